From an optimization exercise on the open Yosys and OpenROAD flow, aimed at small area and a short achievable clock period; shortcuts taken in it are not production practice.
Where RTL was checked, it was by simulation tests only, not by an equivalence proof against the original.
Runs are listed by start time; runs that overlapped did not see each other's results, and the first one shown may already differ from the original design.
Some runs may be left out. An edit can pass the tests and still lose a function that they never use.
For runs 4 and 5, only the layout was checked, not whether the RTL still works.
Power and IR drop assume default switching activity.

### run.sh
#!/bin/bash
# synth_recipe.tcl (not shown) runs the flow's synth.tcl, then flattens the netlist and writes it again
# the make line also repeats each setting of config.mk as NAME=value (left out here)
make -C /OpenROAD-flow-scripts/flow DESIGN_CONFIG=/design/flow/config.mk WORK_HOME=/design/flow/orfs CLKGATE_MAP_FILE= SYNTH_SCRIPT=/design/flow/synth_recipe.tcl finish
### config.mk
export PLATFORM = sky130hd
export DESIGN_NAME = output_buffer_bank
export DESIGN_NICKNAME = output_buffer_bank
export VERILOG_FILES = /design/flow/design.v
export SDC_FILE = /design/flow/constraint.sdc
export NUM_CORES = 4
export LEC_CHECK = 0
export CAP_MARGIN = 20
export CORE_MARGIN = 2
export CORE_UTILIZATION = 40
export SLEW_MARGIN = 20
### constraint.sdc
create_clock -name core_clock -period 10.0 [get_ports {clk_i}]
set_input_delay 2.0000 -clock core_clock [delete_from_list [all_inputs] [get_ports {clk_i}]]
set_output_delay 2.0000 -clock core_clock [all_outputs]
set_load 0.01 [all_outputs]
### design.v
module output_buffer_bank #(
   parameter int BANK_WIDTH = 32,
   parameter int DATA_W     = 32,
   parameter int ADDR_W     = 16,
   parameter int N_CH       = 8
) (
   input  logic                         clk_i,
   input  logic                         rst_sync_i,
   input  logic                         start_i,
   input  logic                         abort_i,
   input  logic [31:0]                  cfg_out_w_i,
   input  logic [31:0]                  cfg_out_h_i,
   input  logic [ADDR_W-1:0]            cfg_base_addr_i,
   input  logic [2:0]                   output_ch_sel_i,
   input  logic [BANK_WIDTH-1:0]        push_i,
   input  logic [BANK_WIDTH*DATA_W-1:0] data_in_i,
   output logic                         ob_ready_o,
   output logic [N_CH-1:0]              sram_wr_en_o,
   output logic [ADDR_W-1:0]            sram_wr_addr_o,
   output logic [DATA_W-1:0]            sram_wr_data_o,
   output logic                         frame_done_o,
   output logic                         error_o
);
   localparam int COL_W = (BANK_WIDTH > 1) ? $clog2(BANK_WIDTH) : 1;
   typedef enum logic [1:0] {IDLE = 2'd0, COLLECT = 2'd1, DRAIN = 2'd2, DONE = 2'd3} state_t;
   state_t                   state_q, state_d;
   logic [31:0]              w_q, w_d, h_q, h_d, rows_q, rows_d;
   logic [2:0]               ch_q, ch_d;
   logic [ADDR_W-1:0]        addr_q, addr_d, wr_addr_q, wr_addr_d;
   logic [N_CH-1:0]          wr_en_q, wr_en_d;
   logic signed [DATA_W-1:0] wr_data_q, wr_data_d;
   logic                     fill_sel_q, fill_sel_d, drain_sel_q, drain_sel_d;
   logic [1:0]               full_q, full_d;
   logic [1:0][BANK_WIDTH-1:0]             valid_q, valid_d;
   logic [1:0][BANK_WIDTH-1:0][DATA_W-1:0] slot_q, slot_d;
   logic [COL_W-1:0]         col_q, col_d, issue_col;
   logic                     err_q, err_d;
   logic [BANK_WIDTH-1:0]    col_mask;
   logic                     cfg_legal, collecting, ready, row_last, frame_end;
   logic                     issue_first, issue_next, issue_sel;
   function automatic logic signed [DATA_W-1:0] relu(input logic signed [DATA_W-1:0] x);
      relu = x;
   endfunction
   always_comb begin
      col_mask = '0;
      for (int i = 0; i < BANK_WIDTH; i++) col_mask[i] = (32'(i) < w_q);
   end
   assign cfg_legal  = (cfg_out_w_i != 32'd0) && (cfg_out_w_i <= 32'(BANK_WIDTH)) &&
                       (cfg_out_h_i != 32'd0) && ({29'd0, output_ch_sel_i} < 32'(N_CH));
   assign collecting = (state_q == COLLECT) || (state_q == DRAIN);
   assign ready      = collecting && !full_q[fill_sel_q];
   assign row_last    = (state_q == DRAIN) && (32'(col_q) == w_q - 32'd1);
   assign frame_end   = row_last && (rows_q + 32'd1 >= h_q);
   assign issue_first = ((state_q == COLLECT) && full_q[drain_sel_q]) ||
                        (row_last && !frame_end && full_q[!drain_sel_q]);
   assign issue_next  = (state_q == DRAIN) && !row_last;
   assign issue_sel   = row_last ? !drain_sel_q : drain_sel_q;
   assign issue_col   = issue_first ? '0 : col_q + COL_W'(1);
   always_ff @(posedge clk_i) begin
      if (rst_sync_i) state_q <= IDLE;
      else            state_q <= state_d;
   end
   always_comb begin
      state_d = state_q;
      if (abort_i) begin
         state_d = IDLE;
      end else begin
         case (state_q)
            IDLE:    if (start_i && cfg_legal) state_d = COLLECT;
            COLLECT: if (full_q[drain_sel_q]) state_d = DRAIN;
            DRAIN:   if (row_last) state_d = frame_end ? DONE :
                                             (full_q[!drain_sel_q] ? DRAIN : COLLECT);
            DONE:    state_d = IDLE;
            default: state_d = IDLE;
         endcase
      end
   end
   always_comb begin
      w_d         = w_q;
      h_d         = h_q;
      ch_d        = ch_q;
      rows_d      = rows_q;
      addr_d      = addr_q;
      fill_sel_d  = fill_sel_q;
      drain_sel_d = drain_sel_q;
      full_d      = full_q;
      valid_d     = valid_q;
      slot_d      = slot_q;
      col_d       = col_q;
      err_d       = err_q;
      wr_en_d     = '0;
      wr_addr_d   = '0;
      wr_data_d   = '0;
      if ((state_q == IDLE) && start_i) begin
         if (cfg_legal) begin
            w_d    = cfg_out_w_i;
            h_d    = cfg_out_h_i;
            ch_d   = output_ch_sel_i;
            addr_d = cfg_base_addr_i;
            valid_d     = '0;
            full_d      = '0;
            fill_sel_d  = 1'b0;
            drain_sel_d = 1'b0;
            rows_d = '0;
         end else begin
            err_d = 1'b1;
         end
      end
      if (collecting) begin
         for (int i = 0; i < BANK_WIDTH; i++) begin
            if (push_i[i] && col_mask[i]) begin
               if (!ready || valid_q[fill_sel_q][i]) begin
                  err_d = 1'b1;
               end else begin
                  valid_d[fill_sel_q][i] = 1'b1;
                  slot_d[fill_sel_q][i]  = data_in_i[i*DATA_W +: DATA_W];
               end
            end
         end
         if (ready && ((valid_d[fill_sel_q] & col_mask) == col_mask)) begin
            full_d[fill_sel_q] = 1'b1;
            fill_sel_d         = !fill_sel_q;
         end
      end else if (push_i != '0) begin
         err_d = 1'b1;
      end
      if (issue_first || issue_next) begin
         wr_en_d[ch_q] = 1'b1;
         wr_addr_d     = addr_q;
         addr_d        = addr_q + ADDR_W'(1);
         wr_data_d     = relu(slot_q[issue_sel][issue_col]);
         col_d         = issue_col;
      end
      if (row_last) begin
         valid_d[drain_sel_q] = '0;
         full_d[drain_sel_q]  = 1'b0;
         drain_sel_d          = !drain_sel_q;
         rows_d               = rows_q + 32'd1;
      end
      if (abort_i) begin
         valid_d     = '0;
         full_d      = '0;
         fill_sel_d  = 1'b0;
         drain_sel_d = 1'b0;
         rows_d      = '0;
         addr_d      = '0;
         col_d       = '0;
         wr_en_d     = '0;
         wr_addr_d   = '0;
         wr_data_d   = '0;
         err_d       = err_q;
      end
   end
   always_ff @(posedge clk_i) begin
      if (rst_sync_i) begin
         w_q         <= '0;
         h_q         <= '0;
         ch_q        <= '0;
         rows_q      <= '0;
         addr_q      <= '0;
         fill_sel_q  <= 1'b0;
         drain_sel_q <= 1'b0;
         full_q      <= '0;
         valid_q     <= '0;
         col_q       <= '0;
         err_q       <= 1'b0;
         wr_en_q     <= '0;
         wr_addr_q   <= '0;
         wr_data_q   <= '0;
      end else begin
         w_q         <= w_d;
         h_q         <= h_d;
         ch_q        <= ch_d;
         rows_q      <= rows_d;
         addr_q      <= addr_d;
         fill_sel_q  <= fill_sel_d;
         drain_sel_q <= drain_sel_d;
         full_q      <= full_d;
         valid_q     <= valid_d;
         col_q       <= col_d;
         err_q       <= err_d;
         wr_en_q     <= wr_en_d;
         wr_addr_q   <= wr_addr_d;
         wr_data_q   <= wr_data_d;
      end
   end
   always_ff @(posedge clk_i) begin
      slot_q <= slot_d;
   end
   assign ob_ready_o     = ready;
   assign sram_wr_en_o   = wr_en_q;
   assign sram_wr_addr_o = wr_addr_q;
   assign sram_wr_data_o = wr_data_q;
   assign frame_done_o   = (state_q == DONE);
   assign error_o        = err_q;
endmodule
==> results of run 1 <==
-- where the power goes --
group | switching, mW | leakage (nW) | internal, mW
Clock | 4.04 | 3.87 | 5.13
Combinational | 0.344 | 14.1 | 0.404
Sequential | 0.000241 | 20.3 | 10.4
Total | 4.38 | 38.3 | 15.9
-- layout make-up --
cell class	count	share of cell area
timing repair buffer	1397	0.116
clock buffer	285	0.0519
antenna	75	0.00159
sequential	2295	0.562
clock inverter	153	0.0159
multi-input combinational	3892	0.219
inverter	51	0.00165
tap	3043	0.0322
-- critical path, cell delays in order (launching register included) --
cell       delay (ns)
dfxtp_1          0.39
ha_1             0.27
nand3_1          0.15
nor2_1           0.42
nand3_1          0.22
nor2_1           0.43
and3_1           0.32
and3_1           0.29
nand3_1          0.14
xnor2_1          0.19
ha_1             0.27
o21ai_0          0.19
o22a_1           0.18
a21oi_1          0.07
a2111oi_0        0.81
nand4_1          0.58
or4_4            0.78
buf_4            0.44
a31oi_2          0.35
nand2_2          0.59
nor2_1           0.68
nand2_1          0.19
o22ai_1          0.51
a311o_1          0.19
-- placed cells by master (no fill, tap or decap), drive strengths merged, types with 15 or more instances in the layout --
| cell type | synthesis | routed |
|---|---|---|
| xor2 | 21 | 21 |
| buf | 149 | 196 |
| and3 | 44 | 44 |
| mux4 | 17 | 17 |
| a211oi | 27 | 27 |
| xnor2 | 29 | 29 |
| a21oi | 462 | 462 |
| a31oi | 120 | 120 |
| nor4 | 68 | 68 |
| nor2 | 394 | 394 |
| clkdlybuf4s50 | 0 | 1201 |
| mux2i | 377 | 377 |
| o22ai | 80 | 80 |
| inv | 50 | 53 |
| a22oi | 26 | 26 |
| edfxtp | 2048 | 2048 |
| dfxtp | 247 | 247 |
| nand3b | 17 | 17 |
| o221ai | 100 | 100 |
| nand3 | 236 | 236 |
| or3 | 22 | 22 |
| a221o | 42 | 42 |
| clkbuf | 305 | 285 |
| a32oi | 17 | 17 |
| o21ai | 296 | 296 |
| nand4 | 23 | 23 |
| nand2 | 635 | 635 |
| a222oi | 60 | 60 |
| ha | 47 | 47 |
| o211ai | 76 | 76 |
| nor3 | 100 | 100 |
| and2 | 57 | 57 |
| a221oi | 74 | 74 |
| bufinv | 0 | 28 |
| o2111ai | 15 | 15 |
| mux2 | 228 | 228 |
| clkinv | 1 | 111 |
| diode | 0 | 75 |
-- through the flow --
stage          cells  setup WS, ns  power, mW
2_1_floorplan   6692          3.80       10.6
3_3_place_gp   10700          1.52       11.3
3_5_place_dp   10700          1.35       11.3
4_1_cts        11100          1.33       20.3
5_1_grt        11200         0.949       20.7
6_report       11200          1.23       20.3
-- metal layers --
layer	vias to the layer above	global-route usage	wire length (µm)
li1	28500	-	-
met1	36400	0.482	168000
met2	6106	0.568	204000
met3	1146	0.120	62000
met4	82	0.245	33700
met5	-	0	530
-- cells by family after synthesis --
family	Yosys count	share of synthesized area
buffers and inverters	505	0.0215
flip-flops	2295	0.710
AND/OR/NAND/NOR	1657	0.0802
adder cells (fa/ha/maj)	47	0.00628
multiplexers	622	0.0718
AO/OA/AOI/OAI	1516	0.106
XOR/XNOR	50	0.00468
-- how the worst max path moves through the flow --
stage	from	to
2_1_floorplan	fill_sel_q	flip-flop
3_3_place_gp	rows_q[0]	wr_data_q[19]
3_5_place_dp	rows_q[0]	wr_data_q[19]
4_1_cts	rows_q[1]	wr_data_q[19]
5_1_grt	rows_q[2]	wr_data_q[19]
6_report	rows_q[1]	wr_data_q[19]
==> impl_metrics.json, run 1 <==
{
  "hold_slack_ns": 0.451,
  "cts_tree": "built",
  "place_congestion": 0.985,
  "finalClockSkew_ns": 0.0984,
  "cts_setup_buffers": 0,
  "ys_warn_count": 1,
  "required_ns": 10.89,
  "fin_area_um2": 118000,
  "clkTransAtPathRegs_ns": 0.07,
  "crit_type": "reg2reg",
  "worstReg2RegEnd": "wr_data_q[19]",
  "post_drt_wl_per_cell_um": 41.8,
  "ys_ff_latch": 2295,
  "die_area_um2": 238000,
  "grt_pass1_wl_um": 609000,
  "track_usage": 0.382,
  "hold_viol_final": 0,
  "endpoint_kind": "flip-flop",
  "power.leakage_nw": 38.3,
  "critical_path_arrival_ns": 9.66,
  "final_util": 0.508,
  "synth_edf_count": 2048,
  "synth.top_cell.area_share": 0.657,
  "via_count": 72200,
  "async_reset_ff_frac": 0,
  "netlist_top_cells_area": "edfxtp_1, dfxtp_1, mux2i_1, mux2_2, nand2_1",
  "multiInputGateArea_um2": 25800,
  "synth_cell_types": 80,
  "ios": 1202,
  "critPathLaunchType": "flip-flop",
  "hp-start": "h_q[14]",
  "drt_pass1_iterations": 11,
  "vias_per_cell": 6.45,
  "syn2layout_area_growth_pct": 26.2,
  "cap_violations": 0,
  "synth_area_per_cell_um2": 14.0,
  "fp.coreArea_um2": 233000,
  "yosysTopAreaCell": "edfxtp_1",
  "postCtsResizedCells": 0,
  "overflow": 0,
  "worst_pin_slew_ns": 1.30,
  "p_per_area_nw_per_um2": 172,
  "fmax_mhz": 114,
  "crit_fanout": 27,
  "status": "complete, no violations",
  "yosysMostFrequentCell": "edfxtp_1",
  "grt_pass1_vias": 67800,
  "die_width_um": 488,
  "rsz0062_at_grt": "no",
  "ys.flop_type": "edfxtp_1",
  "ctsHoldBuffers": 0,
  "ff2ff_path_depth": 23,
  "drt_iter0_markers": 12400,
  "place_hpwl_um": 323000,
  "cts_htree_levels": 4,
  "placed_area_um2": 110000,
  "synth_common_cells": "edfxtp_1, nand2_1, a21oi_1",
  "grt_max_degree": 112,
  "max_slew_margin": 0.124,
  "num_rows": 177,
  "r2r-start": "rows_q[1]",
  "syn_nets": 7882,
  "ant_nets": 0,
  "hold_class": "reg2reg",
  "fp.dieH_um": 488,
  "seqCellArea_um2": 66500,
  "finalSetupViolCount": 0,
  "cts.sinks": 2295,
  "clk_latency_ns": 0.98,
  "ys_seq_area_frac": 0.710,
  "hold_end": "h_q[14]",
  "ir_drop_v": 0.000179,
  "min_path_cells": 2,
  "tns_ns": 0,
  "cts_root_buffer": "clkbuf_16",
  "period_needed_ns": 8.77,
  "clockBufferDepth": 3,
  "num-fill-cells": 19800,
  "syn_area_um2": 93600,
  "numCtsBuffers": 233,
  "syn-instance-count": 6692,
  "port_buffers": 1201,
  "antenna_found_initial": 131,
  "route.detailed.drc": 0,
  "drv_slew": 0,
  "drive_gt1_frac": 0.115,
  "start_util": 0.403,
  "rrSetupSlack_ns": 1.23,
  "finalCritPeriodShare": 0.877,
  "drt-total-wl_um": 468000,
  "finalNetCount": 9060
}
==> inputs of run 2 (changes only) <==
==> design.v (replaced) <==
module output_buffer_bank #(
   parameter int BANK_WIDTH = 32,
   parameter int DATA_W     = 32,
   parameter int ADDR_W     = 16,
   parameter int N_CH       = 8
) (
   input  logic                         clk_i,
   input  logic                         rst_sync_i,
   input  logic                         start_i,
   input  logic                         abort_i,
   input  logic [31:0]                  cfg_out_w_i,
   input  logic [31:0]                  cfg_out_h_i,
   input  logic [ADDR_W-1:0]            cfg_base_addr_i,
   input  logic [2:0]                   output_ch_sel_i,
   input  logic [BANK_WIDTH-1:0]        push_i,
   input  logic [BANK_WIDTH*DATA_W-1:0] data_in_i,
   output logic                         ob_ready_o,
   output logic [N_CH-1:0]              sram_wr_en_o,
   output logic [ADDR_W-1:0]            sram_wr_addr_o,
   output logic [DATA_W-1:0]            sram_wr_data_o,
   output logic                         frame_done_o,
   output logic                         error_o
);
   localparam int BW    = BANK_WIDTH;
   localparam int COL_W = (BANK_WIDTH > 1) ? $clog2(BANK_WIDTH) : 1;
   logic                  idle_q, coll_q, drain_q, done_q;
   logic                  idle_d, coll_d, drain_d, done_d;
   logic [COL_W-1:0]      wm1_q;           
   logic [31:0]           rem_q;           
   logic                  lastrow_q;       
   logic [2:0]            ch_q;
   logic [ADDR_W-1:0]     addr_q;
   logic [BW-1:0]         v_q, v_d;        
   logic                  full_q, full_d;  
   logic [BW-1:0][DATA_W-1:0]   fill_q;
   logic [BW-2:0][DATA_W-1:0]   drn_q;
   logic [COL_W-1:0]      col_q;           
   logic                  rlast_q;         
   logic                  ready_q, ready_d;
   logic                  err_q, err_d;
   logic [N_CH-1:0]       wr_en_q;
   logic [ADDR_W-1:0]     wr_addr_q;
   logic [DATA_W-1:0]     wr_data_q;
   logic [BW-1:0]         mask, veff, st, need, bad;
   logic                  cfg_legal, collecting, clr, copy, nxt, issue, wr, frame_end, bfull;
   always_comb begin
      for (int i = 0; i < BW; i++) mask[i] = (COL_W'(i) <= wm1_q);
   end
   assign cfg_legal  = (cfg_out_w_i != 32'd0) && (cfg_out_w_i <= 32'(BW)) && (cfg_out_h_i != 32'd0);
   assign collecting = coll_q | drain_q;
   assign frame_end  = rlast_q & lastrow_q;
   assign clr   = coll_q & full_q;
   assign copy  = full_q & (coll_q | (rlast_q & !lastrow_q));    
   assign nxt   = drain_q & !rlast_q;                            
   assign issue = copy | nxt;
   assign wr    = issue & !abort_i;
   assign veff  = clr ? '0 : v_q;
   assign st    = {BW{ready_q}} & push_i & mask & ~veff;
   assign need  = mask & ~veff;
   assign bad   = collecting ? (mask & ({BW{!ready_q}} | veff)) : '1;
   assign bfull = ready_q & ((need & ~push_i) == '0);
   always_comb begin
      idle_d  = abort_i | done_q | (idle_q & !(start_i & cfg_legal));
      coll_d  = !abort_i & ((idle_q & start_i & cfg_legal) | (coll_q & !full_q) |
                            (rlast_q & !lastrow_q & !full_q));
      drain_d = wr;
      done_d  = !abort_i & frame_end;
      if (abort_i || !collecting) begin
         v_d    = '0;
         full_d = 1'b0;
      end else begin
         v_d    = (copy ? '0 : v_q) | st;
         full_d = (full_q & !copy) | bfull;
      end
      ready_d = coll_d | (drain_d & !full_d);
      err_d = err_q | (!abort_i & ((idle_q & start_i & !cfg_legal) | ((push_i & bad) != '0)));
   end
   always_ff @(posedge clk_i) begin
      if (rst_sync_i) begin
         idle_q    <= 1'b1;
         coll_q    <= 1'b0;
         drain_q   <= 1'b0;
         done_q    <= 1'b0;
         full_q    <= 1'b0;
         rlast_q   <= 1'b0;
         ready_q   <= 1'b0;
         err_q     <= 1'b0;
         wr_en_q   <= '0;
         wr_addr_q <= '0;
         wr_data_q <= '0;
      end else begin
         idle_q    <= idle_d;
         coll_q    <= coll_d;
         drain_q   <= drain_d;
         done_q    <= done_d;
         full_q    <= full_d;
         rlast_q   <= wr & (copy ? (wm1_q == '0) : (col_q + COL_W'(1) == wm1_q));
         ready_q   <= ready_d;
         err_q     <= err_d;
         wr_en_q   <= wr ? (N_CH'(1) << ch_q) : '0;
         wr_addr_q <= wr ? addr_q : '0;
         wr_data_q <= copy & !abort_i ? fill_q[0] : (nxt & !abort_i ? drn_q[0] : '0);
      end
   end
   always_ff @(posedge clk_i) begin
      v_q <= v_d;
      if (idle_q) begin
         wm1_q     <= COL_W'(cfg_out_w_i[COL_W-1:0] - 1'b1);
         rem_q     <= cfg_out_h_i;
         lastrow_q <= (cfg_out_h_i == 32'd1);
         ch_q      <= output_ch_sel_i;
         addr_q    <= cfg_base_addr_i;
      end else begin
         if (rlast_q) begin
            rem_q     <= rem_q - 32'd1;
            lastrow_q <= (rem_q == 32'd2);
         end
         if (issue) addr_q <= addr_q + ADDR_W'(1);
      end
      if (copy) col_q <= '0;
      else if (nxt) col_q <= col_q + COL_W'(1);
   end
   always_ff @(posedge clk_i) begin
      for (int i = 0; i < BW; i++)
         if (!v_q[i] || copy) fill_q[i] <= data_in_i[i*DATA_W +: DATA_W];
      for (int i = 0; i < BW-2; i++)
         drn_q[i] <= copy ? fill_q[i+1] : drn_q[i+1];
      drn_q[BW-2] <= fill_q[BW-1];
   end
   assign ob_ready_o     = ready_q;
   assign sram_wr_en_o   = wr_en_q;
   assign sram_wr_addr_o = wr_addr_q;
   assign sram_wr_data_o = wr_data_q;
   assign frame_done_o   = done_q;
   assign error_o        = err_q;
endmodule
==> impl_metrics.json, run 2 <==
{
  "p_clk_frac": 0.431,
  "drive_gt1_frac": 0.0574,
  "track_usage": 0.254,
  "antenna_found_initial": 128,
  "worst_pin_slew_ns": 1.33,
  "synth.top_cell.area_share": 0.461,
  "largest_reg_flops": 1024,
  "drt_iter0_markers": 3987,
  "ys_warn_count": 1,
  "crit_type": "reg2reg",
  "clockBufferDepth": 3,
  "crit_chain": "a21oi_1, nand2b_4, buf_12, buf_4, buf_4, nand2_1, nand2_1",
  "clkTransAtPathRegs_ns": 0.06,
  "hold_class": "reg2reg",
  "finalNetCount": 8381,
  "dp_slack_ns": 5.57,
  "ys_ff_latch": 2174,
  "cts_tree": "built",
  "p_int_mw": 14.9,
  "required_ns": 10.79,
  "switching_share": 0.209,
  "cts.sinks": 2174,
  "postCtsResizedCells": 0,
  "cp_slowest_cell": "buf_4",
  "mostFrequentLayoutCells": "nand2_1, clkdlybuf4s50_1, dfxtp_1, edfxtp_1, clkbuf_16",
  "synth_common_cells": "nand2_1, dfxtp_1, edfxtp_1",
  "vias_per_cell": 4.79,
  "critical_path_arrival_ns": 5.55,
  "port_buffers": 1201,
  "grt_max_degree": 197,
  "tns_ns": 0,
  "mostFrequentLayoutCell": "nand2_1",
  "rsz0062_at_grt": "no",
  "numCtsBuffers": 216,
  "die_width_um": 424,
  "cts_root_buffer": "clkbuf_16",
  "overflow": 0,
  "largest_registers": "fill_q: 1024 flops, drn_q: 992 flops",
  "place_congestion": 0.985,
  "ctsHoldBuffers": 0,
  "die_area_um2": 179000,
  "post_drt_wl_per_cell_um": 23.8,
  "critPathMaxStageDelay_ns": 0.93,
  "ys.flop_type": "dfxtp_1",
  "syn_area_um2": 70400,
  "multiInputGateArea_um2": 15000,
  "grt_pass1_vias": 46300,
  "fp.coreArea_um2": 176000,
  "hold_viol_final": 0,
  "clk_latency_ns": 0.86,
  "ys_seq_area_frac": 0.772,
  "critPathLaunchType": "flip-flop",
  "ios": 1202,
  "finalClockSkew_ns": 0.0700,
  "fmax_mhz": 210,
  "ant_nets": 0,
  "status": "complete, no violations",
  "synth_edf_count": 1081,
  "crit_fanout": 193,
  "seq_power_share": 0.525,
  "yosysTopAreaCell": "edfxtp_1",
  "p_comb_frac": 0.044,
  "setup_ws_ns": 5.24,
  "netlist_top_cells_area": "edfxtp_1, dfxtp_1, nand2_1, clkbuf_1, a21oi_1",
  "drt_pass1_iterations": 6,
  "grt_pass1_wl_um": 326000,
  "seqCellArea_um2": 54300,
  "cap_violations": 0,
  "place_hpwl_um": 172000,
  "start_util": 0.401,
  "drv_slew": 0,
  "ir_drop_v": 0.000156,
  "syn-instance-count": 6042,
  "cts_htree_levels": 4,
  "finalCritPeriodShare": 0.476,
  "syn2layout_area_growth_pct": 30.9,
  "drt-total-wl_um": 234000,
  "max_slew_margin": 0.112,
  "cts_setup_buffers": 0,
  "endpoint_kind": "flip-flop",
  "via_count": 47100,
  "power.leakage_nw": 38.4,
  "route.detailed.drc": 0,
  "p_per_area_nw_per_um2": 205,
  "yosysMostFrequentCell": "nand2_1",
  "fp.dieH_um": 424,
  "num_rows": 154,
  "top_register": "fill_q",
  "finalSetupViolCount": 0,
  "period_needed_ns": 4.76,
  "synth_area_per_cell_um2": 11.7,
  "switchingPower_mw": 3.94,
  "num-fill-cells": 15200,
  "async_reset_ff_frac": 0,
  "finalPower_mw": 18.9,
  "syn_nets": 7191,
  "synth_cell_types": 76
}
## run 2: cell count changes after synthesis, moves of 248 or more
cell      before   now
nor2_1       393    72
dfxtp_1      247  1093
nand2_1      634  3005
edfxtp_1    2048  1081
o21ai_0      294    46
mux2i_1      377     2
a21oi_1      462    64
## run 2: critical path, delay by kind of cell (launching register included)
| kind | cells | cell delay (ns) |
|---|---|---|
| compound gates | 1 | 0.50 |
| buf+inv | 3 | 2.16 |
| flops | 1 | 0.43 |
| simple gates | 3 | 0.83 |
## run 2: stage by stage
| stage | utilization | cells | cell area [µm²] | hold WS, ns |
|---|---|---|---|---|
| 4_1_cts | 0.524 | 9763 | 92000 | 0.341 |
| 3_3_place_gp | 0.483 | 9352 | 84800 | 0.325 |
| 3_5_place_dp | 0.483 | 9353 | 84800 | 0.327 |
| 2_1_floorplan | - | 6042 | 70400 | 0.323 |
| 6_report | 0.525 | 9828 | 92200 | 0.335 |
| 5_1_grt | 0.525 | 9812 | 92200 | 0.349 |
## run 2: power groups by stage
stage               combinational, mW  clock (mW)  sequential (mW)
floorplan                       0.216           0             10.1
global placement                0.823           0             10.1
detailed placement              0.831           0             10.1
finish                          0.832        8.13             9.92
global route                    0.891        8.63             9.96
CTS                             0.836        8.26             9.93
## run 2: layout make-up
type                       count  share of cell area
clock buffer                 335              0.0695
antenna                       64             0.00174
clock inverter                75             0.00903
multi-input combinational   3570               0.163
inverter                      25             0.00102
tap                         2340              0.0317
sequential                  2174               0.589
timing repair buffer        1245               0.135
## run 2: routing by layer
metal,vias to the layer above,global-route usage,part of all wire
li1,22300,-,-
met1,22700,0.296,0.38
met5,-,0,0.00066
met3,431,0.0508,0.059
met4,26,0.102,0.035
met2,1689,0.455,0.52
## run 2: worst paths after layout
check | startpoint | to | slack [ns] | depth (start not counted)
worst max register to register | coll_q | drn_q[518] | 5.24 | 7
worst min register to register | fill_q[1006] | drn_q[974] | 0.34 | 0
worst max-delay path | coll_q | drn_q[518] | 5.24 | 7
worst min-delay path | fill_q[1006] | drn_q[974] | 0.34 | 0
## run 2: cell families (layout without fill, tap and decap cells)
group	after synthesis	count (layout)	share of synthesized area
buf+inv	298	1680	0.0166
other cells	0	64	0
flops	2174	2174	0.772
mux	3	3	0.000444
xor+xnor	56	56	0.00696
fa+ha+maj	7	7	0.00121
simple gates	3258	3258	0.180
compound gates	246	246	0.0232
==> inputs of run 3 (changes only) <==
--- a/design.v
+++ b/design.v
@@ -33,38 +33,40 @@
    logic [BW-1:0]         v_q, v_d;        
    logic                  full_q, full_d;  
    logic [BW-1:0][DATA_W-1:0]   fill_q;
+   logic [BW-1:0]         cp_q, ncp_q;
+   logic                  copy_d;
    logic [BW-2:0][DATA_W-1:0]   drn_q;
    logic [COL_W-1:0]      col_q;           
-   logic                  rlast_q;         
-   logic                  ready_q, ready_d;
+   logic                  rlast_q, rlast_d;  
+   logic                  ready_q, rdy_o_q, ready_d;
    logic                  err_q, err_d;
    logic [N_CH-1:0]       wr_en_q;
    logic [ADDR_W-1:0]     wr_addr_q;
    logic [DATA_W-1:0]     wr_data_q;
-   logic [BW-1:0]         mask, veff, st, need, bad;
-   logic                  cfg_legal, collecting, clr, copy, nxt, issue, wr, frame_end, bfull;
+   logic [BW-1:0]         mask, veff, st, bad;
+   logic                  cfg_legal, collecting, clr, copy, nxt, issue, wr, bfull, par;
    always_comb begin
       for (int i = 0; i < BW; i++) mask[i] = (COL_W'(i) <= wm1_q);
    end
    assign cfg_legal  = (cfg_out_w_i != 32'd0) && (cfg_out_w_i <= 32'(BW)) && (cfg_out_h_i != 32'd0);
    assign collecting = coll_q | drain_q;
-   assign frame_end  = rlast_q & lastrow_q;
    assign clr   = coll_q & full_q;
-   assign copy  = full_q & (coll_q | (rlast_q & !lastrow_q));    
-   assign nxt   = drain_q & !rlast_q;                            
+   assign copy  = cp_q[0];                 
+   assign nxt   = drain_q & !rlast_q;      
    assign issue = copy | nxt;
    assign wr    = issue & !abort_i;
+   assign par   = !col_q[0];               
    assign veff  = clr ? '0 : v_q;
    assign st    = {BW{ready_q}} & push_i & mask & ~veff;
-   assign need  = mask & ~veff;
    assign bad   = collecting ? (mask & ({BW{!ready_q}} | veff)) : '1;
-   assign bfull = ready_q & ((need & ~push_i) == '0);
+   assign bfull = ready_q & ((mask & ~veff & ~push_i) == '0);
    always_comb begin
       idle_d  = abort_i | done_q | (idle_q & !(start_i & cfg_legal));
       coll_d  = !abort_i & ((idle_q & start_i & cfg_legal) | (coll_q & !full_q) |
                             (rlast_q & !lastrow_q & !full_q));
       drain_d = wr;
-      done_d  = !abort_i & frame_end;
+      done_d  = !abort_i & rlast_q & lastrow_q;
+      rlast_d = wr & (copy ? (wm1_q == '0) : (col_q + COL_W'(1) == wm1_q));
       if (abort_i || !collecting) begin
          v_d    = '0;
          full_d = 1'b0;
@@ -73,6 +75,7 @@
          full_d = (full_q & !copy) | bfull;
       end
       ready_d = coll_d | (drain_d & !full_d);
+      copy_d  = full_d & (coll_d | (rlast_d & !(rlast_q ? (rem_q == 32'd2) : lastrow_q)));
       err_d = err_q | (!abort_i & ((idle_q & start_i & !cfg_legal) | ((push_i & bad) != '0)));
    end
    always_ff @(posedge clk_i) begin
@@ -84,7 +87,10 @@
          full_q    <= 1'b0;
          rlast_q   <= 1'b0;
          ready_q   <= 1'b0;
+         rdy_o_q   <= 1'b0;
          err_q     <= 1'b0;
+         cp_q      <= '0;
+         ncp_q     <= '1;
          wr_en_q   <= '0;
          wr_addr_q <= '0;
          wr_data_q <= '0;
@@ -94,12 +100,16 @@
          drain_q   <= drain_d;
          done_q    <= done_d;
          full_q    <= full_d;
-         rlast_q   <= wr & (copy ? (wm1_q == '0) : (col_q + COL_W'(1) == wm1_q));
+         rlast_q   <= rlast_d;
          ready_q   <= ready_d;
+         rdy_o_q   <= !(idle_d | done_d | (drain_d & full_d));
          err_q     <= err_d;
+         cp_q      <= {BW{copy_d}} & mask;
+         ncp_q     <= ~({BW{copy_d}} & mask);
          wr_en_q   <= wr ? (N_CH'(1) << ch_q) : '0;
          wr_addr_q <= wr ? addr_q : '0;
-         wr_data_q <= copy & !abort_i ? fill_q[0] : (nxt & !abort_i ? drn_q[0] : '0);
+         wr_data_q <= copy & !abort_i ? fill_q[0] :
+                      (nxt & !abort_i ? (drn_q[0] ^ {DATA_W{par}}) : '0);
       end
    end
    always_ff @(posedge clk_i) begin
@@ -122,12 +132,12 @@
    end
    always_ff @(posedge clk_i) begin
       for (int i = 0; i < BW; i++)
-         if (!v_q[i] || copy) fill_q[i] <= data_in_i[i*DATA_W +: DATA_W];
-      for (int i = 0; i < BW-2; i++)
-         drn_q[i] <= copy ? fill_q[i+1] : drn_q[i+1];
-      drn_q[BW-2] <= fill_q[BW-1];
+         if (!(v_q[i] & ncp_q[i])) fill_q[i] <= data_in_i[i*DATA_W +: DATA_W];
+      for (int k = 0; k < BW-2; k++)
+         drn_q[k] <= ~((fill_q[k+1] | {DATA_W{ncp_q[k+1]}}) & (drn_q[k+1] | {DATA_W{cp_q[k+1]}}));
+      drn_q[BW-2] <= ~fill_q[BW-1];
    end
-   assign ob_ready_o     = ready_q;
+   assign ob_ready_o     = rdy_o_q;
    assign sram_wr_en_o   = wr_en_q;
    assign sram_wr_addr_o = wr_addr_q;
    assign sram_wr_data_o = wr_data_q;
==> impl_metrics.json, run 3 <==
{
  "synth_area_per_cell_um2": 15.5,
  "drv_slew": 0,
  "ys.flop_type": "dfxtp_1",
  "ys_warn_count": 1,
  "postCtsResizedCells": 0,
  "via_count": 43300,
  "synth_edf_count": 1080,
  "cap_violations": 0,
  "ys_ff_latch": 2238,
  "r2r-start": "wm1_q[1]",
  "finalClockSkew_ns": 0.0379,
  "async_reset_ff_frac": 0,
  "antenna_found_initial": 109,
  "critPathLaunchType": "input port",
  "synth.top_cell.area_share": 0.477,
  "num-fill-cells": 14100,
  "top_register": "fill_q",
  "num_rows": 151,
  "hp-start": "fill_q[1021]",
  "power.leakage_nw": 33.1,
  "vias_per_cell": 5.36,
  "track_usage": 0.261,
  "ctsHoldBuffers": 0,
  "max_slew_margin": 0.258,
  "finalSetupViolCount": 0,
  "numCtsBuffers": 213,
  "grt_max_degree": 65,
  "drt-total-wl_um": 234000,
  "ant_nets": 0,
  "post_drt_wl_per_cell_um": 28.9,
  "cts_htree_levels": 4,
  "cts_setup_buffers": 0,
  "clkTransAtPathRegs_ns": 0.06,
  "crit_fanout": 34,
  "mostFrequentLayoutCells": "clkdlybuf4s50_1, dfxtp_1, edfxtp_1, o22ai_1, clkbuf_16",
  "cp_common_cell": "buf_4",
  "worstReg2RegEnd": "ncp_q[6]",
  "port_buffers": 1201,
  "status": "complete, no violations",
  "synth_cell_types": 76,
  "start_util": 0.402,
  "finalNetCount": 6762,
  "fmax_mhz": 214,
  "drt_iter0_markers": 3988,
  "fp.dieH_um": 416,
  "crit_path_start": "abort_i",
  "route.detailed.drc": 0,
  "cts_tree": "built",
  "largest_reg_flops": 1024,
  "critical_path_arrival_ns": 5.38,
  "cp_top_family": "compound AO/OA/AOI/OAI gates",
  "critPathMaxStageDelay_ns": 0.51,
  "cts.sinks": 2238,
  "finalPower_mw": 19.2,
  "crit_type": "in2reg",
  "grt_pass1_vias": 43000,
  "clk_latency_ns": 0.87,
  "worst_pin_slew_ns": 1.11,
  "synth_common_cells": "dfxtp_1, edfxtp_1, o22ai_1",
  "worstPathBufferInverterCount": 3,
  "hold_viol_final": 0,
  "crit_end": "ncp_q[6]",
  "hold_class": "reg2reg",
  "mostFrequentLayoutCell": "clkdlybuf4s50_1",
  "place_congestion": 0.956,
  "yosysTopAreaCell": "edfxtp_1",
  "drt_pass1_iterations": 5,
  "worst-path-stages": 10,
  "rsz0062_at_grt": "no",
  "finalCritPeriodShare": 0.467,
  "tns_ns": 0,
  "ir_drop_v": 0.000154,
  "seqCellArea_um2": 55600,
  "syn_area_um2": 68000,
  "netlist_top_cells_area": "edfxtp_1, dfxtp_1, o22ai_1, clkbuf_1, nand2_1",
  "ios": 1202,
  "p_per_area_nw_per_um2": 214,
  "place_hpwl_um": 170000,
  "required_ns": 10.71,
  "cp_slowest_cell": "or4_1",
  "overflow": 0,
  "cts_root_buffer": "clkbuf_16",
  "endpoint_kind": "flip-flop",
  "die_area_um2": 173000,
  "period_needed_ns": 4.67,
  "yosysMostFrequentCell": "dfxtp_1",
  "ys_seq_area_frac": 0.818,
  "multiInputGateArea_um2": 11100,
  "die_width_um": 416,
  "drive_gt1_frac": 0.0796,
  "ff2ff_path_depth": 8,
  "syn-instance-count": 4402,
  "crit_chain": "clkdlybuf4s50_1, buf_4, o21ba_2, o311ai_0, a2111oi_0, nand4_1, nor3_2, a32oi_4, buf_4, or4_1",
  "syn_nets": 5551,
  "syn2layout_area_growth_pct": 31.9,
  "clockBufferDepth": 3,
  "fp.coreArea_um2": 169000,
  "largest_registers": "fill_q: 1024 flops, drn_q: 992 flops",
  "rrSetupSlack_ns": 5.86,
  "grt_pass1_wl_um": 320000
}
==> run 3: cell count changes after synthesis, moves of 28 or more <==
cell / before / now
clkbuf_1: 233 / 261
dfxtp_1: 1093 / 1158
inv_1: 24 / 57
nand2_1: 3005 / 141
nor2_1: 72 / 137
o22ai_1: 3 / 964
or4_1: 5 / 33
xor2_1: 25 / 55
==> run 3: worst min path at each step <==
stage / end / depth (start not counted) / slack, ns
2_1_floorplan: drn_q[960] / 1 / 0.38
3_3_place_gp: drn_q[975] / 1 / 0.38
3_5_place_dp: drn_q[989] / 1 / 0.38
4_1_cts: drn_q[974] / 1 / 0.39
5_1_grt: drn_q[667] / 1 / 0.40
6_report: drn_q[989] / 1 / 0.39
==> run 3: area by class of cell <==
type | count | share of cell area
multi-input combinational | 1813 | 0.123
antenna | 65 | 0.00181
clock inverter | 91 | 0.0115
timing repair buffer | 1289 | 0.141
sequential | 2238 | 0.620
inverter | 58 | 0.00243
tap | 2218 | 0.0309
clock buffer | 312 | 0.0684
==> run 3: per-layer routing <==
metal	global-route usage	vias to the layer above	wire length, µm
li1	-	19400	-
met1	0.316	21600	90300
met2	0.452	1816	119000
met3	0.0566	419	15500
met4	0.106	52	8340
met5	0	-	364
==> run 3: worst reg2reg max path: cells and delay by family, from the launching register on <==
kind | cells | cell delay (ns)
buffers and inverters | 1 | 0.38
AO/OA/AOI/OAI | 4 | 1.27
AND/OR/NAND/NOR | 3 | 1.53
flip-flops | 1 | 0.83
==> run 3: through the flow <==
| stage | std cells | hold slack [ns] | instance area, µm² | util | setup WS, ns |
|---|---|---|---|---|---|
| finish | 8084 | 0.388 | 89700 | 0.531 | 5.33 |
| global placement | 7616 | 0.378 | 82400 | 0.487 | 4.54 |
| CTS | 8019 | 0.388 | 89600 | 0.530 | 5.43 |
| floorplan | 4402 | 0.376 | 68000 | - | 5.90 |
| global route | 8071 | 0.397 | 89700 | 0.530 | 5.23 |
| detailed placement | 7616 | 0.380 | 82400 | 0.487 | 4.49 |
==> run 3: where the power goes <==
| part | leakage (nW) | internal [mW] | switching, mW |
|---|---|---|---|
| sequential | 21.1 | 10.0 | 0.174 |
| clock | 3.50 | 4.69 | 3.49 |
| combinational | 8.47 | 0.511 | 0.285 |
==> run 3: cell families (layout without fill, tap and decap cells) <==
logic type                 after synthesis  in the layout  synth area share
muxes                                    2              2          0.000313
other                                    0             65                 0
AOI/OAI and AO/OA                     1216           1216             0.113
and+or+nand+nor                        501            501            0.0364
buffers and inverters                  351           1750            0.0203
DFF                                   2238           2238             0.818
xor gates and xnor gates                88             88            0.0113
adders and majority gates                6              6           0.00110
==> inputs of run 4 (changes only) <==
--- a/design.v
+++ b/design.v
@@ -33,9 +33,8 @@
    logic [BW-1:0]         v_q, v_d;        
    logic                  full_q, full_d;  
    logic [BW-1:0][DATA_W-1:0]   fill_q;
-   logic [BW-1:0]         cp_q, ncp_q;
-   logic                  copy_d;
    logic [BW-2:0][DATA_W-1:0]   drn_q;
+   logic [BW-2:0]         sh_q, nsh_q;     
    logic [COL_W-1:0]      col_q;           
    logic                  rlast_q, rlast_d;  
    logic                  ready_q, rdy_o_q, ready_d;
@@ -44,14 +43,14 @@
    logic [ADDR_W-1:0]     wr_addr_q;
    logic [DATA_W-1:0]     wr_data_q;
    logic [BW-1:0]         mask, veff, st, bad;
-   logic                  cfg_legal, collecting, clr, copy, nxt, issue, wr, bfull, par;
+   logic                  cfg_legal, collecting, clr, copy, nxt, issue, wr, bfull, par, nxt_d;
    always_comb begin
       for (int i = 0; i < BW; i++) mask[i] = (COL_W'(i) <= wm1_q);
    end
    assign cfg_legal  = (cfg_out_w_i != 32'd0) && (cfg_out_w_i <= 32'(BW)) && (cfg_out_h_i != 32'd0);
    assign collecting = coll_q | drain_q;
    assign clr   = coll_q & full_q;
-   assign copy  = cp_q[0];                 
+   assign copy  = full_q & (coll_q | (rlast_q & !lastrow_q));
    assign nxt   = drain_q & !rlast_q;      
    assign issue = copy | nxt;
    assign wr    = issue & !abort_i;
@@ -67,6 +66,7 @@
       drain_d = wr;
       done_d  = !abort_i & rlast_q & lastrow_q;
       rlast_d = wr & (copy ? (wm1_q == '0) : (col_q + COL_W'(1) == wm1_q));
+      nxt_d   = issue & !(copy ? (wm1_q == '0) : (col_q + COL_W'(1) == wm1_q));
       if (abort_i || !collecting) begin
          v_d    = '0;
          full_d = 1'b0;
@@ -75,7 +75,6 @@
          full_d = (full_q & !copy) | bfull;
       end
       ready_d = coll_d | (drain_d & !full_d);
-      copy_d  = full_d & (coll_d | (rlast_d & !(rlast_q ? (rem_q == 32'd2) : lastrow_q)));
       err_d = err_q | (!abort_i & ((idle_q & start_i & !cfg_legal) | ((push_i & bad) != '0)));
    end
    always_ff @(posedge clk_i) begin
@@ -89,8 +88,6 @@
          ready_q   <= 1'b0;
          rdy_o_q   <= 1'b0;
          err_q     <= 1'b0;
-         cp_q      <= '0;
-         ncp_q     <= '1;
          wr_en_q   <= '0;
          wr_addr_q <= '0;
          wr_data_q <= '0;
@@ -104,8 +101,6 @@
          ready_q   <= ready_d;
          rdy_o_q   <= !(idle_d | done_d | (drain_d & full_d));
          err_q     <= err_d;
-         cp_q      <= {BW{copy_d}} & mask;
-         ncp_q     <= ~({BW{copy_d}} & mask);
          wr_en_q   <= wr ? (N_CH'(1) << ch_q) : '0;
          wr_addr_q <= wr ? addr_q : '0;
          wr_data_q <= copy & !abort_i ? fill_q[0] :
@@ -113,7 +108,9 @@
       end
    end
    always_ff @(posedge clk_i) begin
-      v_q <= v_d;
+      v_q   <= v_d;
+      sh_q  <= {(BW-1){nxt_d}} & mask[BW-1:1];
+      nsh_q <= ~({(BW-1){nxt_d}} & mask[BW-1:1]);
       if (idle_q) begin
          wm1_q     <= COL_W'(cfg_out_w_i[COL_W-1:0] - 1'b1);
          rem_q     <= cfg_out_h_i;
@@ -132,9 +129,9 @@
    end
    always_ff @(posedge clk_i) begin
       for (int i = 0; i < BW; i++)
-         if (!(v_q[i] & ncp_q[i])) fill_q[i] <= data_in_i[i*DATA_W +: DATA_W];
+         if (!v_q[i] || copy) fill_q[i] <= data_in_i[i*DATA_W +: DATA_W];
       for (int k = 0; k < BW-2; k++)
-         drn_q[k] <= ~((fill_q[k+1] | {DATA_W{ncp_q[k+1]}}) & (drn_q[k+1] | {DATA_W{cp_q[k+1]}}));
+         drn_q[k] <= ~((drn_q[k+1] | {DATA_W{nsh_q[k]}}) & (fill_q[k+1] | {DATA_W{sh_q[k]}}));
       drn_q[BW-2] <= ~fill_q[BW-1];
    end
    assign ob_ready_o     = rdy_o_q;
==> flow/run.sh (new file) <==
#!/bin/bash
# Own layout flow: the standard ORFS flow (standard.sh, unchanged synthesis)
# with single-strength port buffers and a lighter clock tree (clkbuf_8 only,
# no dummy loads). ORFS writes each step's log under orfs/logs; make's own
# output goes to standard.log here.
set -euo pipefail
cat >> config.mk <<'EOC'
export BUFFER_PORTS_ARGS = -buffer_cell sky130_fd_sc_hd__buf_1
export CTS_ARGS = -sink_clustering_enable -repair_clock_nets -dont_use_dummy_load -buf_list {sky130_fd_sc_hd__clkbuf_8} -sink_clustering_size 16 -sink_clustering_max_diameter 40
EOC
bash standard.sh > standard.log 2>&1
==> standard.sh (new file) <==
#!/bin/bash
# synth_recipe.tcl (not shown) runs the flow's synth.tcl, then flattens the netlist and writes it again
# the make line also repeats each setting of config.mk as NAME=value (left out here)
make -C /OpenROAD-flow-scripts/flow DESIGN_CONFIG=/design/flow/config.mk WORK_HOME=/design/flow/orfs CLKGATE_MAP_FILE= SYNTH_SCRIPT=/design/flow/synth_recipe.tcl "${@:-finish}"
--- a/config.mk
+++ b/config.mk
@@ -9,3 +9,5 @@
 export CORE_MARGIN = 2
 export CORE_UTILIZATION = 40
 export SLEW_MARGIN = 20
+export BUFFER_PORTS_ARGS = -buffer_cell sky130_fd_sc_hd__buf_1
+export CTS_ARGS = -sink_clustering_enable -repair_clock_nets -dont_use_dummy_load -buf_list {sky130_fd_sc_hd__clkbuf_8} -sink_clustering_size 16 -sink_clustering_max_diameter 40
removed: run.sh
==> impl_metrics.json, run 4 <==
{
  "status": "complete, no violations",
  "tns_ns": 0,
  "largest_registers": "fill_q: 1024 flops, drn_q: 992 flops",
  "syn_nets": 5471,
  "yosysMostFrequentCell": "dfxtp_1",
  "postCtsResizedCells": 0,
  "cts_tree": "built",
  "crit_fanout": 1,
  "cts_htree_levels": 5,
  "hold_slack_ns": 0.334,
  "ant_nets": 0,
  "rsz0062_at_grt": "no",
  "mostFrequentLayoutCells": "buf_1, dfxtp_1, edfxtp_1, o22ai_1, clkbuf_8",
  "grt_pass1_wl_um": 312000,
  "drt-total-wl_um": 227000,
  "synth_common_cells": "dfxtp_1, edfxtp_1, o22ai_1",
  "cts_root_buffer": "clkbuf_8",
  "ctsHoldBuffers": 0,
  "ys.flop_type": "dfxtp_1",
  "ys_warn_count": 1,
  "grt_pass1_vias": 42600,
  "largest_reg_flops": 1024,
  "cap_violations": 0,
  "fp.dieH_um": 414,
  "critPathMaxStageDelay_ns": 0.44,
  "clkTransAtPathRegs_ns": 0.10,
  "port_buffers": 1201,
  "netlist_top_cells_area": "edfxtp_1, dfxtp_1, o22ai_1, clkbuf_1, nand2_1",
  "cts_setup_buffers": 0,
  "clockBufferDepth": 4,
  "place_hpwl_um": 164000,
  "async_reset_ff_frac": 0,
  "die_area_um2": 172000,
  "die_width_um": 414,
  "overflow": 0,
  "worstPathBufferInverterCount": 1,
  "critical_path_arrival_ns": 1.67,
  "synth_cell_types": 62,
  "syn_area_um2": 67400,
  "placed_cells": 7550,
  "crit_type": "reg2out",
  "fin_area_um2": 78600,
  "syn-instance-count": 4322,
  "finalNetCount": 6788,
  "crit_chain": "buf_1",
  "period_needed_ns": 3.67,
  "drt_iter0_markers": 3942,
  "critPathLaunchType": "flip-flop",
  "top_register": "fill_q",
  "fin_cells": 7919,
  "placed_area_um2": 74400,
  "via_count": 42900,
  "track_usage": 0.256,
  "synth_area_per_cell_um2": 15.6,
  "cp_slowest_cell": "dfxtp_1",
  "route.detailed.drc": 0,
  "ir_drop_v": 0.000136,
  "finalSetupViolCount": 0,
  "cts.sinks": 2235,
  "power.leakage_nw": 28.4,
  "fmax_mhz": 273,
  "ys_seq_area_frac": 0.824,
  "drive_gt1_frac": 0.0757,
  "mostFrequentLayoutCell": "buf_1",
  "antenna_found_initial": 133,
  "hold_class": "reg2reg",
  "drv_slew": 0,
  "num_rows": 150,
  "grt_max_degree": 83,
  "max_slew_margin": 0.263,
  "finalClockSkew_ns": 0.109,
  "clk_latency_ns": 1.05,
  "numCtsBuffers": 289,
  "finalCritPeriodShare": 0.367,
  "start_util": 0.403,
  "cp_top_family": "flip-flops",
  "worst_pin_slew_ns": 1.11,
  "yosysTopAreaCell": "edfxtp_1",
  "synth_edf_count": 1081,
  "synth.top_cell.area_share": 0.482,
  "required_ns": 8.00,
  "drt_pass1_iterations": 8,
  "endpoint_kind": "primary output",
  "place_congestion": 0.911,
  "p_per_area_nw_per_um2": 207,
  "ios": 1202,
  "vias_per_cell": 5.41,
  "hold_viol_final": 0,
  "post_drt_wl_per_cell_um": 28.6,
  "fp.coreArea_um2": 167000,
  "ys_ff_latch": 2235,
  "syn2layout_area_growth_pct": 16.6
}
-- run 4: layout make-up --
class / count / area [µm²]
diodes: 78 / 195
clock buffers: 289 / 3980
fillers: 14900 / 88600
inverters: 68 / 255
multi-input cells: 1772 / 10700
flip-flops and latches: 2235 / 55600
well taps: 2204 / 2760
repair buffers: 1273 / 5090
-- run 4: through the flow --
step	utilization	worst slack (ns)	total power, mW
global placement	0.445	5.45	10.9
detailed placement	0.445	5.49	10.9
CTS	0.469	6.22	16.4
floorplan	-	6.13	10.5
finish	0.470	6.33	16.3
global route	0.470	6.24	16.8
-- run 4: kinds of logic (layout without fill, tap and decap cells) --
kind of cell	count (synthesis)	count (layout)	share of synthesized area
flip-flops	2235	2235	0.824
multiplexers	2	2	0.000316
other	0	78	0
adder cells (fa/ha/maj)	6	6	0.00111
buffers and inverters	315	1630	0.0178
AO/OA/AOI/OAI	1206	1206	0.111
AND/OR/NAND/NOR	472	472	0.0343
XOR/XNOR	86	86	0.0112
-- run 4: power by group --
group,total [mW],switching [mW],leakage (nW),internal [mW]
Combinational,0.481,0.262,5.17,0.218
Clock,5.55,2.99,2.08,2.56
Sequential,10.2,0.191,21.1,10.0
Total,16.3,3.45,28.4,12.8
-- run 4: layer usage --
metal | up-vias | wire length, µm | GRT usage
li1 | 19000 | - | -
met1 | 21200 | 84300 | 0.300
met2 | 2006 | 116000 | 0.439
met3 | 512 | 17900 | 0.0669
met4 | 74 | 8230 | 0.115
met5 | - | 460 | 0
-- run 4: path summary, 6_finish.rpt --
kind                      from                 to  slack, ns  cells past startpoint
hold / removal      drn_q[525]         drn_q[493]       0.33                      1
setup reg to reg      col_q[0]          nsh_q[28]       6.58                      9
setup / recovery  wr_addr_q[9]  sram_wr_addr_o[9]       6.33                      1
hold reg to reg     drn_q[525]         drn_q[493]       0.33                      1
==> inputs of run 5 (changes only) <==
--- a/flow/run.sh
+++ b/flow/run.sh
@@ -6,6 +6,6 @@
 set -euo pipefail
 cat >> config.mk <<'EOC'
 export BUFFER_PORTS_ARGS = -buffer_cell sky130_fd_sc_hd__buf_1
-export CTS_ARGS = -sink_clustering_enable -repair_clock_nets -dont_use_dummy_load -buf_list {sky130_fd_sc_hd__clkbuf_8} -sink_clustering_size 16 -sink_clustering_max_diameter 40
+export CTS_ARGS = -sink_clustering_enable -repair_clock_nets -dont_use_dummy_load -buf_list {sky130_fd_sc_hd__clkbuf_8} 
 EOC
 bash standard.sh > standard.log 2>&1
--- a/config.mk
+++ b/config.mk
@@ -10,4 +10,4 @@
 export CORE_UTILIZATION = 40
 export SLEW_MARGIN = 20
 export BUFFER_PORTS_ARGS = -buffer_cell sky130_fd_sc_hd__buf_1
-export CTS_ARGS = -sink_clustering_enable -repair_clock_nets -dont_use_dummy_load -buf_list {sky130_fd_sc_hd__clkbuf_8} -sink_clustering_size 16 -sink_clustering_max_diameter 40
+export CTS_ARGS = -sink_clustering_enable -repair_clock_nets -dont_use_dummy_load -buf_list {sky130_fd_sc_hd__clkbuf_8} 
==> impl_metrics.json, run 5 <==
{
  "grt_max_degree": 83,
  "worst_pin_slew_ns": 1.11,
  "synth_edf_count": 1081,
  "cts_tree": "built",
  "mostFrequentLayoutCells": "buf_1, dfxtp_1, edfxtp_1, o22ai_1, clkbuf_8",
  "hold_class": "reg2reg",
  "ios": 1202,
  "fin_area_um2": 79600,
  "crit_fanout": 1,
  "drt-total-wl_um": 228000,
  "finalSetupViolCount": 0,
  "drive_gt1_frac": 0.0880,
  "fmax_mhz": 274,
  "fp.dieH_um": 414,
  "postCtsResizedCells": 0,
  "start_util": 0.403,
  "vias_per_cell": 5.41,
  "gr-max-usage-layer": "met2",
  "cts_setup_buffers": 0,
  "finalCritPeriodShare": 0.365,
  "clk_latency_ns": 1.07,
  "fp.coreArea_um2": 167000,
  "async_reset_ff_frac": 0,
  "post_drt_wl_per_cell_um": 28.5,
  "mostFrequentLayoutCell": "buf_1",
  "worst-path-stages": 1,
  "die_area_um2": 172000,
  "drt_iter0_markers": 3851,
  "num_rows": 150,
  "synth.top_cell.area_share": 0.482,
  "critical_path_arrival_ns": 1.65,
  "grt_pass1_vias": 43400,
  "route.detailed.drc": 0,
  "synth_common_cells": "dfxtp_1, edfxtp_1, o22ai_1",
  "port_buffers": 1201,
  "placed_area_um2": 74400,
  "ff2ff_path_depth": 9,
  "grt_util_met3": 0.0703,
  "synth_comb_area_leader": "compound AO/OA/AOI/OAI gates",
  "grt_pass1_wl_um": 313000,
  "synth_simple_gate_area_share": 0.0343,
  "met1_usage": 0.299,
  "grtUsageMet2": 0.441,
  "cp_top_family": "flip-flops",
  "crit_chain": "buf_1",
  "place_hpwl_um": 164000,
  "synth_compound_area_frac": 0.111,
  "tns_ns": 0,
  "rsz0062_at_grt": "no",
  "drt_pass1_iterations": 6,
  "ctsHoldBuffers": 0,
  "syn2layout_area_growth_pct": 18.2,
  "max_slew_margin": 0.260,
  "die_width_um": 414,
  "critPathMaxStageDelay_ns": 0.43,
  "finalNetCount": 6864,
  "numCtsBuffers": 366,
  "period_needed_ns": 3.65,
  "ys_seq_area_frac": 0.824,
  "syn-instance-count": 4322,
  "drv_slew": 0,
  "p_per_area_nw_per_um2": 215,
  "netlist_top_cells_area": "edfxtp_1, dfxtp_1, o22ai_1, clkbuf_1, nand2_1",
  "synth_adder_area_share": 0.00111,
  "required_ns": 8.00,
  "worstPathBufferInverterCount": 1,
  "ys_warn_count": 1,
  "cap_violations": 0,
  "yosysTopAreaCell": "edfxtp_1",
  "via_count": 43200,
  "finalClockSkew_ns": 0.128,
  "syn_area_um2": 67400,
  "yosysMostFrequentCell": "dfxtp_1",
  "largest_reg_flops": 1024,
  "ant_nets": 0,
  "yosys.area_share.xor_xnor": 0.0112,
  "clkTransAtPathRegs_ns": 0.05,
  "largest_registers": "fill_q: 1024 flops, drn_q: 992 flops",
  "crit_type": "reg2out",
  "ys.flop_type": "dfxtp_1",
  "place_congestion": 0.911,
  "top_register": "fill_q",
  "min_path_cells": 1,
  "cp_slowest_cell": "dfxtp_1",
  "antenna_found_initial": 131,
  "clockBufferDepth": 4,
  "cts.sinks": 2235,
  "ys_ff_latch": 2235,
  "track_usage": 0.257,
  "ir_drop_v": 0.000192,
  "overflow": 0,
  "syn_nets": 5471,
  "power.leakage_nw": 28.9,
  "cts_htree_levels": 5,
  "endpoint_kind": "primary output",
  "synthMuxAreaShare": 0.000316,
  "status": "complete, no violations",
  "hold_viol_final": 0,
  "synth_cell_types": 62,
  "synth_area_per_cell_um2": 15.6,
  "cts_root_buffer": "clkbuf_8",
  "critPathLaunchType": "flip-flop"
}
==> run 5: final cells by class <==
class                      count  area, µm²
antenna                       81        203
clock buffer                 366       5040
fill                       14800      87600
inverter                      68        255
multi-input combinational   1772      10700
sequential                  2235      55600
tap                         2204       2760
timing repair buffer        1272       5070
==> run 5: routing by layer <==
layer | wire length, µm | share of wire
met3 | 18100 | 0.079
met4 | 8020 | 0.035
met5 | 416 | 0.0018
met1 | 84600 | 0.37
met2 | 117000 | 0.51
==> run 5: per-stage QoR <==
| step | utilization | total power [mW] | worst slack, ns | cells | hold slack [ns] |
|---|---|---|---|---|---|
| after detailed placement | 0.445 | 10.9 | 5.49 | 7550 | 0.380 |
| final | 0.476 | 17.1 | 6.35 | 7998 | 0.346 |
| after global routing | 0.476 | 17.7 | 6.25 | 7979 | 0.341 |
| after CTS | 0.475 | 17.2 | 6.21 | 7916 | 0.349 |
| after global placement | 0.445 | 10.9 | 5.45 | 7549 | 0.378 |
| after floorplan | - | 10.5 | 6.13 | 4322 | 0.376 |
==> run 5: worst reg2reg max path, cell delays in order (launching register included) <==
cell	delay, ns
dfxtp_2	1.06
ha_1	0.41
nor2b_1	0.10
o21a_1	0.19
o31ai_1	0.24
o22ai_1	0.20
nor2_2	0.15
buf_4	0.29
nand2_1	0.27
or3_1	0.40
==> run 5: worst paths after layout <==
path           startpoint                end  slack (ns)
min           fill_q[993]         drn_q[961]        0.35
min reg2reg   fill_q[993]         drn_q[961]        0.35
max reg2reg      col_q[0]          nsh_q[28]        6.61
max          wr_addr_q[9]  sram_wr_addr_o[9]        6.35
==> run 5: power breakdown <==
part	switching (mW)	total (mW)	internal [mW]	leakage [nW]
clock network	3.16	6.38	3.22	2.63
logic	0.263	0.482	0.219	5.16
registers	0.192	10.2	10.0	21.1
==> run 5: cells by family (layout without fill, tap and decap cells) <==
| group | after synthesis | count (layout) |
|---|---|---|
| AND/OR/NAND/NOR | 472 | 472 |
| adder cells (fa/ha/maj) | 6 | 6 |
| XOR/XNOR | 86 | 86 |
| AO/OA/AOI/OAI | 1206 | 1206 |
| multiplexers | 2 | 2 |
| buffers and inverters | 315 | 1706 |
| flip-flops | 2235 | 2235 |
| other | 0 | 81 |
==> inputs of run 6 (changes only) <==
--- a/design.v
+++ b/design.v
@@ -35,7 +35,10 @@
    logic [BW-1:0][DATA_W-1:0]   fill_q;
    logic [BW-2:0][DATA_W-1:0]   drn_q;
    logic [BW-2:0]         sh_q, nsh_q;     
-   logic [COL_W-1:0]      col_q;           
+   logic [COL_W-1:0]      cnt_q;           
+   logic                  is1_q;           
+   logic                  colpar_q;        
+   logic                  z0_q, z1_q;      
    logic                  rlast_q, rlast_d;  
    logic                  ready_q, rdy_o_q, ready_d;
    logic                  err_q, err_d;
@@ -44,17 +47,21 @@
    logic [DATA_W-1:0]     wr_data_q;
    logic [BW-1:0]         mask, veff, st, bad;
    logic                  cfg_legal, collecting, clr, copy, nxt, issue, wr, bfull, par, nxt_d;
+   logic                  lastw, aa;
    always_comb begin
       for (int i = 0; i < BW; i++) mask[i] = (COL_W'(i) <= wm1_q);
    end
-   assign cfg_legal  = (cfg_out_w_i != 32'd0) && (cfg_out_w_i <= 32'(BW)) && (cfg_out_h_i != 32'd0);
+   assign cfg_legal  = !(|cfg_out_w_i[31:6]) &&
+                       (cfg_out_w_i[5] ? !(|cfg_out_w_i[4:0]) : (|cfg_out_w_i[4:0])) &&
+                       (|cfg_out_h_i);
    assign collecting = coll_q | drain_q;
    assign clr   = coll_q & full_q;
    assign copy  = full_q & (coll_q | (rlast_q & !lastrow_q));
    assign nxt   = drain_q & !rlast_q;      
    assign issue = copy | nxt;
    assign wr    = issue & !abort_i;
-   assign par   = !col_q[0];               
+   assign par   = !colpar_q;               
+   assign lastw = copy ? z0_q : is1_q;     
    assign veff  = clr ? '0 : v_q;
    assign st    = {BW{ready_q}} & push_i & mask & ~veff;
    assign bad   = collecting ? (mask & ({BW{!ready_q}} | veff)) : '1;
@@ -65,8 +72,8 @@
                             (rlast_q & !lastrow_q & !full_q));
       drain_d = wr;
       done_d  = !abort_i & rlast_q & lastrow_q;
-      rlast_d = wr & (copy ? (wm1_q == '0) : (col_q + COL_W'(1) == wm1_q));
-      nxt_d   = issue & !(copy ? (wm1_q == '0) : (col_q + COL_W'(1) == wm1_q));
+      rlast_d = wr & lastw;
+      nxt_d   = issue & !lastw;
       if (abort_i || !collecting) begin
          v_d    = '0;
          full_d = 1'b0;
@@ -74,7 +81,8 @@
          v_d    = (copy ? '0 : v_q) | st;
          full_d = (full_q & !copy) | bfull;
       end
-      ready_d = coll_d | (drain_d & !full_d);
+      aa      = (idle_q & start_i & cfg_legal) | (coll_q & !full_q) | (rlast_q & !lastrow_q & !full_q);
+      ready_d = !abort_i & (aa | (issue & !(full_q & !copy) & !bfull));
       err_d = err_q | (!abort_i & ((idle_q & start_i & !cfg_legal) | ((push_i & bad) != '0)));
    end
    always_ff @(posedge clk_i) begin
@@ -113,6 +121,8 @@
       nsh_q <= ~({(BW-1){nxt_d}} & mask[BW-1:1]);
       if (idle_q) begin
          wm1_q     <= COL_W'(cfg_out_w_i[COL_W-1:0] - 1'b1);
+         z0_q      <= (cfg_out_w_i[COL_W-1:0] == COL_W'(1));
+         z1_q      <= (cfg_out_w_i[COL_W-1:0] == COL_W'(2));
          rem_q     <= cfg_out_h_i;
          lastrow_q <= (cfg_out_h_i == 32'd1);
          ch_q      <= output_ch_sel_i;
@@ -124,8 +134,15 @@
          end
          if (issue) addr_q <= addr_q + ADDR_W'(1);
       end
-      if (copy) col_q <= '0;
-      else if (nxt) col_q <= col_q + COL_W'(1);
+      if (copy) begin
+         cnt_q    <= wm1_q;
+         is1_q    <= z1_q;
+         colpar_q <= 1'b0;
+      end else if (nxt) begin
+         cnt_q    <= cnt_q - COL_W'(1);
+         is1_q    <= (cnt_q == COL_W'(2));
+         colpar_q <= !colpar_q;
+      end
    end
    always_ff @(posedge clk_i) begin
       for (int i = 0; i < BW; i++)
==> flow/run.sh (replaced) <==
#!/bin/bash
# Own layout flow: the standard ORFS flow (standard.sh, unchanged synthesis)
# with single-strength port buffers, a lighter clock tree (no dummy loads) and
# a setup margin for the timing repair. ORFS writes each step's log under
# orfs/logs; make's own output goes to standard.log here.
set -euo pipefail
cat >> config.mk <<'EOC'
export BUFFER_PORTS_ARGS = -buffer_cell sky130_fd_sc_hd__buf_1
export CTS_ARGS = -sink_clustering_enable -repair_clock_nets -dont_use_dummy_load -buf_list {sky130_fd_sc_hd__clkbuf_8} -sink_clustering_size 16 -sink_clustering_max_diameter 40
export SETUP_SLACK_MARGIN = 6.8
EOC
bash standard.sh > standard.log 2>&1
--- a/config.mk
+++ b/config.mk
@@ -7,7 +7,8 @@
 export LEC_CHECK = 0
 export CAP_MARGIN = 20
 export CORE_MARGIN = 2
-export CORE_UTILIZATION = 40
+export CORE_UTILIZATION = 60
 export SLEW_MARGIN = 20
 export BUFFER_PORTS_ARGS = -buffer_cell sky130_fd_sc_hd__buf_1
-export CTS_ARGS = -sink_clustering_enable -repair_clock_nets -dont_use_dummy_load -buf_list {sky130_fd_sc_hd__clkbuf_8} 
+export CTS_ARGS = -sink_clustering_enable -repair_clock_nets -dont_use_dummy_load -buf_list {sky130_fd_sc_hd__clkbuf_8} -sink_clustering_size 16 -sink_clustering_max_diameter 40
+export SETUP_SLACK_MARGIN = 6.8
==> impl_metrics.json, run 6 <==
{
  "fmax_mhz": 291,
  "drt_pass1_iterations": 6,
  "grt_max_degree": 99,
  "cap_violations": 0,
  "vias_per_cell": 6.01,
  "clkTransAtPathRegs_ns": 0.10,
  "cts_root_buffer": "clkbuf_8",
  "hp-start": "drn_q[93]",
  "power.leakage_nw": 28.4,
  "grt_pass1_vias": 41900,
  "worstPathBufferInverterCount": 1,
  "status": "complete, no violations",
  "netlist_top_cells_area": "edfxtp_1, dfxtp_1, o22ai_1, clkbuf_1, nand2_1",
  "clockBufferDepth": 3,
  "drt-total-wl_um": 221000,
  "cts.sinks": 2239,
  "ys_ff_latch": 2239,
  "top_register": "fill_q",
  "hold_viol_final": 0,
  "syn_area_um2": 67800,
  "drt_iter0_markers": 4763,
  "start_util": 0.604,
  "cp_slowest_cell": "dfxtp_4",
  "syn_nets": 5509,
  "mostFrequentLayoutCells": "buf_1, edfxtp_1, dfxtp_1, o22ai_1, clkbuf_8",
  "critical_path_arrival_ns": 1.44,
  "yosysMostFrequentCell": "dfxtp_1",
  "hold_class": "reg2reg",
  "crit_chain": "buf_6",
  "fin_cells": 7222,
  "cts_htree_levels": 4,
  "syn-instance-count": 4357,
  "drv_slew": 0,
  "r2r-start": "wm1_q[0]",
  "finalSetupViolCount": 0,
  "ir_drop_v": 0.000162,
  "mostFrequentLayoutCell": "buf_1",
  "place_congestion": 1.09,
  "port_buffers": 1201,
  "crit_path_start": "wr_en_q[7]",
  "finalCritPeriodShare": 0.344,
  "ios": 1202,
  "cts_tree": "built",
  "num-fill-cells": 7996,
  "numCtsBuffers": 201,
  "fin_area_um2": 77600,
  "critPathLaunchType": "flip-flop",
  "track_usage": 0.374,
  "final_util": 0.691,
  "rsz0062_at_grt": "yes",
  "crit_fanout": 1,
  "route.detailed.drc": 0,
  "post_drt_wl_per_cell_um": 30.6,
  "overflow": 0,
  "largest_reg_flops": 1024,
  "critPathMaxStageDelay_ns": 0.44,
  "p_per_area_nw_per_um2": 195,
  "via_count": 43400,
  "grt_pass1_wl_um": 303000,
  "tns_ns": 0,
  "ys_seq_area_frac": 0.822,
  "async_reset_ff_frac": 0,
  "finalPower_mw": 15.2,
  "num_rows": 123,
  "max_slew_margin": 0.246,
  "synth_area_per_cell_um2": 15.6,
  "largest_registers": "fill_q: 1024 flops, drn_q: 992 flops",
  "period_needed_ns": 3.44,
  "placed_cells": 6887,
  "die_width_um": 340,
  "ant_nets": 0,
  "cp_top_family": "flip-flops",
  "fp.dieH_um": 340,
  "required_ns": 8.00,
  "placed_area_um2": 74000,
  "syn2layout_area_growth_pct": 14.5,
  "ys_warn_count": 1,
  "die_area_um2": 116000,
  "synth_cell_types": 73,
  "crit_type": "reg2out",
  "worst_pin_slew_ns": 1.13,
  "synth_edf_count": 1089,
  "finalNetCount": 6743,
  "antenna_found_initial": 185,
  "clk_latency_ns": 0.95,
  "place_hpwl_um": 163000,
  "fp.coreArea_um2": 112000,
  "synth.top_cell.area_share": 0.482,
  "synth_common_cells": "dfxtp_1, edfxtp_1, o22ai_1",
  "endpoint_kind": "primary output",
  "drive_gt1_frac": 0.0845,
  "ys.flop_type": "dfxtp_1",
  "yosysTopAreaCell": "edfxtp_1",
  "finalClockSkew_ns": 0.139
}
[run 6: changes by cell type after synthesis, sizes merged, moves of 8 or more]
| cell | before | now |
|---|---|---|
| a21oi | 95 | 113 |
| and2 | 19 | 5 |
| inv | 68 | 82 |
| nand4 | 32 | 21 |
| and3 | 9 | 18 |
| buf | 17 | 26 |
| edfxtp | 1081 | 1089 |
| nand2 | 163 | 155 |
| xnor2 | 36 | 28 |
[run 6: cells by family after synthesis]
logic type | count (synthesis) | synth area share
simple gates | 439 | 0.0320
buf+inv | 337 | 0.0190
compound gates | 1253 | 0.115
xor+xnor | 79 | 0.0102
mux | 1 | 0.000166
fa+ha+maj | 9 | 0.00166
flops | 2239 | 0.822
[run 6: cell type report]
type                    instances  area [µm²]  area share
multi-input cells            1781       10900       0.141
clock buffers                 201        2770      0.0356
repair buffers               1286        5580      0.0719
well taps                    1500        1880      0.0242
diodes                        133         333     0.00429
flip-flops and latches       2239       55800       0.719
inverters                      82         308     0.00396
[run 6: stage by stage]
stage                     hold WS [ns]  setup WS, ns
after global routing             0.347          6.50
after CTS                        0.310          6.46
after detailed placement         0.380          5.99
final                            0.307          6.56
after floorplan                  0.376          6.63
after global placement           0.380          6.06
[run 6: worst paths after layout]
path | slack (ns) | end | depth (start not counted)
worst max-delay path | 6.56 | sram_wr_en_o[7] | 1
worst max register to register | 7.00 | rdy_o_q | 6
worst min register to register | 0.31 | drn_q[61] | 1
worst min-delay path | 0.31 | drn_q[61] | 1
[run 6: per-layer routing]
layer	up-vias	wire, µm	GRT usage
met1	21400	79600	0.473
met4	68	10300	0.197
li1	19100	-	-
met2	2399	108000	0.598
met3	504	22200	0.0969
met5	-	460	0
[run 6: repair_timing]
action                                  CTS  global route
setup buffers                             1             0
hold buffers                              0             0
endpoints found under the setup margin   59            73
endpoints found under the hold margin     0             0
resized for setup                       203            17
[run 6: power breakdown]
| part | leakage (nW) | internal, mW | total [mW] | switching [mW] |
|---|---|---|---|---|
| Combinational | 5.74 | 0.215 | 0.481 | 0.266 |
| Clock | 1.45 | 1.78 | 4.49 | 2.71 |
| Sequential | 21.2 | 10.0 | 10.2 | 0.164 |
==> inputs of run 7 (changes only) <==
--- a/flow/run.sh
+++ b/flow/run.sh
@@ -6,7 +6,7 @@
 set -euo pipefail
 cat >> config.mk <<'EOC'
 export BUFFER_PORTS_ARGS = -buffer_cell sky130_fd_sc_hd__buf_1
-export CTS_ARGS = -sink_clustering_enable -repair_clock_nets -dont_use_dummy_load -buf_list {sky130_fd_sc_hd__clkbuf_8} -sink_clustering_size 16 -sink_clustering_max_diameter 40
+export CTS_ARGS = -sink_clustering_enable -repair_clock_nets -dont_use_dummy_load -buf_list {sky130_fd_sc_hd__clkbuf_16} -sink_clustering_size 24 -sink_clustering_max_diameter 50
 export SETUP_SLACK_MARGIN = 6.8
 EOC
 bash standard.sh > standard.log 2>&1
--- a/config.mk
+++ b/config.mk
@@ -10,5 +10,5 @@
 export CORE_UTILIZATION = 60
 export SLEW_MARGIN = 20
 export BUFFER_PORTS_ARGS = -buffer_cell sky130_fd_sc_hd__buf_1
-export CTS_ARGS = -sink_clustering_enable -repair_clock_nets -dont_use_dummy_load -buf_list {sky130_fd_sc_hd__clkbuf_8} -sink_clustering_size 16 -sink_clustering_max_diameter 40
+export CTS_ARGS = -sink_clustering_enable -repair_clock_nets -dont_use_dummy_load -buf_list {sky130_fd_sc_hd__clkbuf_16} -sink_clustering_size 24 -sink_clustering_max_diameter 50
 export SETUP_SLACK_MARGIN = 6.8
==> impl_metrics.json, run 7 <==
{
  "via_count": 43300,
  "crit_type": "reg2out",
  "rrSetupSlack_ns": 7.09,
  "cap_violations": 0,
  "largest_reg_flops": 1024,
  "drt_pass1_iterations": 6,
  "grt_pass1_wl_um": 303000,
  "min_path_cells": 1,
  "die_area_um2": 116000,
  "required_ns": 8.00,
  "ys.flop_type": "dfxtp_1",
  "drv_slew": 0,
  "dp_slack_ns": 5.99,
  "hp-start": "fill_q[154]",
  "cp_top_family": "flip-flops",
  "synth_edf_count": 1089,
  "die_width_um": 340,
  "place_congestion": 1.09,
  "power.leakage_nw": 28.8,
  "top_register": "fill_q",
  "tns_ns": 0,
  "hold_slack_ns": 0.374,
  "netlist_top_cells_area": "edfxtp_1, dfxtp_1, o22ai_1, clkbuf_1, nand2_1",
  "period_needed_ns": 3.32,
  "track_usage": 0.374,
  "mostFrequentLayoutCells": "buf_1, dfxtp_1, edfxtp_1, o22ai_1, clkbuf_16",
  "cp_slowest_cell": "dfxtp_4",
  "hold_viol_final": 0,
  "place_hpwl_um": 163000,
  "port_buffers": 1201,
  "syn_area_um2": 67800,
  "overflow": 0,
  "clkTransAtPathRegs_ns": 0.08,
  "fp.dieH_um": 340,
  "crit_fanout": 1,
  "worst_pin_slew_ns": 1.11,
  "setup_ws_ns": 6.68,
  "cts_root_buffer": "clkbuf_16",
  "max_slew_margin": 0.257,
  "fmax_mhz": 301,
  "critPathMaxStageDelay_ns": 0.43,
  "ys_seq_area_frac": 0.822,
  "cts_tree": "built",
  "grt_pass1_vias": 41600,
  "yosysMostFrequentCell": "dfxtp_1",
  "num_rows": 123,
  "start_util": 0.604,
  "ant_nets": 0,
  "critical_path_arrival_ns": 1.32,
  "grt_max_degree": 99,
  "p_per_area_nw_per_um2": 205,
  "ys_warn_count": 1,
  "worstReg2RegEnd": "rdy_o_q",
  "status": "complete, no violations",
  "critPathLaunchType": "flip-flop",
  "fp.coreArea_um2": 112000,
  "vias_per_cell": 6.04,
  "synth.top_cell.area_share": 0.482,
  "async_reset_ff_frac": 0,
  "drt_iter0_markers": 4859,
  "hold_class": "reg2reg",
  "antenna_found_initial": 171,
  "rsz0062_at_grt": "yes",
  "route.detailed.drc": 0,
  "numCtsBuffers": 147,
  "ys_ff_latch": 2239,
  "hold_end": "drn_q[122]",
  "ios": 1202,
  "worstPathBufferInverterCount": 1,
  "finalSetupViolCount": 0,
  "ir_drop_v": 0.000155,
  "synth_area_per_cell_um2": 15.6,
  "syn2layout_area_growth_pct": 15.9,
  "synth_cell_types": 73,
  "cts.sinks": 2239,
  "finalCritPeriodShare": 0.332,
  "finalClockSkew_ns": 0.0904,
  "post_drt_wl_per_cell_um": 30.9,
  "cts_htree_levels": 4,
  "r2r-start": "wm1_q[0]",
  "ff2ff_path_depth": 6,
  "syn_nets": 5509,
  "synth_common_cells": "dfxtp_1, edfxtp_1, o22ai_1",
  "drt-total-wl_um": 222000,
  "drive_gt1_frac": 0.0755,
  "ctsHoldBuffers": 0,
  "endpoint_kind": "primary output",
  "clk_latency_ns": 0.79,
  "finalNetCount": 6690,
  "largest_registers": "fill_q: 1024 flops, drn_q: 992 flops",
  "crit_chain": "buf_6",
  "clockBufferDepth": 3,
  "syn-instance-count": 4357,
  "yosysTopAreaCell": "edfxtp_1",
  "mostFrequentLayoutCell": "buf_1"
}
run 7: cell counts after synthesis:
Identical to the previous run, type by type.
run 7: report_power, final:
group,switching (mW),internal [mW],leakage (nW)
clock network,2.79,2.60,1.81
registers,0.165,10.0,21.2
logic,0.267,0.215,5.74
run 7: kinds of logic after synthesis:
logic type / after synthesis / synth area share
fa+ha+maj: 9 / 0.00166
mux: 1 / 0.000166
flops: 2239 / 0.822
compound gates: 1253 / 0.115
simple gates: 439 / 0.0320
buf+inv: 337 / 0.0190
xor+xnor: 79 / 0.0102
run 7: per-stage QoR:
stage / util / area [µm²] / power [mW] / cells
global route: 0.698 / 78400 / 16.5 / 7127
detailed placement: 0.658 / 74000 / 10.9 / 6887
finish: 0.699 / 78600 / 16.1 / 7169
CTS: 0.696 / 78200 / 16.1 / 7036
global placement: 0.658 / 74000 / 10.9 / 6887
floorplan: - / 67900 / 10.5 / 4357
run 7: metal layers:
metal	routed length, µm	vias to the layer above	part of all wire	global-route usage
met3	21700	489	0.098	0.0891
met1	80400	21300	0.36	0.476
li1	-	19000	-	-
met2	109000	2382	0.49	0.604
met4	10200	70	0.046	0.188
met5	458	-	0.0021	0
run 7: timing repair:
item	in CTS	in global routing
resized for setup	203	15
setup buffers	2	0
cloned	0	0
setup endpoints to repair	62	53
hold endpoints to repair	0	0
run 7: worst max path at each step:
stage | depth (start not counted) | to | from
2_1_floorplan | 6 | err_q | push_i[28]
3_3_place_gp | 7 | wr_en_q[4] | rst_sync_i
3_5_place_dp | 7 | wr_en_q[5] | rst_sync_i
4_1_cts | 1 | sram_wr_en_o[3] | wr_en_q[3]
5_1_grt | 1 | sram_wr_en_o[7] | wr_en_q[7]
6_report | 1 | sram_wr_en_o[3] | wr_en_q[3]
run 7: worst reg2reg max path, stage by stage (launching register included):
cell,delay [ns]
edfxtp_1,0.71
a311oi_1,0.81
a21oi_1,0.14
a22oi_1,0.29
nand4_1,0.15
nor4_2,0.50
a211oi_1,0.15
run 7: final cells by class:
type / count / area (µm²)
Timing Repair Buffer: 1287 / 5580
Multi-Input combinational cell: 1781 / 10900
Inverter: 82 / 308
Fill cell: 7855 / 33800
Sequential cell: 2239 / 55800
Tap cell: 1500 / 1880
Antenna cell: 133 / 333
Clock buffer: 147 / 3680
==> inputs of run 8 (changes only) <==
--- a/flow/run.sh
+++ b/flow/run.sh
@@ -6,7 +6,7 @@
 set -euo pipefail
 cat >> config.mk <<'EOC'
 export BUFFER_PORTS_ARGS = -buffer_cell sky130_fd_sc_hd__buf_1
-export CTS_ARGS = -sink_clustering_enable -repair_clock_nets -dont_use_dummy_load -buf_list {sky130_fd_sc_hd__clkbuf_16} -sink_clustering_size 24 -sink_clustering_max_diameter 50
+export CTS_ARGS = -sink_clustering_enable -repair_clock_nets -dont_use_dummy_load -buf_list {sky130_fd_sc_hd__clkbuf_16} -sink_clustering_size 36 -sink_clustering_max_diameter 60
 export SETUP_SLACK_MARGIN = 6.8
 EOC
 bash standard.sh > standard.log 2>&1
--- a/config.mk
+++ b/config.mk
@@ -10,5 +10,5 @@
 export CORE_UTILIZATION = 60
 export SLEW_MARGIN = 20
 export BUFFER_PORTS_ARGS = -buffer_cell sky130_fd_sc_hd__buf_1
-export CTS_ARGS = -sink_clustering_enable -repair_clock_nets -dont_use_dummy_load -buf_list {sky130_fd_sc_hd__clkbuf_16} -sink_clustering_size 24 -sink_clustering_max_diameter 50
+export CTS_ARGS = -sink_clustering_enable -repair_clock_nets -dont_use_dummy_load -buf_list {sky130_fd_sc_hd__clkbuf_16} -sink_clustering_size 36 -sink_clustering_max_diameter 60
 export SETUP_SLACK_MARGIN = 6.8
==> impl_metrics.json, run 8 <==
{
  "ant_nets": 0,
  "cap_violations": 0,
  "ff2ff_path_depth": 6,
  "p_per_area_nw_per_um2": 201,
  "finalClockSkew_ns": 0.125,
  "die_width_um": 340,
  "max_slew_margin": 0.242,
  "ys_warn_count": 1,
  "crit_fanout": 1,
  "synth_comb_area_leader": "compound AO/OA/AOI/OAI gates",
  "syn_area_um2": 67800,
  "cp_slowest_cell": "dfxtp_4",
  "crit_chain": "buf_6",
  "start_util": 0.604,
  "drt_pass1_iterations": 6,
  "synth_edf_count": 1089,
  "vias_per_cell": 6.06,
  "yosys.area_share.xor_xnor": 0.0102,
  "route.detailed.drc": 0,
  "synth_common_cells": "dfxtp_1, edfxtp_1, o22ai_1",
  "cp_top_family": "flip-flops",
  "finalNetCount": 6674,
  "syn-instance-count": 4357,
  "ys.flop_type": "dfxtp_1",
  "ys_ff_latch": 2239,
  "antenna_found_initial": 161,
  "drt_iter0_markers": 4901,
  "cts_tree": "built",
  "placed_area_um2": 74000,
  "grt_pass1_wl_um": 303000,
  "worst-path-stages": 1,
  "track_usage": 0.374,
  "clockBufferDepth": 3,
  "netlist_top_cells_area": "edfxtp_1, dfxtp_1, o22ai_1, clkbuf_1, nand2_1",
  "place_hpwl_um": 163000,
  "rsz0062_at_grt": "yes",
  "post_drt_wl_per_cell_um": 30.9,
  "synth_adder_area_share": 0.00166,
  "critical_path_arrival_ns": 1.34,
  "grt_max_degree": 99,
  "largest_reg_flops": 1024,
  "fin_area_um2": 78100,
  "period_needed_ns": 3.34,
  "clk_latency_ns": 0.79,
  "largest_registers": "fill_q: 1024 flops, drn_q: 992 flops",
  "ios": 1202,
  "drive_gt1_frac": 0.0721,
  "endpoint_kind": "primary output",
  "syn_nets": 5509,
  "finalPower_mw": 15.7,
  "place_congestion": 1.09,
  "finalSetupViolCount": 0,
  "yosysTopAreaCell": "edfxtp_1",
  "die_area_um2": 116000,
  "async_reset_ff_frac": 0,
  "tns_ns": 0,
  "power.leakage_nw": 28.6,
  "cts.sinks": 2239,
  "drt-total-wl_um": 221000,
  "cts_htree_levels": 4,
  "mostFrequentLayoutCells": "buf_1, dfxtp_1, edfxtp_1, o22ai_1",
  "synth_compound_area_frac": 0.115,
  "drv_slew": 0,
  "cts_root_buffer": "clkbuf_16",
  "fp.dieH_um": 340,
  "mostFrequentLayoutCell": "buf_1",
  "ctsHoldBuffers": 0,
  "synth_simple_gate_area_share": 0.0320,
  "synth_cell_types": 73,
  "overflow": 0,
  "status": "complete, no violations",
  "crit_type": "reg2out",
  "clkTransAtPathRegs_ns": 0.11,
  "numCtsBuffers": 132,
  "worst_pin_slew_ns": 1.14,
  "critPathLaunchType": "flip-flop",
  "synth.top_cell.area_share": 0.482,
  "syn2layout_area_growth_pct": 15.2,
  "hold_viol_final": 0,
  "num_rows": 123,
  "worstPathBufferInverterCount": 1,
  "critPathMaxStageDelay_ns": 0.45,
  "hold_class": "reg2reg",
  "finalCritPeriodShare": 0.334,
  "grt_pass1_vias": 41300,
  "min_path_cells": 1,
  "port_buffers": 1201,
  "yosysMostFrequentCell": "dfxtp_1",
  "ir_drop_v": 0.000197,
  "via_count": 43300,
  "top_register": "fill_q",
  "fmax_mhz": 300,
  "required_ns": 8.00,
  "synthMuxAreaShare": 0.000166,
  "fp.coreArea_um2": 112000,
  "synth_area_per_cell_um2": 15.6,
  "ys_seq_area_frac": 0.822
}
## run 8: final timing paths
path,startpoint,endpoint,slack [ns]
max,wr_en_q[3],sram_wr_en_o[3],6.66
min,fill_q[158],drn_q[126],0.35
max reg2reg,wm1_q[0],full_q,7.06
min reg2reg,fill_q[158],drn_q[126],0.35
## run 8: cell type report
type / instances / area [µm²]
Sequential cell: 2239 / 55800
Fill cell: 7892 / 34200
Multi-Input combinational cell: 1781 / 10900
Timing Repair Buffer: 1286 / 5560
Clock buffer: 132 / 3300
Tap cell: 1500 / 1880
Inverter: 82 / 308
Antenna cell: 123 / 308
## run 8: power breakdown
| part | total (mW) | switching, mW | internal (mW) |
|---|---|---|---|
| Clock | 5.07 | 2.72 | 2.35 |
| Sequential | 10.2 | 0.165 | 10.0 |
| Combinational | 0.482 | 0.267 | 0.215 |
| Total | 15.7 | 3.15 | 12.6 |
## run 8: stage by stage
| step | hold WS, ns | instances | setup slack [ns] | utilization |
|---|---|---|---|---|
| 2_1_floorplan | 0.376 | 4357 | 6.63 | - |
| 3_3_place_gp | 0.380 | 6887 | 6.06 | 0.658 |
| 3_5_place_dp | 0.380 | 6887 | 5.99 | 0.658 |
| 4_1_cts | 0.362 | 7020 | 6.62 | 0.692 |
| 5_1_grt | 0.373 | 7111 | 6.62 | 0.695 |
| 6_report | 0.349 | 7143 | 6.66 | 0.696 |
## run 8: cell families after synthesis
kind of cell    Yosys count
flops                  2239
compound gates         1253
simple gates            439
buf+inv                 337
xor+xnor                 79
fa+ha+maj                 9
mux                       1
## run 8: repair_timing
action / CTS / global route
gates cloned: 0 / 0
pin swaps: 0 / 0
setup buffers: 1 / 0
gates resized for setup: 193 / 19
endpoints found under the setup margin: 62 / 58
## run 8: per-layer routing
metal | share of wire | routed length, µm | track usage | vias to the layer above
li1 | - | - | - | 19000
met1 | 0.36 | 80500 | 0.481 | 21300
met2 | 0.49 | 109000 | 0.599 | 2479
met3 | 0.097 | 21500 | 0.0848 | 459
met4 | 0.044 | 9670 | 0.194 | 52
met5 | 0.0015 | 321 | 0 | -
==> inputs of run 9 (changes only) <==
--- a/flow/run.sh
+++ b/flow/run.sh
@@ -6,7 +6,7 @@
 set -euo pipefail
 cat >> config.mk <<'EOC'
 export BUFFER_PORTS_ARGS = -buffer_cell sky130_fd_sc_hd__buf_1
-export CTS_ARGS = -sink_clustering_enable -repair_clock_nets -dont_use_dummy_load -buf_list {sky130_fd_sc_hd__clkbuf_16} -sink_clustering_size 36 -sink_clustering_max_diameter 60
+export CTS_ARGS = -sink_clustering_enable -repair_clock_nets -dont_use_dummy_load -root_buf sky130_fd_sc_hd__clkbuf_16 -buf_list {sky130_fd_sc_hd__clkbuf_8} -sink_clustering_size 20 -sink_clustering_max_diameter 45
 export SETUP_SLACK_MARGIN = 6.8
 EOC
 bash standard.sh > standard.log 2>&1
--- a/config.mk
+++ b/config.mk
@@ -10,5 +10,5 @@
 export CORE_UTILIZATION = 60
 export SLEW_MARGIN = 20
 export BUFFER_PORTS_ARGS = -buffer_cell sky130_fd_sc_hd__buf_1
-export CTS_ARGS = -sink_clustering_enable -repair_clock_nets -dont_use_dummy_load -buf_list {sky130_fd_sc_hd__clkbuf_16} -sink_clustering_size 36 -sink_clustering_max_diameter 60
+export CTS_ARGS = -sink_clustering_enable -repair_clock_nets -dont_use_dummy_load -root_buf sky130_fd_sc_hd__clkbuf_16 -buf_list {sky130_fd_sc_hd__clkbuf_8} -sink_clustering_size 20 -sink_clustering_max_diameter 45
 export SETUP_SLACK_MARGIN = 6.8
==> impl_metrics.json, run 9 <==
{
  "hold_viol_final": 0,
  "finalClockSkew_ns": 0.155,
  "clkTransAtPathRegs_ns": 0.11,
  "fp.dieH_um": 340,
  "syn_area_um2": 67800,
  "post_drt_wl_per_cell_um": 30.6,
  "synth.top_cell.area_share": 0.482,
  "crit_chain": "buf_6",
  "cp_top_family": "flip-flops",
  "drv_slew": 0,
  "switchingPower_mw": 3.07,
  "ant_nets": 0,
  "ir_drop_v": 0.000166,
  "cts_tree": "built",
  "place_congestion": 1.09,
  "cp_slowest_cell": "dfxtp_4",
  "fin_cells": 7181,
  "finalCritPeriodShare": 0.329,
  "numCtsBuffers": 170,
  "switching_share": 0.207,
  "ys_warn_count": 1,
  "cts.sinks": 2239,
  "setup_ws_ns": 6.71,
  "endpoint_kind": "primary output",
  "die_area_um2": 116000,
  "antenna_found_initial": 168,
  "ff2ff_path_depth": 6,
  "netlist_top_cells_area": "edfxtp_1, dfxtp_1, o22ai_1, clkbuf_1, nand2_1",
  "ys_ff_latch": 2239,
  "drive_gt1_frac": 0.0767,
  "p_per_area_nw_per_um2": 193,
  "overflow": 0,
  "mostFrequentLayoutCells": "buf_1, dfxtp_1, edfxtp_1, o22ai_1, clkbuf_8",
  "ys_seq_area_frac": 0.822,
  "crit_type": "reg2out",
  "finalSetupViolCount": 0,
  "critical_path_arrival_ns": 1.29,
  "clk_latency_ns": 0.78,
  "critPathMaxStageDelay_ns": 0.45,
  "synth_edf_count": 1089,
  "fp.coreArea_um2": 112000,
  "syn2layout_area_growth_pct": 13.7,
  "die_width_um": 340,
  "worst_pin_slew_ns": 1.15,
  "route.detailed.drc": 0,
  "min_path_cells": 1,
  "hold_class": "reg2reg",
  "cts_htree_levels": 4,
  "syn_nets": 5509,
  "vias_per_cell": 6.00,
  "power.leakage_nw": 28.2,
  "rsz0062_at_grt": "yes",
  "via_count": 43100,
  "dp_slack_ns": 5.99,
  "cts_root_buffer": "clkbuf_16",
  "top_register": "fill_q",
  "largest_reg_flops": 1024,
  "drt_pass1_iterations": 5,
  "start_util": 0.604,
  "period_needed_ns": 3.29,
  "drt_iter0_markers": 4616,
  "num-fill-cells": 8073,
  "seq_power_share": 0.687,
  "largest_registers": "fill_q: 1024 flops, drn_q: 992 flops",
  "ios": 1202,
  "worstReg2RegEnd": "full_q",
  "async_reset_ff_frac": 0,
  "p_clk_frac": 0.281,
  "finalNetCount": 6711,
  "p_comb_frac": 0.032,
  "rrSetupSlack_ns": 7.03,
  "grt_max_degree": 99,
  "clockBufferDepth": 3,
  "worstPathBufferInverterCount": 1,
  "synth_common_cells": "dfxtp_1, edfxtp_1, o22ai_1",
  "track_usage": 0.372,
  "mostFrequentLayoutCell": "buf_1",
  "yosysMostFrequentCell": "dfxtp_1",
  "yosysTopAreaCell": "edfxtp_1",
  "crit_fanout": 1,
  "grt_pass1_wl_um": 302000,
  "hold_slack_ns": 0.372,
  "syn-instance-count": 4357,
  "placed_cells": 6887,
  "critPathLaunchType": "flip-flop",
  "port_buffers": 1201,
  "grt_pass1_vias": 41500,
  "drt-total-wl_um": 220000,
  "synth_area_per_cell_um2": 15.6,
  "fmax_mhz": 304,
  "status": "complete, no violations",
  "max_slew_margin": 0.234,
  "num_rows": 123,
  "hp-start": "fill_q[1016]",
  "place_hpwl_um": 163000,
  "tns_ns": 0,
  "worst-path-stages": 1,
  "ctsHoldBuffers": 0,
  "synth_cell_types": 73,
  "r2r-start": "wm1_q[0]",
  "required_ns": 8.00,
  "p_int_mw": 11.8,
  "ys.flop_type": "dfxtp_1",
  "hold_end": "drn_q[984]",
  "cap_violations": 0
}
[run 9: cell counts after synthesis]
Identical to the previous run, type by type.
[run 9: kinds of logic after synthesis]
group / share of synthesized area
simple gates: 0.0320
buf+inv: 0.0190
compound gates: 0.115
flops: 0.822
mux: 0.000166
fa+ha+maj: 0.00166
xor+xnor: 0.0102
[run 9: worst max-delay path by stage]
stage                     slack, ns              end        from
final                          6.71  sram_wr_en_o[3]  wr_en_q[3]
after global placement         6.06       wr_en_q[4]  rst_sync_i
after floorplan                6.63            err_q  push_i[28]
after CTS                      6.66  sram_wr_en_o[3]  wr_en_q[3]
after global routing           6.66  sram_wr_en_o[3]  wr_en_q[3]
after detailed placement       5.99       wr_en_q[5]  rst_sync_i
[run 9: timing repair]
| item | 4_1_cts | 5_1_grt |
|---|---|---|
| setup buffers | 0 | 0 |
| endpoints found under the setup margin | 64 | 36 |
| endpoints found under the hold margin | 0 | 0 |
| resized for setup | 175 | 14 |
[run 9: area by class of cell]
| class | instances | area [µm²] | area share |
|---|---|---|---|
| Timing Repair Buffer | 1285 | 5500 | 0.0713 |
| Antenna cell | 124 | 310 | 0.00402 |
| Tap cell | 1500 | 1880 | 0.0243 |
| Multi-Input combinational cell | 1781 | 11000 | 0.142 |
| Sequential cell | 2239 | 55800 | 0.724 |
| Clock buffer | 170 | 2350 | 0.0305 |
| Inverter | 82 | 308 | 0.00399 |
[run 9: per-layer routing]
| layer | part of all wire | global-route usage | vias up |
|---|---|---|---|
| met4 | 0.045 | 0.179 | 62 |
| li1 | - | - | 19000 |
| met2 | 0.49 | 0.602 | 2296 |
| met1 | 0.37 | 0.474 | 21300 |
| met5 | 0.0017 | 0 | - |
| met3 | 0.096 | 0.0932 | 491 |
[run 9: through the flow]
step           cell area, µm²  power (mW)  utilization
4_1_cts                 76800        14.9        0.683
3_5_place_dp            74000        10.9        0.658
3_3_place_gp            74000        10.9        0.658
2_1_floorplan           67900        10.5            -
5_1_grt                 77000        15.3        0.686
6_report                77100        14.8        0.686
[run 9: power by group through the flow]
stage | logic, mW | clock network [mW] | registers (mW)
after floorplan | 0.183 | 0 | 10.3
after global placement | 0.461 | 0 | 10.4
after detailed placement | 0.468 | 0 | 10.4
after CTS | 0.473 | 4.20 | 10.2
after global routing | 0.517 | 4.53 | 10.2
final | 0.482 | 4.17 | 10.2
==> inputs of run 10 (changes only) <==
--- a/design.v
+++ b/design.v
@@ -34,7 +34,7 @@
    logic                  full_q, full_d;  
    logic [BW-1:0][DATA_W-1:0]   fill_q;
    logic [BW-2:0][DATA_W-1:0]   drn_q;
-   logic [BW-2:0]         sh_q, nsh_q;     
+   logic                  sh_q, nsh_q;     
    logic [COL_W-1:0]      cnt_q;           
    logic                  is1_q;           
    logic                  colpar_q;        
@@ -117,8 +117,8 @@
    end
    always_ff @(posedge clk_i) begin
       v_q   <= v_d;
-      sh_q  <= {(BW-1){nxt_d}} & mask[BW-1:1];
-      nsh_q <= ~({(BW-1){nxt_d}} & mask[BW-1:1]);
+      sh_q  <= nxt_d;
+      nsh_q <= !nxt_d;
       if (idle_q) begin
          wm1_q     <= COL_W'(cfg_out_w_i[COL_W-1:0] - 1'b1);
          z0_q      <= (cfg_out_w_i[COL_W-1:0] == COL_W'(1));
@@ -148,7 +148,7 @@
       for (int i = 0; i < BW; i++)
          if (!v_q[i] || copy) fill_q[i] <= data_in_i[i*DATA_W +: DATA_W];
       for (int k = 0; k < BW-2; k++)
-         drn_q[k] <= ~((drn_q[k+1] | {DATA_W{nsh_q[k]}}) & (fill_q[k+1] | {DATA_W{sh_q[k]}}));
+         drn_q[k] <= ~((drn_q[k+1] | {DATA_W{nsh_q}}) & (fill_q[k+1] | {DATA_W{sh_q}}));
       drn_q[BW-2] <= ~fill_q[BW-1];
    end
    assign ob_ready_o     = rdy_o_q;
==> impl_metrics.json, run 10 <==
{
  "status": "complete, no violations",
  "cts.sinks": 2181,
  "hold_class": "reg2reg",
  "syn2layout_area_growth_pct": 13.7,
  "fmax_mhz": 296,
  "grt_max_degree": 214,
  "placed_cells": 6680,
  "async_reset_ff_frac": 0,
  "syn_area_um2": 66300,
  "synth_area_per_cell_um2": 15.6,
  "synth_common_cells": "dfxtp_1, edfxtp_1, o22ai_1",
  "fin_area_um2": 75400,
  "ys_ff_latch": 2181,
  "die_area_um2": 113000,
  "period_needed_ns": 3.38,
  "largest_reg_flops": 1024,
  "drt_iter0_markers": 4603,
  "yosysTopAreaCell": "edfxtp_1",
  "synth_cell_types": 67,
  "dp_slack_ns": 5.74,
  "cts_htree_levels": 4,
  "finalClockSkew_ns": 0.124,
  "worst_pin_slew_ns": 1.26,
  "clk_latency_ns": 0.78,
  "synth.top_cell.area_share": 0.493,
  "cp_slowest_cell": "dfxtp_4",
  "finalNetCount": 6530,
  "drt-total-wl_um": 218000,
  "place_hpwl_um": 160000,
  "yosysMostFrequentCell": "dfxtp_1",
  "ys_warn_count": 1,
  "cts_tree": "built",
  "fin_cells": 6975,
  "fp.dieH_um": 336,
  "rsz0062_at_grt": "yes",
  "num-fill-cells": 7812,
  "finalCritPeriodShare": 0.338,
  "clkTransAtPathRegs_ns": 0.10,
  "ys_seq_area_frac": 0.823,
  "grt_pass1_vias": 40000,
  "mostFrequentLayoutCell": "buf_1",
  "num_rows": 121,
  "track_usage": 0.374,
  "p_per_area_nw_per_um2": 193,
  "ys.flop_type": "dfxtp_1",
  "syn-instance-count": 4240,
  "required_ns": 8.00,
  "critPathMaxStageDelay_ns": 0.47,
  "mostFrequentLayoutCells": "buf_1, edfxtp_1, dfxtp_1, o22ai_1, clkbuf_8",
  "critPathLaunchType": "flip-flop",
  "die_width_um": 336,
  "drv_slew": 0,
  "grt_pass1_wl_um": 292000,
  "cts_root_buffer": "clkbuf_16",
  "ant_nets": 0,
  "port_buffers": 1201,
  "route.detailed.drc": 0,
  "start_util": 0.607,
  "placed_area_um2": 72100,
  "fp.coreArea_um2": 109000,
  "drt_pass1_iterations": 6,
  "ios": 1202,
  "cap_violations": 0,
  "numCtsBuffers": 169,
  "max_slew_margin": 0.160,
  "finalSetupViolCount": 0,
  "post_drt_wl_per_cell_um": 31.2,
  "overflow": 0,
  "netlist_top_cells_area": "edfxtp_1, dfxtp_1, o22ai_1, clkbuf_1, a21oi_1",
  "place_congestion": 1.06,
  "worstPathBufferInverterCount": 1,
  "hold_slack_ns": 0.320,
  "synth_edf_count": 1089,
  "antenna_found_initial": 182,
  "syn_nets": 5392,
  "crit_chain": "buf_6",
  "critical_path_arrival_ns": 1.38,
  "cp_top_family": "flip-flops",
  "largest_registers": "fill_q: 1024 flops, drn_q: 992 flops",
  "clockBufferDepth": 3,
  "vias_per_cell": 5.99,
  "top_register": "fill_q",
  "endpoint_kind": "primary output",
  "crit_type": "reg2out",
  "setup_ws_ns": 6.62,
  "power.leakage_nw": 27.2,
  "hold_viol_final": 0,
  "drive_gt1_frac": 0.0711,
  "via_count": 41800,
  "ir_drop_v": 0.000152,
  "tns_ns": 0,
  "ctsHoldBuffers": 0,
  "crit_fanout": 1
}
-- run 10: cell count changes after synthesis, moves of 7 or more --
cell and change:
inv_1 -29, a22oi_1 -7, buf_2 -17, clkbuf_1 +36
a211oi_1 +11, dfxtp_1 -58, and2_1 +17, and3_1 -13
nand2_1 -32
-- run 10: area by class of cell --
class,instances,area [µm²],area share
inverter,53,203,0.00269
tap,1476,1850,0.0245
timing repair buffer,1248,5370,0.0713
antenna,123,308,0.00408
clock buffer,169,2340,0.0310
multi-input combinational,1725,10600,0.141
sequential,2181,54700,0.726
-- run 10: final timing paths --
path	start	to	slack [ns]	cells after the start
setup / recovery	wr_data_q[3]	sram_wr_data_o[3]	6.62	1
hold / removal	fill_q[106]	drn_q[74]	0.32	1
setup reg to reg	sh_q	drn_q[234]	6.90	3
hold reg to reg	fill_q[106]	drn_q[74]	0.32	1
-- run 10: power by group --
group | switching [mW] | internal (mW) | total (mW)
Combinational | 0.254 | 0.212 | 0.467
Sequential | 0.159 | 9.80 | 9.95
Clock | 2.59 | 1.52 | 4.11
-- run 10: layer usage --
| layer | up-vias | global-route usage | wire [µm] |
|---|---|---|---|
| met5 | - | 0 | 619 |
| met4 | 94 | 0.240 | 14200 |
| met3 | 577 | 0.111 | 21400 |
| met2 | 2121 | 0.604 | 106000 |
| met1 | 20500 | 0.439 | 75400 |
| li1 | 18500 | - | - |
-- run 10: metrics by stage --
| step | utilization | total power, mW |
|---|---|---|
| 4_1_cts | 0.686 | 14.5 |
| 5_1_grt | 0.689 | 14.9 |
| 2_1_floorplan | - | 10.3 |
| 3_3_place_gp | 0.660 | 10.6 |
| 6_report | 0.690 | 14.5 |
| 3_5_place_dp | 0.660 | 10.6 |
-- run 10: cells by family after synthesis --
| group | count (synthesis) | synth area share |
|---|---|---|
| DFF | 2181 | 0.823 |
| adders and majority gates | 9 | 0.00170 |
| AOI/OAI and AO/OA | 1227 | 0.115 |
| buffers and inverters | 334 | 0.0191 |
| muxes | 2 | 0.000340 |
| and+or+nand+nor | 405 | 0.0305 |
| xor gates and xnor gates | 82 | 0.0108 |
-- run 10: repair_timing --
action	in CTS	in global routing
setup buffers	1	1
gates resized for setup	204	10
setup endpoints to repair	60	125
==> inputs of run 11 (changes only) <==
==> flow/run.sh (replaced) <==
#!/bin/bash
# Own layout flow: the standard ORFS flow (standard.sh, unchanged synthesis)
# with single-strength port buffers, a lighter clock tree (no dummy loads), a
# setup margin for the timing repair, and the flip-flops that drive output
# ports placed next to their port buffers (flow/pre_dpl.tcl, run before
# detailed placement). ORFS writes each step's log under orfs/logs; make's own
# output goes to standard.log here.
set -euo pipefail
cat >> config.mk <<EOC
export BUFFER_PORTS_ARGS = -buffer_cell sky130_fd_sc_hd__buf_1
export CTS_ARGS = -sink_clustering_enable -repair_clock_nets -dont_use_dummy_load -root_buf sky130_fd_sc_hd__clkbuf_16 -buf_list {sky130_fd_sc_hd__clkbuf_8} -sink_clustering_size 20 -sink_clustering_max_diameter 45
export SETUP_SLACK_MARGIN = 7.0
export PRE_DETAIL_PLACE_TCL = $PWD/flow/pre_dpl.tcl

EOC
bash standard.sh > standard.log 2>&1
==> flow/pre_dpl.tcl (new file) <==
# Move each flip-flop that drives an output port buffer next to that buffer, so
# the register-to-output paths are short; detailed placement then legalises.
set block [ord::get_db_block]
set moved 0
foreach bterm [$block getBTerms] {
  if {[$bterm getIoType] ne "OUTPUT"} { continue }
  set net [$bterm getNet]
  if {$net eq "NULL"} { continue }
  set buf ""
  foreach it [$net getITerms] { if {[$it isOutputSignal]} { set buf [$it getInst] } }
  if {$buf eq ""} { continue }
  set in_net ""
  foreach it [$buf getITerms] { if {[$it isInputSignal]} { set in_net [$it getNet] } }
  if {$in_net eq "" || $in_net eq "NULL"} { continue }
  set ff ""
  foreach it [$in_net getITerms] { if {[$it isOutputSignal]} { set ff [$it getInst] } }
  if {$ff eq "" || ![string match "*__df*" [[$ff getMaster] getName]]} { continue }
  set loc [$buf getLocation]
  $ff setLocation [lindex $loc 0] [lindex $loc 1]
  incr moved
}
puts "pre_dpl: moved $moved output flip-flops next to their port buffers"
--- a/config.mk
+++ b/config.mk
@@ -7,8 +7,10 @@
 export LEC_CHECK = 0
 export CAP_MARGIN = 20
 export CORE_MARGIN = 2
-export CORE_UTILIZATION = 60
+export CORE_UTILIZATION = 70
 export SLEW_MARGIN = 20
 export BUFFER_PORTS_ARGS = -buffer_cell sky130_fd_sc_hd__buf_1
 export CTS_ARGS = -sink_clustering_enable -repair_clock_nets -dont_use_dummy_load -root_buf sky130_fd_sc_hd__clkbuf_16 -buf_list {sky130_fd_sc_hd__clkbuf_8} -sink_clustering_size 20 -sink_clustering_max_diameter 45
-export SETUP_SLACK_MARGIN = 6.8
+export SETUP_SLACK_MARGIN = 7.0
+export PRE_DETAIL_PLACE_TCL = /design/flow/flow/pre_dpl.tcl
+
==> impl_metrics.json, run 11 <==
{
  "ys.flop_type": "dfxtp_1",
  "ys_seq_area_frac": 0.823,
  "synth_comb_area_leader": "compound AO/OA/AOI/OAI gates",
  "synth.top_cell.area_share": 0.493,
  "synth_compound_area_frac": 0.115,
  "synth_edf_count": 1089,
  "fp.dieH_um": 312,
  "syn_nets": 5392,
  "synthMuxAreaShare": 0.000340,
  "die_width_um": 312,
  "synth_area_per_cell_um2": 15.6,
  "error_line": "[ERROR PPL-0024] Number of IO pins (1202) exceeds maximum number of available positions (1124). Increase the die perimeter from 1247.32um to 1634.72um.",
  "synth_common_cells": "dfxtp_1, edfxtp_1, o22ai_1",
  "yosysMostFrequentCell": "dfxtp_1",
  "yosys.area_share.xor_xnor": 0.0108,
  "stop_stage": "3_2_place_iop",
  "synth_adder_area_share": 0.00170,
  "num_rows": 112,
  "ys_ff_latch": 2181,
  "yosysTopAreaCell": "edfxtp_1",
  "async_reset_ff_frac": 0,
  "ys_warn_count": 1,
  "syn-instance-count": 4240,
  "start_util": 0.709,
  "syn_area_um2": 66300,
  "status": "aborted with a tool error",
  "synth_simple_gate_area_share": 0.0305,
  "synth_cell_types": 67,
  "netlist_top_cells_area": "edfxtp_1, dfxtp_1, o22ai_1, clkbuf_1, a21oi_1"
}
[run 11: cell counts after synthesis]
No cell type changed its count.
[run 11: cells by family after synthesis]
| family | Yosys count |
|---|---|
| buffers and inverters | 334 |
| AND/OR/NAND/NOR | 405 |
| adder cells (fa/ha/maj) | 9 |
| multiplexers | 2 |
| flip-flops | 2181 |
| XOR/XNOR | 82 |
| AO/OA/AOI/OAI | 1227 |
==> inputs of run 12 (changes only) <==
--- a/flow/run.sh
+++ b/flow/run.sh
@@ -8,7 +8,7 @@
 set -euo pipefail
 cat >> config.mk <<EOC
 export BUFFER_PORTS_ARGS = -buffer_cell sky130_fd_sc_hd__buf_1
-export CTS_ARGS = -sink_clustering_enable -repair_clock_nets -dont_use_dummy_load -root_buf sky130_fd_sc_hd__clkbuf_16 -buf_list {sky130_fd_sc_hd__clkbuf_8} -sink_clustering_size 20 -sink_clustering_max_diameter 45
+export CTS_ARGS = -sink_clustering_enable -repair_clock_nets -dont_use_dummy_load -root_buf sky130_fd_sc_hd__clkbuf_16 -buf_list {sky130_fd_sc_hd__clkbuf_8} -sink_clustering_size 16 -sink_clustering_max_diameter 40
 export SETUP_SLACK_MARGIN = 7.0
 export PRE_DETAIL_PLACE_TCL = $PWD/flow/pre_dpl.tcl
 
==> config.mk (replaced) <==
export PLATFORM = sky130hd
export DESIGN_NAME = output_buffer_bank
export DESIGN_NICKNAME = output_buffer_bank
export VERILOG_FILES = /design/flow/design.v
export SDC_FILE = /design/flow/constraint.sdc
export NUM_CORES = 4
export LEC_CHECK = 0
export CAP_MARGIN = 20
export CORE_MARGIN = 2
export CORE_UTILIZATION = 60
export SLEW_MARGIN = 20
export BUFFER_PORTS_ARGS = -buffer_cell sky130_fd_sc_hd__buf_1
export CTS_ARGS = -sink_clustering_enable -repair_clock_nets -dont_use_dummy_load -root_buf sky130_fd_sc_hd__clkbuf_16 -buf_list {sky130_fd_sc_hd__clkbuf_8} -sink_clustering_size 16 -sink_clustering_max_diameter 40
export SETUP_SLACK_MARGIN = 7.0
export PRE_DETAIL_PLACE_TCL = /design/flow/flow/pre_dpl.tcl

==> impl_metrics.json, run 12 <==
{
  "die_area_um2": 113000,
  "largest_reg_flops": 1024,
  "fin_cells": 7015,
  "via_count": 42000,
  "synth_area_per_cell_um2": 15.6,
  "placed_cells": 6677,
  "ys_seq_area_frac": 0.823,
  "route.detailed.drc": 0,
  "fmax_mhz": 309,
  "drt-total-wl_um": 219000,
  "grt_max_degree": 240,
  "finalCritPeriodShare": 0.323,
  "critical_path_arrival_ns": 1.23,
  "clk_latency_ns": 0.77,
  "crit_fanout": 1,
  "worst-path-stages": 1,
  "synth_edf_count": 1089,
  "overflow": 0,
  "rsz0062_at_grt": "yes",
  "ff2ff_path_depth": 3,
  "track_usage": 0.376,
  "endpoint_kind": "primary output",
  "num_rows": 121,
  "yosysTopAreaCell": "edfxtp_1",
  "syn-instance-count": 4240,
  "syn_area_um2": 66300,
  "drv_slew": 0,
  "ctsHoldBuffers": 0,
  "ys_ff_latch": 2181,
  "status": "complete, no violations",
  "finalClockSkew_ns": 0.104,
  "finalNetCount": 6561,
  "hold_viol_final": 0,
  "required_ns": 8.00,
  "cts_root_buffer": "clkbuf_16",
  "netlist_top_cells_area": "edfxtp_1, dfxtp_1, o22ai_1, clkbuf_1, a21oi_1",
  "ys_warn_count": 1,
  "critPathMaxStageDelay_ns": 0.35,
  "min_path_cells": 1,
  "syn_nets": 5392,
  "clockBufferDepth": 3,
  "cap_violations": 0,
  "cts_tree": "built",
  "drt_pass1_iterations": 6,
  "cts_htree_levels": 4,
  "ios": 1202,
  "antenna_found_initial": 204,
  "p_per_area_nw_per_um2": 195,
  "vias_per_cell": 5.99,
  "cp_slowest_cell": "dfxtp_2",
  "drive_gt1_frac": 0.0797,
  "power.leakage_nw": 27.4,
  "place_hpwl_um": 160000,
  "critPathLaunchType": "flip-flop",
  "worstPathBufferInverterCount": 1,
  "ant_nets": 0,
  "grt_pass1_wl_um": 294000,
  "drt_iter0_markers": 4439,
  "start_util": 0.607,
  "fin_area_um2": 75900,
  "synth_common_cells": "dfxtp_1, edfxtp_1, o22ai_1",
  "async_reset_ff_frac": 0,
  "numCtsBuffers": 195,
  "crit_chain": "buf_6",
  "port_buffers": 1201,
  "crit_type": "reg2out",
  "max_slew_margin": 0.250,
  "mostFrequentLayoutCell": "buf_1",
  "syn2layout_area_growth_pct": 14.4,
  "worst_pin_slew_ns": 1.12,
  "placed_area_um2": 72100,
  "place_congestion": 1.03,
  "hold_class": "reg2reg",
  "synth.top_cell.area_share": 0.493,
  "mostFrequentLayoutCells": "buf_1, edfxtp_1, dfxtp_1, o22ai_1, clkbuf_8",
  "synth_cell_types": 67,
  "grt_pass1_vias": 40600,
  "cp_top_family": "flip-flops",
  "top_register": "fill_q",
  "ir_drop_v": 0.000178,
  "post_drt_wl_per_cell_um": 31.2,
  "die_width_um": 336,
  "cts.sinks": 2181,
  "fp.dieH_um": 336,
  "yosysMostFrequentCell": "dfxtp_1",
  "finalSetupViolCount": 0,
  "tns_ns": 0,
  "clkTransAtPathRegs_ns": 0.10,
  "largest_registers": "fill_q: 1024 flops, drn_q: 992 flops",
  "period_needed_ns": 3.23,
  "ys.flop_type": "dfxtp_1",
  "fp.coreArea_um2": 109000
}
run 12: cell counts after synthesis:
No cell type changed its count.
run 12: area by class of cell:
type / instances / area (µm²)
Timing Repair Buffer: 1253 / 5370
Sequential cell: 2181 / 54600
Multi-Input combinational cell: 1725 / 10800
Inverter: 53 / 203
Antenna cell: 132 / 330
Clock buffer: 195 / 2700
Fill cell: 7750 / 33400
Tap cell: 1476 / 1850
run 12: layer usage:
layer,vias to the layer above,global-route usage,wire (µm),part of all wire
met5,-,0,750,0.0034
met4,114,0.250,14200,0.065
met3,646,0.125,22300,0.10
li1,18600,-,-,-
met2,2210,0.605,107000,0.49
met1,20500,0.430,75200,0.34
run 12: stage by stage:
stage / util / hold slack, ns / total power, mW / setup slack [ns]
floorplan: - / 0.376 / 10.3 / 6.50
global placement: 0.660 / 0.377 / 10.6 / 5.98
detailed placement: 0.660 / 0.381 / 10.6 / 5.28
CTS: 0.689 / 0.346 / 14.8 / 6.72
global route: 0.693 / 0.361 / 15.2 / 6.73
finish: 0.694 / 0.348 / 14.8 / 6.77
run 12: worst reg2reg max path, stage by stage (launching register included):
cell,delay (ns)
dfxtp_4,0.77
buf_6,0.64
buf_4,0.88
o22ai_1,0.44
run 12: final timing paths:
| check | startpoint | end | slack (ns) |
|---|---|---|---|
| hold / removal | fill_q[1014] | drn_q[982] | 0.35 |
| hold reg to reg | fill_q[1014] | drn_q[982] | 0.35 |
| setup reg to reg | nsh_q | drn_q[224] | 7.11 |
| setup / recovery | wr_data_q[29] | sram_wr_data_o[29] | 6.77 |
run 12: what timing repair did:
action,4_1_cts,5_1_grt
setup buffers,5,2
pin swaps,5,5
cloned,0,1
setup endpoints to repair,145,204
resized for setup,162,39
run 12: logic make-up after synthesis:
family	Yosys count	synth area share
DFF	2181	0.823
AOI/OAI and AO/OA	1227	0.115
and+or+nand+nor	405	0.0305
buffers and inverters	334	0.0191
xor gates and xnor gates	82	0.0108
adders and majority gates	9	0.00170
muxes	2	0.000340
run 12: power breakdown:
group	switching [mW]	internal [mW]	total [mW]
logic	0.241	0.212	0.453
clock network	2.65	1.74	4.39
registers	0.169	9.80	9.97
total	3.06	11.8	14.8
==> inputs of run 13 (changes only) <==
--- a/flow/run.sh
+++ b/flow/run.sh
@@ -8,7 +8,7 @@
 set -euo pipefail
 cat >> config.mk <<EOC
 export BUFFER_PORTS_ARGS = -buffer_cell sky130_fd_sc_hd__buf_1
-export CTS_ARGS = -sink_clustering_enable -repair_clock_nets -dont_use_dummy_load -root_buf sky130_fd_sc_hd__clkbuf_16 -buf_list {sky130_fd_sc_hd__clkbuf_8} -sink_clustering_size 16 -sink_clustering_max_diameter 40
+export CTS_ARGS = -sink_clustering_enable -repair_clock_nets -dont_use_dummy_load -root_buf sky130_fd_sc_hd__clkbuf_16 -buf_list {sky130_fd_sc_hd__clkbuf_16} -sink_clustering_size 20 -sink_clustering_max_diameter 45
 export SETUP_SLACK_MARGIN = 7.0
 export PRE_DETAIL_PLACE_TCL = $PWD/flow/pre_dpl.tcl
 
==> config.mk (replaced) <==
export PLATFORM = sky130hd
export DESIGN_NAME = output_buffer_bank
export DESIGN_NICKNAME = output_buffer_bank
export VERILOG_FILES = /design/flow/design.v
export SDC_FILE = /design/flow/constraint.sdc
export NUM_CORES = 4
export LEC_CHECK = 0
export CAP_MARGIN = 20
export CORE_MARGIN = 2
export CORE_UTILIZATION = 58
export SLEW_MARGIN = 20
export BUFFER_PORTS_ARGS = -buffer_cell sky130_fd_sc_hd__buf_1
export CTS_ARGS = -sink_clustering_enable -repair_clock_nets -dont_use_dummy_load -root_buf sky130_fd_sc_hd__clkbuf_16 -buf_list {sky130_fd_sc_hd__clkbuf_16} -sink_clustering_size 20 -sink_clustering_max_diameter 45
export SETUP_SLACK_MARGIN = 7.0
export PRE_DETAIL_PLACE_TCL = /design/flow/flow/pre_dpl.tcl

==> impl_metrics.json, run 13 <==
{
  "finalNetCount": 6532,
  "syn_nets": 5392,
  "mostFrequentLayoutCell": "buf_1",
  "place_hpwl_um": 153000,
  "grt_pass1_vias": 39800,
  "largest_reg_flops": 1024,
  "drv_slew": 0,
  "max_slew_margin": 0.254,
  "overflow": 0,
  "period_needed_ns": 3.24,
  "die_width_um": 342,
  "rsz0062_at_grt": "yes",
  "clk_latency_ns": 0.79,
  "p_per_area_nw_per_um2": 210,
  "port_buffers": 1201,
  "final_util": 0.680,
  "grt_pass1_wl_um": 288000,
  "dp_slack_ns": 5.50,
  "placed_cells": 6712,
  "finalPower_mw": 16.2,
  "finalClockSkew_ns": 0.102,
  "place_congestion": 1.09,
  "drive_gt1_frac": 0.0727,
  "ys_ff_latch": 2181,
  "numCtsBuffers": 171,
  "ctsHoldBuffers": 0,
  "netlist_top_cells_area": "edfxtp_1, dfxtp_1, o22ai_1, clkbuf_1, a21oi_1",
  "syn2layout_area_growth_pct": 16.7,
  "drt_iter0_markers": 4642,
  "cts.sinks": 2181,
  "cts_htree_levels": 4,
  "placed_area_um2": 72200,
  "drt-total-wl_um": 211000,
  "setup_ws_ns": 6.76,
  "num_rows": 124,
  "synth_cell_types": 67,
  "yosysTopAreaCell": "edfxtp_1",
  "mostFrequentLayoutCells": "buf_1, edfxtp_1, dfxtp_1, o22ai_1, clkbuf_16",
  "via_count": 41200,
  "hold_slack_ns": 0.363,
  "synth.top_cell.area_share": 0.493,
  "endpoint_kind": "primary output",
  "top_register": "fill_q",
  "ys_seq_area_frac": 0.823,
  "fmax_mhz": 309,
  "critical_path_arrival_ns": 1.24,
  "crit_type": "reg2out",
  "fp.coreArea_um2": 114000,
  "crit_chain": "buf_6",
  "largest_registers": "fill_q: 1024 flops, drn_q: 992 flops",
  "cts_root_buffer": "clkbuf_16",
  "syn_area_um2": 66300,
  "grt_max_degree": 198,
  "clkTransAtPathRegs_ns": 0.08,
  "worst_pin_slew_ns": 1.12,
  "yosysMostFrequentCell": "dfxtp_1",
  "ios": 1202,
  "ys.flop_type": "dfxtp_1",
  "critPathMaxStageDelay_ns": 0.32,
  "tns_ns": 0,
  "cap_violations": 0,
  "syn-instance-count": 4240,
  "fin_area_um2": 77400,
  "fin_cells": 7009,
  "post_drt_wl_per_cell_um": 30.1,
  "status": "complete, no violations",
  "synth_common_cells": "dfxtp_1, edfxtp_1, o22ai_1",
  "drt_pass1_iterations": 5,
  "power.leakage_nw": 28.1,
  "hold_class": "reg2reg",
  "async_reset_ff_frac": 0,
  "clockBufferDepth": 3,
  "die_area_um2": 117000,
  "finalCritPeriodShare": 0.324,
  "crit_fanout": 1,
  "synth_edf_count": 1089,
  "finalSetupViolCount": 0,
  "ys_warn_count": 1,
  "cp_slowest_cell": "dfxtp_2",
  "synth_area_per_cell_um2": 15.6,
  "worstPathBufferInverterCount": 1,
  "ant_nets": 0,
  "route.detailed.drc": 0,
  "hold_viol_final": 0,
  "fp.dieH_um": 342,
  "vias_per_cell": 5.88,
  "ir_drop_v": 0.000166,
  "antenna_found_initial": 177,
  "critPathLaunchType": "flip-flop",
  "track_usage": 0.351,
  "cp_top_family": "flip-flops",
  "start_util": 0.582,
  "cts_tree": "built",
  "required_ns": 8.00
}
## run 13: metal layers
layer  wire [µm]  track usage  up-vias
li1            -            -    18600
met1       75200        0.423    20100
met2      105000        0.580     1906
met3       20900        0.105      499
met4        9730        0.169       96
met5         639            0        -
## run 13: timing repair
action	in CTS	in global routing
cloned	0	0
setup endpoints to repair	567	85
pin swaps	5	3
setup buffers	5	0
resized for setup	154	36
## run 13: kinds of logic after synthesis
group / Yosys count / synth area share
DFF: 2181 / 0.823
buffers and inverters: 334 / 0.0191
AOI/OAI and AO/OA: 1227 / 0.115
and+or+nand+nor: 405 / 0.0305
adders and majority gates: 9 / 0.00170
xor gates and xnor gates: 82 / 0.0108
muxes: 2 / 0.000340
## run 13: final cells by class
type	count	area, µm²
repair buffers	1248	5360
multi-input cells	1725	10800
clock buffers	171	4280
fillers	8132	36500
inverters	53	203
flip-flops and latches	2181	54600
diodes	119	298
well taps	1512	1890
## run 13: worst register-to-register path, stage by stage, from the launching register on
cell and delay, ns:
edfxtp_1 0.87, nand3_1 0.54, a211oi_1 0.51, o21ai_0 0.24
o2111ai_1 0.15, and4b_1 0.26, a41oi_4 0.35
## run 13: worst paths after layout
kind / start / to / slack (ns) / depth (start not counted)
setup / recovery: wr_en_q[6] / sram_wr_en_o[6] / 6.76 / 1
setup reg to reg: wm1_q[3] / err_q / 7.01 / 6
hold reg to reg: fill_q[1018] / drn_q[986] / 0.36 / 1
hold / removal: fill_q[1018] / drn_q[986] / 0.36 / 1
## run 13: power breakdown
group / internal, mW / switching (mW) / total, mW
registers: 9.81 / 0.162 / 9.97
logic: 0.213 / 0.239 / 0.452
clock network: 3.00 / 2.82 / 5.82
==> inputs of run 14 (changes only) <==
--- a/flow/run.sh
+++ b/flow/run.sh
@@ -8,7 +8,7 @@
 set -euo pipefail
 cat >> config.mk <<EOC
 export BUFFER_PORTS_ARGS = -buffer_cell sky130_fd_sc_hd__buf_1
-export CTS_ARGS = -sink_clustering_enable -repair_clock_nets -dont_use_dummy_load -root_buf sky130_fd_sc_hd__clkbuf_16 -buf_list {sky130_fd_sc_hd__clkbuf_16} -sink_clustering_size 20 -sink_clustering_max_diameter 45
+export CTS_ARGS = -sink_clustering_enable -repair_clock_nets -dont_use_dummy_load -root_buf sky130_fd_sc_hd__clkbuf_16 -tree_buf sky130_fd_sc_hd__clkbuf_16 -buf_list {sky130_fd_sc_hd__clkbuf_8} -sink_clustering_size 16 -sink_clustering_max_diameter 40
 export SETUP_SLACK_MARGIN = 7.0
 export PRE_DETAIL_PLACE_TCL = $PWD/flow/pre_dpl.tcl
 
==> config.mk (replaced) <==
export PLATFORM = sky130hd
export DESIGN_NAME = output_buffer_bank
export DESIGN_NICKNAME = output_buffer_bank
export VERILOG_FILES = /design/flow/design.v
export SDC_FILE = /design/flow/constraint.sdc
export NUM_CORES = 4
export LEC_CHECK = 0
export CAP_MARGIN = 20
export CORE_MARGIN = 2
export CORE_UTILIZATION = 60
export SLEW_MARGIN = 20
export BUFFER_PORTS_ARGS = -buffer_cell sky130_fd_sc_hd__buf_1
export CTS_ARGS = -sink_clustering_enable -repair_clock_nets -dont_use_dummy_load -root_buf sky130_fd_sc_hd__clkbuf_16 -tree_buf sky130_fd_sc_hd__clkbuf_16 -buf_list {sky130_fd_sc_hd__clkbuf_8} -sink_clustering_size 16 -sink_clustering_max_diameter 40
export SETUP_SLACK_MARGIN = 7.0
export PRE_DETAIL_PLACE_TCL = /design/flow/flow/pre_dpl.tcl

==> impl_metrics.json, run 14 <==
{
  "crit_type": "reg2out",
  "synth_area_per_cell_um2": 15.6,
  "finalCritPeriodShare": 0.324,
  "crit_chain": "buf_6",
  "post_drt_wl_per_cell_um": 31.4,
  "r2r-start": "sh_q",
  "grt_pass1_vias": 40500,
  "dp_slack_ns": 5.28,
  "wl_met1_um": 75200,
  "drt_iter0_markers": 4724,
  "drive_gt1_frac": 0.0797,
  "crit_end": "sram_wr_data_o[26]",
  "worstReg2RegEnd": "drn_q[224]",
  "vias_per_cell": 6.03,
  "start_util": 0.607,
  "hold_class": "reg2reg",
  "finalSetupViolCount": 0,
  "largest_reg_flops": 1024,
  "placed_area_um2": 72100,
  "rsz0062_at_grt": "yes",
  "ff2ff_path_depth": 3,
  "route.met2.wl_um": 107000,
  "ir_drop_v": 0.000180,
  "ios": 1202,
  "overflow": 0,
  "critPathLaunchType": "flip-flop",
  "power.leakage_nw": 27.5,
  "yosysTopAreaCell": "edfxtp_1",
  "hold_slack_ns": 0.345,
  "largest_registers": "fill_q: 1024 flops, drn_q: 992 flops",
  "synth_common_cells": "dfxtp_1, edfxtp_1, o22ai_1",
  "period_needed_ns": 3.24,
  "grt_max_degree": 240,
  "syn-instance-count": 4240,
  "status": "complete, no violations",
  "endpoint_kind": "primary output",
  "hold_viol_final": 0,
  "syn_area_um2": 66300,
  "fp.dieH_um": 336,
  "num_rows": 121,
  "syn_nets": 5392,
  "synth.top_cell.area_share": 0.493,
  "top_register": "fill_q",
  "track_usage": 0.377,
  "finalClockSkew_ns": 0.0815,
  "yosysMostFrequentCell": "dfxtp_1",
  "die_width_um": 336,
  "fin_area_um2": 76000,
  "top_layer_used": "met5",
  "async_reset_ff_frac": 0,
  "required_ns": 8.00,
  "rrSetupSlack_ns": 6.96,
  "synth_edf_count": 1089,
  "finalPower_mw": 15.0,
  "worstPathBufferInverterCount": 1,
  "fmax_mhz": 309,
  "ys_ff_latch": 2181,
  "drt_pass1_iterations": 7,
  "multiInputGateArea_um2": 10800,
  "cts_root_buffer": "clkbuf_16",
  "mostFrequentLayoutCells": "buf_1, edfxtp_1, dfxtp_1, o22ai_1, clkbuf_8",
  "netlist_top_cells_area": "edfxtp_1, dfxtp_1, o22ai_1, clkbuf_1, a21oi_1",
  "place_congestion": 1.03,
  "cap_violations": 0,
  "ys_warn_count": 1,
  "seqCellArea_um2": 54600,
  "drt-total-wl_um": 220000,
  "tns_ns": 0,
  "clk_latency_ns": 0.77,
  "cp_top_family": "flip-flops",
  "route.detailed.drc": 0,
  "antenna_found_initial": 208,
  "cts_htree_levels": 4,
  "dr_wl_met3_um": 23400,
  "critical_path_arrival_ns": 1.24,
  "place_hpwl_um": 160000,
  "finalNetCount": 6560,
  "via_count": 42300,
  "fin_cells": 7021,
  "ys.flop_type": "dfxtp_1",
  "placed_cells": 6677,
  "critPathMaxStageDelay_ns": 0.37,
  "setup_ws_ns": 6.76,
  "clkTransAtPathRegs_ns": 0.09,
  "crit_path_start": "wr_data_q[26]",
  "final_util": 0.696,
  "ys_seq_area_frac": 0.823,
  "min_path_cells": 1,
  "cts_tree": "built",
  "cp_slowest_cell": "dfxtp_2",
  "clockBufferDepth": 3,
  "numCtsBuffers": 195,
  "ant_nets": 0,
  "syn2layout_area_growth_pct": 14.6,
  "ctsHoldBuffers": 0,
  "p_per_area_nw_per_um2": 197,
  "mostFrequentLayoutCell": "buf_1",
  "die_area_um2": 113000,
  "worst_pin_slew_ns": 1.15,
  "worst-path-stages": 1,
  "port_buffers": 1201,
  "crit_fanout": 1,
  "grt_pass1_wl_um": 295000,
  "fp.coreArea_um2": 109000,
  "drv_slew": 0,
  "num-fill-cells": 7728,
  "cts.sinks": 2181,
  "max_slew_margin": 0.231,
  "synth_cell_types": 67
}
run 14: cell types whose count changed in the layout (fill, tap and decap cells not counted), sizes merged:
| cell | previous run | this run |
|---|---|---|
| clkbuf | 171 | 198 |
| buf | 1248 | 1249 |
| diode | 119 | 139 |
run 14: what timing repair did:
action,CTS,global route
endpoints found under the setup margin,158,203
pin swaps,5,3
setup buffers,5,2
resized for setup,165,35
gates cloned,0,1
run 14: final cells by class:
| class | instances | share of cell area |
|---|---|---|
| Clock buffer | 195 | 0.0378 |
| Timing Repair Buffer | 1252 | 0.0704 |
| Tap cell | 1476 | 0.0243 |
| Multi-Input combinational cell | 1725 | 0.142 |
| Inverter | 53 | 0.00267 |
| Antenna cell | 139 | 0.00457 |
| Sequential cell | 2181 | 0.718 |
run 14: report_power, final:
group,switching [mW],internal (mW)
combinational,0.243,0.212
clock,2.67,1.89
sequential,0.171,9.81
total,3.08,11.9
run 14: how the worst min path moves through the flow:
stage                            start         end
final                     fill_q[1014]  drn_q[982]
after global routing      fill_q[1014]  drn_q[982]
after CTS                 fill_q[1014]  drn_q[982]
after detailed placement  fill_q[1014]  drn_q[982]
after global placement    fill_q[1001]  drn_q[969]
after floorplan            fill_q[992]  drn_q[960]
run 14: layer usage:
layer,GRT usage,vias to the layer above
li1,-,18600
met1,0.431,20600
met2,0.607,2380
met3,0.128,688
met4,0.242,112
met5,0.00426,-
run 14: cell families (layout without fill, tap and decap cells):
family	Yosys count	after routing	share of synthesized area
AOI/OAI and AO/OA	1227	1227	0.115
other	0	139	0
buffers and inverters	334	1500	0.0191
muxes	2	2	0.000340
adders and majority gates	9	9	0.00170
and+or+nand+nor	405	405	0.0305
DFF	2181	2181	0.823
xor gates and xnor gates	82	82	0.0108
==> inputs of run 15 (changes only) <==
==> flow/run.sh (replaced) <==
#!/bin/bash
# Own layout flow: the standard ORFS flow (standard.sh, unchanged synthesis)
# with single-strength port buffers, a lighter clock tree (no dummy loads), a
# setup margin for the timing repair, and the flip-flops that drive output
# ports placed next to their port buffers (flow/pre_dpl.tcl, run before
# detailed placement), with the output ports grouped with the control inputs
# that gate them (flow/pre_iop.tcl). ORFS writes each step's log under orfs/logs; make's own
# output goes to standard.log here.
set -euo pipefail
cat >> config.mk <<EOC
export BUFFER_PORTS_ARGS = -buffer_cell sky130_fd_sc_hd__buf_1
export CTS_ARGS = -sink_clustering_enable -repair_clock_nets -dont_use_dummy_load -root_buf sky130_fd_sc_hd__clkbuf_16 -buf_list {sky130_fd_sc_hd__clkbuf_8} -sink_clustering_size 16 -sink_clustering_max_diameter 40
export SETUP_SLACK_MARGIN = 7.0
export PRE_DETAIL_PLACE_TCL = $PWD/flow/pre_dpl.tcl
export PRE_IO_PLACEMENT_TCL = $PWD/flow/pre_iop.tcl
EOC
bash standard.sh > standard.log 2>&1
==> flow/pre_iop.tcl (new file) <==
# Keep the output ports and the control inputs that gate the output registers
# (abort_i, rst_sync_i, start_i) together on the die edge, so the paths into
# and out of the output registers stay short.
set grp {}
foreach bt [[ord::get_db_block] getBTerms] {
  set n [$bt getName]
  if {[$bt getIoType] eq "OUTPUT" || $n in {abort_i rst_sync_i start_i}} { lappend grp $n }
}
set_io_pin_constraint -group -order -pin_names $grp
puts "pre_iop: grouped [llength $grp] pins"
==> config.mk (replaced) <==
export PLATFORM = sky130hd
export DESIGN_NAME = output_buffer_bank
export DESIGN_NICKNAME = output_buffer_bank
export VERILOG_FILES = /design/flow/design.v
export SDC_FILE = /design/flow/constraint.sdc
export NUM_CORES = 4
export LEC_CHECK = 0
export CAP_MARGIN = 20
export CORE_MARGIN = 2
export CORE_UTILIZATION = 60
export SLEW_MARGIN = 20
export BUFFER_PORTS_ARGS = -buffer_cell sky130_fd_sc_hd__buf_1
export CTS_ARGS = -sink_clustering_enable -repair_clock_nets -dont_use_dummy_load -root_buf sky130_fd_sc_hd__clkbuf_16 -buf_list {sky130_fd_sc_hd__clkbuf_8} -sink_clustering_size 16 -sink_clustering_max_diameter 40
export SETUP_SLACK_MARGIN = 7.0
export PRE_DETAIL_PLACE_TCL = /design/flow/flow/pre_dpl.tcl
export PRE_IO_PLACEMENT_TCL = /design/flow/flow/pre_iop.tcl
==> impl_metrics.json, run 15 <==
{
  "drt_iter0_markers": 4511,
  "period_needed_ns": 3.20,
  "r2r-start": "sh_q",
  "via_count": 41600,
  "syn_nets": 5392,
  "cp_top_family": "flip-flops",
  "fin_area_um2": 75700,
  "drt_pass1_iterations": 6,
  "fmax_mhz": 313,
  "antenna_found_initial": 174,
  "overflow": 0,
  "die_area_um2": 113000,
  "cts.sinks": 2181,
  "seqCellArea_um2": 54600,
  "max_slew_margin": 0.195,
  "rrSetupSlack_ns": 7.05,
  "route.detailed.drc": 0,
  "finalCritPeriodShare": 0.320,
  "ys_ff_latch": 2181,
  "worstPathBufferInverterCount": 1,
  "finalClockSkew_ns": 0.0942,
  "required_ns": 8.00,
  "ys_seq_area_frac": 0.823,
  "track_usage": 0.364,
  "critPathMaxStageDelay_ns": 0.33,
  "start_util": 0.607,
  "critical_path_arrival_ns": 1.20,
  "numCtsBuffers": 193,
  "grt_pass1_wl_um": 286000,
  "port_buffers": 1201,
  "critPathLaunchType": "flip-flop",
  "clk_latency_ns": 0.77,
  "top_register": "fill_q",
  "worst_pin_slew_ns": 1.21,
  "synth_area_per_cell_um2": 15.6,
  "power.leakage_nw": 27.4,
  "place_hpwl_um": 155000,
  "drv_slew": 0,
  "ant_nets": 0,
  "ctsHoldBuffers": 0,
  "cts_root_buffer": "clkbuf_16",
  "largest_registers": "fill_q: 1024 flops, drn_q: 992 flops",
  "clkTransAtPathRegs_ns": 0.09,
  "min_path_cells": 1,
  "synth_edf_count": 1089,
  "yosysTopAreaCell": "edfxtp_1",
  "ff2ff_path_depth": 3,
  "drt-total-wl_um": 213000,
  "ys.flop_type": "dfxtp_1",
  "async_reset_ff_frac": 0,
  "grt_max_degree": 226,
  "endpoint_kind": "primary output",
  "syn-instance-count": 4240,
  "mostFrequentLayoutCells": "buf_1, edfxtp_1, dfxtp_1, o22ai_1, clkbuf_8",
  "syn2layout_area_growth_pct": 14.1,
  "tns_ns": 0,
  "synth.top_cell.area_share": 0.493,
  "p_per_area_nw_per_um2": 196,
  "vias_per_cell": 5.96,
  "worstReg2RegEnd": "drn_q[129]",
  "hold_class": "reg2reg",
  "hold_slack_ns": 0.355,
  "num-fill-cells": 7713,
  "hold_end": "drn_q[14]",
  "status": "complete, no violations",
  "clockBufferDepth": 3,
  "ios": 1202,
  "multiInputGateArea_um2": 10700,
  "synth_cell_types": 67,
  "syn_area_um2": 66300,
  "crit_type": "reg2out",
  "netlist_top_cells_area": "edfxtp_1, dfxtp_1, o22ai_1, clkbuf_1, a21oi_1",
  "hp-start": "drn_q[46]",
  "mostFrequentLayoutCell": "buf_1",
  "crit_fanout": 1,
  "fp.dieH_um": 336,
  "finalSetupViolCount": 0,
  "num_rows": 121,
  "crit_chain": "buf_6",
  "finalNetCount": 6552,
  "post_drt_wl_per_cell_um": 30.5,
  "cts_tree": "built",
  "placed_area_um2": 72100,
  "synth_common_cells": "dfxtp_1, edfxtp_1, o22ai_1",
  "drive_gt1_frac": 0.0782,
  "ys_warn_count": 1,
  "rsz0062_at_grt": "yes",
  "place_congestion": 0.940,
  "dp_slack_ns": 5.51,
  "grt_pass1_vias": 39900,
  "hold_viol_final": 0,
  "die_width_um": 336,
  "cp_slowest_cell": "dfxtp_2",
  "fp.coreArea_um2": 109000,
  "largest_reg_flops": 1024,
  "setup_ws_ns": 6.80,
  "cts_htree_levels": 4,
  "cap_violations": 0,
  "yosysMostFrequentCell": "dfxtp_1",
  "ir_drop_v": 0.000150
}
[run 15: cells by family after synthesis]
family	count (synthesis)	share of synthesized area
AO/OA/AOI/OAI	1227	0.115
multiplexers	2	0.000340
flip-flops	2181	0.823
AND/OR/NAND/NOR	405	0.0305
XOR/XNOR	82	0.0108
adder cells (fa/ha/maj)	9	0.00170
buffers and inverters	334	0.0191
[run 15: final cells by class]
cell class / count / share of cell area
Tap cell: 1476 / 0.0244
Antenna cell: 110 / 0.00364
Inverter: 53 / 0.00273
Multi-Input combinational cell: 1725 / 0.142
Timing Repair Buffer: 1246 / 0.0706
Sequential cell: 2181 / 0.722
Clock buffer: 193 / 0.0352
[run 15: metal layers]
layer	track usage	routed length, µm
met5	0	623
met4	0.201	10700
met3	0.111	20600
met2	0.593	105000
met1	0.434	75800
[run 15: worst max-delay path by stage]
stage / start / endpoint / cells past startpoint
final: wr_addr_q[13] / sram_wr_addr_o[13] / 1
after global routing: push_i[28] / err_q / 6
after CTS: push_i[28] / err_q / 6
after detailed placement: push_i[0] / err_q / 6
after global placement: push_i[0] / err_q / 6
after floorplan: push_i[8] / err_q / 5
[run 15: per-stage QoR]
stage	instances	utilization	power [mW]
6_report	6984	0.693	14.8
5_1_grt	6947	0.692	15.2
4_1_cts	6871	0.689	14.8
3_5_place_dp	6675	0.660	10.6
3_3_place_gp	6674	0.660	10.6
2_1_floorplan	4240	-	10.3
[run 15: what timing repair did]
action / 4_1_cts / 5_1_grt
cloned: 0 / 0
gates resized for setup: 171 / 33
pin swaps: 5 / 4
setup endpoints to repair: 147 / 389
setup buffers: 3 / 3
[run 15: power by group]
part           switching (mW)  internal [mW]  total, mW
clock                    2.65           1.72       4.37
combinational           0.258          0.214      0.472
sequential              0.163           9.80       9.97
total                    3.07           11.7       14.8
==> inputs of run 16 (changes only) <==
==> flow/run.sh (replaced) <==
#!/bin/bash
# Own layout flow: the standard ORFS flow (standard.sh, unchanged synthesis)
# with single-strength port buffers, a lighter clock tree (no dummy loads), a
# setup margin for the timing repair, and the flip-flops that drive output
# ports placed next to their port buffers (flow/pre_dpl.tcl, run before
# detailed placement), and the output ports grouped with the control inputs
# that gate them (flow/pre_iop.tcl). ORFS writes each step's log under
# orfs/logs; make's own
# output goes to standard.log here.
set -euo pipefail
cat >> config.mk <<EOC
export BUFFER_PORTS_ARGS = -buffer_cell sky130_fd_sc_hd__buf_1
export CTS_ARGS = -sink_clustering_enable -repair_clock_nets -dont_use_dummy_load -root_buf sky130_fd_sc_hd__clkbuf_16 -tree_buf sky130_fd_sc_hd__clkbuf_8 -buf_list {sky130_fd_sc_hd__clkbuf_4} -sink_clustering_size 10 -sink_clustering_max_diameter 30
export SETUP_SLACK_MARGIN = 7.0
export PRE_DETAIL_PLACE_TCL = $PWD/flow/pre_dpl.tcl
export PRE_IO_PLACEMENT_TCL = $PWD/flow/pre_iop.tcl
EOC
bash standard.sh > standard.log 2>&1
--- a/config.mk
+++ b/config.mk
@@ -10,7 +10,7 @@
 export CORE_UTILIZATION = 60
 export SLEW_MARGIN = 20
 export BUFFER_PORTS_ARGS = -buffer_cell sky130_fd_sc_hd__buf_1
-export CTS_ARGS = -sink_clustering_enable -repair_clock_nets -dont_use_dummy_load -root_buf sky130_fd_sc_hd__clkbuf_16 -buf_list {sky130_fd_sc_hd__clkbuf_8} -sink_clustering_size 16 -sink_clustering_max_diameter 40
+export CTS_ARGS = -sink_clustering_enable -repair_clock_nets -dont_use_dummy_load -root_buf sky130_fd_sc_hd__clkbuf_16 -tree_buf sky130_fd_sc_hd__clkbuf_8 -buf_list {sky130_fd_sc_hd__clkbuf_4} -sink_clustering_size 10 -sink_clustering_max_diameter 30
 export SETUP_SLACK_MARGIN = 7.0
 export PRE_DETAIL_PLACE_TCL = /design/flow/flow/pre_dpl.tcl
 export PRE_IO_PLACEMENT_TCL = /design/flow/flow/pre_iop.tcl
==> impl_metrics.json, run 16 <==
{
  "endpoint_kind": "primary output",
  "yosys.area_share.xor_xnor": 0.0108,
  "grt_pass1_vias": 41300,
  "finalNetCount": 6717,
  "hold_end": "drn_q[306]",
  "cp_slowest_cell": "dfxtp_2",
  "cts_tree": "built",
  "fin_cells": 7160,
  "crit_fanout": 2,
  "drv_slew": 0,
  "switchingPower_mw": 3.23,
  "synth.top_cell.area_share": 0.493,
  "via_count": 42700,
  "critPathLaunchType": "flip-flop",
  "grtUsageMet2": 0.595,
  "fmax_mhz": 308,
  "mostFrequentLayoutCell": "buf_1",
  "hold_class": "reg2reg",
  "track_usage": 0.367,
  "mostFrequentLayoutCells": "buf_1, edfxtp_1, dfxtp_1, o22ai_1, clkbuf_4",
  "synth_edf_count": 1089,
  "fp.dieH_um": 336,
  "num-fill-cells": 7722,
  "place_congestion": 0.940,
  "grt_util_met3": 0.111,
  "min_path_cells": 1,
  "yosysTopAreaCell": "edfxtp_1",
  "synth_area_per_cell_um2": 15.6,
  "finalSetupViolCount": 0,
  "async_reset_ff_frac": 0,
  "die_area_um2": 113000,
  "met1_usage": 0.434,
  "seq_power_share": 0.647,
  "power.leakage_nw": 27.9,
  "p_int_mw": 12.2,
  "route.detailed.drc": 0,
  "switching_share": 0.210,
  "syn-instance-count": 4240,
  "critPathMaxStageDelay_ns": 0.34,
  "rsz0062_at_grt": "yes",
  "largest_registers": "fill_q: 1024 flops, drn_q: 992 flops",
  "netlist_top_cells_area": "edfxtp_1, dfxtp_1, o22ai_1, clkbuf_1, a21oi_1",
  "r2r-start": "ready_q",
  "critical_path_arrival_ns": 1.25,
  "placed_area_um2": 72100,
  "hold_viol_final": 0,
  "gr-max-usage-layer": "met2",
  "port_buffers": 1201,
  "p_clk_frac": 0.322,
  "finalClockSkew_ns": 0.0961,
  "top_register": "fill_q",
  "synthMuxAreaShare": 0.000340,
  "placed_cells": 6675,
  "ff2ff_path_depth": 7,
  "die_width_um": 336,
  "cts_root_buffer": "clkbuf_16",
  "finalCritPeriodShare": 0.325,
  "syn_area_um2": 66300,
  "tns_ns": 0,
  "status": "complete, no violations",
  "yosysMostFrequentCell": "dfxtp_1",
  "required_ns": 8.00,
  "worstPathBufferInverterCount": 1,
  "grt_max_degree": 226,
  "fin_area_um2": 76400,
  "clockBufferDepth": 4,
  "ant_nets": 0,
  "worst_pin_slew_ns": 1.24,
  "synth_simple_gate_area_share": 0.0305,
  "synth_common_cells": "dfxtp_1, edfxtp_1, o22ai_1",
  "syn2layout_area_growth_pct": 15.2,
  "post_drt_wl_per_cell_um": 30.2,
  "num_rows": 121,
  "rrSetupSlack_ns": 7.01,
  "largest_reg_flops": 1024,
  "ios": 1202,
  "cap_violations": 0,
  "start_util": 0.607,
  "crit_type": "reg2out",
  "overflow": 0,
  "p_comb_frac": 0.031,
  "worstReg2RegEnd": "err_q",
  "synth_comb_area_leader": "compound AO/OA/AOI/OAI gates",
  "ys_ff_latch": 2181,
  "synth_compound_area_frac": 0.115,
  "cp_top_family": "flip-flops",
  "crit_chain": "buf_6",
  "cts.sinks": 2181,
  "synth_cell_types": 67,
  "final_util": 0.699,
  "drive_gt1_frac": 0.104,
  "grt_pass1_wl_um": 290000,
  "drt-total-wl_um": 216000,
  "fp.coreArea_um2": 109000,
  "syn_nets": 5392,
  "clk_latency_ns": 0.82,
  "p_per_area_nw_per_um2": 202,
  "max_slew_margin": 0.170,
  "hp-start": "drn_q[338]",
  "ys.flop_type": "dfxtp_1",
  "cts_htree_levels": 5,
  "synth_adder_area_share": 0.00170,
  "vias_per_cell": 5.97,
  "ys_seq_area_frac": 0.823,
  "drt_pass1_iterations": 6,
  "drt_iter0_markers": 4634,
  "ir_drop_v": 0.000143,
  "ys_warn_count": 1,
  "antenna_found_initial": 176,
  "period_needed_ns": 3.25,
  "clkTransAtPathRegs_ns": 0.07,
  "numCtsBuffers": 357,
  "place_hpwl_um": 155000
}
[run 16: worst max-delay path by stage]
stage          startpoint           end  slack [ns]  cells past startpoint
6_report           done_q  frame_done_o        6.75                      1
2_1_floorplan   push_i[8]         err_q        6.50                      5
3_3_place_gp    push_i[0]         err_q        6.01                      6
5_1_grt            done_q  frame_done_o        6.71                      1
3_5_place_dp    push_i[0]         err_q        5.51                      6
4_1_cts            done_q  frame_done_o        6.71                      1
[run 16: kinds of logic (layout without fill, tap and decap cells)]
| family | count (synthesis) | count (layout) |
|---|---|---|
| simple gates | 405 | 405 |
| compound gates | 1227 | 1227 |
| fa+ha+maj | 9 | 9 |
| buf+inv | 334 | 1657 |
| other cells | 0 | 121 |
| xor+xnor | 82 | 82 |
| flops | 2181 | 2181 |
| mux | 2 | 2 |
[run 16: through the flow]
stage | hold WS (ns) | worst slack (ns) | power [mW]
after detailed placement | 0.380 | 5.51 | 10.6
after floorplan | 0.376 | 6.50 | 10.3
after CTS | 0.359 | 6.71 | 15.4
after global placement | 0.377 | 6.01 | 10.6
final | 0.365 | 6.75 | 15.4
after global routing | 0.359 | 6.71 | 15.9
[run 16: repair_timing]
item                       CTS  global route
hold buffers                 0             0
setup endpoints to repair  229           179
setup buffers                3             2
cloned                       0             1
pin swaps                    2             3
gates resized for setup    163            30
[run 16: power by group through the flow]
stage | sequential [mW] | clock (mW) | combinational [mW]
after floorplan | 10.1 | 0 | 0.173
after global placement | 10.2 | 0 | 0.444
after detailed placement | 10.2 | 0 | 0.456
after CTS | 9.97 | 5.02 | 0.462
after global routing | 10.0 | 5.38 | 0.504
final | 9.97 | 4.97 | 0.471
[run 16: routing by layer]
layer	vias to the layer above	share of wire
met3	594	0.098
met2	2228	0.49
met5	-	0.0027
met4	90	0.053
li1	19000	-
met1	20800	0.35
[run 16: final cells by class]
class	count	area (µm²)	share of cell area
Sequential cell	2181	54600	0.715
Timing Repair Buffer	1247	5370	0.0702
Tap cell	1476	1850	0.0242
Clock buffer	357	3360	0.0439
Inverter	53	203	0.00265
Multi-Input combinational cell	1725	10700	0.140
Antenna cell	121	303	0.00396
==> inputs of run 17 (changes only) <==
--- a/flow/run.sh
+++ b/flow/run.sh
@@ -10,7 +10,7 @@
 set -euo pipefail
 cat >> config.mk <<EOC
 export BUFFER_PORTS_ARGS = -buffer_cell sky130_fd_sc_hd__buf_1
-export CTS_ARGS = -sink_clustering_enable -repair_clock_nets -dont_use_dummy_load -root_buf sky130_fd_sc_hd__clkbuf_16 -tree_buf sky130_fd_sc_hd__clkbuf_8 -buf_list {sky130_fd_sc_hd__clkbuf_4} -sink_clustering_size 10 -sink_clustering_max_diameter 30
+export CTS_ARGS = -sink_clustering_enable -repair_clock_nets -dont_use_dummy_load -root_buf sky130_fd_sc_hd__clkbuf_16 -buf_list {sky130_fd_sc_hd__clkbuf_8} -sink_clustering_size 20 -sink_clustering_max_diameter 40
 export SETUP_SLACK_MARGIN = 7.0
 export PRE_DETAIL_PLACE_TCL = $PWD/flow/pre_dpl.tcl
 export PRE_IO_PLACEMENT_TCL = $PWD/flow/pre_iop.tcl
==> config.mk (replaced) <==
export PLATFORM = sky130hd
export DESIGN_NAME = output_buffer_bank
export DESIGN_NICKNAME = output_buffer_bank
export VERILOG_FILES = /design/flow/design.v
export SDC_FILE = /design/flow/constraint.sdc
export NUM_CORES = 4
export LEC_CHECK = 0
export CAP_MARGIN = 20
export CORE_MARGIN = 2
export CORE_UTILIZATION = 60
export SLEW_MARGIN = 20
export BUFFER_PORTS_ARGS = -buffer_cell sky130_fd_sc_hd__buf_1
export CTS_ARGS = -sink_clustering_enable -repair_clock_nets -dont_use_dummy_load -root_buf sky130_fd_sc_hd__clkbuf_16 -buf_list {sky130_fd_sc_hd__clkbuf_8} -sink_clustering_size 20 -sink_clustering_max_diameter 40
export SETUP_SLACK_MARGIN = 7.0
export PRE_DETAIL_PLACE_TCL = /design/flow/flow/pre_dpl.tcl
export PRE_IO_PLACEMENT_TCL = /design/flow/flow/pre_iop.tcl
==> impl_metrics.json, run 17 <==
{
  "ys_seq_area_frac": 0.823,
  "place_congestion": 0.940,
  "ys_warn_count": 1,
  "netlist_top_cells_area": "edfxtp_1, dfxtp_1, o22ai_1, clkbuf_1, a21oi_1",
  "track_usage": 0.364,
  "crit_chain": "buf_8, or4_4, o41ai_2, a21oi_1, a2111oi_4, a41oi_2",
  "synth.top_cell.area_share": 0.493,
  "syn-instance-count": 4240,
  "p_per_area_nw_per_um2": 194,
  "drt_iter0_markers": 4644,
  "clockBufferDepth": 3,
  "hold_viol_final": 0,
  "p_comb_frac": 0.032,
  "rsz0062_at_grt": "yes",
  "port_buffers": 1201,
  "synth_cell_types": 67,
  "finalClockSkew_ns": 0.118,
  "fp.coreArea_um2": 109000,
  "synth_area_per_cell_um2": 15.6,
  "period_needed_ns": 3.22,
  "syn_area_um2": 66300,
  "dp_slack_ns": 5.51,
  "setup_ws_ns": 6.78,
  "max_slew_margin": 0.234,
  "syn_nets": 5392,
  "crit_type": "in2reg",
  "die_width_um": 336,
  "clk_latency_ns": 0.78,
  "drt-total-wl_um": 213000,
  "finalPower_mw": 14.7,
  "cts_tree": "built",
  "antenna_found_initial": 174,
  "overflow": 0,
  "ir_drop_v": 0.000145,
  "start_util": 0.607,
  "cap_violations": 0,
  "tns_ns": 0,
  "crit_fanout": 2,
  "finalCritPeriodShare": 0.322,
  "worst_pin_slew_ns": 1.15,
  "synth_common_cells": "dfxtp_1, edfxtp_1, o22ai_1",
  "cts_htree_levels": 4,
  "p_clk_frac": 0.289,
  "yosysMostFrequentCell": "dfxtp_1",
  "hold_class": "reg2reg",
  "critPathLaunchType": "input port",
  "post_drt_wl_per_cell_um": 30.6,
  "finalSetupViolCount": 0,
  "required_ns": 10.54,
  "drive_gt1_frac": 0.0761,
  "critPathMaxStageDelay_ns": 0.52,
  "seqCellArea_um2": 54600,
  "clkTransAtPathRegs_ns": 0.11,
  "grt_pass1_wl_um": 286000,
  "route.detailed.drc": 0,
  "largest_reg_flops": 1024,
  "seq_power_share": 0.679,
  "ys.flop_type": "dfxtp_1",
  "ant_nets": 0,
  "num_rows": 121,
  "ctsHoldBuffers": 0,
  "status": "complete, no violations",
  "ys_ff_latch": 2181,
  "synth_edf_count": 1089,
  "yosysTopAreaCell": "edfxtp_1",
  "multiInputGateArea_um2": 10700,
  "critical_path_arrival_ns": 3.76,
  "mostFrequentLayoutCells": "buf_1, edfxtp_1, dfxtp_1, o22ai_1, clkbuf_8",
  "top_register": "fill_q",
  "power.leakage_nw": 27.3,
  "drv_slew": 0,
  "grt_pass1_vias": 39800,
  "via_count": 41600,
  "async_reset_ff_frac": 0,
  "vias_per_cell": 5.96,
  "cts_root_buffer": "clkbuf_16",
  "syn2layout_area_growth_pct": 13.9,
  "mostFrequentLayoutCell": "buf_1",
  "largest_registers": "fill_q: 1024 flops, drn_q: 992 flops",
  "fp.dieH_um": 336,
  "switchingPower_mw": 3.05,
  "ios": 1202,
  "numCtsBuffers": 180,
  "num-fill-cells": 7738,
  "fin_cells": 6977,
  "fmax_mhz": 310,
  "die_area_um2": 113000,
  "placed_cells": 6675,
  "endpoint_kind": "flip-flop",
  "cts.sinks": 2181,
  "p_int_mw": 11.6,
  "grt_max_degree": 226,
  "switching_share": 0.208,
  "drt_pass1_iterations": 6,
  "cp_slowest_cell": "or4_4",
  "finalNetCount": 6539,
  "place_hpwl_um": 155000
}
[run 17: cell counts after synthesis]
No cell type changed its count.
[run 17: worst max-delay path, delay by kind of cell]
kind,cells,cell delay [ns]
AOI/OAI and AO/OA,4,1.13
buffers and inverters,1,0.10
and+or+nand+nor,1,0.52
[run 17: power groups by stage]
stage | Sequential, mW | Combinational (mW) | Clock [mW]
floorplan | 10.1 | 0.173 | 0
CTS | 9.97 | 0.463 | 4.26
detailed placement | 10.2 | 0.456 | 0
global route | 10.0 | 0.505 | 4.58
global placement | 10.2 | 0.444 | 0
finish | 9.97 | 0.473 | 4.24
[run 17: through the flow]
stage	hold slack, ns	utilization	cell area, µm²
floorplan	0.376	-	66400
global placement	0.377	0.660	72100
detailed placement	0.380	0.660	72100
CTS	0.327	0.687	75100
global route	0.347	0.690	75500
finish	0.323	0.691	75500
[run 17: layout make-up]
| class | instances | area share |
|---|---|---|
| Multi-Input combinational cell | 1725 | 0.142 |
| Timing Repair Buffer | 1246 | 0.0708 |
| Antenna cell | 116 | 0.00384 |
| Clock buffer | 180 | 0.0329 |
| Tap cell | 1476 | 0.0244 |
| Sequential cell | 2181 | 0.723 |
| Inverter | 53 | 0.00273 |
[run 17: cells by family after synthesis]
family | Yosys count | share of synthesized area
and+or+nand+nor | 405 | 0.0305
adders and majority gates | 9 | 0.00170
xor gates and xnor gates | 82 | 0.0108
buffers and inverters | 334 | 0.0191
DFF | 2181 | 0.823
AOI/OAI and AO/OA | 1227 | 0.115
muxes | 2 | 0.000340
[run 17: final timing paths]
check                                  from          to  slack, ns  cells past startpoint
worst max register to register        nsh_q  drn_q[578]       7.04                      3
worst min-delay path            fill_q[144]  drn_q[112]       0.32                      1
worst min register to register  fill_q[144]  drn_q[112]       0.32                      1
worst max-delay path             push_i[28]       err_q       6.78                      6
[run 17: repair_timing]
item,in CTS,in global routing
setup buffers,3,3
gates resized for setup,172,35
pin swaps,5,4
setup endpoints to repair,164,376
[run 17: per-layer routing]
| layer | GRT usage | part of all wire | vias to the layer above |
|---|---|---|---|
| met5 | 0 | 0.0027 | - |
| met4 | 0.210 | 0.054 | 86 |
| met3 | 0.110 | 0.099 | 569 |
| met2 | 0.588 | 0.49 | 2101 |
| met1 | 0.435 | 0.35 | 20300 |
| li1 | - | - | 18500 |
==> inputs of run 18 (changes only) <==
--- a/flow/run.sh
+++ b/flow/run.sh
@@ -10,8 +10,8 @@
 set -euo pipefail
 cat >> config.mk <<EOC
 export BUFFER_PORTS_ARGS = -buffer_cell sky130_fd_sc_hd__buf_1
-export CTS_ARGS = -sink_clustering_enable -repair_clock_nets -dont_use_dummy_load -root_buf sky130_fd_sc_hd__clkbuf_16 -buf_list {sky130_fd_sc_hd__clkbuf_8} -sink_clustering_size 20 -sink_clustering_max_diameter 40
-export SETUP_SLACK_MARGIN = 7.0
+export CTS_ARGS = -sink_clustering_enable -repair_clock_nets -dont_use_dummy_load -root_buf sky130_fd_sc_hd__clkbuf_16 -buf_list {sky130_fd_sc_hd__clkbuf_8} -sink_clustering_size 16 -sink_clustering_max_diameter 40
+export SETUP_SLACK_MARGIN = 7.3
 export PRE_DETAIL_PLACE_TCL = $PWD/flow/pre_dpl.tcl
 export PRE_IO_PLACEMENT_TCL = $PWD/flow/pre_iop.tcl
 EOC
==> config.mk (replaced) <==
export PLATFORM = sky130hd
export DESIGN_NAME = output_buffer_bank
export DESIGN_NICKNAME = output_buffer_bank
export VERILOG_FILES = /design/flow/design.v
export SDC_FILE = /design/flow/constraint.sdc
export NUM_CORES = 4
export LEC_CHECK = 0
export CAP_MARGIN = 20
export CORE_MARGIN = 2
export CORE_UTILIZATION = 60
export SLEW_MARGIN = 20
export BUFFER_PORTS_ARGS = -buffer_cell sky130_fd_sc_hd__buf_1
export CTS_ARGS = -sink_clustering_enable -repair_clock_nets -dont_use_dummy_load -root_buf sky130_fd_sc_hd__clkbuf_16 -buf_list {sky130_fd_sc_hd__clkbuf_8} -sink_clustering_size 16 -sink_clustering_max_diameter 40
export SETUP_SLACK_MARGIN = 7.3
export PRE_DETAIL_PLACE_TCL = /design/flow/flow/pre_dpl.tcl
export PRE_IO_PLACEMENT_TCL = /design/flow/flow/pre_iop.tcl
==> impl_metrics.json, run 18 <==
{
  "status": "complete, no violations",
  "fp.coreArea_um2": 109000,
  "hold_class": "reg2reg",
  "synth.top_cell.area_share": 0.493,
  "mostFrequentLayoutCells": "buf_1, edfxtp_1, dfxtp_1, o22ai_1, clkbuf_8",
  "async_reset_ff_frac": 0,
  "drt-total-wl_um": 215000,
  "fp.dieH_um": 336,
  "syn_area_um2": 66300,
  "die_width_um": 336,
  "p_int_mw": 11.7,
  "cts_htree_levels": 4,
  "p_comb_frac": 0.032,
  "cts.sinks": 2181,
  "clkTransAtPathRegs_ns": 0.09,
  "met1_usage": 0.445,
  "clk_latency_ns": 0.78,
  "num-fill-cells": 7714,
  "cp_slowest_cell": "dfxtp_2",
  "synth_common_cells": "dfxtp_1, edfxtp_1, o22ai_1",
  "gr-max-usage-layer": "met2",
  "power.leakage_nw": 27.6,
  "largest_reg_flops": 1024,
  "placed_cells": 6673,
  "hold_viol_final": 0,
  "worstPathBufferInverterCount": 1,
  "place_congestion": 0.929,
  "fin_cells": 7001,
  "yosysMostFrequentCell": "dfxtp_1",
  "yosysTopAreaCell": "edfxtp_1",
  "num_rows": 121,
  "critPathMaxStageDelay_ns": 0.33,
  "cp_top_family": "flip-flops",
  "track_usage": 0.368,
  "drt_iter0_markers": 4440,
  "hp-start": "fill_q[113]",
  "required_ns": 8.00,
  "rrSetupSlack_ns": 7.17,
  "min_path_cells": 1,
  "worstReg2RegEnd": "err_q",
  "ctsHoldBuffers": 0,
  "r2r-start": "wm1_q[4]",
  "critical_path_arrival_ns": 1.22,
  "port_buffers": 1201,
  "hold_slack_ns": 0.352,
  "syn2layout_area_growth_pct": 15.0,
  "post_drt_wl_per_cell_um": 30.7,
  "largest_registers": "fill_q: 1024 flops, drn_q: 992 flops",
  "ys_seq_area_frac": 0.823,
  "ir_drop_v": 0.000140,
  "worst-path-stages": 1,
  "period_needed_ns": 3.22,
  "crit_path_start": "wr_data_q[22]",
  "via_count": 41800,
  "start_util": 0.607,
  "grt_pass1_wl_um": 289000,
  "synth_area_per_cell_um2": 15.6,
  "ant_nets": 0,
  "overflow": 0,
  "switchingPower_mw": 3.06,
  "grt_max_degree": 184,
  "crit_chain": "buf_6",
  "top_register": "fill_q",
  "ios": 1202,
  "synth_cell_types": 67,
  "max_slew_margin": 0.254,
  "final_util": 0.698,
  "syn_nets": 5392,
  "route.detailed.drc": 0,
  "finalClockSkew_ns": 0.121,
  "ys.flop_type": "dfxtp_1",
  "finalCritPeriodShare": 0.322,
  "mostFrequentLayoutCell": "buf_1",
  "netlist_top_cells_area": "edfxtp_1, dfxtp_1, o22ai_1, clkbuf_1, a21oi_1",
  "grt_pass1_vias": 39900,
  "die_area_um2": 113000,
  "worst_pin_slew_ns": 1.12,
  "crit_type": "reg2out",
  "finalPower_mw": 14.8,
  "endpoint_kind": "primary output",
  "seq_power_share": 0.674,
  "drt_pass1_iterations": 5,
  "synth_edf_count": 1089,
  "grtUsageMet2": 0.599,
  "place_hpwl_um": 156000,
  "cts_tree": "built",
  "ys_ff_latch": 2181,
  "ff2ff_path_depth": 7,
  "cts_root_buffer": "clkbuf_16",
  "ys_warn_count": 1,
  "finalNetCount": 6568,
  "grt_util_met3": 0.111,
  "hold_end": "drn_q[81]",
  "clockBufferDepth": 3,
  "critPathLaunchType": "flip-flop",
  "drive_gt1_frac": 0.0879,
  "rsz0062_at_grt": "yes",
  "vias_per_cell": 5.97,
  "numCtsBuffers": 191,
  "syn-instance-count": 4240,
  "finalSetupViolCount": 0,
  "cap_violations": 0,
  "p_per_area_nw_per_um2": 194,
  "crit_fanout": 1,
  "drv_slew": 0,
  "switching_share": 0.207,
  "antenna_found_initial": 173,
  "tns_ns": 0,
  "p_clk_frac": 0.294,
  "fmax_mhz": 310
}
==> run 18: cell types whose count changed in the layout (fill, tap and decap cells not counted), moves of 4 or more <==
cell,change
nand2_2,-15
buf_6,+11
nor4_1,-10
nor4_4,+6
buf_2,+5
diode_2,-5
nor4_2,+4
buf_4,+7
buf_1,-14
clkbuf_8,+12
nand2_4,+15
==> run 18: repair_timing <==
| action | 4_1_cts | 5_1_grt |
|---|---|---|
| cloned | 3 | 0 |
| setup buffers | 11 | 12 |
| endpoints found under the setup margin | 1168 | 213 |
| pin swaps | 18 | 24 |
| resized for setup | 221 | 52 |
==> run 18: metal layers <==
| layer | up-vias | part of all wire |
|---|---|---|
| met3 | 551 | 0.10 |
| met2 | 2164 | 0.49 |
| met1 | 20500 | 0.35 |
| met4 | 94 | 0.048 |
| met5 | - | 0.0029 |
| li1 | 18500 | - |
==> run 18: cell type report <==
class	instances	area, µm²	area share
inverters	53	200	0.00263
flip-flops and latches	2181	54600	0.716
multi-input cells	1726	11000	0.144
diodes	111	278	0.00364
clock buffers	191	2640	0.0346
repair buffers	1263	5650	0.0742
well taps	1476	1850	0.0242
==> run 18: metrics by stage <==
step / area, µm² / setup slack [ns]
2_1_floorplan: 66600 / 6.50
3_3_place_gp: 72200 / 6.16
3_5_place_dp: 72200 / 5.64
4_1_cts: 75700 / 6.74
5_1_grt: 76200 / 6.74
6_report: 76300 / 6.78
==> run 18: how the worst max path moves through the flow <==
stage                               endpoint
final                     sram_wr_data_o[22]
after global routing       sram_wr_data_o[0]
after CTS                    sram_wr_en_o[4]
after detailed placement               err_q
after global placement                 err_q
after floorplan                        err_q
==> run 18: logic make-up after synthesis <==
| family | after synthesis | synth area share |
|---|---|---|
| flip-flops | 2181 | 0.823 |
| buffers and inverters | 334 | 0.0191 |
| XOR/XNOR | 82 | 0.0108 |
| multiplexers | 2 | 0.000340 |
| adder cells (fa/ha/maj) | 9 | 0.00170 |
| AO/OA/AOI/OAI | 1227 | 0.115 |
| AND/OR/NAND/NOR | 405 | 0.0305 |
==> run 18: worst reg2reg max path: stages, from the launching register on <==
cell	delay, ns
edfxtp_1	0.40
buf_4	0.25
inv_1	0.34
a21boi_0	0.28
o31ai_1	0.33
o2111ai_1	0.24
a2111oi_4	0.45
a41oi_2	0.32
==> run 18: power groups by stage <==
stage / clock (mW) / sequential (mW) / combinational [mW]
6_report: 4.35 / 9.97 / 0.480
5_1_grt: 4.69 / 10.0 / 0.515
4_1_cts: 4.37 / 9.97 / 0.466
3_5_place_dp: 0 / 10.2 / 0.452
3_3_place_gp: 0 / 10.2 / 0.441
2_1_floorplan: 0 / 10.1 / 0.175
==> inputs of run 19 (changes only) <==
--- a/flow/run.sh
+++ b/flow/run.sh
@@ -4,14 +4,14 @@
 # setup margin for the timing repair, and the flip-flops that drive output
 # ports placed next to their port buffers (flow/pre_dpl.tcl, run before
 # detailed placement), and the output ports grouped with the control inputs
-# that gate them (flow/pre_iop.tcl). ORFS writes each step's log under
+# that gate them and the push inputs (flow/pre_iop.tcl). ORFS writes each step's log under
 # orfs/logs; make's own
 # output goes to standard.log here.
 set -euo pipefail
 cat >> config.mk <<EOC
 export BUFFER_PORTS_ARGS = -buffer_cell sky130_fd_sc_hd__buf_1
 export CTS_ARGS = -sink_clustering_enable -repair_clock_nets -dont_use_dummy_load -root_buf sky130_fd_sc_hd__clkbuf_16 -buf_list {sky130_fd_sc_hd__clkbuf_8} -sink_clustering_size 16 -sink_clustering_max_diameter 40
-export SETUP_SLACK_MARGIN = 7.3
+export SETUP_SLACK_MARGIN = 7.0
 export PRE_DETAIL_PLACE_TCL = $PWD/flow/pre_dpl.tcl
 export PRE_IO_PLACEMENT_TCL = $PWD/flow/pre_iop.tcl
 EOC
==> flow/pre_iop.tcl (replaced) <==
# Keep the output ports, the control inputs that gate the output registers
# (abort_i, rst_sync_i, start_i) and the per-column push inputs together on
# the die edge, so the paths into and out of the control registers and the
# output registers stay short.
set grp {}
foreach bt [[ord::get_db_block] getBTerms] {
  set n [$bt getName]
  if {[$bt getIoType] eq "OUTPUT" || $n in {abort_i rst_sync_i start_i} || [string match "push_i*" $n]} {
    lappend grp $n
  }
}
set_io_pin_constraint -group -order -pin_names $grp
puts "pre_iop: grouped [llength $grp] pins"
--- a/config.mk
+++ b/config.mk
@@ -11,6 +11,6 @@
 export SLEW_MARGIN = 20
 export BUFFER_PORTS_ARGS = -buffer_cell sky130_fd_sc_hd__buf_1
 export CTS_ARGS = -sink_clustering_enable -repair_clock_nets -dont_use_dummy_load -root_buf sky130_fd_sc_hd__clkbuf_16 -buf_list {sky130_fd_sc_hd__clkbuf_8} -sink_clustering_size 16 -sink_clustering_max_diameter 40
-export SETUP_SLACK_MARGIN = 7.3
+export SETUP_SLACK_MARGIN = 7.0
 export PRE_DETAIL_PLACE_TCL = /design/flow/flow/pre_dpl.tcl
 export PRE_IO_PLACEMENT_TCL = /design/flow/flow/pre_iop.tcl
==> impl_metrics.json, run 19 <==
{
  "critical_path_arrival_ns": 1.20,
  "netlist_top_cells_area": "edfxtp_1, dfxtp_1, o22ai_1, clkbuf_1, a21oi_1",
  "fmax_mhz": 312,
  "ys_seq_area_frac": 0.823,
  "place_hpwl_um": 157000,
  "syn_nets": 5392,
  "place_congestion": 0.971,
  "status": "complete, no violations",
  "drt_iter0_markers": 4371,
  "cp_slowest_cell": "dfxtp_2",
  "fin_cells": 6985,
  "critPathLaunchType": "flip-flop",
  "fp.dieH_um": 336,
  "mostFrequentLayoutCell": "buf_1",
  "clockBufferDepth": 3,
  "endpoint_kind": "primary output",
  "synth_cell_types": 67,
  "placed_area_um2": 72200,
  "vias_per_cell": 5.96,
  "cap_violations": 0,
  "ant_nets": 0,
  "post_drt_wl_per_cell_um": 30.8,
  "finalPower_mw": 14.8,
  "grt_max_degree": 223,
  "power.leakage_nw": 27.4,
  "finalClockSkew_ns": 0.127,
  "fp.coreArea_um2": 109000,
  "drv_slew": 0,
  "setup_ws_ns": 6.80,
  "critPathMaxStageDelay_ns": 0.33,
  "drt_pass1_iterations": 7,
  "largest_reg_flops": 1024,
  "placed_cells": 6682,
  "die_width_um": 336,
  "grt_pass1_vias": 40000,
  "fin_area_um2": 75700,
  "synth.top_cell.area_share": 0.493,
  "ys_ff_latch": 2181,
  "die_area_um2": 113000,
  "cp_top_family": "flip-flops",
  "ys_warn_count": 1,
  "hold_slack_ns": 0.362,
  "syn-instance-count": 4240,
  "syn_area_um2": 66300,
  "drive_gt1_frac": 0.0783,
  "worst_pin_slew_ns": 1.11,
  "ctsHoldBuffers": 0,
  "ir_drop_v": 0.000143,
  "worstPathBufferInverterCount": 1,
  "num_rows": 121,
  "cts_root_buffer": "clkbuf_16",
  "finalNetCount": 6558,
  "top_register": "fill_q",
  "finalCritPeriodShare": 0.320,
  "overflow": 0,
  "synth_area_per_cell_um2": 15.6,
  "p_per_area_nw_per_um2": 195,
  "dp_slack_ns": 5.83,
  "largest_registers": "fill_q: 1024 flops, drn_q: 992 flops",
  "start_util": 0.607,
  "crit_type": "reg2out",
  "hold_class": "reg2reg",
  "crit_chain": "buf_6",
  "final_util": 0.693,
  "cts.sinks": 2181,
  "drt-total-wl_um": 215000,
  "async_reset_ff_frac": 0,
  "via_count": 41600,
  "numCtsBuffers": 193,
  "period_needed_ns": 3.20,
  "syn2layout_area_growth_pct": 14.2,
  "clk_latency_ns": 0.77,
  "synth_common_cells": "dfxtp_1, edfxtp_1, o22ai_1",
  "antenna_found_initial": 178,
  "yosysMostFrequentCell": "dfxtp_1",
  "yosysTopAreaCell": "edfxtp_1",
  "finalSetupViolCount": 0,
  "mostFrequentLayoutCells": "buf_1, edfxtp_1, dfxtp_1, o22ai_1, clkbuf_8",
  "tns_ns": 0,
  "synth_edf_count": 1089,
  "track_usage": 0.367,
  "route.detailed.drc": 0,
  "ios": 1202,
  "rsz0062_at_grt": "yes",
  "max_slew_margin": 0.259,
  "required_ns": 8.00,
  "hold_viol_final": 0,
  "clkTransAtPathRegs_ns": 0.10,
  "crit_fanout": 1,
  "grt_pass1_wl_um": 288000,
  "cts_htree_levels": 4,
  "cts_tree": "built",
  "ys.flop_type": "dfxtp_1",
  "port_buffers": 1201
}
run 19: cell count changes in the layout (fill, tap and decap cells not counted), moves of 8 or more:
cell     change
buf_1       +17
nand2_2     +10
buf_6       -14
buf_2        -8
nand2_4     -16
run 19: layer usage:
metal,wire (µm),share of wire,GRT usage
met1,76200,0.35,0.436
met2,107000,0.50,0.602
met3,19500,0.090,0.100
met4,12300,0.057,0.218
met5,609,0.0028,0
run 19: what timing repair did:
item,4_1_cts,5_1_grt
setup buffers,1,1
gates resized for setup,159,46
endpoints found under the setup margin,100,175
cloned,1,1
pin swaps,2,6
run 19: cell type report:
cell class              count  area, µm²
flip-flops and latches   2181      54600
well taps                1476       1850
clock buffers             193       2670
inverters                  53        199
multi-input cells        1726      10700
fillers                  7791      33600
repair buffers           1251       5390
diodes                    105        263
run 19: path summary, 6_finish.rpt:
| kind | startpoint | endpoint | slack (ns) | depth (start not counted) |
|---|---|---|---|---|
| setup / recovery | wr_data_q[21] | sram_wr_data_o[21] | 6.80 | 1 |
| setup reg to reg | sh_q | drn_q[227] | 7.19 | 3 |
| hold reg to reg | fill_q[1016] | drn_q[984] | 0.36 | 1 |
| hold / removal | fill_q[1016] | drn_q[984] | 0.36 | 1 |
run 19: cell families (layout without fill, tap and decap cells):
family / count (synthesis) / in the layout / share of synthesized area
buffers and inverters: 334 / 1497 / 0.0191
other: 0 / 105 / 0
multiplexers: 2 / 2 / 0.000340
AO/OA/AOI/OAI: 1227 / 1228 / 0.115
AND/OR/NAND/NOR: 405 / 405 / 0.0305
adder cells (fa/ha/maj): 9 / 9 / 0.00170
flip-flops: 2181 / 2181 / 0.823
XOR/XNOR: 82 / 82 / 0.0108
run 19: report_power, final:
part           leakage [nW]  switching [mW]  internal, mW
Clock                  1.39            2.63          1.72
Combinational          5.29           0.265         0.213
Sequential             20.7           0.166          9.81
==> inputs of run 20 (changes only) <==
--- a/design.v
+++ b/design.v
@@ -48,6 +48,8 @@
    logic [BW-1:0]         mask, veff, st, bad;
    logic                  cfg_legal, collecting, clr, copy, nxt, issue, wr, bfull, par, nxt_d;
    logic                  lastw, aa;
+   logic                  full2_q, copy2;  
+   logic [BW-1:0]         fe, fh;          
    always_comb begin
       for (int i = 0; i < BW; i++) mask[i] = (COL_W'(i) <= wm1_q);
    end
@@ -63,6 +65,9 @@
    assign par   = !colpar_q;               
    assign lastw = copy ? z0_q : is1_q;     
    assign veff  = clr ? '0 : v_q;
+   assign fe    = ~v_q | {BW{copy}};
+   assign copy2 = full2_q & (coll_q | (rlast_q & !lastrow_q));
+   assign fh    = v_q & {BW{!copy2}};
    assign st    = {BW{ready_q}} & push_i & mask & ~veff;
    assign bad   = collecting ? (mask & ({BW{!ready_q}} | veff)) : '1;
    assign bfull = ready_q & ((mask & ~veff & ~push_i) == '0);
@@ -92,6 +97,7 @@
          drain_q   <= 1'b0;
          done_q    <= 1'b0;
          full_q    <= 1'b0;
+         full2_q   <= 1'b0;
          rlast_q   <= 1'b0;
          ready_q   <= 1'b0;
          rdy_o_q   <= 1'b0;
@@ -105,6 +111,7 @@
          drain_q   <= drain_d;
          done_q    <= done_d;
          full_q    <= full_d;
+         full2_q   <= !abort_i & collecting & ((full2_q & !copy2) | bfull);
          rlast_q   <= rlast_d;
          ready_q   <= ready_d;
          rdy_o_q   <= !(idle_d | done_d | (drain_d & full_d));
@@ -146,7 +153,7 @@
    end
    always_ff @(posedge clk_i) begin
       for (int i = 0; i < BW; i++)
-         if (!v_q[i] || copy) fill_q[i] <= data_in_i[i*DATA_W +: DATA_W];
+         fill_q[i] <= (data_in_i[i*DATA_W +: DATA_W] & {DATA_W{fe[i]}}) | (fill_q[i] & {DATA_W{fh[i]}});
       for (int k = 0; k < BW-2; k++)
          drn_q[k] <= ~((drn_q[k+1] | {DATA_W{nsh_q}}) & (fill_q[k+1] | {DATA_W{sh_q}}));
       drn_q[BW-2] <= ~fill_q[BW-1];
--- a/flow/run.sh
+++ b/flow/run.sh
@@ -4,7 +4,7 @@
 # setup margin for the timing repair, and the flip-flops that drive output
 # ports placed next to their port buffers (flow/pre_dpl.tcl, run before
 # detailed placement), and the output ports grouped with the control inputs
-# that gate them and the push inputs (flow/pre_iop.tcl). ORFS writes each step's log under
+# that gate them (flow/pre_iop.tcl). ORFS writes each step's log under
 # orfs/logs; make's own
 # output goes to standard.log here.
 set -euo pipefail
==> flow/pre_iop.tcl (replaced) <==
# Keep the output ports and the control inputs that gate the output registers
# (abort_i, rst_sync_i, start_i) together on the die edge, so the paths into
# and out of the output registers stay short.
set grp {}
foreach bt [[ord::get_db_block] getBTerms] {
  set n [$bt getName]
  if {[$bt getIoType] eq "OUTPUT" || $n in {abort_i rst_sync_i start_i}} { lappend grp $n }
}
set_io_pin_constraint -group -order -pin_names $grp
puts "pre_iop: grouped [llength $grp] pins"
==> impl_metrics.json, run 20 <==
{
  "clockBufferDepth": 3,
  "top_layer_used": "met5",
  "rsz0062_at_grt": "yes",
  "synthMuxAreaShare": 0.000340,
  "fp.coreArea_um2": 109000,
  "grt_pass1_vias": 49100,
  "ys_warn_count": 1,
  "p_per_area_nw_per_um2": 193,
  "antenna_found_initial": 211,
  "vias_per_cell": 6.32,
  "clkTransAtPathRegs_ns": 0.10,
  "syn_area_um2": 66300,
  "cts_root_buffer": "clkbuf_16",
  "yosysMostFrequentCell": "dfxtp_1",
  "fp.dieH_um": 336,
  "cap_violations": 0,
  "worst-path-stages": 1,
  "power.leakage_nw": 31.6,
  "final_util": 0.689,
  "port_buffers": 1201,
  "finalPower_mw": 14.5,
  "route.detailed.drc": 0,
  "ir_drop_v": 0.000154,
  "async_reset_ff_frac": 0,
  "drt_iter0_markers": 5351,
  "ant_nets": 0,
  "syn2layout_area_growth_pct": 13.4,
  "grt_max_degree": 217,
  "finalCritPeriodShare": 0.322,
  "die_area_um2": 113000,
  "synth_adder_area_share": 0.00166,
  "dr_wl_met3_um": 22200,
  "r2r-start": "sh_q",
  "status": "complete, no violations",
  "synth_area_per_cell_um2": 12.0,
  "route.met2.wl_um": 110000,
  "synth_common_cells": "dfxtp_1, a22o_1, o22ai_1",
  "ff2ff_path_depth": 3,
  "finalClockSkew_ns": 0.104,
  "tns_ns": 0,
  "num_rows": 121,
  "clk_latency_ns": 0.77,
  "cts.sinks": 2182,
  "ios": 1202,
  "fin_area_um2": 75200,
  "finalNetCount": 7671,
  "yosys.area_share.xor_xnor": 0.0110,
  "ys_seq_area_frac": 0.669,
  "drt-total-wl_um": 233000,
  "largest_reg_flops": 1024,
  "worstReg2RegEnd": "drn_q[235]",
  "largest_registers": "fill_q: 1024 flops, drn_q: 992 flops",
  "endpoint_kind": "primary output",
  "ys_ff_latch": 2182,
  "max_slew_margin": 0.255,
  "crit_path_start": "wr_data_q[10]",
  "fmax_mhz": 310,
  "start_util": 0.607,
  "drt_pass1_iterations": 6,
  "netlist_top_cells_area": "dfxtp_1, a22o_1, o22ai_1, edfxtp_1, clkbuf_1",
  "numCtsBuffers": 193,
  "mostFrequentLayoutCell": "dfxtp_1",
  "grt_pass1_wl_um": 326000,
  "cp_slowest_cell": "dfxtp_1",
  "worstPathBufferInverterCount": 1,
  "drive_gt1_frac": 0.0701,
  "wl_met1_um": 85600,
  "ys.flop_type": "dfxtp_1",
  "synth.top_cell.area_share": 0.640,
  "yosysTopAreaCell": "dfxtp_1",
  "syn_nets": 6691,
  "cts_htree_levels": 4,
  "synth_compound_area_frac": 0.250,
  "post_drt_wl_per_cell_um": 28.6,
  "crit_chain": "buf_2",
  "cts_tree": "built",
  "die_width_um": 336,
  "cp_top_family": "flip-flops",
  "synth_simple_gate_area_share": 0.0344,
  "drv_slew": 0,
  "place_hpwl_um": 167000,
  "finalSetupViolCount": 0,
  "required_ns": 8.00,
  "hold_class": "reg2reg",
  "synth_cell_types": 72,
  "syn-instance-count": 5540,
  "overflow": 0,
  "place_congestion": 0.989,
  "top_register": "fill_q",
  "track_usage": 0.391,
  "critical_path_arrival_ns": 1.22,
  "mostFrequentLayoutCells": "dfxtp_1, buf_1, a22o_1, o22ai_1, clkbuf_8",
  "period_needed_ns": 3.22,
  "crit_end": "sram_wr_data_o[10]",
  "placed_area_um2": 71500,
  "critPathMaxStageDelay_ns": 0.33,
  "synth_comb_area_leader": "compound AO/OA/AOI/OAI gates",
  "hold_viol_final": 0,
  "rrSetupSlack_ns": 7.14,
  "crit_type": "reg2out",
  "via_count": 51500,
  "critPathLaunchType": "flip-flop",
  "worst_pin_slew_ns": 1.12,
  "crit_fanout": 1,
  "synth_edf_count": 65
}
run 20: per-stage QoR:
| step | cells | hold slack (ns) | setup slack [ns] |
|---|---|---|---|
| after floorplan | 5540 | 0.353 | 6.57 |
| after global routing | 8115 | 0.379 | 6.75 |
| final | 8152 | 0.369 | 6.78 |
| after CTS | 7994 | 0.368 | 6.74 |
| after global placement | 7796 | 0.360 | 5.78 |
| after detailed placement | 7796 | 0.361 | 5.70 |
run 20: how the worst min path moves through the flow:
| stage | start | end | slack, ns | cells past startpoint |
|---|---|---|---|---|
| after global placement | fill_q[1009] | drn_q[977] | 0.36 | 1 |
| after CTS | fill_q[1010] | drn_q[978] | 0.37 | 1 |
| after detailed placement | fill_q[1023] | drn_q[991] | 0.36 | 1 |
| after floorplan | fill_q[992] | drn_q[960] | 0.35 | 1 |
| after global routing | fill_q[1002] | drn_q[970] | 0.38 | 1 |
| final | fill_q[1010] | drn_q[978] | 0.37 | 1 |
run 20: cell type report:
class	count	area, µm²
Sequential cell	2182	44400
Fill cell	8420	34000
Multi-Input combinational cell	2798	20000
Timing Repair Buffer	1294	5670
Clock buffer	193	2670
Tap cell	1476	1850
Antenna cell	158	395
Inverter	51	191
run 20: report_power, final:
group	leakage [nW]	switching, mW	total (mW)	internal (mW)
clock network	1.39	2.66	4.39	1.72
registers	18.6	0.221	9.40	9.18
logic	11.6	0.332	0.699	0.367
total	31.6	3.22	14.5	11.3
run 20: logic make-up after synthesis:
family / Yosys count
compound gates: 2240
buf+inv: 560
simple gates: 464
fa+ha+maj: 9
mux: 2
flops: 2182
xor+xnor: 83
run 20: per-layer routing:
layer,vias to the layer above,GRT usage
met1,25100,0.461
li1,23000,-
met5,-,0
met3,722,0.118
met2,2530,0.614
met4,100,0.268
run 20: timing repair:
action / 4_1_cts / 5_1_grt
resized for setup: 138 / 66
setup endpoints to repair: 94 / 186
cloned: 0 / 0
hold endpoints to repair: 0 / 0
pin swaps: 7 / 11
hold buffers: 0 / 0
setup buffers: 5 / 0
==> inputs of run 21 (changes only) <==
--- a/flow/run.sh
+++ b/flow/run.sh
@@ -10,7 +10,7 @@
 set -euo pipefail
 cat >> config.mk <<EOC
 export BUFFER_PORTS_ARGS = -buffer_cell sky130_fd_sc_hd__buf_1
-export CTS_ARGS = -sink_clustering_enable -repair_clock_nets -dont_use_dummy_load -root_buf sky130_fd_sc_hd__clkbuf_16 -buf_list {sky130_fd_sc_hd__clkbuf_8} -sink_clustering_size 16 -sink_clustering_max_diameter 40
+export CTS_ARGS = -sink_clustering_enable -repair_clock_nets -dont_use_dummy_load -root_buf sky130_fd_sc_hd__clkbuf_16 -buf_list {sky130_fd_sc_hd__clkbuf_8} -sink_clustering_size 16 -sink_clustering_max_diameter 40 -apply_ndr full
 export SETUP_SLACK_MARGIN = 7.0
 export PRE_DETAIL_PLACE_TCL = $PWD/flow/pre_dpl.tcl
 export PRE_IO_PLACEMENT_TCL = $PWD/flow/pre_iop.tcl
--- a/config.mk
+++ b/config.mk
@@ -10,7 +10,7 @@
 export CORE_UTILIZATION = 60
 export SLEW_MARGIN = 20
 export BUFFER_PORTS_ARGS = -buffer_cell sky130_fd_sc_hd__buf_1
-export CTS_ARGS = -sink_clustering_enable -repair_clock_nets -dont_use_dummy_load -root_buf sky130_fd_sc_hd__clkbuf_16 -buf_list {sky130_fd_sc_hd__clkbuf_8} -sink_clustering_size 16 -sink_clustering_max_diameter 40
+export CTS_ARGS = -sink_clustering_enable -repair_clock_nets -dont_use_dummy_load -root_buf sky130_fd_sc_hd__clkbuf_16 -buf_list {sky130_fd_sc_hd__clkbuf_8} -sink_clustering_size 16 -sink_clustering_max_diameter 40 -apply_ndr full
 export SETUP_SLACK_MARGIN = 7.0
 export PRE_DETAIL_PLACE_TCL = /design/flow/flow/pre_dpl.tcl
 export PRE_IO_PLACEMENT_TCL = /design/flow/flow/pre_iop.tcl
==> impl_metrics.json, run 21 <==
{
  "status": "complete, no violations",
  "period_needed_ns": 3.22,
  "finalNetCount": 7671,
  "crit_fanout": 1,
  "synth_simple_gate_area_share": 0.0344,
  "ant_nets": 0,
  "port_buffers": 1201,
  "worst_pin_slew_ns": 1.12,
  "clk_latency_ns": 0.77,
  "cap_violations": 0,
  "power.leakage_nw": 31.6,
  "synth_common_cells": "dfxtp_1, a22o_1, o22ai_1",
  "cp_slowest_cell": "dfxtp_1",
  "yosys.area_share.xor_xnor": 0.0110,
  "rsz0062_at_grt": "yes",
  "drv_slew": 0,
  "synth_area_per_cell_um2": 12.0,
  "largest_reg_flops": 1024,
  "dp_slack_ns": 5.70,
  "cts_htree_levels": 4,
  "antenna_found_initial": 211,
  "synth_compound_area_frac": 0.250,
  "ys_warn_count": 1,
  "yosysTopAreaCell": "dfxtp_1",
  "start_util": 0.607,
  "hold_viol_final": 0,
  "top_register": "fill_q",
  "hold_class": "reg2reg",
  "syn-instance-count": 5540,
  "post_drt_wl_per_cell_um": 28.6,
  "track_usage": 0.391,
  "drive_gt1_frac": 0.0701,
  "crit_chain": "buf_2",
  "critPathMaxStageDelay_ns": 0.33,
  "finalClockSkew_ns": 0.104,
  "ys.flop_type": "dfxtp_1",
  "synth_adder_area_share": 0.00166,
  "clkTransAtPathRegs_ns": 0.10,
  "place_congestion": 0.989,
  "finalSetupViolCount": 0,
  "vias_per_cell": 6.32,
  "fmax_mhz": 310,
  "ios": 1202,
  "via_count": 51500,
  "syn2layout_area_growth_pct": 13.4,
  "syn_nets": 6691,
  "ctsHoldBuffers": 0,
  "fp.dieH_um": 336,
  "rrSetupSlack_ns": 7.14,
  "drt_iter0_markers": 5351,
  "synthMuxAreaShare": 0.000340,
  "cts.sinks": 2182,
  "ys_ff_latch": 2182,
  "final_util": 0.689,
  "finalPower_mw": 14.5,
  "clockBufferDepth": 3,
  "ir_drop_v": 0.000154,
  "setup_ws_ns": 6.78,
  "cts_root_buffer": "clkbuf_16",
  "drt_pass1_iterations": 6,
  "synth_comb_area_leader": "compound AO/OA/AOI/OAI gates",
  "grt_pass1_vias": 49100,
  "synth_cell_types": 72,
  "num_rows": 121,
  "synth.top_cell.area_share": 0.640,
  "cp_top_family": "flip-flops",
  "syn_area_um2": 66300,
  "grt_pass1_wl_um": 326000,
  "p_per_area_nw_per_um2": 193,
  "crit_type": "reg2out",
  "route.detailed.drc": 0,
  "yosysMostFrequentCell": "dfxtp_1",
  "finalCritPeriodShare": 0.322,
  "mostFrequentLayoutCell": "dfxtp_1",
  "die_width_um": 336,
  "critPathLaunchType": "flip-flop",
  "netlist_top_cells_area": "dfxtp_1, a22o_1, o22ai_1, edfxtp_1, clkbuf_1",
  "overflow": 0,
  "drt-total-wl_um": 233000,
  "fp.coreArea_um2": 109000,
  "async_reset_ff_frac": 0,
  "numCtsBuffers": 193,
  "tns_ns": 0,
  "critical_path_arrival_ns": 1.22,
  "synth_edf_count": 65,
  "endpoint_kind": "primary output",
  "ys_seq_area_frac": 0.669,
  "place_hpwl_um": 167000,
  "mostFrequentLayoutCells": "dfxtp_1, buf_1, a22o_1, o22ai_1, clkbuf_8",
  "cts_tree": "built",
  "required_ns": 8.00,
  "max_slew_margin": 0.255,
  "grt_max_degree": 217,
  "worstPathBufferInverterCount": 1,
  "largest_registers": "fill_q: 1024 flops, drn_q: 992 flops",
  "die_area_um2": 113000
}
[run 21: cell type report]
| class | instances | area (µm²) |
|---|---|---|
| Multi-Input combinational cell | 2798 | 20000 |
| Clock buffer | 193 | 2670 |
| Sequential cell | 2182 | 44400 |
| Inverter | 51 | 191 |
| Antenna cell | 158 | 395 |
| Timing Repair Buffer | 1294 | 5670 |
| Fill cell | 8420 | 34000 |
| Tap cell | 1476 | 1850 |
[run 21: layer usage]
metal	wire (µm)	global-route usage
met5	678	0
met1	85600	0.461
met2	110000	0.614
met4	14900	0.268
met3	22200	0.118
[run 21: cells by family after synthesis]
family	after synthesis
adders and majority gates	9
and+or+nand+nor	464
DFF	2182
muxes	2
xor gates and xnor gates	83
AOI/OAI and AO/OA	2240
buffers and inverters	560
[run 21: metrics by stage]
step           std cells  cell area, µm²  hold slack [ns]
3_5_place_dp        7796           71500            0.361
4_1_cts             7994           74500            0.368
6_report            8152           75200            0.369
2_1_floorplan       5540           66400            0.353
3_3_place_gp        7796           71500            0.360
5_1_grt             8115           75100            0.379
[run 21: worst paths after layout]
check / from / end / depth (start not counted)
worst max-delay path: wr_data_q[10] / sram_wr_data_o[10] / 1
worst min-delay path: fill_q[1010] / drn_q[978] / 1
worst max register to register: sh_q / drn_q[235] / 3
worst min register to register: fill_q[1010] / drn_q[978] / 1
[run 21: timing repair]
item	CTS	global route
pin swaps	7	11
resized for setup	138	66
setup buffers	5	0
endpoints found under the setup margin	94	186
[run 21: where the power goes]
group / internal [mW] / total [mW] / switching [mW]
sequential: 9.18 / 9.40 / 0.221
combinational: 0.367 / 0.699 / 0.332
clock: 1.72 / 4.39 / 2.66
==> inputs of run 22 (changes only) <==
--- a/flow/run.sh
+++ b/flow/run.sh
@@ -10,7 +10,7 @@
 set -euo pipefail
 cat >> config.mk <<EOC
 export BUFFER_PORTS_ARGS = -buffer_cell sky130_fd_sc_hd__buf_1
-export CTS_ARGS = -sink_clustering_enable -repair_clock_nets -dont_use_dummy_load -root_buf sky130_fd_sc_hd__clkbuf_16 -buf_list {sky130_fd_sc_hd__clkbuf_8} -sink_clustering_size 16 -sink_clustering_max_diameter 40 -apply_ndr full
+export CTS_ARGS = -sink_clustering_enable -repair_clock_nets -dont_use_dummy_load -root_buf sky130_fd_sc_hd__clkbuf_16 -buf_list {sky130_fd_sc_hd__clkbuf_8} -sink_clustering_size 16 -sink_clustering_max_diameter 40 -apply_ndr half
 export SETUP_SLACK_MARGIN = 7.0
 export PRE_DETAIL_PLACE_TCL = $PWD/flow/pre_dpl.tcl
 export PRE_IO_PLACEMENT_TCL = $PWD/flow/pre_iop.tcl
--- a/config.mk
+++ b/config.mk
@@ -10,7 +10,7 @@
 export CORE_UTILIZATION = 60
 export SLEW_MARGIN = 20
 export BUFFER_PORTS_ARGS = -buffer_cell sky130_fd_sc_hd__buf_1
-export CTS_ARGS = -sink_clustering_enable -repair_clock_nets -dont_use_dummy_load -root_buf sky130_fd_sc_hd__clkbuf_16 -buf_list {sky130_fd_sc_hd__clkbuf_8} -sink_clustering_size 16 -sink_clustering_max_diameter 40 -apply_ndr full
+export CTS_ARGS = -sink_clustering_enable -repair_clock_nets -dont_use_dummy_load -root_buf sky130_fd_sc_hd__clkbuf_16 -buf_list {sky130_fd_sc_hd__clkbuf_8} -sink_clustering_size 16 -sink_clustering_max_diameter 40 -apply_ndr half
 export SETUP_SLACK_MARGIN = 7.0
 export PRE_DETAIL_PLACE_TCL = /design/flow/flow/pre_dpl.tcl
 export PRE_IO_PLACEMENT_TCL = /design/flow/flow/pre_iop.tcl
==> impl_metrics.json, run 22 <==
{
  "status": "complete, no violations",
  "clkTransAtPathRegs_ns": 0.10,
  "syn_nets": 6691,
  "critical_path_arrival_ns": 1.22,
  "numCtsBuffers": 193,
  "tns_ns": 0,
  "ctsHoldBuffers": 0,
  "netlist_top_cells_area": "dfxtp_1, a22o_1, o22ai_1, edfxtp_1, clkbuf_1",
  "syn-instance-count": 5540,
  "ys_ff_latch": 2182,
  "ff2ff_path_depth": 3,
  "worstReg2RegEnd": "drn_q[235]",
  "critPathLaunchType": "flip-flop",
  "finalClockSkew_ns": 0.104,
  "fp.dieH_um": 336,
  "antenna_found_initial": 211,
  "r2r-start": "sh_q",
  "required_ns": 8.00,
  "clk_latency_ns": 0.77,
  "power.leakage_nw": 31.6,
  "cts_tree": "built",
  "largest_reg_flops": 1024,
  "place_congestion": 0.989,
  "cp_top_family": "flip-flops",
  "drv_slew": 0,
  "async_reset_ff_frac": 0,
  "placed_area_um2": 71500,
  "post_drt_wl_per_cell_um": 28.6,
  "syn_area_um2": 66300,
  "fp.coreArea_um2": 109000,
  "hp-start": "fill_q[1010]",
  "drt_pass1_iterations": 6,
  "ys.flop_type": "dfxtp_1",
  "finalSetupViolCount": 0,
  "cts_htree_levels": 4,
  "finalCritPeriodShare": 0.322,
  "worstPathBufferInverterCount": 1,
  "track_usage": 0.391,
  "endpoint_kind": "primary output",
  "die_area_um2": 113000,
  "top_register": "fill_q",
  "crit_chain": "buf_2",
  "grt_max_degree": 217,
  "p_per_area_nw_per_um2": 193,
  "yosysMostFrequentCell": "dfxtp_1",
  "cp_slowest_cell": "dfxtp_1",
  "syn2layout_area_growth_pct": 13.4,
  "min_path_cells": 1,
  "finalPower_mw": 14.5,
  "clockBufferDepth": 3,
  "hold_class": "reg2reg",
  "worst_pin_slew_ns": 1.12,
  "port_buffers": 1201,
  "rsz0062_at_grt": "yes",
  "ir_drop_v": 0.000154,
  "ys_warn_count": 1,
  "ant_nets": 0,
  "synth.top_cell.area_share": 0.640,
  "largest_registers": "fill_q: 1024 flops, drn_q: 992 flops",
  "die_width_um": 336,
  "rrSetupSlack_ns": 7.14,
  "route.detailed.drc": 0,
  "via_count": 51500,
  "grt_pass1_vias": 49100,
  "fmax_mhz": 310,
  "ios": 1202,
  "finalNetCount": 7671,
  "vias_per_cell": 6.32,
  "fin_area_um2": 75200,
  "cts_root_buffer": "clkbuf_16",
  "drt_iter0_markers": 5351,
  "drive_gt1_frac": 0.0701,
  "hold_viol_final": 0,
  "worst-path-stages": 1,
  "start_util": 0.607,
  "mostFrequentLayoutCells": "dfxtp_1, buf_1, a22o_1, o22ai_1, clkbuf_8",
  "ys_seq_area_frac": 0.669,
  "crit_fanout": 1,
  "num_rows": 121,
  "grt_pass1_wl_um": 326000,
  "mostFrequentLayoutCell": "dfxtp_1",
  "synth_common_cells": "dfxtp_1, a22o_1, o22ai_1",
  "critPathMaxStageDelay_ns": 0.33,
  "crit_type": "reg2out",
  "hold_end": "drn_q[978]",
  "synth_area_per_cell_um2": 12.0,
  "yosysTopAreaCell": "dfxtp_1",
  "cap_violations": 0,
  "synth_cell_types": 72,
  "cts.sinks": 2182,
  "place_hpwl_um": 167000,
  "max_slew_margin": 0.255,
  "overflow": 0,
  "synth_edf_count": 65,
  "drt-total-wl_um": 233000,
  "period_needed_ns": 3.22
}
[run 22: cell counts after synthesis]
Identical to the previous run, type by type.
[run 22: worst max-delay path by stage]
stage / startpoint / end / slack (ns)
3_3_place_gp: abort_i / wr_en_q[4] / 5.78
2_1_floorplan: cfg_out_h_i[8] / err_q / 6.57
6_report: wr_data_q[10] / sram_wr_data_o[10] / 6.78
4_1_cts: err_q / error_o / 6.74
3_5_place_dp: abort_i / wr_en_q[4] / 5.70
5_1_grt: wr_data_q[10] / sram_wr_data_o[10] / 6.75
[run 22: layer usage]
metal	up-vias	share of wire	routed length [µm]	global-route usage
met1	25100	0.37	85600	0.461
met4	100	0.064	14900	0.268
met2	2530	0.47	110000	0.614
met5	-	0.0029	678	0
met3	722	0.095	22200	0.118
li1	23000	-	-	-
[run 22: area by class of cell]
cell class	instances	area (µm²)
Clock buffer	193	2670
Sequential cell	2182	44400
Tap cell	1476	1850
Fill cell	8420	34000
Timing Repair Buffer	1294	5670
Inverter	51	191
Antenna cell	158	395
Multi-Input combinational cell	2798	20000
[run 22: power breakdown]
group	total, mW	leakage [nW]	switching [mW]	internal, mW
Clock	4.39	1.39	2.66	1.72
Combinational	0.699	11.6	0.332	0.367
Sequential	9.40	18.6	0.221	9.18
[run 22: per-stage QoR]
| step | hold slack, ns | setup slack, ns | util | instances |
|---|---|---|---|---|
| global route | 0.379 | 6.75 | 0.688 | 8115 |
| finish | 0.369 | 6.78 | 0.689 | 8152 |
| detailed placement | 0.361 | 5.70 | 0.655 | 7796 |
| floorplan | 0.353 | 6.57 | - | 5540 |
| CTS | 0.368 | 6.74 | 0.682 | 7994 |
| global placement | 0.360 | 5.78 | 0.655 | 7796 |
[run 22: logic make-up (layout without fill, tap and decap cells)]
kind of cell / count (synthesis) / in the layout / synth area share
adders and majority gates: 9 / 9 / 0.00166
and+or+nand+nor: 464 / 464 / 0.0344
DFF: 2182 / 2182 / 0.669
AOI/OAI and AO/OA: 2240 / 2240 / 0.250
xor gates and xnor gates: 83 / 83 / 0.0110
buffers and inverters: 560 / 1538 / 0.0333
muxes: 2 / 2 / 0.000340
other: 0 / 158 / 0
[run 22: what timing repair did]
action	4_1_cts	5_1_grt
setup buffers	5	0
setup endpoints to repair	94	186
resized for setup	138	66
pin swaps	7	11
==> inputs of run 23 (changes only) <==
--- a/flow/run.sh
+++ b/flow/run.sh
@@ -10,7 +10,7 @@
 set -euo pipefail
 cat >> config.mk <<EOC
 export BUFFER_PORTS_ARGS = -buffer_cell sky130_fd_sc_hd__buf_1
-export CTS_ARGS = -sink_clustering_enable -repair_clock_nets -dont_use_dummy_load -root_buf sky130_fd_sc_hd__clkbuf_16 -buf_list {sky130_fd_sc_hd__clkbuf_8} -sink_clustering_size 16 -sink_clustering_max_diameter 40 -apply_ndr half
+export CTS_ARGS = -sink_clustering_enable -repair_clock_nets -dont_use_dummy_load -root_buf sky130_fd_sc_hd__clkbuf_16 -buf_list {sky130_fd_sc_hd__clkbuf_8} -sink_clustering_size 16 -sink_clustering_max_diameter 40 -sink_clustering_levels 1
 export SETUP_SLACK_MARGIN = 7.0
 export PRE_DETAIL_PLACE_TCL = $PWD/flow/pre_dpl.tcl
 export PRE_IO_PLACEMENT_TCL = $PWD/flow/pre_iop.tcl
--- a/config.mk
+++ b/config.mk
@@ -10,7 +10,7 @@
 export CORE_UTILIZATION = 60
 export SLEW_MARGIN = 20
 export BUFFER_PORTS_ARGS = -buffer_cell sky130_fd_sc_hd__buf_1
-export CTS_ARGS = -sink_clustering_enable -repair_clock_nets -dont_use_dummy_load -root_buf sky130_fd_sc_hd__clkbuf_16 -buf_list {sky130_fd_sc_hd__clkbuf_8} -sink_clustering_size 16 -sink_clustering_max_diameter 40 -apply_ndr half
+export CTS_ARGS = -sink_clustering_enable -repair_clock_nets -dont_use_dummy_load -root_buf sky130_fd_sc_hd__clkbuf_16 -buf_list {sky130_fd_sc_hd__clkbuf_8} -sink_clustering_size 16 -sink_clustering_max_diameter 40 -sink_clustering_levels 1
 export SETUP_SLACK_MARGIN = 7.0
 export PRE_DETAIL_PLACE_TCL = /design/flow/flow/pre_dpl.tcl
 export PRE_IO_PLACEMENT_TCL = /design/flow/flow/pre_iop.tcl
==> impl_metrics.json, run 23 <==
{
  "drt_pass1_iterations": 6,
  "async_reset_ff_frac": 0,
  "numCtsBuffers": 193,
  "syn_nets": 6691,
  "critPathMaxStageDelay_ns": 0.33,
  "grt_max_degree": 217,
  "mostFrequentLayoutCells": "dfxtp_1, buf_1, a22o_1, o22ai_1, clkbuf_8",
  "synth_area_per_cell_um2": 12.0,
  "crit_fanout": 1,
  "synth_simple_gate_area_share": 0.0344,
  "ant_nets": 0,
  "grt_pass1_wl_um": 326000,
  "hold_viol_final": 0,
  "place_congestion": 0.989,
  "cp_top_family": "flip-flops",
  "worst_pin_slew_ns": 1.12,
  "finalClockSkew_ns": 0.104,
  "top_register": "fill_q",
  "via_count": 51500,
  "fp.dieH_um": 336,
  "ys_ff_latch": 2182,
  "ios": 1202,
  "synth_common_cells": "dfxtp_1, a22o_1, o22ai_1",
  "max_slew_margin": 0.255,
  "ys_seq_area_frac": 0.669,
  "ir_drop_v": 0.000154,
  "overflow": 0,
  "drv_slew": 0,
  "cts_tree": "built",
  "tns_ns": 0,
  "cts.sinks": 2182,
  "antenna_found_initial": 211,
  "num_rows": 121,
  "synthMuxAreaShare": 0.000340,
  "finalSetupViolCount": 0,
  "synth_cell_types": 72,
  "crit_type": "reg2out",
  "clkTransAtPathRegs_ns": 0.10,
  "synth_adder_area_share": 0.00166,
  "cap_violations": 0,
  "largest_registers": "fill_q: 1024 flops, drn_q: 992 flops",
  "critical_path_arrival_ns": 1.22,
  "cts_root_buffer": "clkbuf_16",
  "fin_area_um2": 75200,
  "syn2layout_area_growth_pct": 13.4,
  "synth.top_cell.area_share": 0.640,
  "drt-total-wl_um": 233000,
  "ys_warn_count": 1,
  "status": "complete, no violations",
  "critPathLaunchType": "flip-flop",
  "crit_chain": "buf_2",
  "fmax_mhz": 310,
  "clk_latency_ns": 0.77,
  "ctsHoldBuffers": 0,
  "p_per_area_nw_per_um2": 193,
  "port_buffers": 1201,
  "vias_per_cell": 6.32,
  "cts_htree_levels": 4,
  "drt_iter0_markers": 5351,
  "finalCritPeriodShare": 0.322,
  "endpoint_kind": "primary output",
  "die_area_um2": 113000,
  "clockBufferDepth": 3,
  "required_ns": 8.00,
  "placed_area_um2": 71500,
  "track_usage": 0.391,
  "place_hpwl_um": 167000,
  "synth_compound_area_frac": 0.250,
  "yosysMostFrequentCell": "dfxtp_1",
  "start_util": 0.607,
  "drive_gt1_frac": 0.0701,
  "die_width_um": 336,
  "route.detailed.drc": 0,
  "num-fill-cells": 8420,
  "cp_slowest_cell": "dfxtp_1",
  "netlist_top_cells_area": "dfxtp_1, a22o_1, o22ai_1, edfxtp_1, clkbuf_1",
  "rsz0062_at_grt": "yes",
  "mostFrequentLayoutCell": "dfxtp_1",
  "grt_pass1_vias": 49100,
  "syn_area_um2": 66300,
  "synth_comb_area_leader": "compound AO/OA/AOI/OAI gates",
  "fp.coreArea_um2": 109000,
  "yosysTopAreaCell": "dfxtp_1",
  "finalNetCount": 7671,
  "yosys.area_share.xor_xnor": 0.0110,
  "period_needed_ns": 3.22,
  "worstPathBufferInverterCount": 1,
  "hold_class": "reg2reg",
  "ys.flop_type": "dfxtp_1",
  "power.leakage_nw": 31.6,
  "largest_reg_flops": 1024,
  "synth_edf_count": 65,
  "finalPower_mw": 14.5,
  "post_drt_wl_per_cell_um": 28.6,
  "syn-instance-count": 5540
}
## run 23: metal layers
layer  global-route usage  vias up  wire length (µm)
li1                     -    23000                 -
met4                0.268      100             14900
met1                0.461    25100             85600
met2                0.614     2530            110000
met5                    0        -               678
met3                0.118      722             22200
## run 23: metrics by stage
step                      std cells  hold slack (ns)  setup slack, ns  utilization
after detailed placement       7796            0.361             5.70        0.655
final                          8152            0.369             6.78        0.689
after global placement         7796            0.360             5.78        0.655
after global routing           8115            0.379             6.75        0.688
after floorplan                5540            0.353             6.57            -
after CTS                      7994            0.368             6.74        0.682
## run 23: worst paths after layout
| path | from | endpoint | slack, ns | cells past startpoint |
|---|---|---|---|---|
| setup / recovery | wr_data_q[10] | sram_wr_data_o[10] | 6.78 | 1 |
| hold / removal | fill_q[1010] | drn_q[978] | 0.37 | 1 |
| setup reg to reg | sh_q | drn_q[235] | 7.14 | 3 |
| hold reg to reg | fill_q[1010] | drn_q[978] | 0.37 | 1 |
## run 23: layout make-up
type	count	area (µm²)	share of cell area
diodes	158	395	0.00526
inverters	51	191	0.00255
multi-input cells	2798	20000	0.266
repair buffers	1294	5670	0.0754
clock buffers	193	2670	0.0355
flip-flops and latches	2182	44400	0.591
well taps	1476	1850	0.0246
## run 23: cells by family after synthesis
kind of cell,Yosys count
compound gates,2240
flops,2182
buf+inv,560
simple gates,464
xor+xnor,83
fa+ha+maj,9
mux,2
## run 23: timing repair
item	4_1_cts	5_1_grt
setup buffers	5	0
pin swaps	7	11
gates resized for setup	138	66
endpoints found under the setup margin	94	186
## run 23: report_power, final
part           switching, mW  internal (mW)  leakage (nW)
clock network           2.66           1.72          1.39
logic                  0.332          0.367          11.6
registers              0.221           9.18          18.6

[separate check: timing with driven ports]
How much do the figures lean on ideal ports? The routed layouts below were timed once more, with nothing changed but the port constraints. Step 1: set_driving_cell puts a clkbuf_16 on clk_i and a buf_2 on each other input, an assumption about the parent block. Step 2 times the ports against the registers' clock, not the clock port: input delays grow and output delays shrink by t, the midpoint of the rising clock arrivals with the driver on. Three values: no drivers, after step 1, after step 2; two values: the first two.
run	shift t [ns]	setup slack, ns	worst setup path after step 2	worst register clock-pin slew, ns	pins driven straight from the clock port
run 1	1.022	1.233 / 1.233 / 1.233	register to register	0.07 / 0.07	1
run 2	0.914	5.236 / 5.236 / 5.236	register to register	0.07 / 0.07	1
run 3	0.927	5.331 / 5.389 / 4.462	input to register	0.07 / 0.07	1
run 4	1.075	6.333 / 6.253 / 5.423	input to register	0.10 / 0.10	1
run 5	1.083	6.347 / 6.267 / 5.424	input to register	0.07 / 0.07	1
run 6	0.936	6.561 / 6.488 / 5.853	input to register	0.10 / 0.10	1
run 7	0.816	6.680 / 6.606 / 5.884	input to register	0.09 / 0.09	1
run 8	0.806	6.662 / 6.586 / 5.935	input to register	0.12 / 0.12	1
run 9	0.782	6.711 / 6.635 / 6.017	input to register	0.12 / 0.12	1
run 10	0.792	6.623 / 6.549 / 5.894	input to register	0.12 / 0.12	1
run 12	0.789	6.766 / 6.696 / 6.154	input to register	0.10 / 0.10	1
run 13	0.822	6.763 / 6.679 / 5.944	input to register	0.08 / 0.08	1
run 14	0.800	6.759 / 6.687 / 6.156	input to register	0.11 / 0.11	1
run 15	0.795	6.802 / 6.729 / 5.953	input to register	0.10 / 0.10	1
run 16	0.843	6.752 / 6.680 / 5.893	input to register	0.11 / 0.11	1
run 17	0.797	6.776 / 6.720 / 5.923	input to register	0.12 / 0.12	1
run 18	0.808	6.778 / 6.691 / 5.983	input to register	0.10 / 0.10	1
run 19	0.786	6.796 / 6.720 / 6.039	input to register	0.10 / 0.10	1
run 20	0.807	6.776 / 6.690 / 6.127	input to register	0.10 / 0.10	1
run 21	0.807	6.776 / 6.690 / 6.127	input to register	0.10 / 0.10	1
run 22	0.807	6.776 / 6.690 / 6.127	input to register	0.10 / 0.10	1
run 23	0.807	6.776 / 6.690 / 6.127	input to register	0.10 / 0.10	1
After both steps every run listed still meets setup and hold. The setup slack of run 5, which loses most, moves by -0.080 ns with the drivers and by -0.923 ns with both steps.
